Context: an optimization exercise on an open-source flow, tuned for small area. The choices shown serve that exercise and are no tape-out recipe.
RTL that was checked went through simulation tests only; none was proved equivalent to the original.
The runs stand in the order in which they began. Some may have run side by side, so a run need not build on the results above it, and the first need not be the original design.
The series may have gaps, and a smaller design here may also do less where the tests do not look.
Function not checked in runs 4 to 6: the RTL went through the layout flow alone.
Power figures rest on the tool's default switching activity, not on a simulated workload.

<file path="design/flow/design.v">
package conn_mgr_pkg;
    typedef enum logic {
        CONN_CLOSED = 1'b0,
        CONN_OPEN   = 1'b1
    } conn_status_e;
    typedef enum logic {
        OP_CLOSE = 1'b0,
        OP_OPEN  = 1'b1
    } cm_op_e;
    typedef enum logic [1:0] {
        ERR_OK           = 2'd0,
        ERR_ID_WRONG     = 2'd1,
        ERR_ALREADY_OPEN = 2'd2,
        ERR_IS_CLOSED    = 2'd3
    } cm_err_e;
endpackage
`timescale 1ns/1ps
module conn_manager_top (
    input  logic                          clk,
    input  logic                          reset,
    input  logic                          initialize,
    output logic                          initialized,
    input  logic                          cmd_valid,
    output logic                          cmd_ready,
    input  logic                          cmd_open,
    input  logic [32-1:0]  cmd_conn_id,
    input  logic [32-1:0]       cmd_dest_ip,
    input  logic [16-1:0]     cmd_dest_port,
    output logic                          status_valid,
    input  logic                          status_ready,
    output logic [32-1:0]  status_conn_id,
    output conn_mgr_pkg::cm_err_e         status_err,
    input  logic                          rpc_in_valid,
    input  logic [32-1:0]  rpc_in_conn_id,
    input  logic [64-1:0]  rpc_in_payload,
    output logic                          rpc_out_valid,
    output logic [32-1:0]  rpc_out_conn_id,
    output logic [64-1:0]  rpc_out_payload,
    output logic [32-1:0]       rpc_out_dest_ip,
    output logic [16-1:0]     rpc_out_dest_port,
    output logic                          error
);
    localparam int AW = 4;
    localparam int NE = 2**AW;
    localparam int DW = 32 + 16;
    localparam int NR = NE / 2;
    logic           sweeping;
    logic [AW-1:0]  sweep_addr;
    always_ff @(posedge clk) begin
        if (reset) begin
            sweeping    <= 1'b0;
            sweep_addr  <= '0;
            initialized <= 1'b0;
        end else if (sweeping) begin
            sweep_addr <= sweep_addr + 1'b1;
            if (&sweep_addr) begin
                sweeping    <= 1'b0;
                initialized <= 1'b1;
            end
        end else if (initialize) begin
            sweeping    <= 1'b1;
            initialized <= 1'b0;
        end
    end
    typedef enum logic [1:0] {ST_IDLE, ST_CHECK, ST_REPORT} exec_state_e;
    exec_state_e state;
    logic                          op_valid;
    logic                          d_open;
    logic [32-1:0]  d_id;
    logic [DW-1:0]                 d_dest;
    logic                          cmd_accept;
    assign cmd_ready  = initialized && !op_valid;
    assign cmd_accept = cmd_valid && cmd_ready;
    always_ff @(posedge clk) begin
        if (reset) begin
            op_valid <= 1'b0;
        end else if (cmd_accept) begin
            op_valid <= 1'b1;
        end else if (state == ST_IDLE) begin
            op_valid <= 1'b0;
        end
    end
    always_ff @(posedge clk) begin
        if (cmd_accept) begin
            d_open <= cmd_open;
            d_id   <= cmd_conn_id;
            d_dest <= {cmd_dest_ip, cmd_dest_port};
        end
    end
    logic [NE-1:0]  st;
    logic [AW-1:0]  d_addr;
    logic           d_in_range;
    logic           d_st;
    assign d_addr     = d_id[AW-1:0];
    assign d_in_range = ~|d_id[32-1:AW];
    assign d_st       = st[d_addr];
    logic                          capture;
    logic [1:0]                    cap_err;
    logic [32-1:0]  e_id;
    logic [1:0]                    e_err;
    logic                          st_we;
    logic                          res_valid;
    logic                          res_ready;
    assign capture = op_valid && (state == ST_IDLE);
    assign cap_err = !d_in_range     ? 2'd1 :
                     (d_st == d_open) ? {1'b1, !d_open} : 2'd0;
    always_ff @(posedge clk) begin
        if (reset) begin
            state <= ST_IDLE;
        end else begin
            case (state)
                ST_IDLE: begin
                    if (op_valid) begin
                        state <= d_in_range ? ST_CHECK : ST_REPORT;
                    end
                end
                ST_CHECK: state <= ST_REPORT;
                default: begin
                    if (res_ready) begin
                        state <= ST_IDLE;
                    end
                end
            endcase
        end
    end
    always_ff @(posedge clk) begin
        if (capture) begin
            e_id  <= d_id;
            e_err <= cap_err;
        end
    end
    assign st_we = (state == ST_CHECK) && (e_err == 2'd0);
    always_ff @(posedge clk) begin
        for (int i = 0; i < NE; i++) begin
            if (sweeping) begin
                st[i] <= 1'b0;
            end else if (st_we && (e_id[AW-1:0] == AW'(i))) begin
                st[i] <= !st[i];
            end
        end
    end
    assign res_valid = (state == ST_REPORT);
    assign res_ready = !status_valid;
    always_ff @(posedge clk) begin
        if (reset) begin
            status_valid <= 1'b0;
        end else if (res_valid && res_ready) begin
            status_valid <= 1'b1;
        end else if (status_ready) begin
            status_valid <= 1'b0;
        end
    end
    always_ff @(posedge clk) begin
        if (res_valid && res_ready) begin
            status_conn_id <= e_id;
            status_err     <= conn_mgr_pkg::cm_err_e'(e_err);
        end
    end
    logic               ph;
    logic               dest_we;
    logic [DW-1:0]      slot0 [0:NR-1];
    logic [DW-1:0]      slot1 [0:NR-1];
    always_ff @(posedge clk) begin
        if (reset) begin
            ph <= 1'b0;
        end else begin
            ph <= !ph;
        end
    end
    assign dest_we = (capture || (state == ST_CHECK)) && d_open && d_in_range && !d_st &&
                     (d_addr[0] != ph);
    for (genvar r = 0; r < NR; r++) begin : g_ring
        always_ff @(posedge clk) begin
            slot1[r] <= slot0[r];
            if (dest_we && (d_addr[AW-1:1] == (AW-1)'(r))) begin
                slot0[r] <= d_dest;
            end else begin
                slot0[r] <= slot1[r];
            end
        end
    end
    logic                   in_range;
    logic                   in_open;
    logic                   s1_ok;
    logic                   s1_closed;
    logic [AW-1:0]          s1_addr;
    logic [AW-1:0]          s2_addr;
    logic [64-1:0] s1_payload;
    logic [DW-1:0]          rd_dest;
    assign in_range = ~|rpc_in_conn_id[32-1:AW];
    assign in_open  = st[rpc_in_conn_id[AW-1:0]];
    always_ff @(posedge clk) begin
        if (reset) begin
            s1_ok         <= 1'b0;
            s1_closed     <= 1'b0;
            rpc_out_valid <= 1'b0;
            error         <= 1'b0;
        end else begin
            s1_ok         <= rpc_in_valid && in_range && in_open;
            s1_closed     <= rpc_in_valid && in_range && !in_open;
            rpc_out_valid <= s1_ok;
            if ((rpc_in_valid && !in_range) || s1_closed) begin
                error <= 1'b1;
            end
        end
    end
    always_ff @(posedge clk) begin
        s1_addr         <= rpc_in_conn_id[AW-1:0];
        s1_payload      <= rpc_in_payload;
        s2_addr         <= s1_addr;
        rpc_out_payload <= s1_payload;
    end
    assign rd_dest = (s2_addr[0] ^ ph) ? slot1[s2_addr[AW-1:1]] : slot0[s2_addr[AW-1:1]];
    assign rpc_out_conn_id   = {{(32-AW){1'b0}}, s2_addr};
    assign rpc_out_dest_ip   = rd_dest[DW-1:16];
    assign rpc_out_dest_port = rd_dest[16-1:0];
endmodule
</file>
<file path="design/flow/run.sh">
#!/bin/bash
# synth_recipe.tcl (not shown) runs the flow's synth.tcl, then flattens the netlist and writes it again
# the make line also repeats each setting of config.mk as NAME=value (left out here)
make -C /OpenROAD-flow-scripts/flow DESIGN_CONFIG=/design/flow/config.mk WORK_HOME=/design/flow/orfs CLKGATE_MAP_FILE= SYNTH_SCRIPT=/design/flow/synth_recipe.tcl finish
</file>
<file path="design/flow/config.mk">
export PLATFORM = sky130hd
export DESIGN_NAME = conn_manager_top
export DESIGN_NICKNAME = conn_manager_top
export VERILOG_FILES = /design/flow/design.v
export SDC_FILE = /design/flow/constraint.sdc
export NUM_CORES = 4
export LEC_CHECK = 0
export CAP_MARGIN = 20
export CORE_MARGIN = 2
export CORE_UTILIZATION = 40
export SLEW_MARGIN = 20
</file>
<file path="design/flow/constraint.sdc">
create_clock -name core_clock -period 5.0 [get_ports {clk}]
set_input_delay 1.0000 -clock core_clock [delete_from_list [all_inputs] [get_ports {clk}]]
set_output_delay 1.0000 -clock core_clock [all_outputs]
set_load 0.01 [all_outputs]
</file>
==> results of run 1 <==
==> power by group <==
group / internal, mW / switching, mW
registers: 8.87 / 0.0302
clock network: 4.88 / 3.46
logic: 0.395 / 0.471
==> path summary, 6_finish.rpt <==
path	slack [ps]	to	cells past startpoint	startpoint
worst max-delay path	260	rpc_out_dest_ip[8]	5	s2_addr[3]
worst max register to register	1360	slot0[5][22]	6	d_id[8]
worst min-delay path	320	rpc_out_payload[9]	0	s1_payload[9]
worst min register to register	320	rpc_out_payload[9]	0	s1_payload[9]
==> worst reg2reg max path, cell delays in order, from the launching register on <==
cell and delay, ps:
edfxtp_1 390, nor4_1 500, nand4_1 350, nor4b_1 690, and3_2 680, buf_4 500
mux2_2 410
==> cell usage after synthesis, types with 25 or more instances <==
| master | count | area share |
|---|---|---|
| nand3_1 | 27 | 0.0038 |
| dfxtp_1 | 935 | 0.53 |
| mux2_1 | 32 | 0.010 |
| nor2_1 | 92 | 0.0097 |
| buf_4 | 34 | 0.0072 |
| o22ai_1 | 51 | 0.0090 |
| o21ai_0 | 132 | 0.019 |
| buf_2 | 25 | 0.0035 |
| a221oi_1 | 59 | 0.015 |
| a21oi_1 | 66 | 0.0093 |
| mux2_2 | 374 | 0.12 |
| nand2_1 | 112 | 0.012 |
| buf_1 | 29 | 0.0031 |
| mux2_4 | 40 | 0.017 |
| clkbuf_1 | 100 | 0.011 |
| mux4_2 | 29 | 0.018 |
| mux2i_1 | 70 | 0.020 |
| edfxtp_1 | 149 | 0.13 |
==> cell type report <==
| cell class | count | area [um2] |
|---|---|---|
| diodes | 2 | 5.00 |
| clock buffers | 163 | 3210 |
| clock inverters | 44 | 520 |
| fillers | 7554 | 44300 |
| inverters | 12 | 51.3 |
| multi-input cells | 1370 | 11500 |
| flip-flops and latches | 1084 | 23200 |
| well taps | 1165 | 1460 |
| repair buffers | 393 | 3870 |
==> sequential cells by signal, summed over array words and instances, names as in the netlist, 2 cells and up <==
register,cells
status_err,2
e_err,2
s1_addr,4
s1_payload,64
rpc_out_payload,64
state,2
d_dest,48
d_id,32
sweep_addr,4
status_conn_id,32
e_id,32
st,16
s2_addr,4
slot1,384
slot0,384
==> layer usage <==
| metal | routed length, um | share of wire |
|---|---|---|
| met1 | 41200 | 0.43 |
| met2 | 47000 | 0.49 |
| met3 | 5440 | 0.056 |
| met4 | 3060 | 0.032 |
| met5 | 0 | 0 |
==> cell usage in the layout (no fill, tap or decap), types with 51 or more instances in the layout <==
cell type / n
edfxtp_1: 149
mux2i_1: 70
clkdlybuf4s50_1: 337
a21oi_1: 66
o21ai_0: 132
dfxtp_1: 932
nor2_1: 90
mux2_2: 374
o22ai_1: 51
clkbuf_16: 116
a221oi_1: 59
nand2_1: 109
==> cell families (layout without fill, tap and decap cells) <==
kind of cell,count (synthesis),count (layout),synth area share
xor gates and xnor gates,22,22,0.00543
buffers and inverters,205,612,0.0272
DFF,1084,1084,0.654
other,1,30,0.000106
and+or+nand+nor,313,313,0.0405
AOI/OAI and AO/OA,460,460,0.0880
adders and majority gates,2,2,0.000705
muxes,545,545,0.184
==> per-stage QoR <==
step / instance area (um2) / hold WS [ps] / instances / utilization
final: 43800 / 325 / 4233 / 0.497
after global routing: 43800 / 330 / 4233 / 0.497
after CTS: 43800 / 323 / 4231 / 0.497
after detailed placement: 40100 / 312 / 4024 / 0.455
after global placement: 40100 / 310 / 4024 / 0.455
after floorplan: 35600 / 310 / 2659 / -
==> reports/metrics.cfg, run 1 <==
[grt]
gr-total-overflow=0
use_met3=0.0401
antenna_found_initial=2
grt.total_usage=0.209
grt.busiest_layer=met2
grt_util_met2=0.354
grt_pass1_wl_um=146000
grt_max_degree=78
grt_pass1_vias=23700
gr-usage-met1=0.266

[logic_synthesis]
synth_area_um2=35500
synth_warnings=3
ys_seq_elements=1084
ys.flop_type=dfxtp_1
syn_avg_cell_area_um2=13.5
synth_edf_count=149
syn_inst=2632
yosysSeqAreaShare=0.654
synth_cell_types=61
ys_async_sr_fraction=0

[clock_network]
cts_max_path_buffers=3
cts.sinks=1084
clock_latency_ps=690
h-tree-depth=3
path_clk_slew_ps=60
post_cts_buffers=0
cts_hold_buf=0
cts_buffers=110
cts_tree=done
cts_root_buf=clkbuf_16
cts_resized=0

[critical_path]
critPathKind=reg2out
crit_family=buffers and inverters
cp-end-kind=primary output
arrival_ps=3740
critPathMaxFanout=29
critPathMostFrequentCell=a221oi_1
worst-path-buf-inv=2
slowest_delay_ps=670
worstPathRequired_ps=4000
cp_cell_sequence=buf_4, and3_2, a221oi_1, a221oi_1, clkdlybuf4s50_1
crit_path_start_kind=register
critPathSlowestCell=clkdlybuf4s50_1

[floorplan]
top_level_ports=366
die_h_um=302
start_util=0.403
fp-row-count=109
die-area_um2=91100
core_um2=88100
dieWidth_um=302

[route]
drt_iter0_drc=1546
drc=0
finalWirelength_um=96700
ant_nets=0
vias=22400
drtPass1Iterations=6
vias_per_cell=5.30
wl_per_cell_um=22.8

[sta]
slew_viol_final=0
fin_tns_setup_ps=0
finalHoldViolCount=0
period_share=0.949
fin_ws_ps=257
tightestPinTransition_ps=1110
skew_ps=31.1
period_minus_slack_ps=4740
setup_viol=0
rsz0062_at_grt=no
maxSlewHeadroom=0.258
timing.fmax_mhz=211

[placed_design]
dp_hpwl_um=58700
post-place-ws_ps=1010
routabilityCongestion=0.816
io_buffers=337

[finish]
syn_to_final_growth_pct=23.6
final_net_count=3156
drive_above_1_share=0.230

[power_and_ir_drop]
power_density_nw_per_um2=413
p_leak_nw=17.2
finalPower_mw=18.1
ir_drop_v=0.000332

[worst_hold_path]
hp-class=reg2reg

[flow_run]
maxCapViolCount=0

[outcome]
outcome=finished clean

==> inputs of run 2 (changes only) <==
--- a/design/flow/config.mk
+++ b/design/flow/config.mk
@@ -8,4 +8,5 @@
 export CAP_MARGIN = 20
 export CORE_MARGIN = 2
 export CORE_UTILIZATION = 40
+export CTS_BUF_LIST = sky130_fd_sc_hd__clkbuf_4 sky130_fd_sc_hd__clkbuf_8
 export SLEW_MARGIN = 20
==> run 2 against run 1 <==
Against the previous run: combinational power about the same; non-clock buffer count unchanged; total power decreased by 1.1%; fmax decreased by 2.9%; critical path depth increased by 3; critical path type unchanged.
==> reports/metrics.cfg, run 2 <==
[outcome]
outcome=finished clean

[floorplan]
core_um2=88100  ; unchanged
die-area_um2=91100  ; unchanged
dieWidth_um=302  ; unchanged
top_level_ports=366  ; unchanged
start_util=0.403  ; unchanged
fp-row-count=109  ; unchanged
die_h_um=302  ; unchanged

[grt]
grt_pass1_wl_um=147000  ; +0.97%
gr-total-overflow=0  ; unchanged
grt.total_usage=0.212  ; +0.00295
grt_max_degree=78  ; unchanged
grt_pass1_vias=24300  ; +2.6%
antenna_found_initial=3  ; +1

[logic_synthesis]
ys_async_sr_fraction=0  ; unchanged
synth_cell_types=61  ; unchanged
synth_edf_count=149  ; unchanged
ys.flop_type=dfxtp_1
synth.most_common_cell=dfxtp_1
synth_commonest_cells=dfxtp_1 (935), mux2_2 (374), edfxtp_1 (149)
synth_area_um2=35500  ; unchanged
syn_inst=2632  ; unchanged
synth_top_area_share=0.528  ; unchanged
syn_avg_cell_area_um2=13.5  ; unchanged
synth_area_leaders=dfxtp_1 (53%), edfxtp_1 (13%), mux2_2 (12%), mux2i_1 (2.0%), o21ai_0 (1.9%)
yosysTopAreaCell=dfxtp_1
synth_warnings=3  ; unchanged
yosysSeqAreaShare=0.654  ; unchanged
ys_seq_elements=1084  ; unchanged

[route]
vias=22800  ; +1.8%
wl_per_cell_um=22.4  ; -1.7%
drc=0  ; unchanged
finalWirelength_um=97600  ; +0.91%
drtPass1Iterations=5  ; -1
ant_nets=0  ; unchanged
vias_per_cell=5.25  ; -0.88%
drt_iter0_drc=1531  ; -0.97%

[placed_design]
io_buffers=337  ; unchanged
post-place-ws_ps=1010  ; unchanged
placed_area_um2=40100  ; unchanged
dp_hpwl_um=58700  ; unchanged
dpl.cell_count=4024  ; unchanged
routabilityCongestion=0.816  ; unchanged

[sta]
setup_viol=0  ; unchanged
finalHoldViolCount=0  ; unchanged
fin_ws_ps=116  ; -141 ps
skew_ps=41.0  ; +9.89 ps
slew_viol_final=0  ; unchanged
rsz0062_at_grt=no
maxSlewHeadroom=0.254  ; -0.00398
tightestPinTransition_ps=1120  ; +5.97 ps
fin_tns_setup_ps=0  ; unchanged
whs_ps=311  ; -14.3 ps
period_minus_slack_ps=4880  ; +141 ps
timing.fmax_mhz=205  ; -2.9%
period_share=0.977  ; +0.0282

[critical_path]
crit_path_start=s2_addr[2]
cp-end-kind=primary output
arrival_ps=3880  ; +140 ps
critPathMaxFanout=24  ; -17%
rr_startpoint=d_id[8]
reg2reg_slack_ps=1380  ; +20 ps
worstPathRequired_ps=4000  ; about the same
crit_path_start_kind=register
critPathKind=reg2out
r2r_cells=6  ; unchanged

[clock_network]
cts_hold_buf=0  ; unchanged
path_clk_slew_ps=70  ; about the same
cts_root_buf=clkbuf_8
cts.sinks=1084  ; unchanged
cts_max_path_buffers=3  ; unchanged
h-tree-depth=4  ; +1
cts_buffers=174  ; +58%
cts_tree=done
clock_latency_ps=840  ; +150 ps

[worst_hold_path]
holdPathStages=0  ; unchanged
hp-class=reg2reg
worstHoldStart=s1_payload[61]

[finish]
layout_common_cells=dfxtp_1 (932), mux2_2 (374), clkdlybuf4s50_1 (337)
post-route-util=0.499  ; +0.00125
fin_area_um2=43900  ; +0.25%
syn_to_final_growth_pct=23.9
drive_above_1_share=0.268  ; +0.0385
fin_cells=4346  ; +2.7%
reg_top3=slot0 (384), slot1 (384)
final_net_count=3220  ; +2.0%
layout_commonest_cell=dfxtp_1

[power_and_ir_drop]
finalPower_mw=17.9  ; -1.1%
power_density_nw_per_um2=408  ; -1.4%
p_leak_nw=17.4  ; +1.2%
ir_drop_v=0.000282  ; -15%

[flow_run]
maxCapViolCount=0  ; unchanged

## run 2: path summary, 6_finish.rpt
kind	to
worst min register to register	rpc_out_payload[61]
worst max-delay path	rpc_out_dest_ip[24]
worst max register to register	slot0[5][22]
worst min-delay path	rpc_out_payload[61]
## run 2: cell type report
class                      count  area, um2
timing repair buffer         393       3870
clock buffer                 286       3510
clock inverter                33        324
antenna                        3       7.51
tap                         1165       1460
sequential                  1084      23200
multi-input combinational   1370      11500
fill                        7648      44200
inverter                      12       51.3
## run 2: routing by layer
metal / up-vias / share of wire / global-route usage
met1: 11400 / 0.43 / 0.265
met3: 222 / 0.059 / 0.0455
met2: 787 / 0.48 / 0.352
met5: - / 0 / 0
li1: 10400 / - / -
met4: 0 / 0.033 / 0.0972
## run 2: logic make-up (layout without fill, tap and decap cells)
family,count (synthesis),after routing,share of synthesized area
muxes,545,545,0.184
buffers and inverters,205,724,0.0272
DFF,1084,1084,0.654
and+or+nand+nor,313,313,0.0405
xor gates and xnor gates,22,22,0.00543
other,1,31,0.000106
AOI/OAI and AO/OA,460,460,0.0880
adders and majority gates,2,2,0.000705
## run 2: where the power goes
group | switching [mW] | internal, mW
clock network | 3.48 | 4.65
registers | 0.0304 | 8.88
logic | 0.471 | 0.395
## run 2: critical path, cell delays in order, from the launching register on
cell and delay (ps):
dfxtp_4 420, buf_4 360, nor2b_4 450, buf_4 380, a22oi_1 150, nor2_1 110
o22ai_1 90, o21ai_0 430, clkdlybuf4s50_1 640
## run 2: what timing repair did
action / 4_1_cts / 5_1_grt
endpoints found under the setup margin: 0 / 1
resized for setup: 0 / 1
setup buffers: 0 / 0
==> inputs of run 3 (changes only) <==
==> design/flow/config.mk (replaced) <==
export PLATFORM = sky130hd
export DESIGN_NAME = conn_manager_top
export DESIGN_NICKNAME = conn_manager_top
export VERILOG_FILES = /design/flow/design.v
export SDC_FILE = /design/flow/constraint.sdc
export NUM_CORES = 4
export LEC_CHECK = 0
export ABC_AREA = 1
export CAP_MARGIN = 20
export CORE_MARGIN = 2
export CORE_UTILIZATION = 40
export SLEW_MARGIN = 20
==> run 3 against run 2 <==
Against the previous run: still clean on timing, DRC and antenna; cell count increased by 29%; clock skew down 5.4 ps; register-to-register slack improved by 320 ps; non-clock buffer count is 2 lower; cell area is 1.9% higher; sequential share of layout area fell by 1.0 points.
==> reports/metrics.cfg, run 3 <==
[sta]
finalHoldViolCount=0  ; unchanged
rsz0062_at_grt=no
setup_viol=0  ; unchanged
skew_ps=35.5  ; -5.41 ps
tightestPinTransition_ps=1130  ; +15.7 ps
slew_viol_final=0  ; unchanged
period_minus_slack_ps=4850  ; -31.7 ps
period_share=0.970  ; -0.00635
fin_tns_setup_ps=0  ; unchanged
timing.fmax_mhz=206  ; +0.65%
maxSlewHeadroom=0.242  ; -0.0123
whs_ps=324  ; +13.3 ps

[logic_synthesis]
yosysTopAreaCell=dfxtp_1
yosysSeqAreaShare=0.625  ; -0.0293
ys_async_sr_fraction=0  ; unchanged
synth_commonest_cells=nand2_1 (1485), dfxtp_1 (935), nand4_1 (451)
ys_seq_elements=1084  ; unchanged
ys.flop_type=dfxtp_1
syn_avg_cell_area_um2=9.08  ; -33%
synth.most_common_cell=nand2_1
synth_area_um2=37100  ; +4.7%
syn_inst=4090  ; +55%
synth_top_area_share=0.504  ; -0.0237
synth_cell_types=35  ; -43%
synth_warnings=3  ; unchanged
synth_area_leaders=dfxtp_1 (50%), nand2_1 (15%), edfxtp_1 (12%), nand4_1 (7.6%), o21ai_0 (1.9%)
synth_edf_count=149  ; unchanged

[finish]
post-route-util=0.488  ; -0.0109
reg_top3=slot0 (384), slot1 (384)
final_net_count=4465  ; +39%
drive_above_1_share=0.0672  ; -0.201
layout_common_cells=nand2_1 (1484), dfxtp_1 (935), nand4_1 (451)
syn_to_final_growth_pct=20.6
layout_commonest_cell=nand2_1
fin_area_um2=44800  ; +1.9%

[power_and_ir_drop]
finalPower_mw=17.9  ; +0.17%
combPwrFrac=0.036  ; -0.012
p_clk_frac=0.468  ; +0.014
ir_drop_v=0.000295  ; +4.3%
seq_power_share=0.496  ; about the same
swShare=0.220  ; -0.00247
power_density_nw_per_um2=401  ; -1.7%
p_leak_nw=18.9  ; +8.5%
p_switching_mw=3.95  ; -0.95%
p_int_mw=14.0  ; +0.48%

[critical_path]
crit_family=buffers and inverters
critPathKind=reg2out
arrival_ps=3850  ; -30 ps
cp_cell_sequence=nor2_4, buf_4, nand2_4, inv_2, buf_4, nand2_1, nand4_1, nand2_1, nand2_1, clkdlybuf4s50_1
reg2reg_slack_ps=1700  ; +320 ps
r2r_cells=8  ; +2
rr_startpoint=d_id[0]
slowest_delay_ps=610  ; -30 ps
critPathMaxFanout=27  ; +13%
critPathMostFrequentCell=nand2_1
critPathSlowestCell=inv_2
worst-path-buf-inv=4  ; +1
crit_path_start_kind=register
cp-end-kind=primary output
crit_path_start=s2_addr[3]
r2r-end=slot0[7][36]
worstPathRequired_ps=4000  ; about the same

[floorplan]
start_util=0.404  ; +0.00192
dieWidth_um=309  ; +2.3%
top_level_ports=366  ; unchanged
fp-row-count=111  ; +1.8%
die-area_um2=95300  ; +4.6%
die_h_um=309  ; +2.3%
core_um2=91800  ; +4.2%

[worst_hold_path]
worstHoldStart=s1_payload[39]
holdPathEnd=rpc_out_payload[39]
holdPathStages=0  ; unchanged
hp-class=reg2reg

[clock_network]
cts.sinks=1084  ; unchanged
cts_max_path_buffers=3  ; unchanged
cts_hold_buf=0  ; unchanged
cts_tree=done
path_clk_slew_ps=60  ; about the same
clock_latency_ps=710  ; -130 ps
cts_root_buf=clkbuf_16
cts_resized=0  ; unchanged
cts_buffers=112  ; -36%
h-tree-depth=3  ; -1
post_cts_buffers=0  ; unchanged

[placed_design]
dp_hpwl_um=62100  ; +5.7%
io_buffers=337  ; unchanged
placed_area_um2=41000  ; +2.3%
routabilityCongestion=0.806  ; -1.2%

[route]
ant_nets=0  ; unchanged
vias_per_cell=5.17  ; -1.5%
drt_iter0_drc=2542  ; +66%
drtPass1Iterations=7  ; +2
wl_per_cell_um=20.0  ; -11%
finalWirelength_um=112000  ; +15%
drc=0  ; unchanged
vias=29000  ; +27%

[outcome]
outcome=finished clean

[grt]
grt.total_usage=0.231  ; +0.0189
grt_pass1_wl_um=169000  ; +15%
grt_max_degree=206  ; +160%
grt_pass1_vias=27800  ; +14%
gr-total-overflow=0  ; unchanged
antenna_found_initial=5  ; +2

[flow_run]
maxCapViolCount=0  ; unchanged

[run 3: cell count changes after synthesis, moves of 51 or more]
cell,delta
mux2_2,-374
mux2i_1,-70
nand3_1,+68
a221oi_1,-59
inv_1,+120
o22ai_1,-51
nand4_1,+445
nand2_1,+1373
[run 3: power groups by stage]
| stage | logic [mW] | registers (mW) | clock network, mW |
|---|---|---|---|
| final | 0.639 | 8.90 | 8.41 |
| after global routing | 0.684 | 8.90 | 8.88 |
| after CTS | 0.644 | 8.90 | 8.54 |
| after detailed placement | 0.640 | 9.09 | 0 |
| after global placement | 0.641 | 9.09 | 0 |
| after floorplan | 0.238 | 9.10 | 0 |
[run 3: layer usage]
layer	global-route usage	wire length [um]	vias to the layer above	share of wire
met2	0.366	51300	1090	0.46
met4	0.0726	2950	6	0.026
met5	0	40	-	0.00036
met1	0.315	49300	13800	0.44
li1	-	-	13900	-
met3	0.0499	8920	197	0.079
[run 3: worst max-delay path by stage]
stage	to	slack [ps]	cells after the start
6_report	rpc_out_dest_port[1]	150	10
2_1_floorplan	d_dest[0]	1920	2
4_1_cts	rpc_out_dest_port[1]	180	10
3_3_place_gp	rpc_out_dest_port[2]	980	10
5_1_grt	rpc_out_dest_port[6]	1	10
3_5_place_dp	rpc_out_dest_port[1]	940	10
[run 3: worst reg2reg max path, cell delays in order (launching register included)]
cell and delay, ps:
edfxtp_1 590, nand2_1 130, nand2_1 50, nor2_1 80, nand2_1 90, nor3_4 840
nand3_4 990, nand2_1 340, nand2_1 90
[run 3: final cells by class]
type	count	area, um2
repair buffers	391	3940
clock buffers	160	3340
well taps	1243	1560
inverters	137	528
diodes	1	2.50
multi-input cells	2554	11800
clock inverters	48	409
flip-flops and latches	1084	23200
fillers	8673	47000
[run 3: kinds of logic (layout without fill, tap and decap cells)]
group,Yosys count,count (layout),synth area share
AOI/OAI and AO/OA,327,327,0.0507
xor gates and xnor gates,1,1,0.000236
DFF,1084,1084,0.625
and+or+nand+nor,2196,2196,0.258
other,1,29,0.000101
adders and majority gates,2,2,0.000674
buffers and inverters,479,736,0.0653
[run 3: metrics by stage]
step,cells,setup WS [ps]
3_3_place_gp,5409,984
4_1_cts,5617,178
2_1_floorplan,4117,1920
6_report,5618,148
5_1_grt,5618,1.17
3_5_place_dp,5409,937
==> inputs of run 4 (changes only) <==
--- a/design/flow/design.v
+++ b/design/flow/design.v
@@ -204,13 +204,22 @@
             end
         end
     end
+    logic [NE-1:0]          rd_sel;
     always_ff @(posedge clk) begin
         s1_addr         <= rpc_in_conn_id[AW-1:0];
         s1_payload      <= rpc_in_payload;
         s2_addr         <= s1_addr;
         rpc_out_payload <= s1_payload;
-    end
-    assign rd_dest = (s2_addr[0] ^ ph) ? slot1[s2_addr[AW-1:1]] : slot0[s2_addr[AW-1:1]];
+        for (int p = 0; p < NE; p++) begin
+            rd_sel[p] <= ({s1_addr[AW-1:1], s1_addr[0] ^ !ph} == AW'(p));
+        end
+    end
+    always_comb begin
+        rd_dest = '0;
+        for (int r = 0; r < NR; r++) begin
+            rd_dest = rd_dest | ({DW{rd_sel[2*r]}} & slot0[r]) | ({DW{rd_sel[2*r+1]}} & slot1[r]);
+        end
+    end
     assign rpc_out_conn_id   = {{(32-AW){1'b0}}, s2_addr};
     assign rpc_out_dest_ip   = rd_dest[DW-1:16];
     assign rpc_out_dest_port = rd_dest[16-1:0];
--- a/design/flow/config.mk
+++ b/design/flow/config.mk
@@ -5,7 +5,6 @@
 export SDC_FILE = /design/flow/constraint.sdc
 export NUM_CORES = 4
 export LEC_CHECK = 0
-export ABC_AREA = 1
 export CAP_MARGIN = 20
 export CORE_MARGIN = 2
 export CORE_UTILIZATION = 40
==> run 4 against run 3 <==
Against the previous run: largest power group unchanged; die area fell by 7.6%; clock skew fell by 10 ps; still clean; clock-buffer cell count fell by 7; fmax rose by 15%.
==> reports/metrics.cfg, run 4 <==
[clock_network]
h-tree-depth=3  ; unchanged
cts_resized=0  ; unchanged
cts_hold_buf=0  ; unchanged
cts_tree=done
cts.sinks=1100  ; +1.5%
cts_root_buf=clkbuf_16
path_clk_slew_ps=60  ; about the same
cts_max_path_buffers=3  ; unchanged
clock_latency_ps=670  ; -40 ps
cts_buffers=110  ; -1.8%
post_cts_buffers=0  ; unchanged

[power_and_ir_drop]
finalPower_mw=18.2  ; +1.7%
p_leak_nw=16.9  ; -10%
ir_drop_v=0.000335  ; +14%
power_density_nw_per_um2=427  ; +6.6%

[logic_synthesis]
yosysSeqAreaShare=0.686  ; +0.0612
synth_commonest_cells=dfxtp_1 (951), mux2_2 (226), a221oi_1 (192), a22o_1 (192), mux2_4 (160)
ys_seq_elements=1100  ; +1.5%
synth_edf_count=149  ; unchanged
synth_top_area_share=0.555  ; +0.0512
syn_avg_cell_area_um2=15.1  ; +66%
synth.most_common_cell=dfxtp_1
synth_warnings=3  ; unchanged
ys_async_sr_fraction=0  ; unchanged
ys.flop_type=dfxtp_1
syn_inst=2271  ; -44%
synth_cell_types=42  ; +20%
synth_area_leaders=dfxtp_1 (56%), edfxtp_1 (13%), mux2_2 (7.4%), mux2_4 (7.0%), a221oi_1 (4.9%)
synth_area_um2=34300  ; -7.7%
yosysTopAreaCell=dfxtp_1

[grt]
antenna_found_initial=5  ; unchanged
grt_pass1_vias=22200  ; -20%
grt.total_usage=0.205  ; -0.0266
gr-total-overflow=0  ; unchanged
grt_pass1_wl_um=138000  ; -18%
grt_max_degree=49  ; -76%

[floorplan]
fp-row-count=107  ; -3.6%
die_h_um=297  ; -3.9%
top_level_ports=366  ; unchanged
core_um2=85000  ; -7.4%
die-area_um2=88100  ; -7.6%
dieWidth_um=297  ; -3.9%
start_util=0.403  ; -0.00120

[critical_path]
reg2reg_slack_ps=1580  ; -120 ps
critPathKind=reg2out
cp-end-kind=primary output
arrival_ps=3230  ; -620 ps
worstPathRequired_ps=4000  ; about the same
r2r_cells=6  ; -2
rr_startpoint=d_id[13]
critPathMaxFanout=34  ; +26%
r2r-end=slot0[7][23]
crit_path_start_kind=register

[route]
drtPass1Iterations=6  ; -1
drt_iter0_drc=1304  ; -49%
drc=0  ; unchanged
wl_per_cell_um=24.0  ; +20%
ant_nets=0  ; unchanged
vias_per_cell=5.35  ; +3.4%
vias=20700  ; -29%
finalWirelength_um=92600  ; -18%

[placed_design]
dp_hpwl_um=53700  ; -13%
post-place-ws_ps=1470  ; +531 ps
routabilityCongestion=0.781  ; -3.1%
io_buffers=337  ; unchanged

[sta]
finalHoldViolCount=0  ; unchanged
rsz0062_at_grt=no
tightestPinTransition_ps=1170  ; +35.2 ps
slew_viol_final=0  ; unchanged
maxSlewHeadroom=0.220  ; -0.0217
fin_tns_setup_ps=0  ; unchanged
period_share=0.847  ; -0.124
skew_ps=25.1  ; -10.4 ps
fin_ws_ps=766  ; +618 ps
timing.fmax_mhz=236  ; +15%
period_minus_slack_ps=4230  ; -618 ps
setup_viol=0  ; unchanged

[finish]
drive_above_1_share=0.237  ; +0.169
layout_commonest_cell=dfxtp_1
final_net_count=2813  ; -37%
layout_common_cells=dfxtp_1 (935), clkdlybuf4s50_1 (337), mux2_2 (226)
reg_top3=slot0 (384), slot1 (384)
syn_to_final_growth_pct=24.6

[worst_hold_path]
hp-class=reg2reg
holdPathEnd=rpc_out_payload[30]
worstHoldStart=s1_payload[30]
holdPathStages=0  ; unchanged

[flow_run]
maxCapViolCount=0  ; unchanged

[outcome]
outcome=finished clean

## run 4: changes by cell type after synthesis, sizes merged, moves of 74 or more
cell	before	now
nor2	125	33
a22o	0	192
nand4	451	70
a221oi	0	192
buf	163	89
a21oi	93	5
inv	135	10
mux2	0	386
clkbuf	179	73
o21ai	139	2
nand3	99	4
nand2	1486	11
## run 4: worst max-delay path by stage
stage                     startpoint             endpoint  slack [ps]
after floorplan             state[1]             e_err[0]        1570
after global placement     rd_sel[1]  rpc_out_dest_ip[30]        1490
after detailed placement    d_id[13]         slot0[7][23]        1470
after CTS                  rd_sel[1]  rpc_out_dest_ip[27]         720
after global routing       rd_sel[1]  rpc_out_dest_ip[27]         650
final                      rd_sel[1]  rpc_out_dest_ip[27]         770
## run 4: power breakdown
part           internal, mW  switching [mW]
logic                 0.190           0.125
clock network          5.35            3.47
registers              9.01           0.103
total                  14.5            3.70
## run 4: worst max-delay path, stage by stage, from the launching register on
cell and delay (ps):
dfxtp_2 1070, buf_4 430, a22o_1 190, a221oi_1 40
nand4_1 230, clkdlybuf4s50_1 570
## run 4: final cells by class
type | count | area [um2]
inverter | 10 | 40.0
fill | 7167 | 42300
clock inverter | 48 | 699
antenna | 2 | 5.00
multi-input combinational | 1026 | 9970
clock buffer | 153 | 3270
timing repair buffer | 380 | 3750
sequential | 1100 | 23500
tap | 1144 | 1430
## run 4: cells by family after synthesis
group	share of synthesized area
AO/OA/AOI/OAI	0.100
XOR/XNOR	0.00584
adder cells (fa/ha/maj)	0.000730
buffers and inverters	0.0265
flip-flops	0.686
multiplexers	0.151
other	0.000109
AND/OR/NAND/NOR	0.0296
## run 4: routing by layer
| metal | share of wire | up-vias | GRT usage |
|---|---|---|---|
| met5 | 0.00053 | - | 0 |
| met4 | 0.031 | 8 | 0.0715 |
| met3 | 0.069 | 185 | 0.0522 |
| met2 | 0.47 | 702 | 0.339 |
| met1 | 0.43 | 10500 | 0.259 |
| li1 | - | 9297 | - |
## run 4: stage by stage
step / instances / utilization / hold WS (ps) / area [um2]
after global placement: 3660 / 0.456 / 310 / 38700
after floorplan: 2298 / - / 310 / 34400
after CTS: 3861 / 0.502 / 322 / 42700
final: 3863 / 0.502 / 323 / 42700
after global routing: 3862 / 0.502 / 329 / 42700
after detailed placement: 3660 / 0.456 / 312 / 38700
==> inputs of run 5 (changes only) <==
==> design/flow/flow/run.sh (new file) <==
#!/bin/bash
set -euo pipefail
export BUFFER_PORTS_ARGS="-buffer_cell sky130_fd_sc_hd__buf_1"
bash standard.sh finish > flow.log 2>&1
==> design/flow/standard.sh (new file) <==
#!/bin/bash
# synth_recipe.tcl (not shown) runs the flow's synth.tcl, then flattens the netlist and writes it again
# the make line also repeats each setting of config.mk as NAME=value (left out here)
make -C /OpenROAD-flow-scripts/flow DESIGN_CONFIG=/design/flow/config.mk WORK_HOME=/design/flow/orfs CLKGATE_MAP_FILE= SYNTH_SCRIPT=/design/flow/synth_recipe.tcl "${@:-finish}"
removed: design/flow/run.sh
==> run 5 against run 4 <==
Against the previous run: still clean on timing, DRC and antenna; global-route usage fell by 0.31 points; combinational power fell by 37%; core utilization decreased by 2.7 points; clock skew barely moved; cell count is the same; via count grew 1.1%; register-to-register slack improved by 470 ps.
==> reports/metrics.cfg, run 5 <==
[power_and_ir_drop]
ir_drop_v=0.000334  ; -0.35%
power_density_nw_per_um2=441  ; +3.2%
p_leak_nw=16.0  ; -5.8%

[route]
drc=0  ; unchanged
vias_per_cell=5.40  ; +1.1%
ant_nets=0  ; unchanged
vias=20900  ; +1.1%
drt_iter0_drc=1763  ; +35%
wl_per_cell_um=23.7  ; -1.4%
drtPass1Iterations=7  ; +1
finalWirelength_um=91400  ; -1.4%

[logic_synthesis]
synth_area_um2=34300  ; unchanged
ys_async_sr_fraction=0  ; unchanged
synth_edf_count=149  ; unchanged
ys.flop_type=dfxtp_1
ys_seq_elements=1100  ; unchanged
synth.most_common_cell=dfxtp_1
synth_top_area_share=0.555  ; unchanged
yosysSeqAreaShare=0.686  ; unchanged
synth_commonest_cells=dfxtp_1 (951), mux2_2 (226), a221oi_1 (192), a22o_1 (192), mux2_4 (160)
synth_warnings=3  ; unchanged
syn_avg_cell_area_um2=15.1  ; unchanged
synth_area_leaders=dfxtp_1 (56%), edfxtp_1 (13%), mux2_2 (7.4%), mux2_4 (7.0%), a221oi_1 (4.9%)
syn_inst=2271  ; unchanged
synth_cell_types=42  ; unchanged
yosysTopAreaCell=dfxtp_1

[critical_path]
arrival_ps=2970  ; -260 ps
rr_startpoint=d_id[2]
r2r_cells=6  ; unchanged
crit_path_start_kind=register
worstPathRequired_ps=4000  ; about the same
reg2reg_slack_ps=2050  ; +470 ps
critPathKind=reg2out
critPathMaxFanout=34  ; unchanged
cp-end-kind=primary output
r2r-end=slot0[7][24]

[finish]
fin_cells=3863  ; unchanged
syn_to_final_growth_pct=17.8
final_net_count=2810  ; -0.11%
reg_top3=slot0 (384), slot1 (384)
fin_area_um2=40400  ; -5.4%
layout_commonest_cell=dfxtp_1
drive_above_1_share=0.234  ; -0.00275
layout_common_cells=dfxtp_1 (935), buf_1 (337), mux2_2 (226)
antenna_cells=0  ; -2

[sta]
setup_viol=0  ; unchanged
finalHoldViolCount=0  ; unchanged
period_share=0.793  ; -0.0537
skew_ps=24.9  ; -0.255 ps
period_minus_slack_ps=3970  ; -269 ps
maxSlewHeadroom=0.203  ; -0.0171
whs_ps=303  ; -20.2 ps
fin_tns_setup_ps=0  ; unchanged
rsz0062_at_grt=no
fin_ws_ps=1030  ; +269 ps
tightestPinTransition_ps=1200  ; +25.7 ps
slew_viol_final=0  ; unchanged
timing.fmax_mhz=252  ; +6.8%

[floorplan]
die_h_um=297  ; unchanged
start_util=0.403  ; unchanged
top_level_ports=366  ; unchanged
die-area_um2=88100  ; unchanged
fp-row-count=107  ; unchanged
dieWidth_um=297  ; unchanged
core_um2=85000  ; unchanged

[grt]
grt.total_usage=0.202  ; -0.00309
antenna_found_initial=3  ; -2
grt_pass1_vias=22000  ; -1.0%
grt_pass1_wl_um=137000  ; -1.0%
grt_max_degree=49  ; unchanged
gr-total-overflow=0  ; unchanged

[clock_network]
clock_latency_ps=680  ; about the same
cts_hold_buf=0  ; unchanged
cts_max_path_buffers=3  ; unchanged
cts_buffers=109  ; -0.91%
cts_root_buf=clkbuf_16
cts_tree=done
post_cts_buffers=0  ; unchanged
cts_resized=0  ; unchanged
cts.sinks=1100  ; unchanged
path_clk_slew_ps=60  ; about the same
h-tree-depth=3  ; unchanged

[worst_hold_path]
holdPathEnd=rpc_out_payload[52]
worstHoldStart=s1_payload[52]
holdPathStages=0  ; unchanged
hp-class=reg2reg

[placed_design]
routabilityCongestion=0.812  ; +4.0%
post-place-ws_ps=1730  ; +266 ps
io_buffers=337  ; unchanged
dp_hpwl_um=53400  ; -0.65%
dpl.cell_count=3658  ; -0.055%
placed_area_um2=36600  ; -5.6%

[flow_run]
maxCapViolCount=0  ; unchanged

[outcome]
outcome=finished clean

-- run 5: cell types whose count changed in the layout (fill, tap and decap cells not counted), sizes merged --
cell	before	now
bufinv	15	12
clkinvlp	3	4
clkdlybuf4s50	337	0
clkinv	21	28
diode	2	0
inv	19	18
buf	43	378
-- run 5: cells by family after synthesis --
kind of cell,share of synthesized area
mux,0.151
compound gates,0.100
xor+xnor,0.00584
fa+ha+maj,0.000730
flops,0.686
buf+inv,0.0265
simple gates,0.0296
other cells,0.000109
-- run 5: critical path, stage by stage (launching register included) --
cell and delay [ps]:
dfxtp_2 1090, buf_4 440, a22o_1 230, a221oi_1 60, nand4_1 150, buf_1 320
-- run 5: worst max-delay path by stage --
stage	start	end	slack, ps	cells past startpoint
3_3_place_gp	rd_sel[9]	rpc_out_dest_ip[3]	1730	5
2_1_floorplan	state[1]	e_err[0]	1570	1
4_1_cts	rd_sel[9]	rpc_out_dest_ip[3]	980	5
5_1_grt	rd_sel[3]	rpc_out_dest_port[14]	900	5
3_5_place_dp	rd_sel[3]	rpc_out_dest_port[14]	1730	5
6_report	rd_sel[3]	rpc_out_dest_port[14]	1030	5
-- run 5: routing by layer --
| layer | routed length, um | track usage | vias up |
|---|---|---|---|
| met2 | 42400 | 0.325 | 844 |
| li1 | - | - | 9302 |
| met5 | 37 | 0 | - |
| met1 | 38300 | 0.258 | 10500 |
| met3 | 7830 | 0.0547 | 197 |
| met4 | 2710 | 0.0757 | 6 |
-- run 5: where the power goes --
part	internal (mW)	leakage, nW	switching, mW
clock network	5.08	1.89	3.43
logic	0.0643	5.01	0.136
registers	9.01	9.06	0.0926
total	14.1	16.0	3.65
-- run 5: cell type report --
cell class              instances  area, um2
fillers                      7358      44600
flip-flops and latches       1100      23500
multi-input cells            1026       9970
clock buffers                 153       3190
repair buffers                378       1600
well taps                    1144       1430
clock inverters                52        629
inverters                      10       40.0
-- run 5: metrics by stage --
stage / util / power, mW
finish: 0.475 / 17.8
global route: 0.475 / 18.4
CTS: 0.475 / 18.0
detailed placement: 0.430 / 9.49
global placement: 0.430 / 9.49
floorplan: - / 9.34
==> inputs of run 6 (changes only) <==
==> design/flow/run.sh (new file) <==
#!/bin/bash
# synth_recipe.tcl (not shown) runs the flow's synth.tcl, then flattens the netlist and writes it again
# the make line also repeats each setting of config.mk as NAME=value (left out here)
make -C /OpenROAD-flow-scripts/flow DESIGN_CONFIG=/design/flow/config.mk WORK_HOME=/design/flow/orfs CLKGATE_MAP_FILE= SYNTH_SCRIPT=/design/flow/synth_recipe.tcl finish
--- a/design/flow/config.mk
+++ b/design/flow/config.mk
@@ -8,4 +8,6 @@
 export CAP_MARGIN = 20
 export CORE_MARGIN = 2
 export CORE_UTILIZATION = 40
+export CTS_CLUSTER_DIAMETER = 80
+export CTS_CLUSTER_SIZE = 30
 export SLEW_MARGIN = 20
removed: design/flow/flow/run.sh
removed: design/flow/standard.sh
==> run 6 against run 5 <==
Against the previous run: sequential share of layout area grew 0.11 points; critical endpoint is now rpc_out_dest_ip[27]; largest cell class unchanged; clock power down 42%; clock-buffer cell count shrank 91; combinational power is 57% higher.
==> reports/metrics.cfg, run 6 <==
[sta]
maxSlewHeadroom=0.224  ; +0.0209
finalHoldViolCount=0  ; unchanged
tightestPinTransition_ps=1160  ; -31.4 ps
whs_ps=333  ; +29.7 ps
skew_ps=34.2  ; +9.26 ps
setup_viol=0  ; unchanged
timing.fmax_mhz=236  ; -6.3%
rsz0062_at_grt=no
period_minus_slack_ps=4230  ; +265 ps
slew_viol_final=0  ; unchanged
fin_tns_setup_ps=0  ; unchanged
period_share=0.846  ; +0.0530

[finish]
fill_cells=7376  ; +0.24%
layout_commonest_cell=dfxtp_1
syn_to_final_growth_pct=17.7
drive_above_1_share=0.205  ; -0.0290
final_net_count=2751  ; -2.1%
reg_top3=slot0 (384), slot1 (384)
layout_common_cells=dfxtp_1 (935), clkdlybuf4s50_1 (337), mux2_2 (226)
post-route-util=0.474  ; -0.000721

[power_and_ir_drop]
p_clk_frac=0.343  ; -0.135
combPwrFrac=0.022  ; +0.011
power_density_nw_per_um2=355  ; -19%
p_switching_mw=3.08  ; -16%
seq_power_share=0.635  ; +0.124
p_int_mw=11.2  ; -21%
swShare=0.215  ; +0.00973
p_leak_nw=15.7  ; -1.3%
ir_drop_v=0.000323  ; -3.3%

[route]
ant_nets=0  ; unchanged
vias=20300  ; -2.8%
drtPass1Iterations=5  ; -2
drt_iter0_drc=1305  ; -26%
wl_per_cell_um=24.3  ; +2.8%
drc=0  ; unchanged
vias_per_cell=5.42  ; +0.33%
finalWirelength_um=91000  ; -0.42%

[clock_network]
cts_max_path_buffers=3  ; unchanged
cts.sinks=1100  ; unchanged
path_clk_slew_ps=110  ; +50 ps
cts_resized=0  ; unchanged
cts_tree=done
cts_hold_buf=0  ; unchanged
clock_latency_ps=640  ; -40 ps
h-tree-depth=2  ; -1
post_cts_buffers=0  ; unchanged
cts_buffers=48  ; -56%
cts_root_buf=clkbuf_16

[logic_synthesis]
synth_area_um2=34300  ; unchanged
synth_top_area_share=0.555  ; unchanged
synth_commonest_cells=dfxtp_1 (951), mux2_2 (226), a221oi_1 (192), a22o_1 (192), mux2_4 (160)
synth.most_common_cell=dfxtp_1
ys.flop_type=dfxtp_1
synth_cell_types=42  ; unchanged
ys_async_sr_fraction=0  ; unchanged
syn_inst=2271  ; unchanged
synth_warnings=3  ; unchanged
ys_seq_elements=1100  ; unchanged
synth_edf_count=149  ; unchanged
yosysTopAreaCell=dfxtp_1
synth_area_leaders=dfxtp_1 (56%), edfxtp_1 (13%), mux2_2 (7.4%), mux2_4 (7.0%), a221oi_1 (4.9%)
syn_avg_cell_area_um2=15.1  ; unchanged
yosysSeqAreaShare=0.686  ; unchanged

[critical_path]
reg2reg_slack_ps=1560  ; -490 ps
critPathKind=reg2out
critPathCapture=rpc_out_dest_ip[27]
crit_path_start=rd_sel[1]
cp-end-kind=primary output
worstPathRequired_ps=4000  ; about the same
critPathMaxFanout=34  ; unchanged
r2r_cells=6  ; unchanged
r2r-end=slot0[7][23]
crit_path_start_kind=register
arrival_ps=3230  ; +260 ps
rr_startpoint=d_id[18]

[outcome]
outcome=finished clean

[flow_run]
maxCapViolCount=0  ; unchanged

[floorplan]
die-area_um2=88100  ; unchanged
die_h_um=297  ; unchanged
start_util=0.403  ; unchanged
core_um2=85000  ; unchanged
dieWidth_um=297  ; unchanged
top_level_ports=366  ; unchanged
fp-row-count=107  ; unchanged

[grt]
grt_pass1_vias=21500  ; -2.3%
grt_pass1_wl_um=136000  ; -0.77%
grt_max_degree=49  ; unchanged
antenna_found_initial=4  ; +1
grt.total_usage=0.200  ; -0.00146
gr-total-overflow=0  ; unchanged

[worst_hold_path]
hp-class=reg2reg

[placed_design]
io_buffers=337  ; unchanged
dp_hpwl_um=53700  ; +0.66%
routabilityCongestion=0.781  ; -3.8%

-- run 6: stage by stage --
| stage | setup WS [ps] | std cells | total power [mW] | instance area (um2) |
|---|---|---|---|---|
| floorplan | 1570 | 2298 | 9.34 | 34400 |
| global placement | 1490 | 3660 | 9.61 | 38700 |
| detailed placement | 1470 | 3660 | 9.62 | 38700 |
| CTS | 739 | 3740 | 14.5 | 40300 |
| global route | 670 | 3740 | 14.8 | 40300 |
| finish | 770 | 3741 | 14.3 | 40300 |
-- run 6: critical path, stage by stage, from the launching register on --
cell and delay, ps:
dfxtp_2 1110, buf_4 420, a22o_1 190, a221oi_1 40, nand4_1 230, clkdlybuf4s50_1 570
-- run 6: worst min path at each step --
stage                   startpoint                   to  cells after the start
detailed placement  s1_payload[10]  rpc_out_payload[10]                      0
floorplan            s1_payload[0]   rpc_out_payload[0]                      0
CTS                 s1_payload[58]  rpc_out_payload[58]                      0
global placement    s1_payload[57]  rpc_out_payload[57]                      0
global route          slot0[4][16]         slot1[4][16]                      0
finish              s1_payload[58]  rpc_out_payload[58]                      0
-- run 6: area by class of cell --
| class | instances | area, um2 | area share |
|---|---|---|---|
| clock inverter | 18 | 208 | 0.00515 |
| tap | 1144 | 1430 | 0.0355 |
| multi-input combinational | 1026 | 9970 | 0.247 |
| antenna | 1 | 2.50 | 0.0000620 |
| sequential | 1100 | 23500 | 0.584 |
| clock buffer | 62 | 1390 | 0.0345 |
| inverter | 10 | 40.0 | 0.000993 |
| timing repair buffer | 380 | 3750 | 0.0929 |
-- run 6: cells by family (layout without fill, tap and decap cells) --
logic type               after synthesis  after routing  share of synthesized area
multiplexers                         401            401                      0.151
XOR/XNOR                              22             22                    0.00584
flip-flops                          1100           1100                      0.686
AND/OR/NAND/NOR                      178            178                     0.0296
adder cells (fa/ha/maj)                2              2                   0.000730
AO/OA/AOI/OAI                        395            395                      0.100
buffers and inverters                172            470                     0.0265
other                                  1             29                   0.000109
-- run 6: power groups by stage --
| stage | combinational [mW] | clock, mW | sequential [mW] |
|---|---|---|---|
| 5_1_grt | 0.331 | 5.37 | 9.11 |
| 3_5_place_dp | 0.316 | 0 | 9.30 |
| 2_1_floorplan | 0.101 | 0 | 9.23 |
| 4_1_cts | 0.317 | 5.06 | 9.10 |
| 3_3_place_gp | 0.313 | 0 | 9.30 |
| 6_report | 0.315 | 4.91 | 9.10 |
-- run 6: layer usage --
metal	global-route usage	vias to the layer above	wire, um
met4	0.0533	8	2060
met3	0.0399	140	5760
met5	0	-	47
li1	-	9099	-
met1	0.260	10400	39300
met2	0.339	662	43800
==> inputs of run 7 (changes only) <==
--- a/design/flow/design.v
+++ b/design/flow/design.v
@@ -63,80 +63,96 @@
         end
     end
     typedef enum logic [1:0] {ST_IDLE, ST_CHECK, ST_REPORT} exec_state_e;
-    exec_state_e state;
-    logic                          op_valid;
+    logic                          op_valid, op_valid_nx;
     logic                          d_open;
+    logic                          d_in_range;
+    logic                          d_st;
     logic [32-1:0]  d_id;
     logic [DW-1:0]                 d_dest;
+    logic [AW-1:0]                 d_addr;
     logic                          cmd_accept;
-    assign cmd_ready  = initialized && !op_valid;
-    assign cmd_accept = cmd_valid && cmd_ready;
-    always_ff @(posedge clk) begin
-        if (reset) begin
-            op_valid <= 1'b0;
-        end else if (cmd_accept) begin
-            op_valid <= 1'b1;
-        end else if (state == ST_IDLE) begin
-            op_valid <= 1'b0;
-        end
-    end
-    always_ff @(posedge clk) begin
-        if (cmd_accept) begin
-            d_open <= cmd_open;
-            d_id   <= cmd_conn_id;
-            d_dest <= {cmd_dest_ip, cmd_dest_port};
-        end
-    end
-    logic [NE-1:0]  st;
-    logic [AW-1:0]  d_addr;
-    logic           d_in_range;
-    logic           d_st;
-    assign d_addr     = d_id[AW-1:0];
-    assign d_in_range = ~|d_id[32-1:AW];
-    assign d_st       = st[d_addr];
+    logic                          cmd_in_range;
+    logic                          cmd_st;
+    exec_state_e                   state, state_nx;
+    logic [32-1:0]  e_id;
+    logic [1:0]                    e_err;
     logic                          capture;
     logic [1:0]                    cap_err;
-    logic [32-1:0]  e_id;
-    logic [1:0]                    e_err;
     logic                          st_we;
     logic                          res_valid;
     logic                          res_ready;
-    assign capture = op_valid && (state == ST_IDLE);
-    assign cap_err = !d_in_range     ? 2'd1 :
-                     (d_st == d_open) ? {1'b1, !d_open} : 2'd0;
-    always_ff @(posedge clk) begin
-        if (reset) begin
-            state <= ST_IDLE;
+    logic [NE-1:0]                 st, st_nx;
+    assign cmd_ready  = initialized && !op_valid;
+    assign cmd_accept = cmd_valid && cmd_ready;
+    always_comb begin
+        if (reset) begin
+            op_valid_nx = 1'b0;
+        end else if (cmd_accept) begin
+            op_valid_nx = 1'b1;
+        end else if (state == ST_IDLE) begin
+            op_valid_nx = 1'b0;
+        end else begin
+            op_valid_nx = op_valid;
+        end
+    end
+    always_comb begin
+        state_nx = state;
+        if (reset) begin
+            state_nx = ST_IDLE;
         end else begin
             case (state)
                 ST_IDLE: begin
                     if (op_valid) begin
-                        state <= d_in_range ? ST_CHECK : ST_REPORT;
+                        state_nx = d_in_range ? ST_CHECK : ST_REPORT;
                     end
                 end
-                ST_CHECK: state <= ST_REPORT;
+                ST_CHECK: state_nx = ST_REPORT;
                 default: begin
                     if (res_ready) begin
-                        state <= ST_IDLE;
+                        state_nx = ST_IDLE;
                     end
                 end
             endcase
         end
     end
     always_ff @(posedge clk) begin
+        op_valid <= op_valid_nx;
+        state    <= state_nx;
+    end
+    assign st_we = (state == ST_CHECK) && (e_err == 2'd0);
+    always_comb begin
+        for (int i = 0; i < NE; i++) begin
+            if (sweeping) begin
+                st_nx[i] = 1'b0;
+            end else if (st_we && (e_id[AW-1:0] == AW'(i))) begin
+                st_nx[i] = !st[i];
+            end else begin
+                st_nx[i] = st[i];
+            end
+        end
+    end
+    always_ff @(posedge clk) begin
+        st <= st_nx;
+    end
+    assign cmd_in_range = ~|cmd_conn_id[32-1:AW];
+    assign cmd_st       = st_nx[cmd_conn_id[AW-1:0]];
+    always_ff @(posedge clk) begin
+        if (cmd_accept) begin
+            d_open     <= cmd_open;
+            d_in_range <= cmd_in_range;
+            d_st       <= cmd_st;
+            d_id       <= cmd_conn_id;
+            d_dest     <= {cmd_dest_ip, cmd_dest_port};
+        end
+    end
+    assign d_addr  = d_id[AW-1:0];
+    assign capture = op_valid && (state == ST_IDLE);
+    assign cap_err = !d_in_range     ? 2'd1 :
+                     (d_st == d_open) ? {1'b1, !d_open} : 2'd0;
+    always_ff @(posedge clk) begin
         if (capture) begin
             e_id  <= d_id;
             e_err <= cap_err;
-        end
-    end
-    assign st_we = (state == ST_CHECK) && (e_err == 2'd0);
-    always_ff @(posedge clk) begin
-        for (int i = 0; i < NE; i++) begin
-            if (sweeping) begin
-                st[i] <= 1'b0;
-            end else if (st_we && (e_id[AW-1:0] == AW'(i))) begin
-                st[i] <= !st[i];
-            end
         end
     end
     assign res_valid = (state == ST_REPORT);
@@ -156,27 +172,33 @@
             status_err     <= conn_mgr_pkg::cm_err_e'(e_err);
         end
     end
-    logic               ph;
-    logic               dest_we;
+    logic               ph, ph_nx;
+    logic               lo_nx;
+    logic [AW-1:0]      addr_nx;
+    logic               wr_slot_nx;
+    logic [NR-1:0]      ring_we;
+    logic [NR-1:0]      ring_hold;
     logic [DW-1:0]      slot0 [0:NR-1];
     logic [DW-1:0]      slot1 [0:NR-1];
-    always_ff @(posedge clk) begin
-        if (reset) begin
-            ph <= 1'b0;
-        end else begin
-            ph <= !ph;
-        end
-    end
-    assign dest_we = (capture || (state == ST_CHECK)) && d_open && d_in_range && !d_st &&
-                     (d_addr[0] != ph);
+    assign ph_nx = reset ? 1'b0 : !ph;
+    always_ff @(posedge clk) begin
+        ph <= ph_nx;
+    end
+    assign lo_nx   = cmd_accept ? (cmd_open && cmd_in_range && !cmd_st) :
+                                  (d_open && d_in_range && !d_st);
+    assign addr_nx = cmd_accept ? cmd_conn_id[AW-1:0] : d_addr;
+    assign wr_slot_nx = ((op_valid_nx && (state_nx == ST_IDLE)) || (state_nx == ST_CHECK)) &&
+                        lo_nx && (addr_nx[0] != ph_nx);
+    always_ff @(posedge clk) begin
+        for (int r = 0; r < NR; r++) begin
+            ring_we[r]   <= wr_slot_nx && (addr_nx[AW-1:1] == (AW-1)'(r));
+            ring_hold[r] <= !(wr_slot_nx && (addr_nx[AW-1:1] == (AW-1)'(r)));
+        end
+    end
     for (genvar r = 0; r < NR; r++) begin : g_ring
         always_ff @(posedge clk) begin
             slot1[r] <= slot0[r];
-            if (dest_we && (d_addr[AW-1:1] == (AW-1)'(r))) begin
-                slot0[r] <= d_dest;
-            end else begin
-                slot0[r] <= slot1[r];
-            end
+            slot0[r] <= ({DW{ring_we[r]}} & d_dest) | ({DW{ring_hold[r]}} & slot1[r]);
         end
     end
     logic                   in_range;
==> design/flow/flow/run.sh (new file) <==
#!/bin/bash
set -euo pipefail
export BUFFER_PORTS_ARGS="-buffer_cell sky130_fd_sc_hd__buf_1"
bash standard.sh finish > flow.log 2>&1
==> design/flow/standard.sh (new file) <==
#!/bin/bash
# synth_recipe.tcl (not shown) runs the flow's synth.tcl, then flattens the netlist and writes it again
# the make line also repeats each setting of config.mk as NAME=value (left out here)
make -C /OpenROAD-flow-scripts/flow DESIGN_CONFIG=/design/flow/config.mk WORK_HOME=/design/flow/orfs CLKGATE_MAP_FILE= SYNTH_SCRIPT=/design/flow/synth_recipe.tcl "${@:-finish}"
removed: design/flow/run.sh
==> run 7 against run 6 <==
Against the previous run: non-clock buffer count grew 5; combinational power shrank 24%; fmax grew 6.3%; sequential power grew 2%; synthesized area shrank 2.0%; cell area shrank 7.8%; die area shrank 1.9%; critical endpoint is now rpc_out_dest_ip[23]; largest cell class unchanged.
==> reports/metrics.cfg, run 7 <==
[outcome]
outcome=finished clean

[logic_synthesis]
synth_area_leaders=dfxtp_1 (58%), a22o_1 (15%), edfxtp_1 (13%), a221oi_1 (5.0%), clkbuf_1 (1.9%)
ys.flop_type=dfxtp_1
yosysSeqAreaShare=0.711  ; +0.0250
ys_seq_elements=1118  ; +1.6%
synth.most_common_cell=dfxtp_1
ys_async_sr_fraction=0  ; unchanged
synth_edf_count=151  ; +1.3%
synth_warnings=3  ; unchanged
yosysTopAreaCell=dfxtp_1
syn_inst=2441  ; +7.5%
synth_commonest_cells=dfxtp_1 (967), a22o_1 (576), a221oi_1 (193)
synth_area_um2=33600  ; -2.0%
synth_cell_types=52  ; +24%
synth_top_area_share=0.576  ; +0.0206
syn_avg_cell_area_um2=13.8  ; -8.8%

[critical_path]
worstPathRequired_ps=4000  ; about the same
critPathKind=reg2out
arrival_ps=2980  ; -250 ps
cp-end-kind=primary output
reg2reg_slack_ps=1690  ; +130 ps
crit_path_start_kind=register
critPathMaxFanout=28  ; -18%

[finish]
fin_cells=3766  ; +0.67%
syn_to_final_growth_pct=10.6
layout_common_cells=dfxtp_1 (935), a22o_1 (576), buf_1 (337)
drive_above_1_share=0.0618  ; -0.143
reg_top3=slot0 (384), slot1 (384)
final_net_count=2838  ; +3.2%
post-route-util=0.446  ; -0.0287
layout_commonest_cell=dfxtp_1

[power_and_ir_drop]
power_density_nw_per_um2=384  ; +8.1%
p_leak_nw=13.4  ; -15%
ir_drop_v=0.000307  ; -5.0%

[route]
wl_met3_um=9250  ; +61%
finalWirelength_um=104000  ; +15%
dr_wl_met2_um=47900  ; +9.3%
wl_per_cell_um=27.7  ; +14%
vias_per_cell=6.10  ; +13%
drtPass1Iterations=5  ; unchanged
drt_iter0_drc=2386  ; +83%
wl_met1_um=44200  ; +12%
drc=0  ; unchanged
ant_nets=0  ; unchanged
vias=23000  ; +13%
top_layer=met5

[sta]
rsz0062_at_grt=no
skew_ps=22.8  ; -11.3 ps
period_share=0.796  ; -0.0500
slew_viol_final=0  ; unchanged
maxSlewHeadroom=0.245  ; +0.0210
fin_tns_setup_ps=0  ; unchanged
setup_viol=0  ; unchanged
tightestPinTransition_ps=1130  ; -31.4 ps
timing.fmax_mhz=251  ; +6.3%
period_minus_slack_ps=3980  ; -250 ps
finalHoldViolCount=0  ; unchanged

[placed_design]
routabilityCongestion=0.810  ; +3.7%
dpl.cell_count=3684  ; +0.66%
dp_hpwl_um=58300  ; +8.5%
io_buffers=337  ; unchanged

[grt]
grt_pass1_wl_um=152000  ; +12%
grt_pass1_vias=23100  ; +7.6%
antenna_found_initial=5  ; +1
grt_max_degree=60  ; +22%
grt.total_usage=0.232  ; +0.0322
gr-total-overflow=0  ; unchanged

[clock_network]
cts_tree=done
h-tree-depth=2  ; unchanged
cts_max_path_buffers=3  ; unchanged
path_clk_slew_ps=110  ; about the same
cts_hold_buf=0  ; unchanged
cts_root_buf=clkbuf_16
cts_buffers=47  ; -2.1%
clock_latency_ps=650  ; about the same
cts.sinks=1118  ; +1.6%
cts_resized=0  ; unchanged
post_cts_buffers=0  ; unchanged

[floorplan]
core_um2=83400  ; -1.9%
dieWidth_um=294  ; -0.97%
die-area_um2=86400  ; -1.9%
fp-row-count=106  ; -0.93%
top_level_ports=366  ; unchanged
start_util=0.403  ; about the same
die_h_um=294  ; -0.97%

[flow_run]
maxCapViolCount=0  ; unchanged

[worst_hold_path]
hp-class=reg2reg

[run 7: cells by family (layout without fill, tap and decap cells)]
family                     count (synthesis)  in the layout  synth area share
AOI/OAI and AO/OA                        841            841             0.215
xor gates and xnor gates                  15             15           0.00391
adders and majority gates                  2              2          0.000744
buffers and inverters                    258            475            0.0324
DFF                                     1118           1118             0.711
muxes                                      8              8           0.00424
other                                      1             29          0.000112
and+or+nand+nor                          198            198            0.0332
[run 7: per-layer routing]
metal,global-route usage,vias to the layer above
li1,-,9773
met1,0.316,11800
met2,0.369,1210
met3,0.0518,195
met4,0.0702,8
met5,0,-
[run 7: through the flow]
step | hold slack (ps) | cell area [um2] | power (mW) | setup WS [ps]
3_3_place_gp | 310 | 35700 | 9.68 | 1610
6_report | 334 | 37200 | 14.3 | 1020
2_1_floorplan | 310 | 33700 | 9.51 | 1210
4_1_cts | 336 | 37200 | 14.4 | 1020
5_1_grt | 338 | 37200 | 14.7 | 997
3_5_place_dp | 313 | 35700 | 9.68 | 1700
[run 7: layout make-up]
cell class | count | area (um2)
Fill cell | 7487 | 46200
Sequential cell | 1118 | 23900
Multi-Input combinational cell | 1092 | 8740
Timing Repair Buffer | 385 | 1630
Tap cell | 1080 | 1350
Clock buffer | 66 | 1290
Clock inverter | 15 | 209
Inverter | 9 | 36.3
Antenna cell | 1 | 2.50
[run 7: final timing paths]
| check | start | to | cells after the start |
|---|---|---|---|
| setup / recovery | rd_sel[9] | rpc_out_dest_ip[23] | 5 |
| hold / removal | s1_payload[23] | rpc_out_payload[23] | 0 |
| setup reg to reg | e_err[0] | ring_hold[6] | 7 |
| hold reg to reg | s1_payload[23] | rpc_out_payload[23] | 0 |
[run 7: where the power goes]
group,internal (mW),switching [mW]
Clock,1.91,2.89
Combinational,0.0746,0.163
Sequential,9.15,0.0955
[run 7: critical path: stages (launching register included)]
cell and delay [ps]:
dfxtp_2 1040, buf_4 550, a22o_1 220, a221oi_1 50, nand4_1 260, buf_1 200
==> inputs of run 8 (changes only) <==
==> design/flow/flow/run.sh (replaced) <==
#!/bin/bash
set -euo pipefail
export BUFFER_PORTS_ARGS="-buffer_cell sky130_fd_sc_hd__buf_1"
export CTS_ARGS="-sink_clustering_enable -repair_clock_nets -dont_use_dummy_load -sink_clustering_size 30 -sink_clustering_max_diameter 80"
bash standard.sh finish > flow.log 2>&1
==> run 8 against run 7 <==
Against the previous run: still clean; sequential power about the same; clock-buffer cell count shrank 19; clock power is 9.2% lower; first-iteration DRC count down 8.8%; via count barely moved; flip-flop and latch count unchanged; cell count shrank 0.90%; setup slack better by 41 ps; sequential share of layout area grew 0.56 points; routed wire length about the same; critical path depth unchanged; largest power group unchanged.
==> reports/metrics.cfg, run 8 <==
[outcome]
outcome=finished clean

[critical_path]
cp_cell_sequence=buf_4, a22o_1, a221oi_1, nand4_1, buf_1
r2r_cells=7  ; unchanged
critPathSlowestCell=dfxtp_2
critPathMaxFanout=27  ; -3.6%
rr_startpoint=e_err[0]
worst-path-buf-inv=2  ; unchanged
worstPathRequired_ps=4000  ; about the same
crit_path_start_kind=register
crit_family=flip-flops
arrival_ps=2940  ; -40 ps
critPathKind=reg2out
reg2reg_slack_ps=1680  ; about the same
slowest_delay_ps=980  ; -60 ps
cp-end-kind=primary output
r2r-end=ring_hold[6]

[finish]
fill_cells=7506  ; +0.25%
drive_above_1_share=0.0566  ; -0.00524
fin_area_um2=36900  ; -0.87%
layout_commonest_cell=dfxtp_1
final_net_count=2838  ; unchanged
reg_top3=slot0 (384), slot1 (384)
regArea_um2=23900  ; unchanged
multiInputGateArea_um2=8740  ; unchanged
syn_to_final_growth_pct=9.69
layout_common_cells=dfxtp_1 (935), a22o_1 (576), buf_1 (337)

[placed_design]
dp_hpwl_um=58300  ; unchanged
io_buffers=337  ; unchanged
placed_area_um2=35700  ; unchanged
routabilityCongestion=0.810  ; unchanged
post-place-ws_ps=1700  ; unchanged

[power_and_ir_drop]
power_density_nw_per_um2=375  ; -2.3%
ir_drop_v=0.000234  ; -24%
p_leak_nw=13.2  ; -1.0%

[route]
drtPass1Iterations=5  ; unchanged
finalWirelength_um=104000  ; about the same
vias_per_cell=6.15  ; +0.84%
ant_nets=0  ; unchanged
wl_per_cell_um=27.9  ; +0.82%
drc=0  ; unchanged
vias=23000  ; -0.074%
drt_iter0_drc=2176  ; -8.8%

[clock_network]
cts_root_buf=clkbuf_16
path_clk_slew_ps=110  ; about the same
post_cts_buffers=0  ; unchanged
cts_tree=done
cts_buffers=47  ; unchanged
cts_hold_buf=0  ; unchanged
cts.sinks=1118  ; unchanged
h-tree-depth=2  ; unchanged
cts_resized=0  ; unchanged
clock_latency_ps=640  ; about the same
cts_max_path_buffers=3  ; unchanged

[grt]
grt_pass1_vias=23100  ; -0.022%
grt_pass1_wl_um=152000  ; about the same
grt.total_usage=0.232  ; -0.000274
grt_max_degree=60  ; unchanged
antenna_found_initial=5  ; unchanged
gr-total-overflow=0  ; unchanged

[sta]
setup_viol=0  ; unchanged
rsz0062_at_grt=no
whs_ps=299  ; -34.2 ps
fin_ws_ps=1060  ; +41.4 ps
fin_tns_setup_ps=0  ; unchanged
tightestPinTransition_ps=1130  ; -2.53 ps
maxSlewHeadroom=0.247  ; +0.00168
skew_ps=60.4  ; +37.6 ps
slew_viol_final=0  ; unchanged
finalHoldViolCount=0  ; unchanged
timing.fmax_mhz=254  ; +1.1%
period_minus_slack_ps=3940  ; -41.4 ps
period_share=0.788  ; -0.00828

[worst_hold_path]
holdPathEnd=slot1[3][13]
hp-class=reg2reg
worstHoldStart=slot0[3][13]
holdPathStages=0  ; unchanged

[logic_synthesis]
ys_async_sr_fraction=0  ; unchanged
synth_edf_count=151  ; unchanged
syn_inst=2441  ; unchanged
synth_commonest_cells=dfxtp_1 (967), a22o_1 (576), a221oi_1 (193)
synth_area_leaders=dfxtp_1 (58%), a22o_1 (15%), edfxtp_1 (13%), a221oi_1 (5.0%), clkbuf_1 (1.9%)
synth.most_common_cell=dfxtp_1
ys_seq_elements=1118  ; unchanged
synth_top_area_share=0.576  ; unchanged
ys.flop_type=dfxtp_1
synth_area_um2=33600  ; unchanged
synth_warnings=3  ; unchanged
syn_avg_cell_area_um2=13.8  ; unchanged
synth_cell_types=52  ; unchanged
yosysTopAreaCell=dfxtp_1
yosysSeqAreaShare=0.711  ; unchanged

[floorplan]
dieWidth_um=294  ; unchanged
start_util=0.403  ; unchanged
core_um2=83400  ; unchanged
fp-row-count=106  ; unchanged
top_level_ports=366  ; unchanged
die_h_um=294  ; unchanged
die-area_um2=86400  ; unchanged

[flow_run]
maxCapViolCount=0  ; unchanged

-- run 8: cell counts after synthesis --
Identical to the previous run, type by type.
-- run 8: logic make-up after synthesis --
logic type	count (synthesis)	share of synthesized area
other	1	0.000112
adder cells (fa/ha/maj)	2	0.000744
XOR/XNOR	15	0.00391
flip-flops	1118	0.711
multiplexers	8	0.00424
AO/OA/AOI/OAI	841	0.215
buffers and inverters	258	0.0324
AND/OR/NAND/NOR	198	0.0332
-- run 8: worst reg2reg max path, delay by kind of cell, from the launching register on --
kind               cells  cell delay [ps]
and+or+nand+nor        3             1900
AOI/OAI and AO/OA      4              880
DFF                    1              410
-- run 8: how the worst max path moves through the flow --
stage | endpoint | start | depth (start not counted) | slack (ps)
2_1_floorplan | ring_hold[2] | cmd_valid | 6 | 1210
3_3_place_gp | rpc_out_dest_ip[3] | rd_sel[10] | 5 | 1610
3_5_place_dp | ring_hold[7] | e_err[1] | 7 | 1700
4_1_cts | rpc_out_dest_ip[26] | rd_sel[1] | 5 | 1060
5_1_grt | rpc_out_dest_ip[8] | rd_sel[13] | 5 | 1020
6_report | rpc_out_dest_ip[8] | rd_sel[13] | 5 | 1060
-- run 8: where the power goes --
group,switching [mW],total [mW],leakage [nW],internal [mW]
sequential,0.0955,9.25,9.21,9.15
clock,2.66,4.35,0.579,1.69
combinational,0.163,0.238,3.43,0.0746
total,2.92,13.8,13.2,10.9
-- run 8: metrics by stage --
step | power [mW] | util | std cells
2_1_floorplan | 9.51 | - | 2468
3_5_place_dp | 9.68 | 0.428 | 3684
6_report | 13.8 | 0.442 | 3732
5_1_grt | 14.3 | 0.442 | 3731
3_3_place_gp | 9.68 | 0.428 | 3684
4_1_cts | 13.9 | 0.442 | 3731
-- run 8: layout make-up --
class | count | area share
clock buffers | 47 | 0.0319
diodes | 1 | 0.0000679
multi-input cells | 1092 | 0.237
repair buffers | 385 | 0.0441
inverters | 9 | 0.000984
well taps | 1080 | 0.0367
flip-flops and latches | 1118 | 0.649
-- run 8: metal layers --
metal / wire length (um) / up-vias / global-route usage
met3: 9930 / 212 / 0.0530
met1: 43400 / 11700 / 0.315
met4: 3050 / 8 / 0.0701
met5: 47 / - / 0
li1: - / 9752 / -
met2: 47700 / 1302 / 0.369
==> inputs of run 9 (changes only) <==
==> design/flow/flow/run.sh (replaced) <==
#!/bin/bash
set -euo pipefail
export BUFFER_PORTS_ARGS="-buffer_cell sky130_fd_sc_hd__buf_1"
export CTS_ARGS="-sink_clustering_enable -repair_clock_nets -dont_use_dummy_load -sink_clustering_size 30 -sink_clustering_max_diameter 60"
bash standard.sh finish > flow.log 2>&1
--- a/design/flow/config.mk
+++ b/design/flow/config.mk
@@ -7,7 +7,7 @@
 export LEC_CHECK = 0
 export CAP_MARGIN = 20
 export CORE_MARGIN = 2
-export CORE_UTILIZATION = 40
+export CORE_UTILIZATION = 65
 export CTS_CLUSTER_DIAMETER = 80
 export CTS_CLUSTER_SIZE = 30
 export SLEW_MARGIN = 20
==> run 9 against run 8 <==
Against the previous run: critical path depth did not move; still clean on timing, DRC and antenna; clock power rose by 2%; synthesized area did not move; largest cell class unchanged; critical endpoint is now rpc_out_dest_port[0]; routed wire length fell by 12%; sequential share of layout area rose by 1.3 points; register-to-register slack barely moved.
==> reports/metrics.cfg, run 9 <==
[finish]
multiInputGateArea_um2=8740  ; unchanged
drive_above_1_share=0.0443  ; -0.0123
layout_commonest_cell=dfxtp_1
layout_common_cells=dfxtp_1 (935), a22o_1 (576), buf_1 (337)
syn_to_final_growth_pct=7.83
antenna_cells=0  ; -1
fill_cells=3563  ; -53%
final_net_count=2804  ; -1.2%
reg_top3=slot0 (384), slot1 (384)
regArea_um2=24000  ; +0.27%

[outcome]
outcome=finished clean

[critical_path]
critPathKind=reg2out
cp-end-kind=primary output
crit_path_start_kind=register
arrival_ps=2740  ; -200 ps
worstPathRequired_ps=4000  ; about the same
critPathMaxFanout=30  ; +11%

[clock_network]
cts_tree=done
cts_max_path_buffers=3  ; unchanged
cts_buffers=51  ; +8.5%
path_clk_slew_ps=110  ; about the same
h-tree-depth=2  ; unchanged
cts.sinks=1118  ; unchanged
cts_hold_buf=0  ; unchanged
post_cts_buffers=0  ; unchanged
clock_latency_ps=650  ; about the same
cts_root_buf=clkbuf_16
cts_resized=0  ; unchanged

[grt]
grt.total_usage=0.336  ; +0.103
grt_pass1_wl_um=136000  ; -10%
grt_pass1_vias=22500  ; -2.9%
antenna_found_initial=1  ; -4
grt_max_degree=68  ; +13%
gr-total-overflow=0  ; unchanged

[power_and_ir_drop]
p_clk_frac=0.320  ; +0.006
power_density_nw_per_um2=383  ; +2.1%
p_leak_nw=13.1  ; -1.0%
combPwrFrac=0.012  ; -0.005
p_switching_mw=2.86  ; -2.1%
swShare=0.206  ; -0.00512
seq_power_share=0.668  ; about the same
ir_drop_v=0.000399  ; +71%
p_int_mw=11.0  ; +1.0%

[logic_synthesis]
synth_area_leaders=dfxtp_1 (58%), a22o_1 (15%), edfxtp_1 (13%), a221oi_1 (5.0%), clkbuf_1 (1.9%)
synth_cell_types=52  ; unchanged
synth_edf_count=151  ; unchanged
ys.flop_type=dfxtp_1
ys_async_sr_fraction=0  ; unchanged
syn_avg_cell_area_um2=13.8  ; unchanged
ys_seq_elements=1118  ; unchanged
synth_area_um2=33600  ; unchanged
synth.most_common_cell=dfxtp_1
syn_inst=2441  ; unchanged
yosysTopAreaCell=dfxtp_1
synth_warnings=3  ; unchanged
yosysSeqAreaShare=0.711  ; unchanged
synth_commonest_cells=dfxtp_1 (967), a22o_1 (576), a221oi_1 (193)
synth_top_area_share=0.576  ; unchanged

[route]
vias_per_cell=6.87  ; +12%
drt_iter0_drc=2425  ; +11%
drtPass1Iterations=5  ; unchanged
wl_per_cell_um=27.9  ; about the same
vias=22700  ; -1.3%
ant_nets=0  ; unchanged
drc=0  ; unchanged
finalWirelength_um=92000  ; -12%

[placed_design]
post-place-ws_ps=1710  ; +8.69 ps
routabilityCongestion=0.856  ; +5.7%
dp_hpwl_um=46000  ; -21%
io_buffers=337  ; unchanged

[sta]
maxSlewHeadroom=0.248  ; +0.000821
period_minus_slack_ps=3740  ; -203 ps
setup_viol=0  ; unchanged
fin_tns_setup_ps=0  ; unchanged
tightestPinTransition_ps=1130  ; -1.23 ps
period_share=0.747  ; -0.0406
finalHoldViolCount=0  ; unchanged
skew_ps=57.5  ; -2.95 ps
rsz0062_at_grt=no
timing.fmax_mhz=268  ; +5.4%
fin_ws_ps=1260  ; +203 ps
slew_viol_final=0  ; unchanged

[worst_hold_path]
hp-class=reg2reg

[floorplan]
die-area_um2=53500  ; -38%
fp-row-count=83  ; -22%
core_um2=51200  ; -39%
start_util=0.657  ; +0.254
top_level_ports=366  ; unchanged
dieWidth_um=231  ; -21%
die_h_um=231  ; -21%

[flow_run]
maxCapViolCount=0  ; unchanged

## run 9: cell counts after synthesis
Identical to the previous run, type by type.
## run 9: path summary, 6_finish.rpt
path	from	endpoint	slack, ps	depth (start not counted)
max	rd_sel[2]	rpc_out_dest_port[0]	1260	5
min	slot0[7][17]	slot1[7][17]	310	0
max reg2reg	e_err[0]	ring_hold[0]	1670	7
min reg2reg	slot0[7][17]	slot1[7][17]	310	0
## run 9: stage by stage
stage                     total power, mW  utilization  std cells  hold slack [ps]  cell area, um2
after CTS                            13.9        0.708       3297              311           36200
after detailed placement             9.65        0.683       3246              312           35000
after floorplan                      9.51            -       2468              310           33700
after global routing                 14.3        0.708       3297              309           36200
after global placement               9.64        0.683       3246              310           35000
final                                13.9        0.708       3297              308           36200
## run 9: logic make-up (layout without fill, tap and decap cells)
family | Yosys count | in the layout | share of synthesized area
DFF | 1118 | 1118 | 0.711
AOI/OAI and AO/OA | 841 | 841 | 0.215
buffers and inverters | 258 | 407 | 0.0324
and+or+nand+nor | 198 | 198 | 0.0332
xor gates and xnor gates | 15 | 15 | 0.00391
muxes | 8 | 8 | 0.00424
adders and majority gates | 2 | 2 | 0.000744
other | 1 | 28 | 0.000112
## run 9: cell type report
class	instances	area share
tap	680	0.0235
clock buffer	51	0.0352
multi-input combinational	1092	0.241
sequential	1118	0.662
timing repair buffer	347	0.0370
inverter	9	0.00100
## run 9: metal layers
| layer | vias up | part of all wire | global-route usage |
|---|---|---|---|
| met1 | 11200 | 0.40 | 0.468 |
| met5 | - | 0.000087 | 0 |
| met2 | 1519 | 0.45 | 0.519 |
| met4 | 2 | 0.033 | 0.124 |
| met3 | 241 | 0.11 | 0.0722 |
| li1 | 9699 | - | - |
## run 9: power by group through the flow
stage               combinational, mW  sequential [mW]  clock (mW)
CTS                             0.173             9.27        4.47
global placement                0.167             9.47           0
floorplan                       0.119             9.39           0
detailed placement              0.172             9.47           0
finish                          0.173             9.27        4.44
global route                    0.188             9.28        4.80
## run 9: critical path, stage by stage (launching register included)
cell,delay (ps)
dfxtp_2,1080
buf_4,390
a22o_1,170
a221oi_1,50
nand4_1,140
buf_1,270
==> inputs of run 10 (changes only) <==
==> design/flow/flow/run.sh (replaced) <==
#!/bin/bash
set -euo pipefail
export BUFFER_PORTS_ARGS="-buffer_cell sky130_fd_sc_hd__buf_1"
export CTS_ARGS="-sink_clustering_enable -repair_clock_nets -dont_use_dummy_load -sink_clustering_size 30 -sink_clustering_max_diameter 60 -buf_list \"sky130_fd_sc_hd__clkbuf_8 sky130_fd_sc_hd__clkbuf_16\""
bash standard.sh finish > flow.log 2>&1
==> run 10 against run 9 <==
Against the previous run: still clean on timing, DRC and antenna; via count unchanged; first-iteration DRC count unchanged; flip-flop and latch count is the same; critical path type unchanged; highest routed layer unchanged.
==> reports/metrics.cfg, run 10 <==
[clock_network]
cts.sinks=1118  ; unchanged
cts_max_path_buffers=3  ; unchanged
h-tree-depth=2  ; unchanged
cts_tree=done
cts_buffers=51  ; unchanged
path_clk_slew_ps=110  ; about the same
clock_latency_ps=650  ; about the same
post_cts_buffers=0  ; unchanged
cts_hold_buf=0  ; unchanged
cts_root_buf=clkbuf_16
cts_resized=0  ; unchanged

[power_and_ir_drop]
ir_drop_v=0.000399  ; unchanged
p_switching_mw=2.86  ; unchanged
combPwrFrac=0.012  ; about the same
p_int_mw=11.0  ; unchanged
seq_power_share=0.668  ; about the same
p_leak_nw=13.1  ; unchanged
power_density_nw_per_um2=383  ; unchanged
p_clk_frac=0.320  ; about the same
swShare=0.206  ; unchanged
finalPower_mw=13.9  ; unchanged

[sta]
rsz0062_at_grt=no
tightestPinTransition_ps=1130  ; unchanged
period_minus_slack_ps=3740  ; unchanged
maxSlewHeadroom=0.248  ; unchanged
slew_viol_final=0  ; unchanged
finalHoldViolCount=0  ; unchanged
timing.fmax_mhz=268  ; unchanged
fin_ws_ps=1260  ; unchanged
setup_viol=0  ; unchanged
fin_tns_setup_ps=0  ; unchanged
skew_ps=57.5  ; unchanged
period_share=0.747  ; unchanged
whs_ps=308  ; unchanged

[route]
finalWirelength_um=92000  ; unchanged
vias_per_cell=6.87  ; unchanged
drt_iter0_drc=2425  ; unchanged
drc=0  ; unchanged
drtPass1Iterations=5  ; unchanged
ant_nets=0  ; unchanged
wl_per_cell_um=27.9  ; unchanged
vias=22700  ; unchanged

[grt]
gr-total-overflow=0  ; unchanged
grt_pass1_vias=22500  ; unchanged
antenna_found_initial=1  ; unchanged
grt.total_usage=0.336  ; unchanged
grt_pass1_wl_um=136000  ; unchanged
grt_max_degree=68  ; unchanged

[critical_path]
critPathSlowestCell=dfxtp_2
slowest_delay_ps=1080  ; about the same
cp_cell_sequence=buf_4, a22o_1, a221oi_1, nand4_1, buf_1
arrival_ps=2740  ; about the same
critPathKind=reg2out
worstPathRequired_ps=4000  ; about the same
cp-end-kind=primary output
critPathMaxFanout=30  ; unchanged
r2r_cells=7  ; unchanged
crit_path_start_kind=register

[outcome]
outcome=finished clean

[finish]
final_net_count=2804  ; unchanged
layout_common_cells=dfxtp_1 (935), a22o_1 (576), buf_1 (337)
layout_commonest_cell=dfxtp_1
syn_to_final_growth_pct=7.83  ; unchanged
reg_top3=slot0 (384), slot1 (384)
antenna_cells=0  ; unchanged
drive_above_1_share=0.0443  ; unchanged
post-route-util=0.708  ; unchanged

[floorplan]
die_h_um=231  ; unchanged
top_level_ports=366  ; unchanged
fp-row-count=83  ; unchanged
core_um2=51200  ; unchanged
dieWidth_um=231  ; unchanged
die-area_um2=53500  ; unchanged
start_util=0.657  ; unchanged

[worst_hold_path]
holdPathStages=0  ; unchanged
hp-class=reg2reg

[logic_synthesis]
synth_area_um2=33600  ; unchanged
synth_top_area_share=0.576  ; unchanged
ys_async_sr_fraction=0  ; unchanged
synth_area_leaders=dfxtp_1 (58%), a22o_1 (15%), edfxtp_1 (13%), a221oi_1 (5.0%), clkbuf_1 (1.9%)
synth_warnings=3  ; unchanged
ys.flop_type=dfxtp_1
syn_inst=2441  ; unchanged
synth.most_common_cell=dfxtp_1
synth_commonest_cells=dfxtp_1 (967), a22o_1 (576), a221oi_1 (193)
ys_seq_elements=1118  ; unchanged
synth_cell_types=52  ; unchanged
yosysSeqAreaShare=0.711  ; unchanged
syn_avg_cell_area_um2=13.8  ; unchanged
synth_edf_count=151  ; unchanged
yosysTopAreaCell=dfxtp_1

[flow_run]
maxCapViolCount=0  ; unchanged

[placed_design]
post-place-ws_ps=1710  ; unchanged
routabilityCongestion=0.856  ; unchanged
io_buffers=337  ; unchanged
dp_hpwl_um=46000  ; unchanged

==> run 10: per-stage QoR <==
stage,cell area [um2],std cells
after global routing,36200,3297
after detailed placement,35000,3246
after CTS,36200,3297
after floorplan,33700,2468
final,36200,3297
after global placement,35000,3246
==> run 10: critical path, delay by kind of cell (launching register included) <==
family,cells,cell delay (ps)
compound gates,2,220
simple gates,1,140
buf+inv,2,660
flops,1,1080
==> run 10: final timing paths <==
kind / slack, ps / end / from
worst max-delay path: 1260 / rpc_out_dest_port[0] / rd_sel[2]
worst min-delay path: 310 / slot1[7][17] / slot0[7][17]
worst max register to register: 1670 / ring_hold[0] / e_err[0]
worst min register to register: 310 / slot1[7][17] / slot0[7][17]
==> run 10: logic make-up after synthesis <==
logic type               synth area share
XOR/XNOR                          0.00391
flip-flops                          0.711
adder cells (fa/ha/maj)          0.000744
AO/OA/AOI/OAI                       0.215
buffers and inverters              0.0324
multiplexers                      0.00424
other                            0.000112
AND/OR/NAND/NOR                    0.0332
==> run 10: layout make-up <==
cell class                 count  area (um2)
clock buffer                  51        1280
fill                        3563       15000
inverter                       9        36.3
multi-input combinational   1092        8740
sequential                  1118       24000
tap                          680         851
timing repair buffer         347        1340
==> run 10: routing by layer <==
metal,track usage,wire length [um],part of all wire
met1,0.468,36800,0.40
met2,0.519,41800,0.45
met3,0.0722,10300,0.11
met4,0.124,3060,0.033
met5,0,8,0.000087
==> run 10: power groups by stage <==
| stage | Combinational, mW | Sequential, mW | Clock (mW) |
|---|---|---|---|
| after floorplan | 0.119 | 9.39 | 0 |
| after global placement | 0.167 | 9.47 | 0 |
| after detailed placement | 0.172 | 9.47 | 0 |
| after CTS | 0.173 | 9.27 | 4.47 |
| after global routing | 0.188 | 9.28 | 4.80 |
| final | 0.173 | 9.27 | 4.44 |
==> inputs of run 11 (changes only) <==
==> design/flow/flow/run.sh (replaced) <==
#!/bin/bash
set -euo pipefail
export BUFFER_PORTS_ARGS="-buffer_cell sky130_fd_sc_hd__buf_1"
export CTS_ARGS="-sink_clustering_enable -repair_clock_nets -dont_use_dummy_load -sink_clustering_size 30 -sink_clustering_max_diameter 60"
bash standard.sh finish > flow.log 2>&1
--- a/design/flow/config.mk
+++ b/design/flow/config.mk
@@ -7,7 +7,7 @@
 export LEC_CHECK = 0
 export CAP_MARGIN = 20
 export CORE_MARGIN = 2
-export CORE_UTILIZATION = 65
+export CORE_UTILIZATION = 55
 export CTS_CLUSTER_DIAMETER = 80
 export CTS_CLUSTER_SIZE = 30
 export SLEW_MARGIN = 20
==> run 11 against run 10 <==
Against the previous run: still clean on timing, DRC and antenna; die area increased by 18%; cell count increased by 3.3%; global-route usage decreased by 3.6 points; setup slack improved by 0.99 ps; synthesized cell count unchanged; synthesized area unchanged; largest cell class unchanged; largest power group unchanged.
==> reports/metrics.cfg, run 11 <==
[grt]
grt_pass1_wl_um=143000  ; +5.2%
grt.total_usage=0.300  ; -0.0355
gr-total-overflow=0  ; unchanged
grt_pass1_vias=22600  ; +0.79%
grt_max_degree=49  ; -28%
antenna_found_initial=0  ; -1

[critical_path]
critPathCapture=rpc_out_dest_port[12]
r2r-end=ring_hold[4]
slowest_delay_ps=870  ; -210 ps
reg2reg_slack_ps=1650  ; -20 ps
cp_cell_sequence=buf_4, a22o_1, a221oi_1, nand4_1, buf_1
critPathSlowestCell=dfxtp_2
r2r_cells=7  ; unchanged
critPathKind=reg2out
crit_path_start_kind=register
arrival_ps=2730  ; about the same
critPathMaxFanout=23  ; -23%
crit_path_start=rd_sel[11]
rr_startpoint=e_err[1]
worstPathRequired_ps=4000  ; about the same
cp-end-kind=primary output

[finish]
antenna_cells=0  ; unchanged
layout_commonest_cell=dfxtp_1
syn_to_final_growth_pct=8.52
drive_above_1_share=0.0465  ; +0.00219
reg_top3=slot0 (384), slot1 (384)
final_net_count=2810  ; +0.21%
layout_common_cells=dfxtp_1 (935), a22o_1 (576), buf_1 (337)

[clock_network]
cts_hold_buf=0  ; unchanged
path_clk_slew_ps=100  ; about the same
cts_max_path_buffers=3  ; unchanged
cts_tree=done
post_cts_buffers=0  ; unchanged
cts_buffers=54  ; +5.9%
h-tree-depth=2  ; unchanged
cts.sinks=1118  ; unchanged
cts_resized=0  ; unchanged
clock_latency_ps=660  ; about the same
cts_root_buf=clkbuf_16

[floorplan]
die-area_um2=63100  ; +18%
start_util=0.557  ; -0.0996
dieWidth_um=251  ; +8.6%
die_h_um=251  ; +8.6%
top_level_ports=366  ; unchanged
core_um2=60400  ; +18%
fp-row-count=90  ; +8.4%

[logic_synthesis]
synth_edf_count=151  ; unchanged
yosysTopAreaCell=dfxtp_1
synth_area_um2=33600  ; unchanged
synth.most_common_cell=dfxtp_1
yosysSeqAreaShare=0.711  ; unchanged
ys_async_sr_fraction=0  ; unchanged
ys.flop_type=dfxtp_1
synth_commonest_cells=dfxtp_1 (967), a22o_1 (576), a221oi_1 (193)
syn_inst=2441  ; unchanged
synth_top_area_share=0.576  ; unchanged
ys_seq_elements=1118  ; unchanged
synth_area_leaders=dfxtp_1 (58%), a22o_1 (15%), edfxtp_1 (13%), a221oi_1 (5.0%), clkbuf_1 (1.9%)
synth_cell_types=52  ; unchanged
synth_warnings=3  ; unchanged
syn_avg_cell_area_um2=13.8  ; unchanged

[route]
ant_nets=0  ; unchanged
vias=22400  ; -1.2%
wl_per_cell_um=28.5  ; +2.1%
finalWirelength_um=97100  ; +5.5%
vias_per_cell=6.57  ; -4.4%
drtPass1Iterations=7  ; +2
drc=0  ; unchanged
drt_iter0_drc=2272  ; -6.3%

[power_and_ir_drop]
power_density_nw_per_um2=385  ; +0.57%
ir_drop_v=0.000317  ; -21%
p_leak_nw=13.1  ; +0.42%

[sta]
maxSlewHeadroom=0.290  ; +0.0423
finalHoldViolCount=0  ; unchanged
period_minus_slack_ps=3730  ; -0.990 ps
timing.fmax_mhz=268  ; about the same
fin_tns_setup_ps=0  ; unchanged
fin_ws_ps=1270  ; +0.990 ps
tightestPinTransition_ps=1070  ; -63.4 ps
rsz0062_at_grt=no
whs_ps=303  ; -5.03 ps
slew_viol_final=0  ; unchanged
setup_viol=0  ; unchanged
period_share=0.747  ; about the same
skew_ps=54.2  ; -3.31 ps

[worst_hold_path]
hp-class=reg2reg

[flow_run]
maxCapViolCount=0  ; unchanged

[placed_design]
io_buffers=337  ; unchanged
dp_hpwl_um=48500  ; +5.5%
post-place-ws_ps=1680  ; -26.3 ps
routabilityCongestion=0.812  ; -5.1%

[outcome]
outcome=finished clean

==> run 11: cell counts after synthesis <==
No cell type changed its count.
==> run 11: worst min path at each step <==
stage / slack, ps / start / end / cells after the start
4_1_cts: 310 / s1_payload[36] / rpc_out_payload[36] / 0
3_5_place_dp: 310 / s1_payload[12] / rpc_out_payload[12] / 0
2_1_floorplan: 310 / s1_payload[0] / rpc_out_payload[0] / 0
5_1_grt: 310 / s1_payload[36] / rpc_out_payload[36] / 0
6_report: 300 / s1_payload[36] / rpc_out_payload[36] / 0
3_3_place_gp: 310 / s1_payload[40] / rpc_out_payload[40] / 0
==> run 11: critical path: cells and delay by family, from the launching register on <==
| kind | cells | cell delay [ps] |
|---|---|---|
| AO/OA/AOI/OAI | 2 | 260 |
| flip-flops | 1 | 870 |
| AND/OR/NAND/NOR | 1 | 250 |
| buffers and inverters | 2 | 680 |
==> run 11: layout make-up <==
type                       count  area (um2)
clock buffer                  54        1350
sequential                  1118       24000
timing repair buffer         350        1380
inverter                       9        36.3
fill                        4771       23900
tap                          782         978
multi-input combinational   1092        8740
==> run 11: layer usage <==
layer | share of wire | track usage | up-vias
li1 | - | - | 9697
met3 | 0.093 | 0.0577 | 204
met5 | 0 | 0 | -
met4 | 0.033 | 0.106 | 0
met2 | 0.45 | 0.465 | 1169
met1 | 0.42 | 0.422 | 11300
==> run 11: metrics by stage <==
stage	utilization	area, um2	total power, mW	cells
CTS	0.604	36500	14.1	3405
global placement	0.582	35100	9.65	3351
global route	0.604	36500	14.5	3405
detailed placement	0.582	35100	9.66	3351
finish	0.604	36500	14.1	3405
floorplan	-	33700	9.51	2468
==> run 11: logic make-up (layout without fill, tap and decap cells) <==
kind of cell    after synthesis  after routing  share of synthesized area
other cells                   1             28                   0.000112
xor+xnor                     15             15                    0.00391
mux                           8              8                    0.00424
buf+inv                     258            413                     0.0324
simple gates                198            198                     0.0332
fa+ha+maj                     2              2                   0.000744
compound gates              841            841                      0.215
flops                      1118           1118                      0.711
==> run 11: where the power goes <==
| group | total, mW | switching [mW] | internal [mW] |
|---|---|---|---|
| Sequential | 9.27 | 0.131 | 9.14 |
| Combinational | 0.187 | 0.118 | 0.0691 |
| Clock | 4.60 | 2.68 | 1.92 |
==> inputs of run 12 (changes only) <==
==> design/flow/flow/run.sh (replaced) <==
#!/bin/bash
set -euo pipefail
export BUFFER_PORTS_ARGS="-buffer_cell sky130_fd_sc_hd__buf_1"
export CTS_ARGS="-sink_clustering_enable -repair_clock_nets -dont_use_dummy_load -sink_clustering_size 20 -sink_clustering_max_diameter 60 -buf_list sky130_fd_sc_hd__clkbuf_8"
bash standard.sh finish > flow.log 2>&1
--- a/design/flow/config.mk
+++ b/design/flow/config.mk
@@ -7,7 +7,7 @@
 export LEC_CHECK = 0
 export CAP_MARGIN = 20
 export CORE_MARGIN = 2
-export CORE_UTILIZATION = 55
+export CORE_UTILIZATION = 65
 export CTS_CLUSTER_DIAMETER = 80
 export CTS_CLUSTER_SIZE = 30
 export SLEW_MARGIN = 20
==> run 12 against run 11 <==
Against the previous run: via count is 1.2% higher; largest power group unchanged; hold slack better by 20 ps; still clean; flip-flop and latch count stayed put; critical endpoint is now rpc_out_dest_ip[20]; cell count is 2.7% lower; clock power is 18% lower; synthesized cell count stayed put; register-to-register slack hardly changed; sequential power hardly changed; sequential share of layout area is 1.1 points higher; clock-buffer cell count is 12 higher; first-iteration DRC count is 12% higher.
==> reports/metrics.cfg, run 12 <==
[outcome]
outcome=finished clean

[sta]
whs_ps=323  ; +19.6 ps
finalHoldViolCount=0  ; unchanged
timing.fmax_mhz=262  ; -2.2%
period_minus_slack_ps=3820  ; +85.6 ps
maxSlewHeadroom=0.229  ; -0.0607
setup_viol=0  ; unchanged
slew_viol_final=0  ; unchanged
skew_ps=38.3  ; -15.9 ps
fin_tns_setup_ps=0  ; unchanged
period_share=0.764  ; +0.0171
tightestPinTransition_ps=1160  ; +91.1 ps
rsz0062_at_grt=no

[logic_synthesis]
yosysSeqAreaShare=0.711  ; unchanged
synth_warnings=3  ; unchanged
synth_cell_types=52  ; unchanged
syn_inst=2441  ; unchanged
synth_area_leaders=dfxtp_1 (58%), a22o_1 (15%), edfxtp_1 (13%), a221oi_1 (5.0%), clkbuf_1 (1.9%)
ys.flop_type=dfxtp_1
synth_commonest_cells=dfxtp_1 (967), a22o_1 (576), a221oi_1 (193)
synth_area_um2=33600  ; unchanged
ys_seq_elements=1118  ; unchanged
synth.most_common_cell=dfxtp_1
yosysTopAreaCell=dfxtp_1
syn_avg_cell_area_um2=13.8  ; unchanged
synth_top_area_share=0.576  ; unchanged
ys_async_sr_fraction=0  ; unchanged
synth_edf_count=151  ; unchanged

[critical_path]
cp-end-kind=primary output
critPathKind=reg2out
critPathMaxFanout=30  ; +30%
reg2reg_slack_ps=1660  ; about the same
cp_cell_sequence=buf_4, a22o_1, a221oi_1, nand4_1, buf_1
slowest_delay_ps=1110  ; +240 ps
crit_path_start_kind=register
worstPathRequired_ps=4000  ; about the same
critPathSlowestCell=dfxtp_2
arrival_ps=2820  ; +90 ps

[flow_run]
maxCapViolCount=0  ; unchanged

[clock_network]
clock_latency_ps=680  ; +20 ps
post_cts_buffers=0  ; unchanged
cts_root_buf=clkbuf_8
cts_hold_buf=0  ; unchanged
cts.sinks=1118  ; unchanged
cts_resized=0  ; unchanged
cts_buffers=66  ; +22%
path_clk_slew_ps=120  ; +20 ps
cts_tree=done
cts_max_path_buffers=3  ; unchanged
h-tree-depth=3  ; +1

[grt]
grt_pass1_vias=22600  ; -0.28%
antenna_found_initial=1  ; +1
grt_util_met2=0.519  ; +0.0538
grt.total_usage=0.336  ; +0.0361
gr-usage-met1=0.465  ; +0.0429
grt.busiest_layer=met2
grt_pass1_wl_um=136000  ; -5.0%
use_met3=0.0808  ; +0.0232
gr-total-overflow=0  ; unchanged
grt_max_degree=68  ; +39%

[finish]
final_net_count=2819  ; +0.32%
post-route-util=0.701  ; +0.0964
layout_commonest_cell=dfxtp_1
syn_to_final_growth_pct=6.74
antenna_cells=0  ; unchanged
reg_top3=slot0 (384), slot1 (384)
drive_above_1_share=0.0498  ; +0.00326
layout_common_cells=dfxtp_1 (935), a22o_1 (576), buf_1 (337)

[floorplan]
fp-row-count=83  ; -7.8%
core_um2=51200  ; -15%
dieWidth_um=231  ; -7.9%
top_level_ports=366  ; unchanged
die-area_um2=53500  ; -15%
start_util=0.657  ; +0.0996
die_h_um=231  ; -7.9%

[power_and_ir_drop]
seq_power_share=0.703  ; +0.044
p_switching_mw=2.79  ; -4.5%
combPwrFrac=0.013  ; about the same
ir_drop_v=0.000303  ; -4.4%
p_leak_nw=12.9  ; -1.6%
finalPower_mw=13.2  ; -6.0%
power_density_nw_per_um2=368  ; -4.5%
swShare=0.212  ; +0.00346
p_int_mw=10.4  ; -6.5%
p_clk_frac=0.284  ; -0.043

[route]
vias=22700  ; +1.2%
drt_iter0_drc=2553  ; +12%
vias_per_cell=6.84  ; +4.0%
drc=0  ; unchanged
drtPass1Iterations=6  ; -1
ant_nets=0  ; unchanged
wl_per_cell_um=27.8  ; -2.6%
finalWirelength_um=91900  ; -5.3%

[placed_design]
dp_hpwl_um=46000  ; -5.2%
io_buffers=337  ; unchanged
routabilityCongestion=0.856  ; +5.4%

[worst_hold_path]
hp-class=reg2reg

## run 12: cell types whose count changed in the layout (fill, tap and decap cells not counted), sizes merged
cell	delta
buf	-3
clkbuf	+12
## run 12: power by group through the flow
stage / Combinational, mW / Clock, mW / Sequential, mW
6_report: 0.172 / 3.75 / 9.28
2_1_floorplan: 0.119 / 0 / 9.39
4_1_cts: 0.173 / 3.79 / 9.27
3_3_place_gp: 0.167 / 0 / 9.47
5_1_grt: 0.188 / 4.12 / 9.28
3_5_place_dp: 0.172 / 0 / 9.47
## run 12: metrics by stage
stage	cells	worst slack [ps]	instance area, um2
2_1_floorplan	2468	1210	33700
3_3_place_gp	3246	1820	35000
3_5_place_dp	3246	1710	35000
4_1_cts	3312	1200	35900
5_1_grt	3312	1170	35900
6_report	3312	1180	35900
## run 12: metal layers
layer  wire length [um]  share of wire
met1              37200           0.40
met2              42000           0.46
met3               9990           0.11
met4               2750          0.030
met5                  8       0.000087
## run 12: cell families (layout without fill, tap and decap cells)
family                     Yosys count  after routing  synth area share
DFF                               1118           1118             0.711
AOI/OAI and AO/OA                  841            841             0.215
buffers and inverters              258            422            0.0324
and+or+nand+nor                    198            198            0.0332
xor gates and xnor gates            15             15           0.00391
muxes                                8              8           0.00424
adders and majority gates            2              2          0.000744
other                                1             28          0.000112
## run 12: critical path: cells and delay by family, from the launching register on
kind | cells | cell delay (ps)
DFF | 1 | 1110
buffers and inverters | 2 | 630
AOI/OAI and AO/OA | 2 | 200
and+or+nand+nor | 1 | 160
## run 12: path summary, 6_finish.rpt
path / cells past startpoint / startpoint / endpoint
max: 5 / rd_sel[2] / rpc_out_dest_ip[20]
min: 0 / slot0[4][15] / slot1[4][15]
max reg2reg: 7 / e_err[1] / ring_hold[4]
min reg2reg: 0 / slot0[4][15] / slot1[4][15]
## run 12: final cells by class
class,instances,area [um2]
clock buffers,66,908
fillers,3623,15300
inverters,9,36.3
multi-input cells,1092,8740
flip-flops and latches,1118,24000
well taps,680,851
repair buffers,347,1340
==> inputs of run 13 (changes only) <==
==> design/flow/flow/run.sh (replaced) <==
#!/bin/bash
set -euo pipefail
export BUFFER_PORTS_ARGS="-buffer_cell sky130_fd_sc_hd__buf_1"
export CTS_ARGS="-sink_clustering_enable -repair_clock_nets -dont_use_dummy_load -sink_clustering_size 8 -sink_clustering_max_diameter 40 -buf_list sky130_fd_sc_hd__clkbuf_4"
bash standard.sh finish > flow.log 2>&1
==> run 13 against run 12 <==
Against the previous run: hold slack lost 260 ps; sequential power is essentially flat; fmax shrank 7.7%; core utilization grew 1.5 points; total power grew 3.8%; highest routed layer unchanged; combinational power grew 17%; critical endpoint is now rpc_out_dest_port[0]; clock skew grew 7.0 ps; global-route usage grew 1.1 points.
==> reports/metrics.cfg, run 13 <==
[outcome]
outcome=finished clean

[clock_network]
cts_buffers=160  ; +140%
cts_tree=done
post_cts_buffers=0  ; unchanged
clock_latency_ps=1040  ; +360 ps
path_clk_slew_ps=80  ; -40 ps
cts_hold_buf=44  ; +44
h-tree-depth=4  ; +1
cts_max_path_buffers=3  ; unchanged
cts_root_buf=clkbuf_4
cts_resized=0  ; unchanged
cts.sinks=1118  ; unchanged

[sta]
period_minus_slack_ps=4140  ; +319 ps
skew_ps=45.3  ; +6.96 ps
period_share=0.828  ; +0.0639
timing.fmax_mhz=242  ; -7.7%
fin_tns_setup_ps=0  ; unchanged
rsz0062_at_grt=no
slew_viol_final=0  ; unchanged
finalHoldViolCount=0  ; unchanged
maxSlewHeadroom=0.256  ; +0.0270
tightestPinTransition_ps=1120  ; -40.5 ps
setup_viol=0  ; unchanged

[logic_synthesis]
synth_warnings=3  ; unchanged
ys.flop_type=dfxtp_1
syn_avg_cell_area_um2=13.8  ; unchanged
synth_cell_types=52  ; unchanged
synth_edf_count=151  ; unchanged
synth.most_common_cell=dfxtp_1
yosysSeqAreaShare=0.711  ; unchanged
yosysTopAreaCell=dfxtp_1
ys_seq_elements=1118  ; unchanged
ys_async_sr_fraction=0  ; unchanged
synth_top_area_share=0.576  ; unchanged
synth_area_leaders=dfxtp_1 (58%), a22o_1 (15%), edfxtp_1 (13%), a221oi_1 (5.0%), clkbuf_1 (1.9%)
synth_commonest_cells=dfxtp_1 (967), a22o_1 (576), a221oi_1 (193)
synth_area_um2=33600  ; unchanged
syn_inst=2441  ; unchanged

[route]
vias=23500  ; +3.7%
drt_iter0_drc=2653  ; +3.9%
wl_per_cell_um=27.2  ; -1.9%
drc=0  ; unchanged
wl_met3_um=10900  ; +9.6%
top_layer=met5
dr_wl_met2_um=42900  ; +2.2%
vias_per_cell=6.79  ; -0.67%
wl_met1_um=37100  ; -0.23%
ant_nets=0  ; unchanged
drtPass1Iterations=5  ; -1
finalWirelength_um=94200  ; +2.4%

[finish]
layout_common_cells=dfxtp_1 (935), a22o_1 (576), buf_1 (337)
layout_commonest_cell=dfxtp_1
fill_cells=3530  ; -2.6%
final_net_count=2957  ; +4.9%
fin_area_um2=36600  ; +2.1%
drive_above_1_share=0.0812  ; +0.0315
reg_top3=slot0 (384), slot1 (384)
post-route-util=0.715  ; +0.0147
syn_to_final_growth_pct=8.97

[critical_path]
worstPathRequired_ps=4000  ; about the same
cp_cell_sequence=buf_4, a22o_1, a221oi_1, nand4_1, buf_1
critPathKind=reg2out
critPathMaxFanout=30  ; unchanged
crit_family=flip-flops
arrival_ps=3140  ; +320 ps
crit_path_start_kind=register
r2r_cells=7  ; unchanged
slowest_delay_ps=1080  ; -30 ps
critPathSlowestCell=dfxtp_2
critical_path_depth=5  ; unchanged
cp-end-kind=primary output
worst-path-buf-inv=2  ; unchanged

[placed_design]
routabilityCongestion=0.856  ; unchanged
dp_hpwl_um=46000  ; unchanged
placed_area_um2=35000  ; unchanged
io_buffers=337  ; unchanged

[worst_hold_path]
holdPathStages=1  ; +1
hp-class=in2reg

[power_and_ir_drop]
finalPower_mw=13.7  ; +3.8%
p_leak_nw=13.4  ; +3.4%
power_density_nw_per_um2=374  ; +1.7%
ir_drop_v=0.000293  ; -3.5%

[grt]
grt_pass1_wl_um=140000  ; +2.9%
grt_pass1_vias=23700  ; +5.2%
grt.total_usage=0.347  ; +0.0114
antenna_found_initial=3  ; +2
grt_max_degree=68  ; unchanged
gr-total-overflow=0  ; unchanged

[floorplan]
fp-row-count=83  ; unchanged
core_um2=51200  ; unchanged
die-area_um2=53500  ; unchanged
start_util=0.657  ; unchanged
top_level_ports=366  ; unchanged
dieWidth_um=231  ; unchanged
die_h_um=231  ; unchanged

[flow_run]
maxCapViolCount=0  ; unchanged

==> run 13: logic make-up (layout without fill, tap and decap cells) <==
logic type / after synthesis / in the layout / synth area share
AO/OA/AOI/OAI: 841 / 841 / 0.215
XOR/XNOR: 15 / 15 / 0.00391
adder cells (fa/ha/maj): 2 / 2 / 0.000744
buffers and inverters: 258 / 560 / 0.0324
flip-flops: 1118 / 1118 / 0.711
multiplexers: 8 / 8 / 0.00424
other: 1 / 35 / 0.000112
AND/OR/NAND/NOR: 198 / 198 / 0.0332
==> run 13: area by class of cell <==
cell class	count	area (um2)	share of cell area
clock buffer	160	1200	0.0328
tap	680	851	0.0232
inverter	9	36.3	0.000991
timing repair buffer	391	1780	0.0486
multi-input combinational	1092	8740	0.239
sequential	1118	24000	0.655
antenna	7	17.5	0.000478
==> run 13: report_power, final <==
group | total, mW | switching [mW] | leakage, nW | internal [mW]
registers | 9.27 | 0.137 | 9.22 | 9.13
logic | 0.202 | 0.112 | 3.42 | 0.0897
clock network | 4.24 | 2.77 | 0.736 | 1.47
==> run 13: worst paths after layout <==
| check | from | end | slack (ps) |
|---|---|---|---|
| max | rd_sel[2] | rpc_out_dest_port[0] | 860 |
| max reg2reg | e_err[0] | ring_hold[0] | 1710 |
| min | rpc_in_payload[36] | s1_payload[36] | 60 |
| min reg2reg | s1_payload[55] | rpc_out_payload[55] | 280 |
==> run 13: routing by layer <==
metal | global-route usage | vias up
met5 | 0 | -
met4 | 0.156 | 2
met3 | 0.0952 | 256
met2 | 0.528 | 1569
met1 | 0.467 | 11600
li1 | - | 10000
==> run 13: per-stage QoR <==
step | hold slack [ps] | std cells | setup slack, ps
final | 62.1 | 3457 | 860
after global routing | 14.8 | 3457 | 814
after CTS | 0.562 | 3450 | 831
after detailed placement | 312 | 3246 | 1710
after global placement | 310 | 3246 | 1820
after floorplan | 310 | 2468 | 1210
==> inputs of run 14 (changes only) <==
==> design/flow/flow/run.sh (replaced) <==
#!/bin/bash
set -euo pipefail
export BUFFER_PORTS_ARGS="-buffer_cell sky130_fd_sc_hd__buf_1"
export CTS_ARGS="-sink_clustering_enable -repair_clock_nets -dont_use_dummy_load -sink_clustering_size 16 -sink_clustering_max_diameter 50 -buf_list sky130_fd_sc_hd__clkbuf_8"
bash standard.sh finish > flow.log 2>&1
==> run 14 against run 13 <==
Against the previous run: via count is 2.4% lower; total power down 0.40%; core utilization fell by 0.90 points; synthesized area did not move; global-route usage shrank 0.99 points; routed wire length shrank 1.8%; still clean.
==> reports/metrics.cfg, run 14 <==
[grt]
grt_max_degree=68  ; unchanged
gr-total-overflow=0  ; unchanged
antenna_found_initial=1  ; -2
grt.total_usage=0.338  ; -0.00990
grt_pass1_wl_um=137000  ; -2.3%
grt_pass1_vias=22800  ; -3.8%

[clock_network]
cts_max_path_buffers=3  ; unchanged
cts_buffers=87  ; -46%
cts.sinks=1118  ; unchanged
path_clk_slew_ps=80  ; about the same
post_cts_buffers=0  ; unchanged
h-tree-depth=3  ; -1
cts_hold_buf=0  ; -100%
cts_resized=0  ; unchanged
cts_tree=done
clock_latency_ps=720  ; -320 ps
cts_root_buf=clkbuf_8

[logic_synthesis]
yosysSeqAreaShare=0.711  ; unchanged
synth_commonest_cells=dfxtp_1 (967), a22o_1 (576), a221oi_1 (193)
syn_inst=2441  ; unchanged
syn_avg_cell_area_um2=13.8  ; unchanged
ys.flop_type=dfxtp_1
yosysTopAreaCell=dfxtp_1
synth_warnings=3  ; unchanged
synth_edf_count=151  ; unchanged
synth_area_leaders=dfxtp_1 (58%), a22o_1 (15%), edfxtp_1 (13%), a221oi_1 (5.0%), clkbuf_1 (1.9%)
synth_cell_types=52  ; unchanged
synth_area_um2=33600  ; unchanged
synth.most_common_cell=dfxtp_1
ys_async_sr_fraction=0  ; unchanged
synth_top_area_share=0.576  ; unchanged
ys_seq_elements=1118  ; unchanged

[flow_run]
maxCapViolCount=0  ; unchanged

[finish]
reg_top3=slot0 (384), slot1 (384)
fin_cells=3333  ; -3.6%
post-route-util=0.706  ; -0.00902
syn_to_final_growth_pct=7.60
layout_common_cells=dfxtp_1 (935), a22o_1 (576), buf_1 (337)
antenna_cells=0  ; -7
final_net_count=2840  ; -4.0%
drive_above_1_share=0.0573  ; -0.0239
fin_area_um2=36200  ; -1.3%
fill_cells=3587  ; +1.6%
layout_commonest_cell=dfxtp_1

[route]
wl_per_cell_um=27.8  ; +1.9%
drtPass1Iterations=6  ; +1
drc=0  ; unchanged
finalWirelength_um=92500  ; -1.8%
vias_per_cell=6.87  ; +1.2%
drt_iter0_drc=2734  ; +3.1%
ant_nets=0  ; unchanged
vias=22900  ; -2.4%

[floorplan]
die_h_um=231  ; unchanged
die-area_um2=53500  ; unchanged
start_util=0.657  ; unchanged
core_um2=51200  ; unchanged
dieWidth_um=231  ; unchanged
fp-row-count=83  ; unchanged
top_level_ports=366  ; unchanged

[placed_design]
post-place-ws_ps=1710  ; unchanged
placed_area_um2=35000  ; unchanged
dp_hpwl_um=46000  ; unchanged
io_buffers=337  ; unchanged
dpl.cell_count=3246  ; unchanged
routabilityCongestion=0.856  ; unchanged

[critical_path]
arrival_ps=2830  ; -310 ps
worstPathRequired_ps=4000  ; about the same
cp-end-kind=primary output
critPathMaxFanout=30  ; unchanged
critPathKind=reg2out
crit_path_start_kind=register

[sta]
rsz0062_at_grt=no
finalHoldViolCount=0  ; unchanged
slew_viol_final=0  ; unchanged
period_minus_slack_ps=3830  ; -310 ps
maxSlewHeadroom=0.222  ; -0.0342
setup_viol=0  ; unchanged
timing.fmax_mhz=261  ; +8.1%
whs_ps=299  ; +237 ps
tightestPinTransition_ps=1170  ; +51.3 ps
skew_ps=54.6  ; +9.35 ps
period_share=0.766  ; -0.0621
fin_ws_ps=1170  ; +310 ps
fin_tns_setup_ps=0  ; unchanged

[power_and_ir_drop]
p_int_mw=10.8  ; +0.65%
p_switching_mw=2.89  ; -4.1%
seq_power_share=0.679  ; +0.003
p_clk_frac=0.308  ; about the same
power_density_nw_per_um2=378  ; +0.87%
finalPower_mw=13.7  ; -0.40%
combPwrFrac=0.013  ; -0.002
swShare=0.212  ; -0.00819
ir_drop_v=0.000296  ; +1.1%
p_leak_nw=13.1  ; -2.2%

[outcome]
outcome=finished clean

[worst_hold_path]
hp-class=reg2reg

==> run 14: power by group through the flow <==
stage          Combinational (mW)  Clock (mW)  Sequential [mW]
2_1_floorplan               0.119           0             9.39
3_3_place_gp                0.167           0             9.47
3_5_place_dp                0.172           0             9.47
4_1_cts                     0.173        4.25             9.27
5_1_grt                     0.188        4.58             9.28
6_report                    0.172        4.21             9.27
==> run 14: worst paths after layout <==
check	from	end	slack (ps)	cells past startpoint
worst min-delay path	s1_payload[27]	rpc_out_payload[27]	300	0
worst max-delay path	rd_sel[2]	rpc_out_dest_port[0]	1170	5
worst max register to register	e_err[1]	ring_hold[0]	1700	7
worst min register to register	s1_payload[27]	rpc_out_payload[27]	300	0
==> run 14: per-layer routing <==
layer / share of wire / GRT usage / routed length (um) / vias to the layer above
met4: 0.034 / 0.131 / 3100 / 2
met2: 0.45 / 0.518 / 42100 / 1538
met5: 0.000086 / 0 / 8 / -
li1: - / - / - / 9755
met1: 0.40 / 0.462 / 36700 / 11400
met3: 0.11 / 0.0875 / 10600 / 245
==> run 14: final cells by class <==
cell class	count	area [um2]	share of cell area
sequential	1118	24000	0.664
multi-input combinational	1092	8740	0.242
timing repair buffer	347	1340	0.0371
clock buffer	87	1200	0.0331
tap	680	851	0.0235
inverter	9	36.3	0.00100
==> run 14: worst max-delay path: stages, from the launching register on <==
cell and delay (ps):
dfxtp_2 1100, buf_4 390, a22o_1 170, a221oi_1 50, nand4_1 140, buf_1 270
==> run 14: kinds of logic after synthesis <==
| kind of cell | count (synthesis) | synth area share |
|---|---|---|
| xor gates and xnor gates | 15 | 0.00391 |
| muxes | 8 | 0.00424 |
| buffers and inverters | 258 | 0.0324 |
| adders and majority gates | 2 | 0.000744 |
| other | 1 | 0.000112 |
| AOI/OAI and AO/OA | 841 | 0.215 |
| and+or+nand+nor | 198 | 0.0332 |
| DFF | 1118 | 0.711 |
==> inputs of run 15 (changes only) <==
==> design/flow/flow/run.sh (replaced) <==
#!/bin/bash
set -euo pipefail
export BUFFER_PORTS_ARGS="-buffer_cell sky130_fd_sc_hd__buf_1"
export CTS_ARGS="-sink_clustering_enable -repair_clock_nets -dont_use_dummy_load -sink_clustering_size 30 -sink_clustering_max_diameter 60"
export RECOVER_POWER=100
bash standard.sh finish > flow.log 2>&1
==> run 15 against run 14 <==
Against the previous run: flip-flop and latch count unchanged; fmax fell by 3.5%; highest routed layer unchanged; setup slack lost 140 ps; the layout now fails its checks (capacitance limit, slew limit); die area unchanged; total power grew 1.6%; cell count shrank 1.1%; cell area barely moved; global-route usage shrank 0.21 points; core utilization about the same.
==> reports/metrics.cfg, run 15 <==
[clock_network]
h-tree-depth=2  ; -1
cts_resized=0  ; unchanged
cts_max_path_buffers=3  ; unchanged
cts_buffers=51  ; -41%
cts.sinks=1118  ; unchanged
cts_root_buf=clkbuf_16
post_cts_buffers=0  ; unchanged
cts_hold_buf=0  ; unchanged
path_clk_slew_ps=110  ; +30 ps
cts_tree=done
clock_latency_ps=650  ; -70 ps

[critical_path]
cp-end-kind=primary output
critPathMaxFanout=48  ; +60%
reg2reg_slack_ps=1360  ; -340 ps
r2r-end=ring_hold[0]
crit_path_start_kind=register
r2r_cells=7  ; unchanged
rr_startpoint=e_err[0]
critPathKind=reg2out
arrival_ps=2970  ; +140 ps
worstPathRequired_ps=4000  ; about the same

[outcome]
outcome=complete, but fails checks
failed_checks=capacitance limit, slew limit

[sta]
fin_tns_setup_ps=0  ; unchanged
period_share=0.793  ; +0.0274
tightestPinTransition_ps=3460  ; +2290 ps
timing.fmax_mhz=252  ; -3.5%
finalHoldViolCount=0  ; unchanged
slew_viol_final=500  ; +500
rsz0062_at_grt=no
skew_ps=57.0  ; +2.37 ps
maxSlewHeadroom=-1.31  ; -1.53
setup_viol=0  ; unchanged
period_minus_slack_ps=3970  ; +137 ps

[logic_synthesis]
ys_async_sr_fraction=0  ; unchanged
synth_edf_count=151  ; unchanged
synth_area_um2=33600  ; unchanged
synth_area_leaders=dfxtp_1 (58%), a22o_1 (15%), edfxtp_1 (13%), a221oi_1 (5.0%), clkbuf_1 (1.9%)
syn_avg_cell_area_um2=13.8  ; unchanged
yosysTopAreaCell=dfxtp_1
synth_warnings=3  ; unchanged
ys_seq_elements=1118  ; unchanged
ys.flop_type=dfxtp_1
yosysSeqAreaShare=0.711  ; unchanged
synth.most_common_cell=dfxtp_1
synth_commonest_cells=dfxtp_1 (967), a22o_1 (576), a221oi_1 (193)
synth_top_area_share=0.576  ; unchanged
synth_cell_types=52  ; unchanged
syn_inst=2441  ; unchanged

[power_and_ir_drop]
p_int_mw=11.0  ; +2.5%
power_density_nw_per_um2=384  ; +1.6%
combPwrFrac=0.012  ; about the same
swShare=0.205  ; -0.00683
p_switching_mw=2.84  ; -1.7%
p_clk_frac=0.319  ; +0.011
p_leak_nw=13.1  ; -0.19%
seq_power_share=0.669  ; -0.010
ir_drop_v=0.000399  ; +35%

[route]
wl_per_cell_um=27.9  ; +0.64%
vias_per_cell=6.87  ; about the same
ant_nets=0  ; unchanged
finalWirelength_um=92100  ; -0.44%
drt_iter0_drc=2617  ; -4.3%
drtPass1Iterations=5  ; -1
vias=22600  ; -1.2%
drc=0  ; unchanged

[worst_hold_path]
holdPathEnd=slot1[7][17]
holdPathStages=0  ; unchanged
hp-class=reg2reg
worstHoldStart=slot0[7][17]

[grt]
grt_max_degree=68  ; unchanged
grt.total_usage=0.336  ; -0.00209
gr-total-overflow=0  ; unchanged
gr-usage-met1=0.468  ; +0.00611
use_met3=0.0722  ; -0.0153
grt.busiest_layer=met2
antenna_found_initial=1  ; unchanged
grt_util_met2=0.519  ; +0.000749
grt_pass1_wl_um=136000  ; -0.42%
grt_pass1_vias=22500  ; -1.7%

[finish]
regArea_um2=24000  ; -0.14%
drive_above_1_share=0.0382  ; -0.0191
syn_to_final_growth_pct=7.62  ; about the same
layout_common_cells=dfxtp_1 (943), a22o_1 (576), buf_1 (326)
final_net_count=2804  ; -1.3%
fill_cells=3579  ; -0.22%
layout_commonest_cell=dfxtp_1
antenna_cells=0  ; unchanged
post-route-util=0.707  ; about the same
reg_top3=slot0 (384), slot1 (384)
multiInputGateArea_um2=8710  ; -0.29%

[floorplan]
top_level_ports=366  ; unchanged
dieWidth_um=231  ; unchanged
die_h_um=231  ; unchanged
fp-row-count=83  ; unchanged
core_um2=51200  ; unchanged
start_util=0.657  ; unchanged
die-area_um2=53500  ; unchanged

[placed_design]
dp_hpwl_um=46000  ; unchanged
routabilityCongestion=0.856  ; unchanged
io_buffers=337  ; unchanged

[flow_run]
maxCapViolCount=11  ; +11

## run 15: changes by cell type in the layout (fill, tap and decap cells not counted), moves of 8 or more
cell,before,now
clkbuf_8,87,0
clkbuf_16,0,51
clkbuf_1,0,15
buf_1,337,326
dfxtp_4,29,20
dfxtp_1,935,943
## run 15: critical path, stage by stage, from the launching register on
cell and delay (ps):
dfxtp_2 1480, a221oi_1 330, nand4_1 320, buf_1 180
## run 15: how the worst max path moves through the flow
stage | start | to | slack (ps) | depth (start not counted)
finish | rd_sel[7] | rpc_out_dest_ip[3] | 1030 | 3
global route | rd_sel[7] | rpc_out_dest_port[15] | 1080 | 4
CTS | rd_sel[2] | rpc_out_dest_port[0] | 1300 | 5
detailed placement | e_err[1] | ring_hold[0] | 1710 | 7
global placement | e_err[1] | ring_hold[3] | 1820 | 7
floorplan | cmd_valid | ring_hold[2] | 1210 | 6
## run 15: cells by family (layout without fill, tap and decap cells)
family / count (synthesis) / in the layout / synth area share
adder cells (fa/ha/maj): 2 / 2 / 0.000744
flip-flops: 1118 / 1118 / 0.711
multiplexers: 8 / 8 / 0.00424
other: 1 / 28 / 0.000112
AND/OR/NAND/NOR: 198 / 198 / 0.0332
AO/OA/AOI/OAI: 841 / 841 / 0.215
XOR/XNOR: 15 / 15 / 0.00391
buffers and inverters: 258 / 407 / 0.0324
## run 15: area by class of cell
class,instances,area share
tap,680,0.0235
timing repair buffer,347,0.0366
multi-input combinational,1092,0.241
inverter,9,0.00100
clock buffer,51,0.0353
sequential,1118,0.663
## run 15: power by group through the flow
stage                     Combinational (mW)  Sequential, mW  Clock [mW]
after floorplan                        0.119            9.39           0
after global placement                 0.167            9.47           0
after detailed placement               0.172            9.47           0
after CTS                              0.173            9.27        4.47
after global routing                   0.187            9.28        4.80
final                                  0.172            9.28        4.43
## run 15: metal layers
layer | wire length, um | share of wire
met2 | 42000 | 0.46
met1 | 36900 | 0.40
met4 | 2970 | 0.032
met3 | 10200 | 0.11
met5 | 8 | 0.000087
## run 15: per-stage QoR
step / hold slack (ps) / total power, mW / std cells / setup slack (ps) / instance area (um2)
final: 305 / 13.9 / 3297 / 1030 / 36200
after floorplan: 310 / 9.51 / 2468 / 1210 / 33700
after global routing: 309 / 14.3 / 3297 / 1080 / 36200
after CTS: 311 / 13.9 / 3297 / 1300 / 36200
after global placement: 310 / 9.64 / 3246 / 1820 / 35000
after detailed placement: 312 / 9.65 / 3246 / 1710 / 35000
==> inputs of run 16 (changes only) <==
==> design/flow/flow/run.sh (replaced) <==
#!/bin/bash
set -euo pipefail
export BUFFER_PORTS_ARGS="-buffer_cell sky130_fd_sc_hd__buf_1"
export CTS_ARGS="-sink_clustering_enable -repair_clock_nets -dont_use_dummy_load -sink_clustering_size 30 -sink_clustering_max_diameter 60"
bash standard.sh finish > flow.log 2>&1
==> design/flow/config.mk (replaced) <==
export PLATFORM = sky130hd
export DESIGN_NAME = conn_manager_top
export DESIGN_NICKNAME = conn_manager_top
export VERILOG_FILES = /design/flow/design.v
export SDC_FILE = /design/flow/constraint.sdc
export NUM_CORES = 4
export LEC_CHECK = 0
export CAP_MARGIN = 0
export CORE_MARGIN = 2
export CORE_UTILIZATION = 65
export SLEW_MARGIN = 0
==> run 16 against run 15 <==
Against the previous run: the run now finishes clean; critical path depth up 2; hold slack better by 3.4 ps; clock skew up 0.51 ps; setup slack better by 230 ps; critical path type unchanged; combinational power about the same; synthesized area unchanged; non-clock buffer count unchanged; largest power group unchanged; cell count unchanged; sequential power about the same; sequential share of layout area about the same; global-route usage unchanged.
==> reports/metrics.cfg, run 16 <==
[logic_synthesis]
ys.flop_type=dfxtp_1
synth_top_area_share=0.576  ; unchanged
synth_cell_types=52  ; unchanged
syn_avg_cell_area_um2=13.8  ; unchanged
synth_edf_count=151  ; unchanged
synth.most_common_cell=dfxtp_1
synth_area_um2=33600  ; unchanged
synth_area_leaders=dfxtp_1 (58%), a22o_1 (15%), edfxtp_1 (13%), a221oi_1 (5.0%), clkbuf_1 (1.9%)
synth_warnings=3  ; unchanged
syn_inst=2441  ; unchanged
ys_seq_elements=1118  ; unchanged
ys_async_sr_fraction=0  ; unchanged
synth_commonest_cells=dfxtp_1 (967), a22o_1 (576), a221oi_1 (193)
yosysTopAreaCell=dfxtp_1
yosysSeqAreaShare=0.711  ; unchanged

[finish]
layout_common_cells=dfxtp_1 (935), a22o_1 (576), buf_1 (337)
layout_commonest_cell=dfxtp_1
fill_cells=3563  ; -0.45%
reg_top3=slot0 (384), slot1 (384)
post-route-util=0.708  ; +0.00142
drive_above_1_share=0.0443  ; +0.00611
final_net_count=2804  ; unchanged
antenna_cells=0  ; unchanged
fin_cells=3297  ; unchanged
syn_to_final_growth_pct=7.83
fin_area_um2=36200  ; +0.20%

[sta]
slew_viol_final=0  ; -100%
period_share=0.747  ; -0.0461
tightestPinTransition_ps=1130  ; -2330 ps
whs_ps=308  ; +3.42 ps
maxSlewHeadroom=0.248  ; +1.56
timing.fmax_mhz=268  ; +6.2%
fin_tns_setup_ps=0  ; unchanged
finalHoldViolCount=0  ; unchanged
setup_viol=0  ; unchanged
skew_ps=57.5  ; +0.506 ps
rsz0062_at_grt=no
period_minus_slack_ps=3740  ; -231 ps
fin_ws_ps=1260  ; +231 ps

[power_and_ir_drop]
seq_power_share=0.668  ; about the same
p_clk_frac=0.320  ; about the same
ir_drop_v=0.000399  ; about the same
finalPower_mw=13.9  ; about the same
power_density_nw_per_um2=383  ; -0.15%
combPwrFrac=0.012  ; about the same
p_leak_nw=13.1  ; +0.21%
swShare=0.206  ; +0.000676
p_switching_mw=2.86  ; +0.38%
p_int_mw=11.0  ; about the same

[clock_network]
cts_buffers=51  ; unchanged
cts_max_path_buffers=3  ; unchanged
cts_root_buf=clkbuf_16
cts_hold_buf=0  ; unchanged
cts_resized=0  ; unchanged
cts_tree=done
h-tree-depth=2  ; unchanged
post_cts_buffers=0  ; unchanged
cts.sinks=1118  ; unchanged
path_clk_slew_ps=110  ; about the same
clock_latency_ps=650  ; about the same

[placed_design]
placed_area_um2=35000  ; unchanged
routabilityCongestion=0.856  ; unchanged
post-place-ws_ps=1710  ; unchanged
io_buffers=337  ; unchanged
dpl.cell_count=3246  ; unchanged
dp_hpwl_um=46000  ; unchanged

[critical_path]
crit_path_start_kind=register
critPathKind=reg2out
arrival_ps=2740  ; -230 ps
critPathMaxFanout=30  ; -38%
cp-end-kind=primary output
worstPathRequired_ps=4000  ; about the same

[floorplan]
start_util=0.657  ; unchanged
dieWidth_um=231  ; unchanged
top_level_ports=366  ; unchanged
core_um2=51200  ; unchanged
die_h_um=231  ; unchanged
fp-row-count=83  ; unchanged
die-area_um2=53500  ; unchanged

[flow_run]
maxCapViolCount=0  ; -11

[grt]
grt_pass1_wl_um=136000  ; unchanged
grt.total_usage=0.336  ; unchanged
grt_max_degree=68  ; unchanged
antenna_found_initial=1  ; unchanged
gr-total-overflow=0  ; unchanged
grt_pass1_vias=22500  ; unchanged

[worst_hold_path]
hp-class=reg2reg

[route]
drtPass1Iterations=5  ; unchanged
vias_per_cell=6.87  ; about the same
drc=0  ; unchanged
drt_iter0_drc=2425  ; -7.3%
ant_nets=0  ; unchanged
wl_per_cell_um=27.9  ; about the same
finalWirelength_um=92000  ; about the same
vias=22700  ; +0.071%

[outcome]
outcome=finished clean

run 16: cell counts after synthesis:
Identical to the previous run, type by type.
run 16: worst paths after layout:
path | cells past startpoint | slack (ps) | from | endpoint
hold / removal | 0 | 310 | slot0[7][17] | slot1[7][17]
setup / recovery | 5 | 1260 | rd_sel[2] | rpc_out_dest_port[0]
hold reg to reg | 0 | 310 | slot0[7][17] | slot1[7][17]
setup reg to reg | 7 | 1670 | e_err[0] | ring_hold[0]
run 16: kinds of logic (layout without fill, tap and decap cells):
kind of cell             count (synthesis)  in the layout  share of synthesized area
other                                    1             28                   0.000112
AND/OR/NAND/NOR                        198            198                     0.0332
XOR/XNOR                                15             15                    0.00391
buffers and inverters                  258            407                     0.0324
AO/OA/AOI/OAI                          841            841                      0.215
adder cells (fa/ha/maj)                  2              2                   0.000744
flip-flops                            1118           1118                      0.711
multiplexers                             8              8                    0.00424
run 16: area by class of cell:
| class | instances | area (um2) | area share |
|---|---|---|---|
| Sequential cell | 1118 | 24000 | 0.662 |
| Multi-Input combinational cell | 1092 | 8740 | 0.241 |
| Timing Repair Buffer | 347 | 1340 | 0.0370 |
| Clock buffer | 51 | 1280 | 0.0352 |
| Tap cell | 680 | 851 | 0.0235 |
| Inverter | 9 | 36.3 | 0.00100 |
run 16: worst max-delay path: stages, from the launching register on:
cell      delay [ps]
dfxtp_2         1080
buf_4            390
a22o_1           170
a221oi_1          50
nand4_1          140
buf_1            270
run 16: power by group through the flow:
stage / Combinational [mW] / Clock, mW / Sequential [mW]
4_1_cts: 0.173 / 4.47 / 9.27
3_5_place_dp: 0.172 / 0 / 9.47
5_1_grt: 0.188 / 4.80 / 9.28
6_report: 0.173 / 4.44 / 9.27
3_3_place_gp: 0.167 / 0 / 9.47
2_1_floorplan: 0.119 / 0 / 9.39
run 16: routing by layer:
| layer | vias up | routed length (um) | part of all wire | global-route usage |
|---|---|---|---|---|
| li1 | 9699 | - | - | - |
| met1 | 11200 | 36800 | 0.40 | 0.468 |
| met2 | 1519 | 41800 | 0.45 | 0.519 |
| met3 | 241 | 10300 | 0.11 | 0.0722 |
| met4 | 2 | 3060 | 0.033 | 0.124 |
| met5 | - | 8 | 0.000087 | 0 |
==> inputs of run 17 (changes only) <==
==> design/flow/flow/run.sh (replaced) <==
#!/bin/bash
set -euo pipefail
export BUFFER_PORTS_ARGS="-buffer_cell sky130_fd_sc_hd__buf_1"
export CTS_ARGS="-sink_clustering_enable -repair_clock_nets -dont_use_dummy_load -sink_clustering_size 16 -sink_clustering_max_diameter 50 -buf_list sky130_fd_sc_hd__clkbuf_8"
bash standard.sh finish > flow.log 2>&1
--- a/design/flow/config.mk
+++ b/design/flow/config.mk
@@ -5,7 +5,8 @@
 export SDC_FILE = /design/flow/constraint.sdc
 export NUM_CORES = 4
 export LEC_CHECK = 0
-export CAP_MARGIN = 0
+export CAP_MARGIN = 20
 export CORE_MARGIN = 2
 export CORE_UTILIZATION = 65
-export SLEW_MARGIN = 0
+export GPL_TIMING_DRIVEN = 0
+export SLEW_MARGIN = 20
==> run 17 against run 16 <==
Against the previous run: critical path depth did not move; clock skew up 23 ps; first-iteration DRC count up 52%; setup slack worse by 1000 ps; via count is 9.7% higher; hold slack got worse by 13 ps; combinational power is 120% higher; core utilization increased by 1.8 points; flip-flop and latch count did not move; die area stayed put; sequential power fell by 1%; synthesized area is the same; critical endpoint is now rpc_out_dest_ip[27].
==> reports/metrics.cfg, run 17 <==
[worst_hold_path]
holdPathStages=0  ; unchanged
worstHoldStart=s1_payload[56]
hp-class=reg2reg
holdPathEnd=rpc_out_payload[56]

[finish]
layout_common_cells=dfxtp_1 (967), a22o_1 (576), buf_1 (376)
fill_cells=3557  ; -0.17%
layout_commonest_cell=dfxtp_1
reg_top3=slot0 (384), slot1 (384)
drive_above_1_share=0.0614  ; +0.0171
syn_to_final_growth_pct=10.5
fin_cells=3580  ; +8.6%
final_net_count=3084  ; +10%
fin_area_um2=37200  ; +2.5%

[sta]
fin_ws_ps=258  ; -1010 ps
setup_viol=0  ; unchanged
skew_ps=80.6  ; +23.2 ps
rsz0062_at_grt=no
timing.fmax_mhz=211  ; -21%
period_minus_slack_ps=4740  ; +1010 ps
slew_viol_final=0  ; unchanged
tightestPinTransition_ps=1370  ; +237 ps
maxSlewHeadroom=0.0897  ; -0.158
period_share=0.948  ; +0.201
finalHoldViolCount=0  ; unchanged

[clock_network]
cts_max_path_buffers=3  ; unchanged
h-tree-depth=3  ; +1
cts.sinks=1118  ; unchanged
cts_root_buf=clkbuf_8
cts_tree=done
cts_resized=0  ; unchanged
cts_buffers=85  ; +67%
cts_hold_buf=0  ; unchanged
clock_latency_ps=730  ; +80 ps
path_clk_slew_ps=90  ; -20 ps
post_cts_buffers=0  ; unchanged

[logic_synthesis]
synth_commonest_cells=dfxtp_1 (967), a22o_1 (576), a221oi_1 (193)
ys_async_sr_fraction=0  ; unchanged
synth_edf_count=151  ; unchanged
synth_area_um2=33600  ; unchanged
yosysTopAreaCell=dfxtp_1
yosysSeqAreaShare=0.711  ; unchanged
synth_area_leaders=dfxtp_1 (58%), a22o_1 (15%), edfxtp_1 (13%), a221oi_1 (5.0%), clkbuf_1 (1.9%)
syn_avg_cell_area_um2=13.8  ; unchanged
synth.most_common_cell=dfxtp_1
synth_cell_types=52  ; unchanged
synth_top_area_share=0.576  ; unchanged
synth_warnings=3  ; unchanged
ys.flop_type=dfxtp_1
ys_seq_elements=1118  ; unchanged
syn_inst=2441  ; unchanged

[route]
vias=24900  ; +9.7%
vias_per_cell=6.94  ; +1.0%
finalWirelength_um=112000  ; +22%
wl_per_cell_um=31.4  ; +12%
drc=0  ; unchanged
drtPass1Iterations=6  ; +1
ant_nets=0  ; unchanged
drt_iter0_drc=3674  ; +52%

[placed_design]
io_buffers=337  ; unchanged
dp_hpwl_um=69800  ; +52%
dpl.cell_count=3491  ; +7.5%
post-place-ws_ps=1200  ; -508 ps
routabilityCongestion=0.919  ; +7.4%
placed_area_um2=36000  ; +2.8%

[power_and_ir_drop]
ir_drop_v=0.000288  ; -28%
p_leak_nw=13.6  ; +3.8%
power_density_nw_per_um2=372  ; -2.9%

[grt]
grt_pass1_vias=24400  ; +8.8%
gr-total-overflow=0  ; unchanged
grt.total_usage=0.410  ; +0.0749
antenna_found_initial=3  ; +2
grt_max_degree=60  ; -12%
grt_pass1_wl_um=159000  ; +17%

[critical_path]
r2r_cells=10  ; +3
rr_startpoint=e_err[0]
r2r-end=ring_hold[1]
arrival_ps=3740  ; +1000 ps
critPathMaxFanout=10  ; -67%
worstPathRequired_ps=4000  ; about the same
cp-end-kind=primary output
reg2reg_slack_ps=1880  ; +210 ps
critPathKind=reg2out
crit_path_start_kind=register

[floorplan]
die-area_um2=53500  ; unchanged
die_h_um=231  ; unchanged
core_um2=51200  ; unchanged
top_level_ports=366  ; unchanged
fp-row-count=83  ; unchanged
start_util=0.657  ; unchanged
dieWidth_um=231  ; unchanged

[outcome]
outcome=finished clean

[flow_run]
maxCapViolCount=0  ; unchanged

-- run 17: cell types whose count changed in the layout (fill, tap and decap cells not counted), moves of 2 or more --
cell,before,now
buf_8,0,2
diode_2,0,3
buf_2,0,7
buf_4,10,30
buf_1,337,376
dfxtp_2,3,0
clkbuf_16,51,0
dfxtp_1,935,967
buf_6,0,4
dfxtp_4,29,0
clkbuf_1,0,148
clkbuf_8,0,85
clkbuf_2,0,25
-- run 17: cell families after synthesis --
logic type / synth area share
flops: 0.711
compound gates: 0.215
buf+inv: 0.0324
simple gates: 0.0332
xor+xnor: 0.00391
mux: 0.00424
fa+ha+maj: 0.000744
other cells: 0.000112
-- run 17: worst max-delay path by stage --
stage	from	end	slack, ps	depth (start not counted)
after floorplan	cmd_valid	ring_hold[2]	1210	6
after global placement	cmd_valid	ring_hold[3]	-90	7
after detailed placement	rd_sel[11]	rpc_out_dest_ip[0]	1200	5
after CTS	rd_sel[11]	rpc_out_dest_ip[0]	420	5
after global routing	rd_sel[2]	rpc_out_dest_ip[0]	390	5
final	rd_sel[1]	rpc_out_dest_ip[27]	260	5
-- run 17: per-layer routing --
layer / share of wire / global-route usage / up-vias
li1: - / - / 10200
met1: 0.36 / 0.516 / 12100
met2: 0.43 / 0.614 / 2035
met3: 0.14 / 0.141 / 533
met4: 0.072 / 0.246 / 2
met5: 0.00016 / 0 / -
-- run 17: cell type report --
| type | count | area [um2] | area share |
|---|---|---|---|
| diodes | 3 | 7.51 | 0.000202 |
| flip-flops and latches | 1118 | 23900 | 0.643 |
| inverters | 9 | 38.8 | 0.00104 |
| multi-input cells | 1092 | 8740 | 0.235 |
| well taps | 680 | 851 | 0.0229 |
| clock buffers | 85 | 1170 | 0.0315 |
| plain buffers | 249 | 1090 | 0.0295 |
| repair buffers | 344 | 1360 | 0.0366 |
-- run 17: critical path, cell delays in order (launching register included) --
cell and delay, ps:
dfxtp_1 410, clkbuf_1 930, clkbuf_1 1030, a221oi_1 280, nand4_1 220, buf_1 170
-- run 17: power breakdown --
| group | switching (mW) | leakage (nW) | internal [mW] | total [mW] |
|---|---|---|---|---|
| Clock | 2.73 | 0.611 | 1.53 | 4.26 |
| Sequential | 0.0282 | 9.20 | 9.15 | 9.18 |
| Combinational | 0.291 | 3.77 | 0.0925 | 0.383 |
| Total | 3.05 | 13.6 | 10.8 | 13.8 |
-- run 17: metrics by stage --
stage / hold WS (ps) / setup TNS, ps / utilization / total power, mW
2_1_floorplan: 310 / 0 / - / 9.51
6_report: 295 / 0 / 0.726 / 13.8
3_5_place_dp: 312 / 0 / 0.702 / 9.74
5_1_grt: 317 / 0 / 0.726 / 14.1
4_1_cts: 309 / 0 / 0.725 / 13.8
3_3_place_gp: 310 / -308 / 0.700 / 9.73
==> inputs of run 18 (changes only) <==
--- a/design/flow/config.mk
+++ b/design/flow/config.mk
@@ -7,6 +7,5 @@
 export LEC_CHECK = 0
 export CAP_MARGIN = 20
 export CORE_MARGIN = 2
-export CORE_UTILIZATION = 65
-export GPL_TIMING_DRIVEN = 0
+export CORE_UTILIZATION = 75
 export SLEW_MARGIN = 20
==> run 18 against run 17 <==
Against the previous run: critical path type unchanged; sequential share of layout area up 2.4 points; hold slack better by 18 ps; clock skew down 30 ps; cell area down 3.2%; clock-buffer cell count down 5; global-route usage down 2.6 points.
==> reports/metrics.cfg, run 18 <==
[worst_hold_path]
hp-class=reg2reg
holdPathStages=0  ; unchanged
worstHoldStart=s1_payload[5]

[power_and_ir_drop]
combPwrFrac=0.013  ; -0.015
p_switching_mw=2.84  ; -6.9%
power_density_nw_per_um2=375  ; +0.84%
seq_power_share=0.688  ; +0.024
p_clk_frac=0.299  ; -0.009
p_leak_nw=13.0  ; -4.1%
ir_drop_v=0.000305  ; +6.0%
p_int_mw=10.6  ; -1.1%
swShare=0.210  ; -0.0102

[clock_network]
path_clk_slew_ps=90  ; about the same
cts.sinks=1118  ; unchanged
post_cts_buffers=0  ; unchanged
cts_resized=0  ; unchanged
cts_root_buf=clkbuf_8
cts_buffers=80  ; -5.9%
h-tree-depth=3  ; unchanged
clock_latency_ps=700  ; -30 ps
cts_max_path_buffers=3  ; unchanged
cts_tree=done
cts_hold_buf=0  ; unchanged

[floorplan]
die-area_um2=46500  ; -13%
fp-row-count=77  ; -7.2%
start_util=0.760  ; +0.104
dieWidth_um=216  ; -6.8%
top_level_ports=366  ; unchanged
die_h_um=216  ; -6.8%
core_um2=44200  ; -14%

[critical_path]
crit_path_start_kind=register
crit_path_start=rd_sel[6]
rr_startpoint=e_err[1]
arrival_ps=2820  ; -920 ps
worstPathRequired_ps=4000  ; about the same
critPathMaxFanout=31  ; +21
critPathKind=reg2out
reg2reg_slack_ps=1590  ; -290 ps
cp-end-kind=primary output
r2r_cells=7  ; -3

[finish]
post-route-util=0.813  ; +0.0874
syn_to_final_growth_pct=6.96
layout_commonest_cell=dfxtp_1
drive_above_1_share=0.0548  ; -0.00664
antenna_cells=0  ; -3
multiInputGateArea_um2=8740  ; about the same
final_net_count=2833  ; -8.1%
reg_top3=slot0 (384), slot1 (384)
regArea_um2=24000  ; +0.44%
fill_cells=2478  ; -30%
layout_common_cells=dfxtp_1 (935), a22o_1 (576), buf_1 (337)

[sta]
whs_ps=313  ; +18.2 ps
skew_ps=50.2  ; -30.5 ps
fin_tns_setup_ps=0  ; unchanged
tightestPinTransition_ps=1080  ; -282 ps
period_share=0.764  ; -0.185
timing.fmax_mhz=262  ; +24%
finalHoldViolCount=0  ; unchanged
setup_viol=0  ; unchanged
maxSlewHeadroom=0.277  ; +0.188
rsz0062_at_grt=no
period_minus_slack_ps=3820  ; -924 ps
slew_viol_final=0  ; unchanged

[grt]
gr-total-overflow=0  ; unchanged
grt_max_degree=70  ; +17%
grt.total_usage=0.385  ; -0.0257
grt_pass1_wl_um=136000  ; -14%
grt_pass1_vias=23400  ; -4.2%
antenna_found_initial=1  ; -2

[flow_run]
maxCapViolCount=0  ; unchanged

[logic_synthesis]
yosysSeqAreaShare=0.711  ; unchanged
synth_area_um2=33600  ; unchanged
synth_top_area_share=0.576  ; unchanged
synth_area_leaders=dfxtp_1 (58%), a22o_1 (15%), edfxtp_1 (13%), a221oi_1 (5.0%), clkbuf_1 (1.9%)
yosysTopAreaCell=dfxtp_1
ys_seq_elements=1118  ; unchanged
synth_warnings=3  ; unchanged
syn_avg_cell_area_um2=13.8  ; unchanged
ys.flop_type=dfxtp_1
ys_async_sr_fraction=0  ; unchanged
synth_edf_count=151  ; unchanged
synth_commonest_cells=dfxtp_1 (967), a22o_1 (576), a221oi_1 (193)
syn_inst=2441  ; unchanged
synth_cell_types=52  ; unchanged
synth.most_common_cell=dfxtp_1

[route]
ant_nets=0  ; unchanged
wl_per_cell_um=28.4  ; -9.5%
drt_iter0_drc=3302  ; -10%
vias_per_cell=7.17  ; +3.2%
vias=23200  ; -6.7%
finalWirelength_um=91900  ; -18%
drc=0  ; unchanged
drtPass1Iterations=5  ; -1

[placed_design]
io_buffers=337  ; unchanged
routabilityCongestion=0.850  ; -7.5%
dp_hpwl_um=46800  ; -33%

[outcome]
outcome=finished clean

run 18: cell counts after synthesis:
Identical to the previous run, type by type.
run 18: cell families after synthesis:
group | synth area share
multiplexers | 0.00424
flip-flops | 0.711
adder cells (fa/ha/maj) | 0.000744
XOR/XNOR | 0.00391
AO/OA/AOI/OAI | 0.215
buffers and inverters | 0.0324
other | 0.000112
AND/OR/NAND/NOR | 0.0332
run 18: per-layer routing:
metal	vias to the layer above	track usage	part of all wire
li1	9731	-	-
met1	11300	0.497	0.37
met2	1812	0.615	0.46
met3	342	0.107	0.13
met4	2	0.161	0.044
met5	-	0	0.00013
run 18: final timing paths:
check / end
min reg2reg: rpc_out_payload[5]
max reg2reg: ring_hold[4]
max: rpc_out_dest_ip[7]
min: rpc_out_payload[5]
run 18: final cells by class:
type                    count  area share
clock buffers              80      0.0306
inverters                   9     0.00101
multi-input cells        1092       0.243
flip-flops and latches   1118       0.667
well taps                 592      0.0206
repair buffers            347      0.0373
run 18: per-stage QoR:
stage               power, mW  setup slack (ps)  std cells  cell area (um2)
floorplan                9.51              1210       2468            33700
CTS                      13.5              1250       3238            36000
global placement         9.63              1840       3158            34900
finish                   13.5              1180       3238            36000
detailed placement       9.64              1690       3158            34900
global route             13.8              1200       3238            36000
run 18: power by group through the flow:
stage	Clock (mW)	Combinational (mW)	Sequential (mW)
2_1_floorplan	0	0.119	9.39
3_3_place_gp	0	0.159	9.47
3_5_place_dp	0	0.166	9.48
4_1_cts	4.04	0.167	9.27
5_1_grt	4.34	0.183	9.28
6_report	4.04	0.169	9.28
run 18: critical path, stage by stage (launching register included):
cell and delay [ps]:
dfxtp_2 1030, buf_4 470, a22o_1 180, a221oi_1 40, nand4_1 230, buf_1 180
==> inputs of run 19 (changes only) <==
==> design/flow/flow/run.sh (replaced) <==
#!/bin/bash
set -euo pipefail
export BUFFER_PORTS_ARGS="-buffer_cell sky130_fd_sc_hd__buf_1"
export CTS_ARGS="-sink_clustering_enable -repair_clock_nets -dont_use_dummy_load -sink_clustering_size 16 -sink_clustering_max_diameter 50 -buf_list sky130_fd_sc_hd__clkbuf_8"
bash standard.sh floorplan > flow_floorplan.log 2>&1
RES=orfs/results/$FLOW_PLATFORM/conn_manager_top/base LIB=$FLOW_HOME/platforms/sky130hd/lib/sky130_fd_sc_hd__tt_025C_1v80.lib \
  openroad -no_init -exit flow/restructure.tcl > restructure.log 2>&1
bash standard.sh finish > flow.log 2>&1
==> design/flow/flow/restructure.tcl (new file) <==
# Area-driven re-mapping of the combinational logic of the floorplanned
# netlist (registers untouched), written back in place for placement.
set res $::env(RES)
read_liberty $::env(LIB)
read_db $res/2_floorplan.odb
read_sdc $res/2_floorplan.sdc
source $::env(FLOW_HOME)/platforms/sky130hd/setRC.tcl
report_design_area
file mkdir rmp_work
restructure -target area -liberty_file $::env(LIB) \
  -tielo_port sky130_fd_sc_hd__conb_1/LO -tiehi_port sky130_fd_sc_hd__conb_1/HI \
  -work_dir rmp_work -abc_logfile rmp_work/abc.log
report_design_area
write_db $res/2_floorplan.odb
==> run 19 against run 18 <==
Against the previous run: critical endpoint is now rpc_out_dest_ip[30]; routed wire length rose by 3.1%; sequential share of layout area decreased by 0.82 points; synthesized cell count did not move; first-iteration DRC count decreased by 5.5%; cell area grew 0.95%; setup slack lost 390 ps; hold slack improved by 14 ps; global-route usage up 1.4 points; core utilization increased by 0.77 points; largest cell class unchanged; sequential power about the same; non-clock buffer count is 22 higher; clock skew about the same.
==> reports/metrics.cfg, run 19 <==
[outcome]
outcome=finished clean

[logic_synthesis]
synthXorXnorAreaFrac=0.00391  ; unchanged
ys.flop_type=dfxtp_1
ys_async_sr_fraction=0  ; unchanged
synth_fa_ha_area_frac=0.000744  ; unchanged
synth_cell_types=52  ; unchanged
synth_area_um2=33600  ; unchanged
syn_avg_cell_area_um2=13.8  ; unchanged
synth_compound_area_frac=0.215  ; unchanged
synth_simple_gate_area_share=0.0332  ; unchanged
synth_edf_count=151  ; unchanged
synth_commonest_cells=dfxtp_1 (967), a22o_1 (576), a221oi_1 (193)
synth_warnings=3  ; unchanged
yosys-mux-area-fraction=0.00424  ; unchanged
yosysTopAreaCell=dfxtp_1
synth_area_leaders=dfxtp_1 (58%), a22o_1 (15%), edfxtp_1 (13%), a221oi_1 (5.0%), clkbuf_1 (1.9%)
synth_comb_area_leader=compound AO/OA/AOI/OAI gates
yosysSeqAreaShare=0.711  ; unchanged
synth.most_common_cell=dfxtp_1
syn_inst=2441  ; unchanged
synth_top_area_share=0.576  ; unchanged
ys_seq_elements=1118  ; unchanged

[finish]
fin_area_um2=36300  ; +0.95%
fill_cells=2526  ; +1.9%
layout_common_cells=dfxtp_1 (955), buf_1 (337), o2bb2ai_1 (268)
post-route-util=0.821  ; +0.00772
multiInputGateArea_um2=8130  ; -6.9%
fin_cells=3517  ; +8.6%
syn_to_final_growth_pct=7.98
reg_top3=slot0 (384), slot1 (384)
drive_above_1_share=0.0455  ; -0.00931
regArea_um2=23900  ; -0.29%
layout_commonest_cell=dfxtp_1
final_net_count=3109  ; +9.7%

[power_and_ir_drop]
power_density_nw_per_um2=379  ; +1.1%
p_leak_nw=12.7  ; -2.2%
ir_drop_v=0.000502  ; +64%
finalPower_mw=13.8  ; +2.1%

[sta]
maxSlewHeadroom=0.318  ; +0.0403
period_minus_slack_ps=4210  ; +387 ps
slew_viol_final=0  ; unchanged
skew_ps=49.8  ; -0.323 ps
timing.fmax_mhz=238  ; -9.2%
fin_ws_ps=795  ; -387 ps
fin_tns_setup_ps=0  ; unchanged
finalHoldViolCount=0  ; unchanged
rsz0062_at_grt=no
setup_viol=0  ; unchanged
tightestPinTransition_ps=1020  ; -66.7 ps
whs_ps=328  ; +14.4 ps
period_share=0.841  ; +0.0774

[clock_network]
h-tree-depth=3  ; unchanged
cts_buffers=81  ; +1.3%
cts_root_buf=clkbuf_8
cts_hold_buf=0  ; unchanged
cts_tree=done
cts_resized=0  ; unchanged
cts_max_path_buffers=3  ; unchanged
path_clk_slew_ps=90  ; about the same
cts.sinks=1118  ; unchanged
clock_latency_ps=710  ; about the same
post_cts_buffers=0  ; unchanged

[critical_path]
critical_path_depth=5  ; unchanged
arrival_ps=3210  ; +390 ps
cp_cell_sequence=clkinv_1, o22ai_1, a221oi_1, nand4_1, buf_1
rr_startpoint=state[0]
critPathSlowestCell=dfxtp_2
cp-end-kind=primary output
r2r_cells=10  ; +3
worst-path-buf-inv=2  ; unchanged
crit_path_start=rd_sel[11]
crit_family=flip-flops
critPathKind=reg2out
worstPathRequired_ps=4000  ; about the same
slowest_delay_ps=1010  ; -20 ps
crit_path_start_kind=register
critPathMaxFanout=24  ; -23%

[worst_hold_path]
holdPathStages=0  ; unchanged
worstHoldStart=s1_payload[9]
hp-class=reg2reg

[flow_run]
maxCapViolCount=0  ; unchanged

[grt]
grt_pass1_vias=24600  ; +5.2%
grt.total_usage=0.399  ; +0.0141
antenna_found_initial=1  ; unchanged
grt_max_degree=59  ; -16%
grt_pass1_wl_um=141000  ; +3.7%
gr-total-overflow=0  ; unchanged

[placed_design]
io_buffers=337  ; unchanged
routabilityCongestion=0.864  ; +1.8%
dp_hpwl_um=51700  ; +10%
post-place-ws_ps=1350  ; -346 ps
dpl.cell_count=3435  ; +8.8%
placed_area_um2=35200  ; +0.93%

[route]
vias_per_cell=6.81  ; -5.0%
ant_nets=0  ; unchanged
finalWirelength_um=94800  ; +3.1%
drtPass1Iterations=6  ; +1
wl_per_cell_um=27.0  ; -5.0%
drt_iter0_drc=3121  ; -5.5%
drc=0  ; unchanged
vias=24000  ; +3.2%

[floorplan]
start_util=0.760  ; unchanged
core_um2=44200  ; unchanged
dieWidth_um=216  ; unchanged
fp-row-count=77  ; unchanged
die-area_um2=46500  ; unchanged
top_level_ports=366  ; unchanged
die_h_um=216  ; unchanged

==> run 19: cell counts after synthesis <==
Identical to the previous run, type by type.
==> run 19: cell type report <==
type                       instances  share of cell area
tap                              592              0.0204
sequential                      1118               0.659
antenna                            1           0.0000689
clock buffer                      81              0.0307
inverter                         232              0.0241
multi-input combinational       1124               0.224
timing repair buffer             369              0.0415
==> run 19: worst paths after layout <==
check	to	slack (ps)
worst max register to register	ring_hold[6]	1350
worst min-delay path	rpc_out_payload[9]	330
worst min register to register	rpc_out_payload[9]	330
worst max-delay path	rpc_out_dest_ip[30]	790
==> run 19: cells by family after synthesis <==
logic type	count (synthesis)
compound gates	841
simple gates	198
xor+xnor	15
other cells	1
fa+ha+maj	2
flops	1118
buf+inv	258
mux	8
==> run 19: per-layer routing <==
metal	up-vias	wire length (um)	GRT usage
met3	344	11400	0.109
met1	11600	35200	0.511
met5	-	0	0
met2	1767	43500	0.632
li1	10200	-	-
met4	0	4670	0.192
==> run 19: where the power goes <==
part           internal [mW]  switching [mW]
Combinational          0.144           0.256
Sequential              9.20           0.114
Clock                   1.46            2.60
==> inputs of run 20 (changes only) <==
==> design/flow/flow/run.sh (replaced) <==
#!/bin/bash
set -euo pipefail
export BUFFER_PORTS_ARGS="-buffer_cell sky130_fd_sc_hd__buf_1"
export CTS_ARGS="-sink_clustering_enable -repair_clock_nets -dont_use_dummy_load -sink_clustering_size 16 -sink_clustering_max_diameter 50 -buf_list sky130_fd_sc_hd__clkbuf_8"
bash standard.sh finish > flow.log 2>&1
removed: design/flow/flow/restructure.tcl
==> run 20 against run 19 <==
Against the previous run: still clean on timing, DRC and antenna; clock skew barely moved; setup slack gained 390 ps; core utilization is 0.77 points lower.
==> reports/metrics.cfg, run 20 <==
[critical_path]
critPathMaxFanout=31  ; +29%
rr_startpoint=e_err[1]
crit_path_start_kind=register
worst-path-buf-inv=2  ; unchanged
worstPathRequired_ps=4000  ; about the same
cp_cell_sequence=buf_4, a22o_1, a221oi_1, nand4_1, buf_1
reg2reg_slack_ps=1590  ; +240 ps
crit_family=flip-flops
r2r-end=ring_hold[4]
r2r_cells=7  ; -3
slowest_delay_ps=1030  ; +20 ps
critPathSlowestCell=dfxtp_2
cp-end-kind=primary output
critPathKind=reg2out
arrival_ps=2820  ; -390 ps

[logic_synthesis]
synth_top_area_share=0.576  ; unchanged
syn_inst=2441  ; unchanged
ys_async_sr_fraction=0  ; unchanged
yosysTopAreaCell=dfxtp_1
ys.flop_type=dfxtp_1
yosysSeqAreaShare=0.711  ; unchanged
synth_area_um2=33600  ; unchanged
synth_warnings=3  ; unchanged
synth_cell_types=52  ; unchanged
synth_commonest_cells=dfxtp_1 (967), a22o_1 (576), a221oi_1 (193)
synth_area_leaders=dfxtp_1 (58%), a22o_1 (15%), edfxtp_1 (13%), a221oi_1 (5.0%), clkbuf_1 (1.9%)
synth_edf_count=151  ; unchanged
ys_seq_elements=1118  ; unchanged
syn_avg_cell_area_um2=13.8  ; unchanged
synth.most_common_cell=dfxtp_1

[finish]
regArea_um2=24000  ; +0.29%
drive_above_1_share=0.0548  ; +0.00931
final_net_count=2833  ; -8.9%
antenna_cells=0  ; -1
layout_common_cells=dfxtp_1 (935), a22o_1 (576), buf_1 (337)
fill_cells=2478  ; -1.9%
reg_top3=slot0 (384), slot1 (384)
syn_to_final_growth_pct=6.96
multiInputGateArea_um2=8740  ; +7.5%
layout_commonest_cell=dfxtp_1
fin_area_um2=36000  ; -0.94%

[route]
finalWirelength_um=91900  ; -3.0%
wl_met1_um=33700  ; -4.1%
ant_nets=0  ; unchanged
vias_per_cell=7.17  ; +5.2%
wl_per_cell_um=28.4  ; +5.3%
vias=23200  ; -3.1%
top_layer=met5
dr_wl_met2_um=42600  ; -2.2%
drt_iter0_drc=3302  ; +5.8%
wl_met3_um=11600  ; +1.4%
drc=0  ; unchanged
drtPass1Iterations=5  ; -1

[power_and_ir_drop]
ir_drop_v=0.000305  ; -39%
p_leak_nw=13.0  ; +2.2%
power_density_nw_per_um2=375  ; -1.1%

[clock_network]
clock_latency_ps=700  ; about the same
cts_resized=0  ; unchanged
cts_tree=done
path_clk_slew_ps=90  ; about the same
cts_root_buf=clkbuf_8
cts.sinks=1118  ; unchanged
post_cts_buffers=0  ; unchanged
h-tree-depth=3  ; unchanged
cts_buffers=80  ; -1.2%
cts_max_path_buffers=3  ; unchanged
cts_hold_buf=0  ; unchanged

[sta]
setup_viol=0  ; unchanged
rsz0062_at_grt=no
maxSlewHeadroom=0.277  ; -0.0403
tightestPinTransition_ps=1080  ; +66.7 ps
fin_ws_ps=1180  ; +387 ps
period_minus_slack_ps=3820  ; -387 ps
finalHoldViolCount=0  ; unchanged
fin_tns_setup_ps=0  ; unchanged
skew_ps=50.2  ; +0.323 ps
slew_viol_final=0  ; unchanged
timing.fmax_mhz=262  ; +10%
period_share=0.764  ; -0.0774

[outcome]
outcome=finished clean

[worst_hold_path]
hp-class=reg2reg
worstHoldStart=s1_payload[5]
holdPathStages=0  ; unchanged
holdPathEnd=rpc_out_payload[5]

[placed_design]
io_buffers=337  ; unchanged
routabilityCongestion=0.850  ; -1.7%
post-place-ws_ps=1690  ; +346 ps
placed_area_um2=34900  ; -0.92%
dp_hpwl_um=46800  ; -9.5%

[floorplan]
start_util=0.760  ; unchanged
die_h_um=216  ; unchanged
top_level_ports=366  ; unchanged
dieWidth_um=216  ; unchanged
fp-row-count=77  ; unchanged
die-area_um2=46500  ; unchanged
core_um2=44200  ; unchanged

[grt]
grt_pass1_vias=23400  ; -4.9%
grt_pass1_wl_um=136000  ; -3.5%
grt_max_degree=70  ; +19%
grt.total_usage=0.385  ; -0.0141
antenna_found_initial=1  ; unchanged
gr-total-overflow=0  ; unchanged

[flow_run]
maxCapViolCount=0  ; unchanged

-- run 20: power breakdown --
part | switching, mW | internal [mW] | leakage, nW | total, mW
sequential | 0.139 | 9.14 | 9.22 | 9.28
clock | 2.60 | 1.44 | 0.575 | 4.04
combinational | 0.102 | 0.0666 | 3.23 | 0.169
total | 2.84 | 10.6 | 13.0 | 13.5
-- run 20: worst max-delay path by stage --
stage | startpoint | end | slack [ps] | cells past startpoint
4_1_cts | rd_sel[6] | rpc_out_dest_ip[7] | 1250 | 5
3_5_place_dp | e_err[1] | ring_hold[4] | 1690 | 7
2_1_floorplan | cmd_valid | ring_hold[2] | 1210 | 6
5_1_grt | rd_sel[6] | rpc_out_dest_ip[19] | 1200 | 5
6_report | rd_sel[6] | rpc_out_dest_ip[7] | 1180 | 5
3_3_place_gp | e_err[1] | ring_hold[0] | 1840 | 7
-- run 20: layout make-up --
class / count / area share
multi-input cells: 1092 / 0.243
clock buffers: 80 / 0.0306
inverters: 9 / 0.00101
repair buffers: 347 / 0.0373
well taps: 592 / 0.0206
flip-flops and latches: 1118 / 0.667
-- run 20: kinds of logic (layout without fill, tap and decap cells) --
logic type      after synthesis  after routing  synth area share
compound gates              841            841             0.215
xor+xnor                     15             15           0.00391
fa+ha+maj                     2              2          0.000744
buf+inv                     258            436            0.0324
flops                      1118           1118             0.711
mux                           8              8           0.00424
other cells                   1             28          0.000112
simple gates                198            198            0.0332
-- run 20: metal layers --
metal,vias to the layer above,GRT usage
met5,-,0
met4,2,0.161
met3,342,0.107
met2,1812,0.615
met1,11300,0.497
li1,9731,-
-- run 20: per-stage QoR --
stage,hold slack (ps),instances,utilization,power [mW]
after floorplan,310,2468,-,9.51
after global placement,310,3158,0.788,9.63
after detailed placement,312,3158,0.788,9.64
after CTS,322,3238,0.813,13.5
after global routing,320,3238,0.813,13.8
final,313,3238,0.813,13.5
==> inputs of run 21 (changes only) <==
--- a/design/flow/config.mk
+++ b/design/flow/config.mk
@@ -7,5 +7,5 @@
 export LEC_CHECK = 0
 export CAP_MARGIN = 20
 export CORE_MARGIN = 2
-export CORE_UTILIZATION = 75
+export CORE_UTILIZATION = 85
 export SLEW_MARGIN = 20
==> run 21 against run 20 <==
Against the previous run: still clean; critical path depth did not move; cell count fell by 1.7%; cell area barely moved; via count rose by 13%; first-iteration DRC count rose by 49%; core utilization rose by 11 points; sequential power barely moved; clock-buffer cell count fell by 1; global-route usage rose by 15 points; synthesized cell count did not move; fmax fell by 3.7%; critical path type unchanged; largest cell class unchanged.
==> reports/metrics.cfg, run 21 <==
[finish]
reg_top3=slot0 (384), slot1 (384)
post-route-util=0.926  ; +0.113
drive_above_1_share=0.0612  ; +0.00639
layout_common_cells=dfxtp_1 (935), a22o_1 (576), buf_1 (337)
final_net_count=2851  ; +0.64%
layout_commonest_cell=dfxtp_1
fin_area_um2=36000  ; about the same
syn_to_final_growth_pct=6.96  ; about the same

[logic_synthesis]
synth_edf_count=151  ; unchanged
synth_compound_area_frac=0.215  ; unchanged
synthXorXnorAreaFrac=0.00391  ; unchanged
synth_top_area_share=0.576  ; unchanged
synth_commonest_cells=dfxtp_1 (967), a22o_1 (576), a221oi_1 (193)
synth_fa_ha_area_frac=0.000744  ; unchanged
synth_area_leaders=dfxtp_1 (58%), a22o_1 (15%), edfxtp_1 (13%), a221oi_1 (5.0%), clkbuf_1 (1.9%)
ys_seq_elements=1118  ; unchanged
ys.flop_type=dfxtp_1
yosysSeqAreaShare=0.711  ; unchanged
synth_cell_types=52  ; unchanged
synth_warnings=3  ; unchanged
ys_async_sr_fraction=0  ; unchanged
syn_inst=2441  ; unchanged
syn_avg_cell_area_um2=13.8  ; unchanged
yosys-mux-area-fraction=0.00424  ; unchanged
synth_area_um2=33600  ; unchanged
synth_simple_gate_area_share=0.0332  ; unchanged
synth.most_common_cell=dfxtp_1
synth_comb_area_leader=compound AO/OA/AOI/OAI gates
yosysTopAreaCell=dfxtp_1

[critical_path]
critPathMaxFanout=26  ; -16%
r2r_cells=7  ; unchanged
cp-end-kind=primary output
r2r-end=ring_we[1]
reg2reg_slack_ps=1190  ; -400 ps
crit_path_start=rd_sel[0]
critPathKind=reg2out
arrival_ps=2960  ; +140 ps
rr_startpoint=e_err[0]
crit_path_start_kind=register
critPathCapture=rpc_out_dest_ip[1]
worstPathRequired_ps=4000  ; about the same

[worst_hold_path]
hp-class=reg2reg

[clock_network]
post_cts_buffers=0  ; unchanged
cts_root_buf=clkbuf_8
cts_tree=done
cts_resized=0  ; unchanged
path_clk_slew_ps=110  ; +20 ps
cts_hold_buf=0  ; unchanged
cts_max_path_buffers=3  ; unchanged
h-tree-depth=3  ; unchanged
cts_buffers=79  ; -1.3%
cts.sinks=1118  ; unchanged
clock_latency_ps=700  ; about the same

[power_and_ir_drop]
combPwrFrac=0.017  ; +0.004
p_int_mw=10.6  ; about the same
swShare=0.220  ; +0.00946
p_switching_mw=3.00  ; +5.7%
ir_drop_v=0.000447  ; +46%
finalPower_mw=13.6  ; +1.2%
p_leak_nw=13.1  ; +0.65%
seq_power_share=0.679  ; -0.009
power_density_nw_per_um2=379  ; +1.2%
p_clk_frac=0.304  ; +0.005

[floorplan]
dieWidth_um=203  ; -6.0%
top_level_ports=366  ; unchanged
start_util=0.866  ; +0.106
die-area_um2=41200  ; -12%
fp-row-count=72  ; -6.5%
core_um2=38800  ; -12%
die_h_um=203  ; -6.0%

[route]
finalWirelength_um=112000  ; +22%
drc=0  ; unchanged
vias_per_cell=8.24  ; +15%
ant_nets=0  ; unchanged
drt_iter0_drc=4931  ; +49%
wl_per_cell_um=35.2  ; +24%
drtPass1Iterations=10  ; +5
vias=26200  ; +13%

[sta]
period_share=0.793  ; +0.0290
period_minus_slack_ps=3960  ; +145 ps
skew_ps=34.6  ; -15.6 ps
rsz0062_at_grt=no
finalHoldViolCount=0  ; unchanged
timing.fmax_mhz=252  ; -3.7%
slew_viol_final=0  ; unchanged
tightestPinTransition_ps=1190  ; +105 ps
maxSlewHeadroom=0.207  ; -0.0708
fin_tns_setup_ps=0  ; unchanged
setup_viol=0  ; unchanged

[placed_design]
io_buffers=337  ; unchanged
routabilityCongestion=0.898  ; +5.7%
placed_area_um2=34900  ; about the same
dp_hpwl_um=55100  ; +18%

[grt]
antenna_found_initial=2  ; +1
gr-total-overflow=0  ; unchanged
grt_pass1_wl_um=165000  ; +21%
grt_pass1_vias=27500  ; +17%
grt_max_degree=56  ; -20%
grt.total_usage=0.538  ; +0.153

[outcome]
outcome=finished clean

[flow_run]
maxCapViolCount=0  ; unchanged

run 21: cell counts after synthesis:
No cell type changed its count.
run 21: final cells by class:
cell class	count	area, um2
Sequential cell	1118	24000
Timing Repair Buffer	366	1480
Inverter	9	36.3
Clock buffer	79	1090
Fill cell	1203	2870
Antenna cell	1	2.50
Multi-Input combinational cell	1092	8740
Tap cell	518	648
run 21: worst min-delay path by stage:
| stage | startpoint | endpoint | cells past startpoint |
|---|---|---|---|
| after floorplan | s1_payload[0] | rpc_out_payload[0] | 0 |
| after global placement | s1_payload[57] | rpc_out_payload[57] | 0 |
| after detailed placement | s1_payload[29] | rpc_out_payload[29] | 0 |
| after CTS | s1_payload[32] | rpc_out_payload[32] | 0 |
| after global routing | s1_payload[8] | rpc_out_payload[8] | 0 |
| final | s1_payload[3] | rpc_out_payload[3] | 0 |
run 21: per-layer routing:
layer / global-route usage / vias up / part of all wire
li1: - / 9766 / -
met1: 0.635 / 12200 / 0.31
met2: 0.827 / 3244 / 0.44
met3: 0.169 / 1036 / 0.16
met4: 0.410 / 2 / 0.093
met5: 0 / - / 0.000080
run 21: cell families after synthesis:
family	after synthesis
xor gates and xnor gates	15
DFF	1118
other	1
AOI/OAI and AO/OA	841
muxes	8
buffers and inverters	258
and+or+nand+nor	198
adders and majority gates	2
run 21: power by group through the flow:
stage / clock (mW) / combinational, mW / sequential (mW)
2_1_floorplan: 0 / 0.119 / 9.39
3_3_place_gp: 0 / 0.190 / 9.45
3_5_place_dp: 0 / 0.202 / 9.46
4_1_cts: 4.06 / 0.216 / 9.25
5_1_grt: 4.36 / 0.232 / 9.26
6_report: 4.15 / 0.229 / 9.27
run 21: per-stage QoR:
stage	hold slack, ps	std cells	setup slack, ps
6_report	329	3183	1040
5_1_grt	331	3182	1080
4_1_cts	326	3182	1210
3_5_place_dp	312	3103	1660
3_3_place_gp	309	3103	1820
2_1_floorplan	310	2468	1210
run 21: worst max-delay path, cell delays in order (launching register included):
cell and delay (ps):
dfxtp_2 900, buf_4 560, a22o_1 220, a221oi_1 60
nand4_1 300, buf_1 200
==> inputs of run 22 (changes only) <==
==> design/flow/flow/run.sh (replaced) <==
#!/bin/bash
set -euo pipefail
export BUFFER_PORTS_ARGS="-buffer_cell sky130_fd_sc_hd__buf_1"
export CTS_ARGS="-sink_clustering_enable -repair_clock_nets -dont_use_dummy_load -sink_clustering_size 19 -sink_clustering_max_diameter 60 -buf_list sky130_fd_sc_hd__clkbuf_8"
bash standard.sh finish > flow.log 2>&1
--- a/design/flow/config.mk
+++ b/design/flow/config.mk
@@ -7,5 +7,5 @@
 export LEC_CHECK = 0
 export CAP_MARGIN = 20
 export CORE_MARGIN = 2
-export CORE_UTILIZATION = 85
+export CORE_UTILIZATION = 75
 export SLEW_MARGIN = 20
==> run 22 against run 21 <==
Against the previous run: highest routed layer unchanged; critical path depth stayed put; clock skew rose by 1.9 ps; register-to-register slack improved by 420 ps; cell count is 1.4% higher; core utilization fell by 12 points; cell area is 0.46% lower; clock-buffer cell count is 11 lower; still clean on timing, DRC and antenna.
==> reports/metrics.cfg, run 22 <==
[grt]
grt.total_usage=0.381  ; -0.157
gr-total-overflow=0  ; unchanged
grt_pass1_wl_um=135000  ; -18%
grt_pass1_vias=23100  ; -16%
grt_max_degree=70  ; +25%
antenna_found_initial=1  ; -1

[power_and_ir_drop]
p_switching_mw=2.77  ; -7.7%
p_clk_frac=0.285  ; -0.019
swShare=0.210  ; -0.0103
power_density_nw_per_um2=369  ; -2.7%
p_int_mw=10.4  ; -1.9%
p_leak_nw=12.9  ; -1.3%
ir_drop_v=0.000311  ; -30%
combPwrFrac=0.013  ; -0.004
seq_power_share=0.702  ; +0.023

[critical_path]
critPathMaxFanout=31  ; +19%
reg2reg_slack_ps=1610  ; +420 ps
worstPathRequired_ps=4000  ; about the same
critPathKind=reg2out
r2r_cells=7  ; unchanged
arrival_ps=2820  ; -140 ps
crit_path_start_kind=register
r2r-end=ring_hold[4]
cp-end-kind=primary output
rr_startpoint=e_err[1]

[logic_synthesis]
ys.flop_type=dfxtp_1
synth_area_leaders=dfxtp_1 (58%), a22o_1 (15%), edfxtp_1 (13%), a221oi_1 (5.0%), clkbuf_1 (1.9%)
ys_seq_elements=1118  ; unchanged
synth_edf_count=151  ; unchanged
synth_commonest_cells=dfxtp_1 (967), a22o_1 (576), a221oi_1 (193)
synth.most_common_cell=dfxtp_1
yosysTopAreaCell=dfxtp_1
synth_warnings=3  ; unchanged
yosysSeqAreaShare=0.711  ; unchanged
synth_area_um2=33600  ; unchanged
synth_cell_types=52  ; unchanged
synth_top_area_share=0.576  ; unchanged
syn_inst=2441  ; unchanged
ys_async_sr_fraction=0  ; unchanged
syn_avg_cell_area_um2=13.8  ; unchanged

[route]
vias_per_cell=7.15  ; -13%
ant_nets=0  ; unchanged
drtPass1Iterations=6  ; -4
drc=0  ; unchanged
drt_iter0_drc=3041  ; -38%
wl_per_cell_um=28.2  ; -20%
vias=23100  ; -12%
finalWirelength_um=90900  ; -19%

[floorplan]
fp-row-count=77  ; +6.9%
start_util=0.760  ; -0.106
core_um2=44200  ; +14%
dieWidth_um=216  ; +6.3%
top_level_ports=366  ; unchanged
die-area_um2=46500  ; +13%
die_h_um=216  ; +6.3%

[finish]
syn_to_final_growth_pct=6.47
layout_common_cells=dfxtp_1 (935), a22o_1 (576), buf_1 (337)
reg_top3=slot0 (384), slot1 (384)
layout_commonest_cell=dfxtp_1
final_net_count=2821  ; -1.1%
antenna_cells=0  ; -1
drive_above_1_share=0.0505  ; -0.0107

[worst_hold_path]
hp-class=reg2reg
holdPathEnd=rpc_out_payload[32]
holdPathStages=0  ; unchanged
worstHoldStart=s1_payload[32]

[sta]
maxSlewHeadroom=0.292  ; +0.0849
fin_tns_setup_ps=0  ; unchanged
tightestPinTransition_ps=1060  ; -126 ps
rsz0062_at_grt=no
period_share=0.764  ; -0.0290
finalHoldViolCount=0  ; unchanged
timing.fmax_mhz=262  ; +3.8%
skew_ps=36.4  ; +1.86 ps
setup_viol=0  ; unchanged
slew_viol_final=0  ; unchanged
period_minus_slack_ps=3820  ; -145 ps
fin_ws_ps=1180  ; +145 ps

[flow_run]
maxCapViolCount=0  ; unchanged

[clock_network]
cts_buffers=68  ; -14%
clock_latency_ps=690  ; about the same
cts_max_path_buffers=3  ; unchanged
cts_root_buf=clkbuf_8
cts_tree=done
path_clk_slew_ps=100  ; about the same
h-tree-depth=3  ; unchanged
cts_resized=0  ; unchanged
post_cts_buffers=0  ; unchanged
cts.sinks=1118  ; unchanged
cts_hold_buf=0  ; unchanged

[outcome]
outcome=finished clean

[placed_design]
io_buffers=337  ; unchanged
post-place-ws_ps=1690  ; +33.8 ps
dp_hpwl_um=46800  ; -15%
routabilityCongestion=0.850  ; -5.4%

-- run 22: critical path, cell delays in order, from the launching register on --
cell and delay [ps]:
dfxtp_2 1010, buf_4 460, a22o_1 180, a221oi_1 40
nand4_1 220, buf_1 180
-- run 22: layout make-up --
cell class | count | area (um2)
Clock buffer | 68 | 936
Sequential cell | 1118 | 24000
Multi-Input combinational cell | 1092 | 8740
Inverter | 9 | 36.3
Tap cell | 592 | 741
Fill cell | 2520 | 8430
Timing Repair Buffer | 347 | 1340
-- run 22: through the flow --
step / util / cell area, um2 / power (mW) / cells / hold slack, ps
final: 0.809 / 35800 / 13.2 / 3226 / 314
after detailed placement: 0.788 / 34900 / 9.64 / 3158 / 312
after CTS: 0.809 / 35800 / 13.2 / 3226 / 321
after global placement: 0.788 / 34900 / 9.63 / 3158 / 310
after global routing: 0.809 / 35800 / 13.5 / 3226 / 321
after floorplan: - / 33700 / 9.51 / 2468 / 310
-- run 22: how the worst max path moves through the flow --
stage,from,end,cells past startpoint
after floorplan,cmd_valid,ring_hold[2],6
after global placement,e_err[1],ring_hold[0],7
after detailed placement,e_err[1],ring_hold[4],7
after CTS,rd_sel[6],rpc_out_dest_ip[7],5
after global routing,rd_sel[6],rpc_out_dest_ip[25],5
final,rd_sel[6],rpc_out_dest_ip[7],5
-- run 22: power by group through the flow --
stage	registers [mW]	clock network, mW	logic [mW]
finish	9.28	3.77	0.168
CTS	9.27	3.77	0.167
floorplan	9.39	0	0.119
detailed placement	9.48	0	0.166
global placement	9.47	0	0.159
global route	9.28	4.07	0.183
-- run 22: cells by family (layout without fill, tap and decap cells) --
| logic type | count (synthesis) | after routing | synth area share |
|---|---|---|---|
| AO/OA/AOI/OAI | 841 | 841 | 0.215 |
| XOR/XNOR | 15 | 15 | 0.00391 |
| adder cells (fa/ha/maj) | 2 | 2 | 0.000744 |
| buffers and inverters | 258 | 424 | 0.0324 |
| flip-flops | 1118 | 1118 | 0.711 |
| multiplexers | 8 | 8 | 0.00424 |
| other | 1 | 28 | 0.000112 |
| AND/OR/NAND/NOR | 198 | 198 | 0.0332 |
-- run 22: per-layer routing --
metal,track usage,share of wire,up-vias
met5,0,0.00013,-
met4,0.159,0.042,2
met3,0.106,0.13,336
met2,0.607,0.46,1814
met1,0.494,0.37,11200
li1,-,-,9702
==> inputs of run 23 (changes only) <==
==> design/flow/flow/run.sh (replaced) <==
#!/bin/bash
set -euo pipefail
export BUFFER_PORTS_ARGS="-buffer_cell sky130_fd_sc_hd__buf_1"
export CTS_ARGS="-sink_clustering_enable -repair_clock_nets -dont_use_dummy_load -sink_clustering_size 16 -sink_clustering_max_diameter 50 -buf_list sky130_fd_sc_hd__clkbuf_8"
bash standard.sh finish > flow.log 2>&1
--- a/design/flow/config.mk
+++ b/design/flow/config.mk
@@ -8,4 +8,5 @@
 export CAP_MARGIN = 20
 export CORE_MARGIN = 2
 export CORE_UTILIZATION = 75
+export PLACE_DENSITY_LB_ADDON = 0.0
 export SLEW_MARGIN = 20
==> run 23 against run 22 <==
Against the previous run: still clean on timing, DRC and antenna; flip-flop and latch count stayed put; synthesized cell count did not move; die area did not move; sequential share of layout area fell by 0.27 points; register-to-register slack about the same; first-iteration DRC count shrank 3.1%; via count is 0.47% higher.
==> reports/metrics.cfg, run 23 <==
[logic_synthesis]
syn_avg_cell_area_um2=13.8  ; unchanged
synth_warnings=3  ; unchanged
synth_cell_types=52  ; unchanged
yosysSeqAreaShare=0.711  ; unchanged
ys.flop_type=dfxtp_1
synth_area_leaders=dfxtp_1 (58%), a22o_1 (15%), edfxtp_1 (13%), a221oi_1 (5.0%), clkbuf_1 (1.9%)
synth.most_common_cell=dfxtp_1
synth_edf_count=151  ; unchanged
synth_area_um2=33600  ; unchanged
synth_top_area_share=0.576  ; unchanged
yosysTopAreaCell=dfxtp_1
syn_inst=2441  ; unchanged
synth_commonest_cells=dfxtp_1 (967), a22o_1 (576), a221oi_1 (193)
ys_seq_elements=1118  ; unchanged
ys_async_sr_fraction=0  ; unchanged

[floorplan]
dieWidth_um=216  ; unchanged
fp-row-count=77  ; unchanged
die_h_um=216  ; unchanged
start_util=0.760  ; unchanged
top_level_ports=366  ; unchanged
core_um2=44200  ; unchanged
die-area_um2=46500  ; unchanged

[route]
wl_per_cell_um=28.2  ; about the same
drc=0  ; unchanged
drt_iter0_drc=2946  ; -3.1%
ant_nets=0  ; unchanged
vias_per_cell=7.16  ; +0.19%
finalWirelength_um=91200  ; +0.25%
vias=23200  ; +0.47%
drtPass1Iterations=7  ; +1

[clock_network]
h-tree-depth=3  ; unchanged
cts_hold_buf=0  ; unchanged
cts_max_path_buffers=3  ; unchanged
cts.sinks=1118  ; unchanged
post_cts_buffers=0  ; unchanged
clock_latency_ps=710  ; +20 ps
cts_tree=done
cts_resized=0  ; unchanged
path_clk_slew_ps=100  ; about the same
cts_root_buf=clkbuf_8
cts_buffers=81  ; +19%

[critical_path]
worst-path-buf-inv=2  ; unchanged
r2r-end=ring_we[3]
r2r_cells=7  ; unchanged
worstPathRequired_ps=4000  ; about the same
crit_family=buffers and inverters
critPathSlowestCell=dfxtp_2
rr_startpoint=e_err[1]
critPathKind=reg2out
cp_cell_sequence=buf_4, a22o_1, a221oi_1, nand4_1, buf_1
crit_path_start=rd_sel[10]
cp-end-kind=primary output
arrival_ps=2790  ; -30 ps
slowest_delay_ps=770  ; -240 ps
reg2reg_slack_ps=1610  ; about the same
critPathMaxFanout=29  ; -6.5%
crit_path_start_kind=register

[finish]
final_net_count=2830  ; +0.32%
layout_common_cells=dfxtp_1 (935), a22o_1 (576), buf_1 (337)
syn_to_final_growth_pct=6.93
reg_top3=slot0 (384), slot1 (384)
fin_cells=3235  ; +0.28%
drive_above_1_share=0.0537  ; +0.00323
layout_commonest_cell=dfxtp_1
antenna_cells=0  ; unchanged
fill_cells=2466  ; -2.1%
fin_area_um2=35900  ; +0.44%

[power_and_ir_drop]
swShare=0.211  ; +0.000880
combPwrFrac=0.012  ; about the same
p_switching_mw=2.84  ; +2.6%
power_density_nw_per_um2=376  ; +1.7%
p_int_mw=10.7  ; +2.1%
p_clk_frac=0.301  ; +0.016
p_leak_nw=13.0  ; +0.57%
ir_drop_v=0.000321  ; +3.1%
finalPower_mw=13.5  ; +2.2%
seq_power_share=0.687  ; -0.015

[placed_design]
dp_hpwl_um=46000  ; -1.8%
io_buffers=337  ; unchanged
dpl.cell_count=3154  ; -0.13%
post-place-ws_ps=1710  ; +17.0 ps
routabilityCongestion=0.873  ; +2.8%
placed_area_um2=34800  ; about the same

[grt]
grt_pass1_wl_um=136000  ; +0.33%
grt_max_degree=57  ; -19%
grt.total_usage=0.379  ; -0.00151
antenna_found_initial=2  ; +1
grt_pass1_vias=23400  ; +1.1%
gr-total-overflow=0  ; unchanged

[sta]
maxSlewHeadroom=0.322  ; +0.0301
slew_viol_final=0  ; unchanged
period_share=0.759  ; -0.00487
fin_tns_setup_ps=0  ; unchanged
skew_ps=54.5  ; +18.1 ps
rsz0062_at_grt=no
timing.fmax_mhz=264  ; +0.64%
finalHoldViolCount=0  ; unchanged
setup_viol=0  ; unchanged
period_minus_slack_ps=3790  ; -24.4 ps
tightestPinTransition_ps=1020  ; -45.1 ps
fin_ws_ps=1210  ; +24.4 ps

[outcome]
outcome=finished clean

[flow_run]
maxCapViolCount=0  ; unchanged

[worst_hold_path]
holdPathEnd=rpc_out_payload[5]
holdPathStages=0  ; unchanged
hp-class=reg2reg
worstHoldStart=s1_payload[5]

## run 23: through the flow
stage / util / hold slack [ps]
after floorplan: - / 310
after global placement: 0.788 / 310
after detailed placement: 0.788 / 312
after CTS: 0.813 / 314
after global routing: 0.813 / 330
final: 0.813 / 309
## run 23: worst max-delay path by stage
| stage | depth (start not counted) | to | slack [ps] |
|---|---|---|---|
| 4_1_cts | 5 | rpc_out_dest_ip[1] | 1270 |
| 6_report | 5 | rpc_out_dest_port[0] | 1210 |
| 3_3_place_gp | 7 | ring_hold[4] | 1830 |
| 5_1_grt | 5 | rpc_out_dest_ip[1] | 1180 |
| 3_5_place_dp | 7 | ring_hold[4] | 1710 |
| 2_1_floorplan | 6 | ring_hold[2] | 1210 |
## run 23: worst register-to-register path, cell delays in order, from the launching register on
cell      delay [ps]
edfxtp_1         400
or4b_1           960
o31a_1           450
o21ai_0          200
a211oi_1         130
nor4_1           590
nand4_1          300
a21oi_1          260
## run 23: cells by family after synthesis
| kind of cell | after synthesis | synth area share |
|---|---|---|
| flops | 1118 | 0.711 |
| compound gates | 841 | 0.215 |
| buf+inv | 258 | 0.0324 |
| simple gates | 198 | 0.0332 |
| xor+xnor | 15 | 0.00391 |
| mux | 8 | 0.00424 |
| fa+ha+maj | 2 | 0.000744 |
| other cells | 1 | 0.000112 |
## run 23: per-layer routing
metal	track usage	routed length [um]	vias up
met5	0	32	-
met4	0.172	4140	4
met3	0.0968	11000	356
met2	0.598	42200	1739
met1	0.499	33800	11400
li1	-	-	9712
## run 23: layout make-up
| type | instances | area, um2 | share of cell area |
|---|---|---|---|
| multi-input cells | 1092 | 8740 | 0.243 |
| flip-flops and latches | 1118 | 24000 | 0.668 |
| clock buffers | 81 | 1110 | 0.0310 |
| inverters | 9 | 36.3 | 0.00101 |
| repair buffers | 343 | 1310 | 0.0364 |
| well taps | 592 | 741 | 0.0206 |
## run 23: power by group through the flow
| stage | clock, mW | sequential [mW] | combinational (mW) |
|---|---|---|---|
| 2_1_floorplan | 0 | 9.39 | 0.119 |
| 4_1_cts | 4.06 | 9.27 | 0.162 |
| 6_report | 4.06 | 9.28 | 0.163 |
| 3_5_place_dp | 0 | 9.48 | 0.160 |
| 3_3_place_gp | 0 | 9.47 | 0.153 |
| 5_1_grt | 4.35 | 9.28 | 0.177 |
==> inputs of run 24 (changes only) <==
==> design/flow/flow/run.sh (replaced) <==
#!/bin/bash
set -euo pipefail
export BUFFER_PORTS_ARGS="-buffer_cell sky130_fd_sc_hd__buf_1"
export CTS_ARGS="-sink_clustering_enable -repair_clock_nets -dont_use_dummy_load -sink_clustering_size 19 -sink_clustering_max_diameter 60 -buf_list sky130_fd_sc_hd__clkbuf_8"
bash standard.sh finish > flow.log 2>&1
--- a/design/flow/config.mk
+++ b/design/flow/config.mk
@@ -8,5 +8,4 @@
 export CAP_MARGIN = 20
 export CORE_MARGIN = 2
 export CORE_UTILIZATION = 75
-export PLACE_DENSITY_LB_ADDON = 0.0
 export SLEW_MARGIN = 20
==> run 24 against run 23 <==
Against the previous run: synthesized area unchanged; critical endpoint is now rpc_out_dest_ip[7]; flip-flop and latch count unchanged; register-to-register slack about the same; clock-buffer cell count down 13; hold slack better by 5.8 ps; routed wire length down 0.25%; synthesized cell count unchanged.
==> reports/metrics.cfg, run 24 <==
[route]
vias=23100  ; -0.47%
dr_wl_met2_um=42100  ; -0.29%
ant_nets=0  ; unchanged
finalWirelength_um=90900  ; -0.25%
top_layer=met5
drc=0  ; unchanged
vias_per_cell=7.15  ; -0.19%
wl_met1_um=33600  ; -0.57%
wl_met3_um=11400  ; +4.0%
drt_iter0_drc=3041  ; +3.2%
drtPass1Iterations=6  ; -1
wl_per_cell_um=28.2  ; about the same

[critical_path]
critPathKind=reg2out
arrival_ps=2820  ; +30 ps
cp-end-kind=primary output
crit_path_start_kind=register
critPathMaxFanout=31  ; +6.9%
worstPathRequired_ps=4000  ; about the same

[grt]
gr-total-overflow=0  ; unchanged
grt_pass1_vias=23100  ; -1.1%
antenna_found_initial=1  ; -1
grt_pass1_wl_um=135000  ; -0.33%
grt_max_degree=70  ; +23%
grt.total_usage=0.381  ; +0.00151

[clock_network]
h-tree-depth=3  ; unchanged
clock_latency_ps=690  ; -20 ps
cts_buffers=68  ; -16%
post_cts_buffers=0  ; unchanged
cts_tree=done
cts_root_buf=clkbuf_8
cts_resized=0  ; unchanged
path_clk_slew_ps=100  ; about the same
cts_max_path_buffers=3  ; unchanged
cts_hold_buf=0  ; unchanged
cts.sinks=1118  ; unchanged

[logic_synthesis]
synth_area_leaders=dfxtp_1 (58%), a22o_1 (15%), edfxtp_1 (13%), a221oi_1 (5.0%), clkbuf_1 (1.9%)
synth_edf_count=151  ; unchanged
syn_inst=2441  ; unchanged
syn_avg_cell_area_um2=13.8  ; unchanged
synth_commonest_cells=dfxtp_1 (967), a22o_1 (576), a221oi_1 (193)
synth_cell_types=52  ; unchanged
synth_top_area_share=0.576  ; unchanged
synth_warnings=3  ; unchanged
ys.flop_type=dfxtp_1
synth_area_um2=33600  ; unchanged
ys_seq_elements=1118  ; unchanged
ys_async_sr_fraction=0  ; unchanged
yosysSeqAreaShare=0.711  ; unchanged
yosysTopAreaCell=dfxtp_1
synth.most_common_cell=dfxtp_1

[finish]
layout_commonest_cell=dfxtp_1
drive_above_1_share=0.0505  ; -0.00323
reg_top3=slot0 (384), slot1 (384)
antenna_cells=0  ; unchanged
syn_to_final_growth_pct=6.47
layout_common_cells=dfxtp_1 (935), a22o_1 (576), buf_1 (337)
final_net_count=2821  ; -0.32%

[placed_design]
routabilityCongestion=0.850  ; -2.7%
dp_hpwl_um=46800  ; +1.8%
post-place-ws_ps=1690  ; -17.0 ps
io_buffers=337  ; unchanged

[sta]
finalHoldViolCount=0  ; unchanged
tightestPinTransition_ps=1060  ; +45.1 ps
rsz0062_at_grt=no
slew_viol_final=0  ; unchanged
maxSlewHeadroom=0.292  ; -0.0301
period_share=0.764  ; +0.00487
period_minus_slack_ps=3820  ; +24.4 ps
skew_ps=36.4  ; -18.1 ps
fin_ws_ps=1180  ; -24.4 ps
setup_viol=0  ; unchanged
timing.fmax_mhz=262  ; -0.64%
fin_tns_setup_ps=0  ; unchanged

[floorplan]
top_level_ports=366  ; unchanged
die-area_um2=46500  ; unchanged
die_h_um=216  ; unchanged
core_um2=44200  ; unchanged
fp-row-count=77  ; unchanged
dieWidth_um=216  ; unchanged
start_util=0.760  ; unchanged

[power_and_ir_drop]
finalPower_mw=13.2  ; -2.1%
ir_drop_v=0.000311  ; -3.0%
p_leak_nw=12.9  ; -0.56%
power_density_nw_per_um2=369  ; -1.7%

[flow_run]
maxCapViolCount=0  ; unchanged

[worst_hold_path]
hp-class=reg2reg

[outcome]
outcome=finished clean

-- run 24: cell counts after synthesis --
Identical to the previous run, type by type.
-- run 24: logic make-up after synthesis --
group | Yosys count | share of synthesized area
AOI/OAI and AO/OA | 841 | 0.215
xor gates and xnor gates | 15 | 0.00391
DFF | 1118 | 0.711
other | 1 | 0.000112
buffers and inverters | 258 | 0.0324
and+or+nand+nor | 198 | 0.0332
adders and majority gates | 2 | 0.000744
muxes | 8 | 0.00424
-- run 24: stage by stage --
stage	hold slack (ps)	utilization	cells	area (um2)
after detailed placement	312	0.788	3158	34900
after global routing	321	0.809	3226	35800
after floorplan	310	-	2468	33700
final	314	0.809	3226	35800
after global placement	310	0.788	3158	34900
after CTS	321	0.809	3226	35800
-- run 24: worst paths after layout --
path              depth (start not counted)           start             endpoint  slack, ps
setup / recovery                          5       rd_sel[6]   rpc_out_dest_ip[7]       1180
hold / removal                            0  s1_payload[32]  rpc_out_payload[32]        310
setup reg to reg                          7        e_err[1]         ring_hold[4]       1610
hold reg to reg                           0  s1_payload[32]  rpc_out_payload[32]        310
-- run 24: power breakdown --
| group | switching, mW | internal, mW | total [mW] |
|---|---|---|---|
| Sequential | 0.139 | 9.14 | 9.28 |
| Clock | 2.53 | 1.24 | 3.77 |
| Combinational | 0.102 | 0.0664 | 0.168 |
-- run 24: metal layers --
layer | vias up | global-route usage
li1 | 9702 | -
met1 | 11200 | 0.494
met2 | 1814 | 0.607
met3 | 336 | 0.106
met4 | 2 | 0.159
met5 | - | 0
-- run 24: cell type report --
| type | instances | area [um2] |
|---|---|---|
| timing repair buffer | 347 | 1340 |
| fill | 2520 | 8430 |
| tap | 592 | 741 |
| multi-input combinational | 1092 | 8740 |
| sequential | 1118 | 24000 |
| inverter | 9 | 36.3 |
| clock buffer | 68 | 936 |
-- run 24: worst max-delay path, cell delays in order (launching register included) --
cell and delay (ps):
dfxtp_2 1010, buf_4 460, a22o_1 180, a221oi_1 40, nand4_1 220, buf_1 180
==> inputs of run 25 (changes only) <==
--- a/design/flow/config.mk
+++ b/design/flow/config.mk
@@ -7,5 +7,5 @@
 export LEC_CHECK = 0
 export CAP_MARGIN = 20
 export CORE_MARGIN = 2
-export CORE_UTILIZATION = 75
+export CORE_UTILIZATION = 80
 export SLEW_MARGIN = 20
==> run 25 against run 24 <==
Against the previous run: still clean; register-to-register slack improved by 90 ps; setup slack got worse by 52 ps; sequential share of layout area grew 0.078 points; fmax shrank 1.3%; critical endpoint is now rpc_out_dest_port[14]; largest power group unchanged.
==> reports/metrics.cfg, run 25 <==
[sta]
timing.fmax_mhz=258  ; -1.3%
finalHoldViolCount=0  ; unchanged
setup_viol=0  ; unchanged
slew_viol_final=0  ; unchanged
skew_ps=36.9  ; +0.433 ps
period_share=0.774  ; +0.0104
fin_tns_setup_ps=0  ; unchanged
maxSlewHeadroom=0.323  ; +0.0313
rsz0062_at_grt=no
period_minus_slack_ps=3870  ; +52.0 ps
tightestPinTransition_ps=1020  ; -46.9 ps

[floorplan]
dieWidth_um=209  ; -3.1%
top_level_ports=366  ; unchanged
fp-row-count=75  ; -2.6%
die_h_um=209  ; -3.1%
core_um2=41700  ; -5.8%
start_util=0.807  ; +0.0466
die-area_um2=43700  ; -6.1%

[finish]
fill_cells=2127  ; -16%
regArea_um2=24000  ; about the same
final_net_count=2824  ; +0.11%
reg_top3=slot0 (384), slot1 (384)
antenna_cells=0  ; unchanged
layout_commonest_cell=dfxtp_1
syn_to_final_growth_pct=6.32
multiInputGateArea_um2=8740  ; unchanged
drive_above_1_share=0.0516  ; +0.00108
layout_common_cells=dfxtp_1 (935), a22o_1 (576), buf_1 (337)
fin_area_um2=35700  ; -0.14%

[critical_path]
rr_startpoint=e_err[0]
crit_path_start_kind=register
slowest_delay_ps=830  ; -180 ps
cp-end-kind=primary output
worst-path-buf-inv=2  ; unchanged
worstPathRequired_ps=4000  ; about the same
critPathKind=reg2out
crit_family=buffers and inverters
critPathSlowestCell=dfxtp_2
r2r_cells=7  ; unchanged
cp_cell_sequence=buf_4, a22o_1, a221oi_1, nand4_1, buf_1
crit_path_start=rd_sel[3]
critPathMaxFanout=28  ; -9.7%
reg2reg_slack_ps=1700  ; +90 ps
arrival_ps=2870  ; +50 ps
critical_path_depth=5  ; unchanged

[logic_synthesis]
synth_area_um2=33600  ; unchanged
yosysTopAreaCell=dfxtp_1
synth_top_area_share=0.576  ; unchanged
synth_commonest_cells=dfxtp_1 (967), a22o_1 (576), a221oi_1 (193)
synth.most_common_cell=dfxtp_1
syn_avg_cell_area_um2=13.8  ; unchanged
yosysSeqAreaShare=0.711  ; unchanged
ys_async_sr_fraction=0  ; unchanged
synth_cell_types=52  ; unchanged
ys.flop_type=dfxtp_1
syn_inst=2441  ; unchanged
ys_seq_elements=1118  ; unchanged
synth_area_leaders=dfxtp_1 (58%), a22o_1 (15%), edfxtp_1 (13%), a221oi_1 (5.0%), clkbuf_1 (1.9%)
synth_warnings=3  ; unchanged
synth_edf_count=151  ; unchanged

[grt]
antenna_found_initial=1  ; unchanged
grt.total_usage=0.409  ; +0.0285
gr-total-overflow=0  ; unchanged
grt_max_degree=55  ; -21%
grt_pass1_vias=23600  ; +1.9%
grt_pass1_wl_um=136000  ; +0.93%

[worst_hold_path]
hp-class=reg2reg
holdPathStages=0  ; unchanged
worstHoldStart=slot0[2][16]

[route]
vias=23400  ; +1.3%
vias_per_cell=7.36  ; +2.9%
ant_nets=0  ; unchanged
drc=0  ; unchanged
drtPass1Iterations=6  ; unchanged
finalWirelength_um=91500  ; +0.57%
drt_iter0_drc=3144  ; +3.4%
wl_per_cell_um=28.8  ; +2.2%

[clock_network]
cts.sinks=1118  ; unchanged
path_clk_slew_ps=110  ; about the same
post_cts_buffers=0  ; unchanged
cts_buffers=68  ; unchanged
cts_resized=0  ; unchanged
cts_hold_buf=0  ; unchanged
cts_max_path_buffers=3  ; unchanged
cts_root_buf=clkbuf_8
h-tree-depth=3  ; unchanged
cts_tree=done
clock_latency_ps=680  ; about the same

[power_and_ir_drop]
swShare=0.210  ; +0.000729
seq_power_share=0.701  ; about the same
ir_drop_v=0.000294  ; -5.6%
p_int_mw=10.4  ; about the same
p_clk_frac=0.286  ; about the same
p_switching_mw=2.78  ; +0.45%
power_density_nw_per_um2=370  ; +0.24%
combPwrFrac=0.013  ; about the same
p_leak_nw=13.0  ; +0.10%

[placed_design]
io_buffers=337  ; unchanged
routabilityCongestion=0.882  ; +3.8%
placed_area_um2=34800  ; -0.14%
dp_hpwl_um=47200  ; +0.76%

[flow_run]
maxCapViolCount=0  ; unchanged

[outcome]
outcome=finished clean

run 25: power groups by stage:
stage	logic, mW	registers (mW)	clock network [mW]
3_5_place_dp	0.167	9.47	0
5_1_grt	0.185	9.28	4.06
3_3_place_gp	0.160	9.47	0
4_1_cts	0.170	9.27	3.76
2_1_floorplan	0.119	9.39	0
6_report	0.171	9.28	3.78
run 25: final cells by class:
cell class	count	area share
Sequential cell	1118	0.671
Multi-Input combinational cell	1092	0.244
Timing Repair Buffer	350	0.0381
Inverter	9	0.00102
Clock buffer	68	0.0262
Tap cell	539	0.0189
run 25: final timing paths:
kind                           end
max          rpc_out_dest_port[14]
min                   slot1[2][16]
max reg2reg           ring_hold[0]
min reg2reg           slot1[2][16]
run 25: stage by stage:
stage	total power, mW	setup WS, ps	cells	hold slack, ps	util
6_report	13.2	1130	3176	319	0.858
3_5_place_dp	9.64	1700	3108	312	0.835
3_3_place_gp	9.63	1830	3108	310	0.835
2_1_floorplan	9.51	1210	2468	310	-
4_1_cts	13.2	1220	3176	317	0.858
5_1_grt	13.5	1130	3176	314	0.858
run 25: logic make-up (layout without fill, tap and decap cells):
logic type | count (synthesis) | count (layout) | share of synthesized area
flip-flops | 1118 | 1118 | 0.711
AO/OA/AOI/OAI | 841 | 841 | 0.215
buffers and inverters | 258 | 427 | 0.0324
AND/OR/NAND/NOR | 198 | 198 | 0.0332
XOR/XNOR | 15 | 15 | 0.00391
multiplexers | 8 | 8 | 0.00424
adder cells (fa/ha/maj) | 2 | 2 | 0.000744
other | 1 | 28 | 0.000112
run 25: layer usage:
layer  vias to the layer above  wire length [um]  track usage
met3                       364             11900        0.109
met4                         2              4020        0.178
met5                         -                13            0
met2                      1881             42400        0.656
met1                     11400             33200        0.531
li1                       9700                 -            -
run 25: worst reg2reg max path: stages (launching register included):
cell and delay, ps:
edfxtp_1 420, or4b_1 940, o31a_1 470, o21ai_0 190, a211oi_1 130, or4_4 560, nor4_2 340, o21ai_0 130

port drivers added, routing unchanged:
The results above use ideal ports. As a check the final layouts listed here were re-extracted and re-timed, cells and wires unchanged.
Step 1: set_driving_cell puts a clkbuf_16 on clk and a buf_2 on each other input, an assumption about the parent block.
Step 2, shift: input delay + t, output delay - t, t = (earliest + latest rising clock arrival at the registers) / 2. This alone moves slack from input paths to output paths.
a / b / c = no drivers / after step 1 / after step 2; a / b = the first two.
run	t, ns	setup slack, ns	worst register clock-pin slew, ns
run 1	0.742	0.257 / 0.195 / 0.937	0.06 / 0.06
run 2	0.879	0.116 / 0.055 / 0.934	0.07 / 0.07
run 3	0.763	0.148 / 0.081 / 0.844	0.07 / 0.07
run 4	0.726	0.766 / 0.701 / 1.427	0.07 / 0.07
run 5	0.728	1.035 / 0.972 / 1.700	0.06 / 0.06
run 6	0.692	0.770 / 0.701 / 1.393	0.12 / 0.12
run 7	0.695	1.020 / 0.957 / 1.652	0.12 / 0.12
run 8	0.680	1.061 / 0.999 / 1.680	0.12 / 0.12
run 9	0.684	1.264 / 1.202 / 1.671	0.11 / 0.11
run 10	0.684	1.264 / 1.202 / 1.671	0.11 / 0.11
run 11	0.699	1.265 / 1.201 / 1.651	0.11 / 0.11
run 12	0.722	1.179 / 1.123 / 1.662	0.12 / 0.12
run 13	1.084	0.860 / 0.802 / 1.707	0.10 / 0.10
run 14	0.742	1.170 / 1.116 / 1.698	0.10 / 0.10
run 15	0.684	1.034 / 0.971 / 0.999	0.11 / 0.11
run 16	0.684	1.264 / 1.202 / 1.671	0.11 / 0.11
run 17	0.746	0.258 / 0.199 / 0.945	0.11 / 0.11
run 18	0.728	1.182 / 1.129 / 1.589	0.10 / 0.10
run 19	0.738	0.795 / 0.738 / 1.276	0.10 / 0.10
run 20	0.728	1.182 / 1.129 / 1.589	0.10 / 0.10
run 21	0.737	1.037 / 0.982 / 1.189	0.11 / 0.11
run 22	0.728	1.182 / 1.130 / 1.614	0.11 / 0.11
run 23	0.724	1.206 / 1.154 / 1.607	0.10 / 0.10
run 24	0.728	1.182 / 1.130 / 1.614	0.11 / 0.11
run 25	0.720	1.130 / 1.077 / 1.702	0.12 / 0.12
The setup slack of run 15, which loses most, moves by -0.063 ns with the drivers and by -0.035 ns with both steps.
